This is an optimization exercise on Yosys and OpenROAD, whose aim is small area, not a production implementation.
RTL that was checked went through simulation tests only; none was proved equivalent to the original.
The runs stand in the order in which they began. Some may have run side by side, so a run need not build on the results above it, and the first need not be the original design.
Not every run is shown, and edits may drop behaviour that the tests do not exercise.
For runs 3 to 6, only the layout was checked, not whether the RTL still works.
Power and IR drop assume default switching activity. No driver is modelled on the clock port, so clocking that relies on it looks cheaper here than on a real chip.

### run.sh
#!/bin/bash
# synth_recipe.tcl (not shown) runs the flow's synth.tcl, then flattens the netlist and writes it again
# the make line also repeats each setting of config.mk as NAME=value (left out here)
make -C /OpenROAD-flow-scripts/flow DESIGN_CONFIG=/design/flow/config.mk WORK_HOME=/design/flow/orfs CLKGATE_MAP_FILE= SYNTH_SCRIPT=/design/flow/synth_recipe.tcl finish
### config.mk
export PLATFORM = sky130hd
export DESIGN_NAME = branch_train_queue
export DESIGN_NICKNAME = branch_train_queue
export VERILOG_FILES = /design/flow/design.v
export SDC_FILE = /design/flow/constraint.sdc
export NUM_CORES = 4
export LEC_CHECK = 0
export CAP_MARGIN = 20
export CORE_MARGIN = 2
export CORE_UTILIZATION = 40
export SLEW_MARGIN = 20
### constraint.sdc
create_clock -name core_clock -period 5.0 [get_ports {clk}]
set_input_delay 1.0000 -clock core_clock [delete_from_list [all_inputs] [get_ports {clk}]]
set_output_delay 1.0000 -clock core_clock [all_outputs]
set_load 0.01 [all_outputs]
### design.v
package branch_train_queue_pkg;
  localparam int DEF_DEPTH = 16;
  localparam int DEF_AW    = 32;
  function automatic int rec_w(input int aw);
    rec_w = 2 + 2 * aw;
  endfunction
  function automatic int off_target(input int aw);
    off_target = 0 * aw;
  endfunction
  function automatic int off_pc(input int aw);
    off_pc = aw;
  endfunction
  function automatic int off_taken(input int aw);
    off_taken = 2 * aw;
  endfunction
  function automatic int off_isbranch(input int aw);
    off_isbranch = 2 * aw + 1;
  endfunction
endpackage
module btq_storage #(
  parameter int DEPTH = 16,
  parameter int W     = 66
) (
  input  logic                     clk,
  input  logic                     we0,
  input  logic [$clog2(DEPTH)-1:0] waddr0,
  input  logic [W-1:0]             wdata0,
  input  logic                     we1,
  input  logic [$clog2(DEPTH)-1:0] waddr1,
  input  logic [W-1:0]             wdata1,
  input  logic [$clog2(DEPTH)-1:0] raddr0,
  input  logic [$clog2(DEPTH)-1:0] raddr1,
  output logic [W-1:0]             rdata0,
  output logic [W-1:0]             rdata1
);
  logic [W-1:0] mem [DEPTH];
  always_ff @(posedge clk) begin
    if (we0) mem[waddr0] <= wdata0;
    if (we1) mem[waddr1] <= wdata1;
  end
  assign rdata0 = mem[raddr0];
  assign rdata1 = mem[raddr1];
endmodule
module branch_train_queue #(
  parameter int DEPTH = branch_train_queue_pkg::DEF_DEPTH,
  parameter int AW    = branch_train_queue_pkg::DEF_AW
) (
  input  logic                       clk,
  input  logic                       rst,
  input  logic                       in_valid0,
  input  logic                       in_valid1,
  input  logic                       in_isbranch0,
  input  logic                       in_isbranch1,
  input  logic                       in_taken0,
  input  logic                       in_taken1,
  input  logic [AW-1:0]              in_pc0,
  input  logic [AW-1:0]              in_pc1,
  input  logic [AW-1:0]              in_target0,
  input  logic [AW-1:0]              in_target1,
  output logic                       in_ready,
  input  logic                       drain_en,
  output logic                       train_valid0,
  output logic                       train_valid1,
  output logic                       isbranch0,
  output logic                       isbranch1,
  output logic                       taken0,
  output logic                       taken1,
  output logic [AW-1:0]              address_branch0,
  output logic [AW-1:0]              address_branch1,
  output logic [AW-1:0]              address_result0,
  output logic [AW-1:0]              address_result1,
  output logic [$clog2(DEPTH):0]     count,
  output logic                       err_overflow
);
  localparam int PW  = $clog2(DEPTH);
  localparam int CW  = PW + 1;
  localparam int RW  = branch_train_queue_pkg::rec_w(AW);
  localparam int OTG = branch_train_queue_pkg::off_target(AW);
  localparam int OPC = branch_train_queue_pkg::off_pc(AW);
  localparam int OTK = branch_train_queue_pkg::off_taken(AW);
  localparam int OIB = branch_train_queue_pkg::off_isbranch(AW);
  logic [PW-1:0] wr_ptr, rd_ptr;
  logic [CW-1:0] count_q;
  logic [1:0]    n_in, n_out;
  logic [RW-1:0] rec0, rec1, rdata0, rdata1;
  logic [PW-1:0] waddr1;
  assign count    = count_q;
  assign in_ready = count_q <= CW'(DEPTH - 2);
  assign n_in     = in_ready ? ({1'b0, in_valid0} + {1'b0, in_valid1}) : 2'd0;
  always_comb begin
    n_out = 2'd0;
    if (drain_en) n_out = (count_q >= CW'(2)) ? 2'd2 : count_q[1:0];
  end
  assign rec0   = {in_isbranch0, in_taken0, in_pc0, in_target0};
  assign rec1   = {in_isbranch1, in_taken1, in_pc1, in_target1};
  assign waddr1 = in_valid0 ? wr_ptr + PW'(1) : wr_ptr;
  btq_storage #(.DEPTH(DEPTH), .W(RW)) u_storage (
    .clk    (clk),
    .we0    (in_ready & in_valid0),
    .waddr0 (wr_ptr),
    .wdata0 (rec0),
    .we1    (in_ready & in_valid1),
    .waddr1 (waddr1),
    .wdata1 (rec1),
    .raddr0 (rd_ptr),
    .raddr1 (rd_ptr + PW'(1)),
    .rdata0 (rdata0),
    .rdata1 (rdata1)
  );
  always_ff @(posedge clk) begin
    if (rst) begin
      wr_ptr          <= '0;
      rd_ptr          <= '0;
      count_q         <= '0;
      err_overflow    <= 1'b0;
      train_valid0    <= 1'b0;
      train_valid1    <= 1'b0;
      isbranch0       <= 1'b0;
      isbranch1       <= 1'b0;
      taken0          <= 1'b0;
      taken1          <= 1'b0;
      address_branch0 <= '0;
      address_branch1 <= '0;
      address_result0 <= '0;
      address_result1 <= '0;
    end else begin
      wr_ptr       <= wr_ptr + PW'(n_in);
      rd_ptr       <= rd_ptr + PW'(n_out);
      count_q      <= count_q + CW'(n_in) - CW'(n_out);
      train_valid0 <= n_out != 2'd0;
      train_valid1 <= n_out == 2'd2;
      if (!in_ready && (in_valid0 || in_valid1)) err_overflow <= 1'b1;
      if (n_out != 2'd0) begin
        isbranch0       <= rdata0[OIB];
        taken0          <= rdata0[OTK];
        address_branch0 <= rdata0[OPC +: AW];
        address_result0 <= rdata0[OTG +: AW];
      end
      if (n_out == 2'd2) begin
        isbranch1       <= rdata1[OIB];
        taken1          <= rdata1[OTK];
        address_branch1 <= rdata1[OPC +: AW];
        address_result1 <= rdata1[OTG +: AW];
      end
    end
  end
endmodule
==> results.sh, run 1 <==
export IMPL_synth_top_area_frac=0.482
export IMPL_ctsRootBufferMaster="clkbuf_16"
export IMPL_worst_hold_path_endpoint="address_branch1[6]$_SDFFE_PP0P_"
export IMPL_ant_nets=0
export IMPL_r2r_end="u_storage.mem[12][55]$_DFFE_PP_"
export IMPL_cts_sinks=1204
export IMPL_worst_setup_path_end_kind="primary output"
export IMPL_reg2reg_depth=7
export IMPL_wirelength_mm=213
export IMPL_drv_cap=0
export IMPL_switching_power_w=0.0111
export IMPL_pwr_share_clk=0.290
export IMPL_grt_max_degree=133
export IMPL_rows=148
export IMPL_r2r_start="count_q[2]$_SDFF_PP0_"
export IMPL_start_kind="flop"
export IMPL_synth_edff_count=1056
export IMPL_grt_pass1_vias=41300
export IMPL_final_cell_mix="edfxtp_1 (1056), mux2_2 (969), mux4_2 (528)"
export IMPL_cts_buffers=139
export IMPL_dieWidth_um=410
export IMPL_swShare=0.320
export IMPL_gp_congestion=0.795
export IMPL_pwr_density_cell_nw_per_um2=457
export IMPL_grtUsageMet2=0.419
export IMPL_via_count=40700
export IMPL_top_usage_layer="met2"
export IMPL_cts_setup_buffers=0
export IMPL_nFillCells=14200
export IMPL_dieArea_um2=168000
export IMPL_wl_per_cell_um=32.6
export IMPL_path_max_fanout=12
export IMPL_rrSetupSlack_ns=1.55
export IMPL_max_freq_mhz=265
export IMPL_pin_count=278
export IMPL_drive_gt1_frac=0.429
export IMPL_vdd_drop_max_mv=0.430
export IMPL_synthToLayoutAreaGrowth_pct=15.4
export IMPL_arrival_ns=2.78
export IMPL_final_hold_viol_count=0
export IMPL_grt_ovfl_total=0
export IMPL_grt_antenna_before_repair=30
export IMPL_synth_top_cell_by_area="edfxtp_1"
export IMPL_fin_util=0.466
export IMPL_rsz0062_at_grt="no"
export IMPL_async_flop_share=0
export IMPL_max_slew_margin=0.272
export IMPL_slew_violations=0
export IMPL_grt_met1_usage=0.336
export IMPL_holdCritStartpoint="address_branch1[6]$_SDFFE_PP0P_"
export IMPL_h_tree_depth=4
export IMPL_worstSkewPairLatency_ns=0.79
export IMPL_avgSynthCellArea_um2=15.9
export IMPL_clk_pin_slew_worst_paths_ns=0.06
export IMPL_use_met3=0.0422
export IMPL_yosys_warnings=2
export IMPL_p_leak_nw=24.0
export IMPL_io_buffers=277
export IMPL_start_util=0.404
export IMPL_status="finished clean"
export IMPL_grt_pass1_wl_mm=305
export IMPL_seqPwrFrac=0.378
export IMPL_final_common_cell="edfxtp_1"
export IMPL_synth_seq_cells=1204
export IMPL_post_route_min_period_ns=3.78
export IMPL_worstPathRequired_ns=4.00
export IMPL_cts_hold_buf=0
export IMPL_worstMarginPinSlew_ns=1.09
export IMPL_critPathKind="reg2out"
export IMPL_viasPerCell=6.23
export IMPL_first_pass_iters=6
export IMPL_cts_buffer_depth=3
export IMPL_synth_nets=4301
export IMPL_power_total_w=0.0347
export IMPL_synth_top_flop_cell="edfxtp_1"
export IMPL_synth_area_leaders="edfxtp_1 (48%), mux4_2 (18%), mux2_2 (17%)"
export IMPL_timing_final_crit_share=0.755
export IMPL_fin_worst_skew_ns=0.0298
export IMPL_hp_class="reg2reg"
export IMPL_die_y_um=410
export IMPL_setup_viol=0
export IMPL_final_nets=4384
export IMPL_whs_path_depth=1
export IMPL_holdWs_ns=0.465
export IMPL_drc=0
export IMPL_yosysSeqAreaShare=0.527
export IMPL_cts_tree="done"
export IMPL_power_frac_comb=0.332
export IMPL_grt_use_total=0.252
export IMPL_drt_iter0_drc=4417
export IMPL_synth_distinct_cells=42
export IMPL_syn_inst=4140
export IMPL_internal_power_w=0.0236
export IMPL_dp_hpwl_mm=117
export IMPL_ctsResizeCount=0
export IMPL_syn_area_um2=65800
export IMPL_design_core_area_um2=163000
[cells in the mapped netlist (3+ instances only)]
master and n:
edfxtp_1 1056, mux2_2 969, mux4_2 528, nand2_1 344, clkbuf_1 249, dfxtp_1 148, a21oi_1 138, a22oi_1 133
buf_2 111, mux2_1 87, buf_4 70, a22o_1 67, a211o_1 66, nor2_1 34, buf_1 29, ha_1 20
inv_1 20, o22ai_1 16, nor2b_1 10, xnor2_1 6, xor2_1 6, fa_1 4, and2_1 3
[how the worst max path moves through the flow]
stage,startpoint,to
2_1_floorplan,in_valid0,u_storage.mem[10][0]$_DFFE_PP_
3_3_place_gp,in_valid0,u_storage.mem[2][22]$_DFFE_PP_
3_5_place_dp,in_valid0,u_storage.mem[3][44]$_DFFE_PP_
4_1_cts,count_q[2]$_SDFF_PP0_,in_ready
5_1_grt,count_q[2]$_SDFF_PP0_,in_ready
6_report,count_q[2]$_SDFF_PP0_,in_ready
[power groups by stage]
stage / combinational (W) / clock [W] / sequential (W)
final: 0.0115 / 0.0101 / 0.0131
after global routing: 0.0123 / 0.0106 / 0.0132
after CTS: 0.0117 / 0.0102 / 0.0131
after detailed placement: 0.0116 / 0 / 0.0133
after global placement: 0.0115 / 0 / 0.0133
after floorplan: 0.00726 / 0 / 0.0131
[worst max-delay path, stage by stage, from the launching register on]
cell	delay, ns
dfxtp_1	0.46
ha_1	0.19
nand2b_1	0.06
a41oi_2	0.60
clkdlybuf4s50_1	0.67
[cells by family after synthesis]
group,Yosys count,share of synthesized area
AOI/OAI and AO/OA,433,0.0469
xor gates and xnor gates,13,0.00184
adders and majority gates,24,0.00502
buffers and inverters,479,0.0334
DFF,1204,0.527
muxes,1584,0.361
and+or+nand+nor,403,0.0243
[stage by stage]
stage / area (um^2) / cells / TNS, ns / setup WS [ns]
CTS: 75900 / 6511 / 0 / 1.16
floorplan: 65900 / 4140 / -139.45 / -0.356
detailed placement: 71500 / 6257 / 0 / 0.633
global placement: 71500 / 6257 / 0 / 0.689
global route: 75900 / 6520 / 0 / 1.09
finish: 75900 / 6527 / 0 / 1.22
[layout make-up]
type                       instances  area (um^2)  area share
multi-input combinational       2457        29400       0.387
sequential                      1204        34700       0.457
timing repair buffer             401         4640      0.0612
inverter                          20         75.1    0.000989
antenna                           16         40.0    0.000527
clock buffer                     192         3760      0.0495
clock inverter                    62          624     0.00823
tap                             2175         2720      0.0359
[registers in the layout (all words and copies together), names as in the netlist, 4 cells and up]
name             cells
address_branch0     32
wr_ptr               4
address_result1     32
address_branch1     32
address_result0     32
count_q              5
rd_ptr               4
u_storage.mem     1056
[routing by layer]
| layer | vias to the layer above | wire [um] |
|---|---|---|
| met2 | 1630 | 105000 |
| met5 | - | 163 |
| li1 | 16900 | - |
| met3 | 331 | 14400 |
| met1 | 21700 | 86900 |
| met4 | 24 | 6130 |
==> run 2: changes to the inputs <==
==> design.v (replaced) <==
package branch_train_queue_pkg;
  localparam int DEF_DEPTH = 16;
  localparam int DEF_AW    = 32;
  function automatic int rec_w(input int aw);
    rec_w = 2 + 2 * aw;
  endfunction
  function automatic int off_target(input int aw);
    off_target = 0 * aw;
  endfunction
  function automatic int off_pc(input int aw);
    off_pc = aw;
  endfunction
  function automatic int off_taken(input int aw);
    off_taken = 2 * aw;
  endfunction
  function automatic int off_isbranch(input int aw);
    off_isbranch = 2 * aw + 1;
  endfunction
endpackage
module btq_bank #(
  parameter int DEPTH = 8,
  parameter int W     = 66
) (
  input  logic                     clk,
  input  logic                     we,
  input  logic [$clog2(DEPTH)-1:0] waddr,
  input  logic [W-1:0]             wdata,
  input  logic [DEPTH-1:0]         rsel,
  output logic [W-1:0]             rdata
);
  logic [W-1:0] mem [DEPTH];
  logic [DEPTH-1:0] col [W];
  always_ff @(posedge clk) begin
    if (we) mem[waddr] <= wdata;
  end
  for (genvar b = 0; b < W; b++) begin : g_rd
    for (genvar i = 0; i < DEPTH; i++) begin : g_e
      assign col[b][i] = mem[i][b];
    end
    btq_sel #(.N(DEPTH)) u_sel (.d(col[b]), .sel(rsel), .q(rdata[b]));
  end
endmodule
module btq_sel #(
  parameter int N = 8
) (
  input  logic [N-1:0] d,
  input  logic [N-1:0] sel,
  output logic         q
);
  assign q = |(d & sel);
endmodule
module branch_train_queue #(
  parameter int DEPTH = branch_train_queue_pkg::DEF_DEPTH,
  parameter int AW    = branch_train_queue_pkg::DEF_AW
) (
  input  logic                       clk,
  input  logic                       rst,
  input  logic                       in_valid0,
  input  logic                       in_valid1,
  input  logic                       in_isbranch0,
  input  logic                       in_isbranch1,
  input  logic                       in_taken0,
  input  logic                       in_taken1,
  input  logic [AW-1:0]              in_pc0,
  input  logic [AW-1:0]              in_pc1,
  input  logic [AW-1:0]              in_target0,
  input  logic [AW-1:0]              in_target1,
  output logic                       in_ready,
  input  logic                       drain_en,
  output logic                       train_valid0,
  output logic                       train_valid1,
  output logic                       isbranch0,
  output logic                       isbranch1,
  output logic                       taken0,
  output logic                       taken1,
  output logic [AW-1:0]              address_branch0,
  output logic [AW-1:0]              address_branch1,
  output logic [AW-1:0]              address_result0,
  output logic [AW-1:0]              address_result1,
  output logic [$clog2(DEPTH):0]     count,
  output logic                       err_overflow
);
  localparam int PW  = $clog2(DEPTH);
  localparam int BW  = PW - 1;
  localparam int CW  = PW + 1;
  localparam int RW  = branch_train_queue_pkg::rec_w(AW);
  localparam int OTG = branch_train_queue_pkg::off_target(AW);
  localparam int OPC = branch_train_queue_pkg::off_pc(AW);
  localparam int OTK = branch_train_queue_pkg::off_taken(AW);
  localparam int OIB = branch_train_queue_pkg::off_isbranch(AW);
  logic [PW-1:0] wr_ptr, rd_ptr, out_ptr, out_ptr1;
  logic [CW-1:0] count_q;
  logic [1:0]    n_in, n_out;
  logic [RW-1:0] rec0, rec1, wdata_a, wdata_b, rdata_a, rdata_b, slot0, slot1;
  logic [PW-1:0] wr_ptr1;
  logic          we_a, we_b, sel0_a, sel0_b;
  logic [DEPTH/2-1:0] rsel_a, rsel_b;
  assign count    = count_q;
  assign in_ready = count_q <= CW'(DEPTH - 2);
  assign n_in     = in_ready ? ({1'b0, in_valid0} + {1'b0, in_valid1}) : 2'd0;
  always_comb begin
    n_out = 2'd0;
    if (drain_en) n_out = (count_q >= CW'(2)) ? 2'd2 : count_q[1:0];
  end
  assign rec0 = {in_isbranch0, in_taken0, in_pc0, in_target0};
  assign rec1 = {in_isbranch1, in_taken1, in_pc1, in_target1};
  assign wr_ptr1 = wr_ptr + PW'(1);
  assign sel0_a  = in_valid0 & ~wr_ptr[0];
  assign sel0_b  = in_valid0 &  wr_ptr[0];
  assign wdata_a = sel0_a ? rec0 : rec1;
  assign wdata_b = sel0_b ? rec0 : rec1;
  assign we_a    = (n_in == 2'd2) | ((n_in == 2'd1) & ~wr_ptr[0]);
  assign we_b    = (n_in == 2'd2) | ((n_in == 2'd1) &  wr_ptr[0]);
  btq_bank #(.DEPTH(DEPTH / 2), .W(RW)) u_bank_a (
    .clk   (clk),
    .we    (we_a),
    .waddr (wr_ptr1[PW-1:1]),
    .wdata (wdata_a),
    .rsel  (rsel_a),
    .rdata (rdata_a)
  );
  btq_bank #(.DEPTH(DEPTH / 2), .W(RW)) u_bank_b (
    .clk   (clk),
    .we    (we_b),
    .waddr (wr_ptr[PW-1:1]),
    .wdata (wdata_b),
    .rsel  (rsel_b),
    .rdata (rdata_b)
  );
  assign out_ptr1 = out_ptr + PW'(1);
  always_comb begin
    for (int i = 0; i < DEPTH / 2; i++) begin
      rsel_a[i] = out_ptr1[PW-1:1] == BW'(i);
      rsel_b[i] = out_ptr[PW-1:1] == BW'(i);
    end
  end
  assign slot0    = out_ptr[0] ? rdata_b : rdata_a;
  assign slot1    = out_ptr[0] ? rdata_a : rdata_b;
  assign isbranch0       = slot0[OIB];
  assign taken0          = slot0[OTK];
  assign address_branch0 = slot0[OPC +: AW];
  assign address_result0 = slot0[OTG +: AW];
  assign isbranch1       = slot1[OIB];
  assign taken1          = slot1[OTK];
  assign address_branch1 = slot1[OPC +: AW];
  assign address_result1 = slot1[OTG +: AW];
  always_ff @(posedge clk) begin
    if (rst) begin
      wr_ptr       <= '0;
      rd_ptr       <= '0;
      count_q      <= '0;
      err_overflow <= 1'b0;
      train_valid0 <= 1'b0;
      train_valid1 <= 1'b0;
    end else begin
      wr_ptr       <= wr_ptr + PW'(n_in);
      rd_ptr       <= rd_ptr + PW'(n_out);
      count_q      <= count_q + CW'(n_in) - CW'(n_out);
      train_valid0 <= n_out != 2'd0;
      train_valid1 <= n_out == 2'd2;
      if (!in_ready && (in_valid0 || in_valid1)) err_overflow <= 1'b1;
    end
  end
  always_ff @(posedge clk) begin
    if (n_out != 2'd0) out_ptr <= rd_ptr;
  end
endmodule
--- a/config.mk
+++ b/config.mk
@@ -9,3 +9,5 @@
 export CORE_MARGIN = 2
 export CORE_UTILIZATION = 40
 export SLEW_MARGIN = 20
+export SYNTH_HIERARCHICAL = 1
+export SYNTH_MINIMUM_KEEP_SIZE = 0
==> run 2 against run 1 <==
Against the previous run:
- cell count is 38% lower
- clock-buffer cell count is 58 lower
- register-to-register slack better by 0.15 ns
- synthesized cell count is 47% lower
- combinational power is 11% lower
- clock skew hardly changed
- utilization is 2.1 points higher
- sequential power is 16% lower
- non-clock buffer count is 57 lower
- critical endpoint is now isbranch1
- largest cell class unchanged
- highest routed layer is now met4
==> results.sh, run 2 <==
export IMPL_status="finished clean"
export IMPL_dieWidth_um=326
export IMPL_rows=118
export IMPL_wl_per_cell_um=27.3
export IMPL_cts_buffers=106
export IMPL_fin_worst_skew_ns=0.0300
export IMPL_crit_path_top_delay_cell="clkdlybuf4s50_1"
export IMPL_worstSkewPairLatency_ns=0.69
export IMPL_synth_distinct_cells=41
export IMPL_cp_top_family="buffers and inverters"
export IMPL_cts_tree="done"
export IMPL_arrival_ns=3.80
export IMPL_post_route_min_period_ns=4.80
export IMPL_drv_cap=0
export IMPL_grt_met1_usage=0.266
export IMPL_final_hold_viol_count=0
export IMPL_synth_area_leaders="edfxtp_1 (77%), a22oi_1 (9.6%), mux2_2 (6.1%)"
export IMPL_grtUsageMet2=0.346
export IMPL_crit_cells=9
export IMPL_synthToLayoutAreaGrowth_pct=21.0
export IMPL_p_leak_nw=15.7
export IMPL_final_nets=2750
export IMPL_via_count=23300
export IMPL_max_freq_mhz=208
export IMPL_start_kind="flop"
export IMPL_grt_pass1_wl_mm=157
export IMPL_synth_edff_count=1060
export IMPL_wirelength_mm=111
export IMPL_avgSynthCellArea_um2=19.1
export IMPL_pin_count=278
export IMPL_design_core_area_um2=103000
export IMPL_drt_iter0_drc=2465
export IMPL_viasPerCell=5.76
export IMPL_rsz0062_at_grt="no"
export IMPL_worst_setup_path_end_kind="primary output"
export IMPL_timing_final_crit_share=0.960
export IMPL_synth_nets=2332
export IMPL_cts_buffer_depth=3
export IMPL_grt_max_degree=67
export IMPL_hp_class="reg2reg"
export IMPL_whs_path_depth=0
export IMPL_slew_violations=0
export IMPL_setup_tns_final_ns=0
export IMPL_io_buffers=277
export IMPL_reg2reg_depth=7
export IMPL_synth_seq_cells=1076
export IMPL_fin_util=0.486
export IMPL_yosysSeqAreaShare=0.776
export IMPL_nFillCells=8513
export IMPL_cts_hold_buf=0
export IMPL_grt_antenna_before_repair=2
export IMPL_syn_inst=2174
export IMPL_vdd_drop_max_mv=0.522
export IMPL_final_common_cell="edfxtp_1"
export IMPL_synth_top_flop_cell="edfxtp_1"
export IMPL_h_tree_depth=3
export IMPL_worstMarginPinSlew_ns=0.915
export IMPL_final_cell_mix="edfxtp_1 (1060), a22oi_1 (528), clkdlybuf4s50_1 (277)"
export IMPL_worstPathRequired_ns=4.00
export IMPL_cts_sinks=1076
export IMPL_synth_top_cell_by_area="edfxtp_1"
export IMPL_top_usage_layer="met2"
export IMPL_yosys_warnings=10
export IMPL_dieArea_um2=106000
export IMPL_drive_gt1_frac=0.191
export IMPL_reg_top3="u_bank_a.mem: 528 flops, u_bank_b.mem: 528 flops, count_q: 5 flops"
export IMPL_gp_congestion=0.725
export IMPL_drc=0
export IMPL_critPathMaxStageDelay_ns=0.54
export IMPL_setup_viol=0
export IMPL_path_buf_inv=2
export IMPL_max_slew_margin=0.385
export IMPL_path_max_fanout=23
export IMPL_async_flop_share=0
export IMPL_syn_area_um2=41400
export IMPL_critPathKind="reg2out"
export IMPL_cp_cell_sequence="ha_1, xor2_2, nand2_1, nor2_4, buf_4, a22oi_1, nand4_1, mux2_2, clkdlybuf4s50_1"
export IMPL_ant_nets=0
export IMPL_synth_most_common_cell="edfxtp_1"
export IMPL_use_met3=0.0346
export IMPL_pwr_density_cell_nw_per_um2=573
export IMPL_grt_ovfl_total=0
export IMPL_first_pass_iters=5
export IMPL_grt_pass1_vias=23500
export IMPL_synth_top_area_frac=0.769
export IMPL_diodes=0
export IMPL_die_y_um=326
export IMPL_start_util=0.402
export IMPL_ctsRootBufferMaster="clkbuf_16"
export IMPL_yosys_top_cells_count="edfxtp_1 (1060), a22oi_1 (528), mux2_2 (226), nand4_1 (132), mux2_4 (40)"
export IMPL_dp_hpwl_mm=60.4
export IMPL_clk_pin_slew_worst_paths_ns=0.06
export IMPL_grt_use_total=0.202
[run 2: cell count changes after synthesis, sizes merged, moves of 67 or more]
cell and delta:
mux2 -790, nand4 +128, mux4 -528, nand2 -338, clkbuf -246, a21oi -131, a22o -67, dfxtp -132
a22oi +393, buf -179
[run 2: kinds of logic (layout without fill, tap and decap cells)]
family	Yosys count	count (layout)	share of synthesized area
simple gates	206	206	0.0323
fa+ha+maj	21	21	0.00707
compound gates	544	544	0.0981
mux	266	266	0.0759
flops	1076	1076	0.776
xor+xnor	9	9	0.00190
buf+inv	52	552	0.00846
[run 2: path summary, 6_finish.rpt]
check	startpoint	to	slack, ns
worst max-delay path	out_ptr[0]$_DFFE_PP_	isbranch1	0.20
worst min-delay path	rd_ptr[3]$_SDFF_PP0_	out_ptr[3]$_DFFE_PP_	0.46
worst max register to register	count_q[4]$_SDFF_PP0_	u_bank_b.mem[5][6]$_DFFE_PP_	1.70
worst min register to register	rd_ptr[3]$_SDFF_PP0_	out_ptr[3]$_DFFE_PP_	0.46
[run 2: final cells by class]
cell class	instances	area (um^2)	share of cell area
clock buffer	134	2760	0.0550
clock inverter	56	568	0.0113
inverter	18	67.6	0.00135
multi-input combinational	1046	9140	0.182
sequential	1076	32200	0.642
tap	1380	1730	0.0345
timing repair buffer	344	3710	0.0740
[run 2: routing by layer]
layer / vias to the layer above / share of wire / wire, um
met4: 0 / 0.019 / 2150
met1: 12100 / 0.42 / 45900
li1: 10200 / - / -
met2: 881 / 0.50 / 55500
met3: 143 / 0.063 / 6910
met5: - / 0 / 0
[run 2: per-stage QoR]
stage	power (W)	area [um^2]	hold WS, ns	std cells	setup slack [ns]
after CTS	0.0290	50100	0.464	4050	0.00659
after floorplan	0.0162	41500	0.415	2174	0.164
after global routing	0.0299	50100	0.474	4054	0.0736
after detailed placement	0.0213	46700	0.453	3858	0.647
after global placement	0.0212	46700	0.441	3858	0.718
final	0.0287	50100	0.465	4054	0.200
[run 2: worst register-to-register path: stages, from the launching register on]
cell and delay (ns):
dfxtp_1 0.40, inv_1 0.11, ha_1 0.18, and3_1 0.20
a21oi_2 0.34, a21boi_0 0.79, and4b_4 0.38, buf_12 0.31
[run 2: power breakdown]
group / switching [W] / leakage [nW] / total (W) / internal (W)
combinational: 0.00561 / 4.42 / 0.0102 / 0.00456
sequential: 0.000190 / 9.70 / 0.0110 / 0.0108
clock: 0.00327 / 1.61 / 0.00760 / 0.00433
total: 0.00907 / 15.7 / 0.0287 / 0.0197
[run 2: timing repair]
item | 4_1_cts | 5_1_grt
setup endpoints to repair | 39 | 61
gates resized for setup | 1 | 7
setup buffers | 2 | 4
gates cloned | 0 | 0
==> run 3: changes to the inputs <==
--- a/design.v
+++ b/design.v
@@ -47,7 +47,19 @@
   input  logic [N-1:0] sel,
   output logic         q
 );
-  assign q = |(d & sel);
+  logic [1:0] g_n;
+  btq_aoi #(.N(3)) u_g0 (.d(d[2:0]), .sel(sel[2:0]), .y_n(g_n[0]));
+  btq_aoi #(.N(3)) u_g1 (.d(d[5:3]), .sel(sel[5:3]), .y_n(g_n[1]));
+  assign q = ~&g_n | |(d[7:6] & sel[7:6]);
+endmodule
+module btq_aoi #(
+  parameter int N = 3
+) (
+  input  logic [N-1:0] d,
+  input  logic [N-1:0] sel,
+  output logic         y_n
+);
+  assign y_n = ~|(d & sel);
 endmodule
 module branch_train_queue #(
   parameter int DEPTH = branch_train_queue_pkg::DEF_DEPTH,
==> flow/run.sh (new file) <==
#!/bin/bash
# Standard ORFS layout, with smaller port buffers and a clock tree without dummy loads.
set -e
cp standard.sh standard.sh.txt
cp config.mk config.mk.orig
cat >> config.mk <<'EOF'
export BUFFER_PORTS_ARGS = -buffer_cell sky130_fd_sc_hd__buf_1
export CTS_ARGS = -sink_clustering_enable -repair_clock_nets -dont_use_dummy_load -buf_list {sky130_fd_sc_hd__clkbuf_4}
EOF
bash standard.sh > standard.log 2>&1
==> standard.sh (new file) <==
#!/bin/bash
# synth_recipe.tcl (not shown) runs the flow's synth.tcl, then flattens the netlist and writes it again
# the make line also repeats each setting of config.mk as NAME=value (left out here)
make -C /OpenROAD-flow-scripts/flow DESIGN_CONFIG=/design/flow/config.mk WORK_HOME=/design/flow/orfs CLKGATE_MAP_FILE= SYNTH_SCRIPT=/design/flow/synth_recipe.tcl "${@:-finish}"
--- a/config.mk
+++ b/config.mk
@@ -11,3 +11,5 @@
 export SLEW_MARGIN = 20
 export SYNTH_HIERARCHICAL = 1
 export SYNTH_MINIMUM_KEEP_SIZE = 0
+export BUFFER_PORTS_ARGS = -buffer_cell sky130_fd_sc_hd__buf_1
+export CTS_ARGS = -sink_clustering_enable -repair_clock_nets -dont_use_dummy_load -buf_list {sky130_fd_sc_hd__clkbuf_4}
removed: run.sh
==> run 3 against run 2 <==
Against the previous run:
- highest routed layer is now met5
- still clean
- routed wire length rose by 1.9%
- critical path depth is the same
- non-clock buffer count grew 10
==> results.sh, run 3 <==
export IMPL_status="finished clean"
export IMPL_avgSynthCellArea_um2=20.0
export IMPL_pin_count=278
export IMPL_max_freq_mhz=206
export IMPL_synth_compound_area_share=0.0912
export IMPL_final_nets=2823
export IMPL_syn_area_um2=40900
export IMPL_cts_buffers=300
export IMPL_yosys_top_cells_count="edfxtp_1 (1060), a222oi_1 (264), mux2_2 (226), nand3_1 (134), a22oi_1 (132)"
export IMPL_p_leak_nw=14.9
export IMPL_gp_congestion=0.720
export IMPL_cts_hold_buf=0
export IMPL_cts_buffer_depth=4
export IMPL_pwr_share_clk=0.224
export IMPL_power_frac_comb=0.346
export IMPL_drc=0
export IMPL_max_slew_margin=0.287
export IMPL_yosysSeqAreaShare=0.786
export IMPL_post_place_ws_ns=0.602
export IMPL_fin_worst_skew_ns=0.0904
export IMPL_synth_xor_area_share=0.00193
export IMPL_synth_edff_count=1060
export IMPL_synthAdderAreaFrac=0.00715
export IMPL_synth_area_leaders="edfxtp_1 (78%), a222oi_1 (6.5%), mux2_2 (6.2%)"
export IMPL_rows=117
export IMPL_hp_class="in2reg"
export IMPL_async_flop_share=0
export IMPL_cts_tree="done"
export IMPL_holdCritStartpoint="in_pc1[7]"
export IMPL_drt_iter0_drc=3363
export IMPL_worstSetupStartpoint="out_ptr[0]$_DFFE_PP_"
export IMPL_dieWidth_um=324
export IMPL_drive_gt1_frac=0.256
export IMPL_seqPwrFrac=0.430
export IMPL_start_util=0.403
export IMPL_synth_top_cell_by_area="edfxtp_1"
export IMPL_grt_antenna_before_repair=5
export IMPL_grt_pass1_wl_mm=161
export IMPL_worstPathRequired_ns=4.00
export IMPL_slew_violations=0
export IMPL_synth_top_flop_cell="edfxtp_1"
export IMPL_synth_seq_cells=1076
export IMPL_critPathKind="reg2out"
export IMPL_fin_util=0.462
export IMPL_via_count=24100
export IMPL_ctsRootBufferMaster="clkbuf_4"
export IMPL_swShare=0.344
export IMPL_fin_ws_ns=0.156
export IMPL_design_core_area_um2=102000
export IMPL_synthToLayoutAreaGrowth_pct=14.7
export IMPL_drv_cap=0
export IMPL_die_y_um=324
export IMPL_wirelength_mm=113
export IMPL_reg_top3="u_bank_a.mem: 528 flops, u_bank_b.mem: 528 flops, count_q: 5 flops"
export IMPL_synth_nets=2200
export IMPL_cts_sinks=1076
export IMPL_synth_comb_area_leader="compound AO/OA/AOI/OAI gates"
export IMPL_r2r_start="count_q[4]$_SDFF_PP0_"
export IMPL_dp_cells=3717
export IMPL_grt_pass1_vias=25000
export IMPL_h_tree_depth=5
export IMPL_start_kind="flop"
export IMPL_grt_max_degree=71
export IMPL_rsz0062_at_grt="no"
export IMPL_grt_ovfl_total=0
export IMPL_ant_nets=0
export IMPL_clk_pin_slew_worst_paths_ns=0.07
export IMPL_timing_final_crit_share=0.969
export IMPL_synth_simple_area_share=0.0286
export IMPL_synthMuxAreaShare=0.0769
export IMPL_final_cells=4037
export IMPL_switching_power_w=0.00879
export IMPL_setup_tns_final_ns=0
export IMPL_worstMarginPinSlew_ns=1.06
export IMPL_internal_power_w=0.0167
export IMPL_syn_inst=2042
export IMPL_dp_hpwl_mm=61.2
export IMPL_io_buffers=277
export IMPL_worstSkewPairLatency_ns=1.14
export IMPL_final_cell_mix="edfxtp_1 (1060), clkbuf_4 (300), buf_1 (277)"
export IMPL_first_pass_iters=10
export IMPL_synth_top_area_frac=0.778
export IMPL_setup_viol=0
export IMPL_final_common_cell="edfxtp_1"
export IMPL_worst_setup_path_end_kind="primary output"
export IMPL_synth_distinct_cells=41
export IMPL_wl_per_cell_um=27.9
export IMPL_pwr_density_cell_nw_per_um2=543
export IMPL_viasPerCell=5.97
export IMPL_arrival_ns=3.84
export IMPL_dieArea_um2=105000
export IMPL_synth_most_common_cell="edfxtp_1"
export IMPL_post_route_min_period_ns=4.84
export IMPL_vdd_drop_max_mv=0.328
export IMPL_grt_use_total=0.213
export IMPL_final_hold_viol_count=0
export IMPL_path_max_fanout=66
export IMPL_yosys_warnings=10
export IMPL_holdWs_ns=0.258
[run 3: logic make-up (layout without fill, tap and decap cells)]
| logic type | Yosys count | count (layout) |
|---|---|---|
| multiplexers | 266 | 266 |
| adder cells (fa/ha/maj) | 21 | 21 |
| other | 0 | 6 |
| flip-flops | 1076 | 1076 |
| AO/OA/AOI/OAI | 412 | 412 |
| AND/OR/NAND/NOR | 206 | 207 |
| buffers and inverters | 52 | 672 |
| XOR/XNOR | 9 | 9 |
[run 3: through the flow]
step	cell area, um^2	total power [W]
floorplan	41000	0.0162
global placement	44500	0.0197
detailed placement	44500	0.0199
CTS	46900	0.0258
global route	46900	0.0269
finish	46900	0.0255
[run 3: cell type report]
class,instances,area [um^2]
Fill cell,8782,54600
Tap cell,1368,1710
Sequential cell,1076,32200
Clock buffer,300,2250
Multi-Input combinational cell,915,8650
Antenna cell,6,15.0
Inverter,18,67.6
Timing Repair Buffer,354,2100
[run 3: worst paths after layout]
path	to	slack (ns)	cells after the start
worst max-delay path	address_branch0[29]	0.16	9
worst min-delay path	u_bank_b.mem[1][39]$_DFFE_PP_	0.26	2
worst max register to register	u_bank_b.mem[7][17]$_DFFE_PP_	1.45	7
worst min register to register	out_ptr[0]$_DFFE_PP_	0.45	0
[run 3: critical path: stages (launching register included)]
cell,delay [ns]
edfxtp_1,0.45
ha_1,0.29
xor2_2,0.23
nand2_1,0.21
nor2_4,0.06
buf_12,0.24
a222oi_1,0.39
nand3_1,0.34
mux2_2,0.37
buf_1,0.13
[run 3: per-layer routing]
| metal | global-route usage | routed length, um | up-vias | share of wire |
|---|---|---|---|---|
| met5 | 0 | 34 | - | 0.00030 |
| met2 | 0.354 | 55500 | 1148 | 0.49 |
| li1 | - | - | 10400 | - |
| met1 | 0.280 | 46200 | 12400 | 0.41 |
| met3 | 0.0444 | 8850 | 165 | 0.079 |
| met4 | 0.0698 | 1980 | 6 | 0.018 |
[run 3: power by group through the flow]
stage | Sequential (W) | Clock [W] | Combinational (W)
global route | 0.0110 | 0.00639 | 0.00950
CTS | 0.0110 | 0.00595 | 0.00892
finish | 0.0110 | 0.00572 | 0.00883
global placement | 0.0111 | 0 | 0.00861
detailed placement | 0.0112 | 0 | 0.00874
floorplan | 0.0111 | 0 | 0.00514
[run 3: repair_timing]
item	in CTS	in global routing
gates resized for setup	2	3
setup buffers	12	0
setup endpoints to repair	132	45
cloned	1	0
pin swaps	2	3
==> run 4: changes to the inputs <==
==> run.sh (new file) <==
#!/bin/bash
# synth_recipe.tcl (not shown) runs the flow's synth.tcl, then flattens the netlist and writes it again
# the make line also repeats each setting of config.mk as NAME=value (left out here)
make -C /OpenROAD-flow-scripts/flow DESIGN_CONFIG=/design/flow/config.mk WORK_HOME=/design/flow/orfs CLKGATE_MAP_FILE= SYNTH_SCRIPT=/design/flow/synth_recipe.tcl finish
--- a/config.mk
+++ b/config.mk
@@ -8,8 +8,7 @@
 export CAP_MARGIN = 20
 export CORE_MARGIN = 2
 export CORE_UTILIZATION = 40
+export CTS_BUF_LIST = sky130_fd_sc_hd__clkbuf_4
 export SLEW_MARGIN = 20
 export SYNTH_HIERARCHICAL = 1
 export SYNTH_MINIMUM_KEEP_SIZE = 0
-export BUFFER_PORTS_ARGS = -buffer_cell sky130_fd_sc_hd__buf_1
-export CTS_ARGS = -sink_clustering_enable -repair_clock_nets -dont_use_dummy_load -buf_list {sky130_fd_sc_hd__clkbuf_4}
removed: flow/run.sh
removed: standard.sh
==> run 4 against run 3 <==
Against the previous run:
- synthesized area is the same
- still clean
- global-route usage grew 0.30 points
- highest routed layer unchanged
- clock power grew 25%
- sequential power is essentially flat
- worst setup slack lost 0.045 ns
- maximum frequency shrank 0.93%
==> results.sh, run 4 <==
export IMPL_yosysSeqAreaShare=0.786
export IMPL_max_freq_mhz=205
export IMPL_design_core_area_um2=102000
export IMPL_viasPerCell=5.76
export IMPL_rows=117
export IMPL_timing_final_crit_share=0.978
export IMPL_synth_xor_area_share=0.00193
export IMPL_async_flop_share=0
export IMPL_syn_area_um2=40900
export IMPL_cp_cell_sequence="ha_4, xor2_1, buf_4, buf_12, nor3_4, buf_8, a222oi_1, nand3_1, mux2_2, clkdlybuf4s50_1"
export IMPL_synth_distinct_cells=41
export IMPL_path_max_fanout=29
export IMPL_drc=0
export IMPL_die_y_um=324
export IMPL_fin_util=0.495
export IMPL_synth_edff_count=1060
export IMPL_synth_compound_area_share=0.0912
export IMPL_drv_cap=0
export IMPL_start_util=0.403
export IMPL_max_slew_margin=0.414
export IMPL_vdd_drop_max_mv=0.332
export IMPL_yosys_top_cells_count="edfxtp_1 (1060), a222oi_1 (264), mux2_2 (226), nand3_1 (134), a22oi_1 (132)"
export IMPL_final_common_cell="edfxtp_1"
export IMPL_cts_tree="done"
export IMPL_ctsRootBufferMaster="clkbuf_4"
export IMPL_synthMuxAreaShare=0.0769
export IMPL_yosys_warnings=10
export IMPL_synth_most_common_cell="edfxtp_1"
export IMPL_drive_gt1_frac=0.287
export IMPL_dp_hpwl_mm=61.6
export IMPL_slew_violations=0
export IMPL_fin_ws_ns=0.110
export IMPL_start_kind="flop"
export IMPL_synth_comb_area_leader="compound AO/OA/AOI/OAI gates"
export IMPL_grt_antenna_before_repair=5
export IMPL_drt_iter0_drc=3303
export IMPL_worstPathRequired_ns=4.00
export IMPL_hp_class="reg2reg"
export IMPL_via_count=24400
export IMPL_status="finished clean"
export IMPL_wirelength_mm=115
export IMPL_synth_area_leaders="edfxtp_1 (78%), a222oi_1 (6.5%), mux2_2 (6.2%)"
export IMPL_cts_buffer_depth=4
export IMPL_internal_power_w=0.0190
export IMPL_grt_ovfl_total=0
export IMPL_rsz0062_at_grt="yes"
export IMPL_swShare=0.326
export IMPL_cp_top_family="buffers and inverters"
export IMPL_dieWidth_um=324
export IMPL_power_total_w=0.0282
export IMPL_synth_top_cell_by_area="edfxtp_1"
export IMPL_io_buffers=277
export IMPL_first_pass_iters=10
export IMPL_final_cells=4239
export IMPL_critPathKind="reg2out"
export IMPL_worstMarginPinSlew_ns=0.879
export IMPL_pin_count=278
export IMPL_dieArea_um2=105000
export IMPL_synthToLayoutAreaGrowth_pct=22.8
export IMPL_fin_worst_skew_ns=0.0781
export IMPL_grt_pass1_wl_mm=163
export IMPL_avgSynthCellArea_um2=20.0
export IMPL_path_buf_inv=4
export IMPL_syn_inst=2042
export IMPL_final_hold_viol_count=0
export IMPL_final_cell_mix="edfxtp_1 (1060), clkbuf_4 (395), a222oi_1 (264)"
export IMPL_synth_seq_cells=1076
export IMPL_worstSkewPairLatency_ns=1.17
export IMPL_p_leak_nw=17.3
export IMPL_post_route_min_period_ns=4.89
export IMPL_design_area_um2=50300
export IMPL_setup_viol=0
export IMPL_synthAdderAreaFrac=0.00715
export IMPL_wl_per_cell_um=27.2
export IMPL_pwr_density_cell_nw_per_um2=561
export IMPL_synth_simple_area_share=0.0286
export IMPL_switching_power_w=0.00921
export IMPL_placed_area_um2=46300
export IMPL_clk_pin_slew_worst_paths_ns=0.06
export IMPL_pwr_share_clk=0.254
export IMPL_reg_top3="u_bank_a.mem: 528 flops, u_bank_b.mem: 528 flops, count_q: 5 flops"
export IMPL_grt_pass1_vias=25100
export IMPL_seqPwrFrac=0.388
export IMPL_cts_buffers=291
export IMPL_cts_sinks=1076
export IMPL_ant_nets=0
export IMPL_power_frac_comb=0.358
export IMPL_grt_max_degree=67
export IMPL_critPathMaxStageDelay_ns=0.51
export IMPL_final_nets=2842
export IMPL_dp_cells=3727
export IMPL_h_tree_depth=5
export IMPL_crit_path_top_delay_cell="edfxtp_1"
export IMPL_synth_top_area_frac=0.778
export IMPL_synth_nets=2200
export IMPL_arrival_ns=3.89
export IMPL_post_place_ws_ns=0.521
export IMPL_gp_congestion=0.707
export IMPL_grt_use_total=0.216
export IMPL_worst_setup_path_end_kind="primary output"
export IMPL_synth_top_flop_cell="edfxtp_1"
run 4: cell types whose count changed in the layout (fill, tap and decap cells not counted), moves of 4 or more:
cell / change
clkinv_1: +68
buf_4: +8
mux2_4: +4
buf_1: -277
clkdlybuf4s50_1: +147
buf_6: +9
dlymetal6s2s_1: +57
clkbuf_4: +95
inv_2: +4
buf_16: +4
clkinv_2: +6
dlygate4sd2_1: +69
mux2_2: -4
run 4: cells by family after synthesis:
logic type	count (synthesis)
DFF	1076
AOI/OAI and AO/OA	412
muxes	266
and+or+nand+nor	206
buffers and inverters	52
adders and majority gates	21
xor gates and xnor gates	9
run 4: final timing paths:
| check | from | endpoint | slack [ns] | cells after the start |
|---|---|---|---|---|
| min | rd_ptr[0]$_SDFF_PP0_ | out_ptr[0]$_DFFE_PP_ | 0.46 | 0 |
| max | out_ptr[0]$_DFFE_PP_ | address_branch0[26] | 0.11 | 10 |
| max reg2reg | count_q[4]$_SDFF_PP0_ | count_q[4]$_SDFF_PP0_ | 1.77 | 10 |
| min reg2reg | rd_ptr[0]$_SDFF_PP0_ | out_ptr[0]$_DFFE_PP_ | 0.46 | 0 |
run 4: final cells by class:
class                           count  area (um^2)
Tap cell                         1368         1710
Antenna cell                        3         7.51
Clock inverter                     82          398
Multi-Input combinational cell    916         8720
Clock buffer                      395         2970
Sequential cell                  1076        32200
Timing Repair Buffer              381         4250
Fill cell                        8570        51300
Inverter                           18         67.6
run 4: metrics by stage:
stage	hold WS, ns	setup TNS (ns)
4_1_cts	0.475	-0.625
2_1_floorplan	0.415	0
3_3_place_gp	0.437	0
6_report	0.463	0
5_1_grt	0.487	-0.458
3_5_place_dp	0.455	0
run 4: timing repair:
item,in CTS,in global routing
resized for setup,105,76
hold buffers,0,0
setup buffers,20,7
gates cloned,4,1
pin swaps,66,66
endpoints found under the setup margin,132,75
run 4: power groups by stage:
| stage | clock network (W) | registers [W] | logic, W |
|---|---|---|---|
| floorplan | 0 | 0.0111 | 0.00514 |
| global placement | 0 | 0.0111 | 0.0101 |
| detailed placement | 0 | 0.0112 | 0.0101 |
| CTS | 0.00736 | 0.0110 | 0.0102 |
| global route | 0.00783 | 0.0110 | 0.0108 |
| finish | 0.00716 | 0.0110 | 0.0101 |
run 4: layer usage:
metal	GRT usage	wire length, um	vias to the layer above
li1	-	-	10600
met1	0.283	46700	12500
met2	0.356	56400	1236
met3	0.0504	10000	143
met4	0.0708	2250	4
met5	0	27	-
==> run 5: changes to the inputs <==
--- a/design.v
+++ b/design.v
@@ -60,6 +60,16 @@
   output logic         y_n
 );
   assign y_n = ~|(d & sel);
+endmodule
+module btq_swap (
+  input  logic s,
+  input  logic a,
+  input  logic b,
+  output logic y0,
+  output logic y1
+);
+  assign y0 = s ? b : a;
+  assign y1 = s ? a : b;
 endmodule
 module branch_train_queue #(
   parameter int DEPTH = branch_train_queue_pkg::DEF_DEPTH,
@@ -139,15 +149,23 @@
     .rsel  (rsel_b),
     .rdata (rdata_b)
   );
-  assign out_ptr1 = out_ptr + PW'(1);
+  assign out_ptr1 = rd_ptr - PW'(train_valid1);
+  assign out_ptr  = out_ptr1 - PW'(1);
   always_comb begin
     for (int i = 0; i < DEPTH / 2; i++) begin
       rsel_a[i] = out_ptr1[PW-1:1] == BW'(i);
       rsel_b[i] = out_ptr[PW-1:1] == BW'(i);
     end
   end
-  assign slot0    = out_ptr[0] ? rdata_b : rdata_a;
-  assign slot1    = out_ptr[0] ? rdata_a : rdata_b;
+  for (genvar b = 0; b < RW; b++) begin : g_swap
+    btq_swap u_swap (
+      .s  (out_ptr[0]),
+      .a  (rdata_a[b]),
+      .b  (rdata_b[b]),
+      .y0 (slot0[b]),
+      .y1 (slot1[b])
+    );
+  end
   assign isbranch0       = slot0[OIB];
   assign taken0          = slot0[OTK];
   assign address_branch0 = slot0[OPC +: AW];
@@ -173,7 +191,4 @@
       if (!in_ready && (in_valid0 || in_valid1)) err_overflow <= 1'b1;
     end
   end
-  always_ff @(posedge clk) begin
-    if (n_out != 2'd0) out_ptr <= rd_ptr;
-  end
 endmodule
==> flow/run.sh (new file) <==
#!/bin/bash
# The standard ORFS layout (standard.sh), with three changes to how it is built:
#  - ports are buffered with the smallest buffer (buf_1) instead of a delay buffer,
#  - the clock tree uses clkbuf_16 with larger sink clusters and no dummy loads,
#  - everything else (synthesis, floorplan, placement, routing) is unchanged.
# Each tool's output goes to the ORFS logs under orfs/logs; make's own output to
# standard.log in this folder.
set -e
cat >> config.mk <<'EOF'
export BUFFER_PORTS_ARGS = -buffer_cell sky130_fd_sc_hd__buf_1
export CTS_ARGS = -sink_clustering_enable -repair_clock_nets -dont_use_dummy_load -buf_list {sky130_fd_sc_hd__clkbuf_16} -sink_clustering_size 30 -sink_clustering_max_diameter 100
EOF
bash standard.sh > standard.log 2>&1
==> standard.sh (new file) <==
#!/bin/bash
# synth_recipe.tcl (not shown) runs the flow's synth.tcl, then flattens the netlist and writes it again
# the make line also repeats each setting of config.mk as NAME=value (left out here)
make -C /OpenROAD-flow-scripts/flow DESIGN_CONFIG=/design/flow/config.mk WORK_HOME=/design/flow/orfs CLKGATE_MAP_FILE= SYNTH_SCRIPT=/design/flow/synth_recipe.tcl "${@:-finish}"
--- a/config.mk
+++ b/config.mk
@@ -8,7 +8,8 @@
 export CAP_MARGIN = 20
 export CORE_MARGIN = 2
 export CORE_UTILIZATION = 40
-export CTS_BUF_LIST = sky130_fd_sc_hd__clkbuf_4
 export SLEW_MARGIN = 20
 export SYNTH_HIERARCHICAL = 1
 export SYNTH_MINIMUM_KEEP_SIZE = 0
+export BUFFER_PORTS_ARGS = -buffer_cell sky130_fd_sc_hd__buf_1
+export CTS_ARGS = -sink_clustering_enable -repair_clock_nets -dont_use_dummy_load -buf_list {sky130_fd_sc_hd__clkbuf_16} -sink_clustering_size 30 -sink_clustering_max_diameter 100
removed: run.sh
==> run 5 against run 4 <==
Against the previous run:
- flip-flop and latch count shrank 4
- first-iteration DRC count grew 3.8%
- clock power shrank 43%
- sequential share of layout area grew 6.0 points
- clock-buffer cell count shrank 351
- clock skew grew 0.0021 ns
- critical path type unchanged
- highest routed layer unchanged
==> results.sh, run 5 <==
export IMPL_final_cell_mix="edfxtp_1 (1056), buf_1 (277), a222oi_1 (264)"
export IMPL_status="finished clean"
export IMPL_drive_gt1_frac=0.188
export IMPL_cts_hold_buf=0
export IMPL_synth_top_area_frac=0.783
export IMPL_io_buffers=277
export IMPL_internal_power_w=0.0175
export IMPL_design_area_um2=45800
export IMPL_rows=116
export IMPL_drv_cap=0
export IMPL_cts_sinks=1072
export IMPL_pin_count=278
export IMPL_worstMarginPinSlew_ns=0.970
export IMPL_synth_nets=2186
export IMPL_avgSynthCellArea_um2=20.0
export IMPL_die_y_um=322
export IMPL_setup_tns_final_ns=0
export IMPL_syn_area_um2=40500
export IMPL_grt_pass1_vias=22900
export IMPL_clk_pin_slew_worst_paths_ns=0.10
export IMPL_worst_setup_path_end_kind="primary output"
export IMPL_synthToLayoutAreaGrowth_pct=13.0
export IMPL_wl_per_cell_um=29.6
export IMPL_async_flop_share=0
export IMPL_slew_violations=0
export IMPL_h_tree_depth=2
export IMPL_yosys_top_cells_count="edfxtp_1 (1056), a222oi_1 (264), mux2_2 (264), nand3_1 (134), a22oi_1 (132)"
export IMPL_placed_area_um2=44500
export IMPL_max_slew_margin=0.353
export IMPL_swShare=0.401
export IMPL_synth_top_cell_by_area="edfxtp_1"
export IMPL_first_pass_iters=9
export IMPL_pwr_density_cell_nw_per_um2=638
export IMPL_final_common_cell="edfxtp_1"
export IMPL_timing_final_crit_share=0.971
export IMPL_cts_tree="done"
export IMPL_post_route_min_period_ns=4.86
export IMPL_final_hold_viol_count=0
export IMPL_grt_ovfl_total=0
export IMPL_synth_seq_cells=1072
export IMPL_drt_iter0_drc=3427
export IMPL_hp_class="reg2reg"
export IMPL_pwr_share_clk=0.139
export IMPL_grt_max_degree=56
export IMPL_path_max_fanout=12
export IMPL_rsz0062_at_grt="no"
export IMPL_cts_buffers=44
export IMPL_critPathKind="reg2out"
export IMPL_grt_antenna_before_repair=4
export IMPL_wirelength_mm=112
export IMPL_start_util=0.404
export IMPL_seqPwrFrac=0.373
export IMPL_p_leak_nw=14.0
export IMPL_viasPerCell=6.05
export IMPL_drc=0
export IMPL_cts_buffer_depth=3
export IMPL_fin_worst_skew_ns=0.0802
export IMPL_arrival_ns=3.86
export IMPL_dieWidth_um=322
export IMPL_max_freq_mhz=206
export IMPL_grt_use_total=0.210
export IMPL_gp_congestion=0.735
export IMPL_design_core_area_um2=100000
export IMPL_dp_hpwl_mm=63.9
export IMPL_vdd_drop_max_mv=0.704
export IMPL_syn_inst=2026
export IMPL_dieArea_um2=104000
export IMPL_switching_power_w=0.0117
export IMPL_yosys_warnings=10
export IMPL_setup_viol=0
export IMPL_grt_pass1_wl_mm=158
export IMPL_synth_top_flop_cell="edfxtp_1"
export IMPL_final_cells=3784
export IMPL_dp_cells=3725
export IMPL_final_nets=2587
export IMPL_synth_edff_count=1056
export IMPL_via_count=22900
export IMPL_nFillCells=8579
export IMPL_ctsRootBufferMaster="clkbuf_16"
export IMPL_yosysSeqAreaShare=0.790
export IMPL_synth_most_common_cell="edfxtp_1"
export IMPL_start_kind="flop"
export IMPL_synth_area_leaders="edfxtp_1 (78%), mux2_2 (7.3%), a222oi_1 (6.5%)"
export IMPL_reg_top3="u_bank_a.mem: 528 flops, u_bank_b.mem: 528 flops, count_q: 5 flops"
export IMPL_worstPathRequired_ns=4.00
export IMPL_worstSkewPairLatency_ns=0.64
export IMPL_power_frac_comb=0.488
export IMPL_ant_nets=0
export IMPL_synth_distinct_cells=40
[run 5: changes by cell type in the layout (fill, tap and decap cells not counted), sizes merged, moves of 5 or more]
cell and change:
buf +264, clkbuf -352, clkdlybuf4s50 -147, clkinv -74, dlygate4sd2 -69, dlymetal6s2s -57
inv -5, nand2 +7, nor2 +5, xnor2 +5
[run 5: critical path, stage by stage, from the launching register on]
cell,delay [ns]
dfxtp_2,0.34
inv_1,0.06
ha_4,0.17
ha_4,0.28
buf_6,0.15
nand2_1,0.07
xor3_2,0.27
a22oi_2,0.33
nor2_4,0.09
buf_12,0.17
a222oi_1,0.53
nand3_1,0.32
mux2_4,0.34
buf_1,0.12
[run 5: timing repair]
action / CTS / global route
cloned: 1 / 2
pin swaps: 5 / 6
setup buffers: 6 / 4
endpoints found under the setup margin: 66 / 108
gates resized for setup: 1 / 16
[run 5: path summary, 6_finish.rpt]
kind | startpoint | to | slack [ns] | cells past startpoint
max reg2reg | count_q[2]$_SDFF_PP0_ | count_q[4]$_SDFF_PP0_ | 1.64 | 11
min | err_overflow$_SDFFE_PP0P_ | err_overflow$_SDFFE_PP0P_ | 0.49 | 1
max | rd_ptr[0]$_SDFF_PP0_ | address_branch1[31] | 0.14 | 13
min reg2reg | err_overflow$_SDFFE_PP0P_ | err_overflow$_SDFFE_PP0P_ | 0.49 | 1
[run 5: layer usage]
| layer | vias up | GRT usage | part of all wire |
|---|---|---|---|
| li1 | 9774 | - | - |
| met1 | 12000 | 0.286 | 0.41 |
| met2 | 1004 | 0.367 | 0.50 |
| met3 | 100 | 0.0235 | 0.069 |
| met4 | 2 | 0.0361 | 0.016 |
| met5 | - | 0 | 0.00011 |
[run 5: cells by family (layout without fill, tap and decap cells)]
kind of cell / count (synthesis) / in the layout / share of synthesized area
xor+xnor: 14 / 14 / 0.00361
mux: 264 / 264 / 0.0734
simple gates: 204 / 205 / 0.0281
other cells: 0 / 2 / 0
buf+inv: 33 / 431 / 0.00343
compound gates: 416 / 416 / 0.0932
fa+ha+maj: 23 / 23 / 0.00784
flops: 1072 / 1072 / 0.790
[run 5: area by class of cell]
class,instances,area (um^2),area share
flip-flops and latches,1072,32000,0.700
multi-input cells,922,8690,0.190
repair buffers,369,2190,0.0477
well taps,1357,1700,0.0371
clock buffers,44,1100,0.0240
inverters,18,71.3,0.00156
diodes,2,5.00,0.000109
[run 5: modules after synthesis (local to each module, per instance), excerpt]
| module | copies in the design | cell area, um^2 |
|---|---|---|
| branch_train_queue | 1 | 2840 |
| btq_swap | 66 | 22.5 |
[run 5: power groups by stage]
stage | Combinational, W | Sequential [W] | Clock [W]
3_5_place_dp | 0.0140 | 0.0111 | 0
6_report | 0.0142 | 0.0109 | 0.00407
5_1_grt | 0.0153 | 0.0109 | 0.00444
4_1_cts | 0.0142 | 0.0109 | 0.00418
2_1_floorplan | 0.00804 | 0.0111 | 0
3_3_place_gp | 0.0138 | 0.0110 | 0
[run 5: metrics by stage]
stage / hold slack, ns / util / setup WS [ns] / power (W)
final: 0.495 / 0.457 / 0.143 / 0.0292
after detailed placement: 0.480 / 0.443 / 0.525 / 0.0251
after floorplan: 0.525 / - / 0.0434 / 0.0191
after CTS: 0.501 / 0.455 / 0.0518 / 0.0292
after global placement: 0.471 / 0.443 / 0.592 / 0.0249
after global routing: 0.525 / 0.456 / 0.0385 / 0.0306
==> run 6: changes to the inputs <==
--- a/config.mk
+++ b/config.mk
@@ -7,7 +7,7 @@
 export LEC_CHECK = 0
 export CAP_MARGIN = 20
 export CORE_MARGIN = 2
-export CORE_UTILIZATION = 40
+export CORE_UTILIZATION = 60
 export SLEW_MARGIN = 20
 export SYNTH_HIERARCHICAL = 1
 export SYNTH_MINIMUM_KEEP_SIZE = 0
==> run 6 against run 5 <==
Against the previous run:
- still clean on timing, DRC and antenna
- die area shrank 33%
- synthesized area unchanged
- total power decreased by 1.5%
- clock-buffer cell count down 3
- routed wire length is 4.0% lower
- maximum frequency grew 0.90%
- clock power fell by 3%
- clock skew decreased by 0.039 ns
- synthesized cell count unchanged
- combinational power hardly changed
- via count rose by 2.0%
- cell count down 13%
==> results.sh, run 6 <==
export IMPL_yosys_warnings=10
export IMPL_wl_per_cell_um=32.6
export IMPL_first_pass_iters=10
export IMPL_cp_cell_sequence="inv_1, ha_4, ha_4, buf_6, nand2_1, xor3_2, a22oi_2, nor2_4, buf_6, a222oi_1, nand3_1, mux2_2, buf_1"
export IMPL_worstPathRequired_ns=4.00
export IMPL_cts_hold_buf=0
export IMPL_status="finished clean"
export IMPL_synth_nets=2186
export IMPL_slew_violations=0
export IMPL_drt_iter0_drc=3985
export IMPL_ff_latch_area_um2=32000
export IMPL_critPathMaxStageDelay_ns=0.50
export IMPL_arrival_ns=3.81
export IMPL_cts_sinks=1072
export IMPL_synth_top_flop_cell="edfxtp_1"
export IMPL_reg_top3="u_bank_a.mem: 528 flops, u_bank_b.mem: 528 flops, count_q: 5 flops"
export IMPL_path_max_fanout=33
export IMPL_yosysSeqAreaShare=0.790
export IMPL_drv_cap=0
export IMPL_syn_area_um2=40500
export IMPL_grt_ovfl_total=0
export IMPL_worst_setup_path_end_kind="primary output"
export IMPL_drc=0
export IMPL_post_route_min_period_ns=4.81
export IMPL_clk_pin_slew_worst_paths_ns=0.11
export IMPL_synth_most_common_cell="edfxtp_1"
export IMPL_p_leak_nw=13.9
export IMPL_start_kind="flop"
export IMPL_pin_count=278
export IMPL_rows=95
export IMPL_dieWidth_um=264
export IMPL_gp_congestion=0.751
export IMPL_timing_final_crit_share=0.963
export IMPL_h_tree_depth=2
export IMPL_rrSetupSlack_ns=1.86
export IMPL_whs_path_depth=1
export IMPL_hp_class="reg2reg"
export IMPL_grt_pass1_wl_mm=154
export IMPL_via_count=23400
export IMPL_max_freq_mhz=208
export IMPL_yosys_top_cells_count="edfxtp_1 (1056), a222oi_1 (264), mux2_2 (264), nand3_1 (134), a22oi_1 (132)"
export IMPL_async_flop_share=0
export IMPL_synth_edff_count=1056
export IMPL_nFillCells=4526
export IMPL_ctsRootBufferMaster="clkbuf_16"
export IMPL_dieArea_um2=69600
export IMPL_fin_worst_skew_ns=0.0414
export IMPL_setup_viol=0
export IMPL_synthToLayoutAreaGrowth_pct=11.3
export IMPL_setup_tns_final_ns=0
export IMPL_vdd_drop_max_mv=0.722
export IMPL_cts_tree="done"
export IMPL_wirelength_mm=107
export IMPL_r2r_end="count_q[4]$_SDFF_PP0_"
export IMPL_final_cell_mix="edfxtp_1 (1056), buf_1 (277), a222oi_1 (264)"
export IMPL_synth_seq_cells=1072
export IMPL_cts_buffers=41
export IMPL_design_area_um2=45100
export IMPL_synth_distinct_cells=40
export IMPL_die_y_um=264
export IMPL_avgSynthCellArea_um2=20.0
export IMPL_final_nets=2575
export IMPL_worstSkewPairLatency_ns=0.62
export IMPL_final_common_cell="edfxtp_1"
export IMPL_r2r_start="count_q[2]$_SDFF_PP0_"
export IMPL_rsz0062_at_grt="no"
export IMPL_start_util=0.604
export IMPL_design_core_area_um2=67000
export IMPL_pwr_density_cell_nw_per_um2=637
export IMPL_multi_input_area_um2=8660
export IMPL_synth_top_area_frac=0.783
export IMPL_reg2reg_depth=11
export IMPL_dp_hpwl_mm=57.3
export IMPL_final_hold_viol_count=0
export IMPL_placed_area_um2=43900
export IMPL_ant_nets=0
export IMPL_holdCritStartpoint="err_overflow$_SDFFE_PP0P_"
export IMPL_io_buffers=277
export IMPL_synth_area_leaders="edfxtp_1 (78%), mux2_2 (7.3%), a222oi_1 (6.5%)"
export IMPL_grt_pass1_vias=23400
export IMPL_worstMarginPinSlew_ns=1.07
export IMPL_syn_inst=2026
export IMPL_synth_top_cell_by_area="edfxtp_1"
export IMPL_grt_antenna_before_repair=7
export IMPL_cts_buffer_depth=3
export IMPL_drive_gt1_frac=0.181
export IMPL_grt_use_total=0.303
export IMPL_viasPerCell=7.11
export IMPL_worst_hold_path_endpoint="err_overflow$_SDFFE_PP0P_"
export IMPL_max_slew_margin=0.284
export IMPL_crit_path_top_delay_cell="a222oi_1"
export IMPL_critPathKind="reg2out"
export IMPL_grt_max_degree=67
==> run 6: cell count changes in the layout (fill, tap and decap cells not counted), sizes merged <==
| cell | before | now |
|---|---|---|
| clkbuf | 46 | 43 |
| nor2 | 21 | 20 |
| buf | 367 | 359 |
| diode | 2 | 4 |
==> run 6: cell families (layout without fill, tap and decap cells) <==
| family | after synthesis | count (layout) | synth area share |
|---|---|---|---|
| and+or+nand+nor | 204 | 204 | 0.0281 |
| adders and majority gates | 23 | 23 | 0.00784 |
| buffers and inverters | 33 | 420 | 0.00343 |
| DFF | 1072 | 1072 | 0.790 |
| xor gates and xnor gates | 14 | 14 | 0.00361 |
| muxes | 264 | 264 | 0.0734 |
| AOI/OAI and AO/OA | 416 | 416 | 0.0932 |
| other | 0 | 4 | 0 |
==> run 6: what timing repair did <==
action | in CTS | in global routing
gates resized for setup | 0 | 11
cloned | 0 | 3
endpoints found under the setup margin | 95 | 96
setup buffers | 2 | 4
pin swaps | 1 | 3
==> run 6: stage by stage <==
| stage | setup slack [ns] | utilization | power [W] | hold WS [ns] | std cells |
|---|---|---|---|---|---|
| global route | 0.0664 | 0.673 | 0.0300 | 0.533 | 3289 |
| finish | 0.187 | 0.673 | 0.0287 | 0.503 | 3290 |
| floorplan | 0.0434 | - | 0.0191 | 0.525 | 2026 |
| detailed placement | 0.553 | 0.655 | 0.0246 | 0.484 | 3236 |
| CTS | 0.00879 | 0.671 | 0.0285 | 0.505 | 3279 |
| global placement | 0.559 | 0.655 | 0.0244 | 0.465 | 3236 |
==> run 6: final cells by class <==
class,instances,area share
Antenna cell,4,0.000222
Sequential cell,1072,0.710
Timing Repair Buffer,361,0.0492
Multi-Input combinational cell,921,0.192
Inverter,18,0.00158
Clock buffer,41,0.0227
Tap cell,873,0.0242
==> run 6: worst max path at each step <==
stage | start | to | slack, ns | cells past startpoint
CTS | rd_ptr[1]$_SDFF_PP0_ | address_result0[23] | 0.009 | 12
finish | rd_ptr[0]$_SDFF_PP0_ | address_result0[11] | 0.19 | 13
floorplan | rd_ptr[0]$_SDFF_PP0_ | address_branch0[0] | 0.04 | 8
global route | rd_ptr[0]$_SDFF_PP0_ | address_branch1[8] | 0.07 | 13
detailed placement | rd_ptr[1]$_SDFF_PP0_ | address_result0[25] | 0.55 | 10
global placement | rd_ptr[0]$_SDFF_PP0_ | address_result0[25] | 0.56 | 11
==> run 6: Yosys stat by module, one instance, submodules excluded, a selection <==
module	cells inside	area, um^2
btq_swap	2	22.5
branch_train_queue	294	2840
==> run 6: routing by layer <==
metal | share of wire | up-vias | GRT usage | wire length, um
met2 | 0.50 | 1369 | 0.513 | 53400
met5 | 0.00045 | - | 0 | 48
met1 | 0.39 | 12100 | 0.425 | 41500
met4 | 0.018 | 6 | 0.0627 | 1910
met3 | 0.098 | 120 | 0.0442 | 10500
li1 | - | 9746 | - | -
==> run 6: power by group <==
part,total [W],internal (W),leakage [nW],switching [W]
logic,0.0139,0.00517,3.75,0.00875
registers,0.0109,0.0107,9.66,0.000166
clock network,0.00395,0.00149,0.505,0.00246
==> run 6: critical path, delay by kind of cell (launching register included) <==
| family | cells | cell delay (ns) |
|---|---|---|
| AO/OA/AOI/OAI | 2 | 0.83 |
| buffers and inverters | 4 | 0.60 |
| adder cells (fa/ha/maj) | 2 | 0.45 |
| AND/OR/NAND/NOR | 3 | 0.36 |
| flip-flops | 1 | 0.35 |
| multiplexers | 1 | 0.29 |
| XOR/XNOR | 1 | 0.26 |
==> run 7: changes to the inputs <==
--- a/design.v
+++ b/design.v
@@ -63,13 +63,27 @@
 endmodule
 module btq_swap (
   input  logic s,
+  input  logic s_n,
   input  logic a,
   input  logic b,
   output logic y0,
   output logic y1
 );
-  assign y0 = s ? b : a;
-  assign y1 = s ? a : b;
+  assign y0 = ~((s & b) | (s_n & a));
+  assign y1 = ~((s & a) | (s_n & b));
+endmodule
+module btq_wsel (
+  input  logic sa0,
+  input  logic sa1,
+  input  logic sb0,
+  input  logic sb1,
+  input  logic d0,
+  input  logic d1,
+  output logic qa_n,
+  output logic qb_n
+);
+  assign qa_n = ~((sa0 & d0) | (sa1 & d1));
+  assign qb_n = ~((sb0 & d0) | (sb1 & d1));
 endmodule
 module branch_train_queue #(
   parameter int DEPTH = branch_train_queue_pkg::DEF_DEPTH,
@@ -129,8 +143,18 @@
   assign wr_ptr1 = wr_ptr + PW'(1);
   assign sel0_a  = in_valid0 & ~wr_ptr[0];
   assign sel0_b  = in_valid0 &  wr_ptr[0];
-  assign wdata_a = sel0_a ? rec0 : rec1;
-  assign wdata_b = sel0_b ? rec0 : rec1;
+  for (genvar b = 0; b < RW; b++) begin : g_wsel
+    btq_wsel u_wsel (
+      .sa0  (sel0_a),
+      .sa1  (~sel0_a),
+      .sb0  (sel0_b),
+      .sb1  (~sel0_b),
+      .d0   (rec0[b]),
+      .d1   (rec1[b]),
+      .qa_n (wdata_a[b]),
+      .qb_n (wdata_b[b])
+    );
+  end
   assign we_a    = (n_in == 2'd2) | ((n_in == 2'd1) & ~wr_ptr[0]);
   assign we_b    = (n_in == 2'd2) | ((n_in == 2'd1) &  wr_ptr[0]);
   btq_bank #(.DEPTH(DEPTH / 2), .W(RW)) u_bank_a (
@@ -160,6 +184,7 @@
   for (genvar b = 0; b < RW; b++) begin : g_swap
     btq_swap u_swap (
       .s  (out_ptr[0]),
+      .s_n(~out_ptr[0]),
       .a  (rdata_a[b]),
       .b  (rdata_b[b]),
       .y0 (slot0[b]),
==> run 7 against run 6 <==
Against the previous run:
- still clean
- synthesized cell count decreased by 0.49%
- cell count increased by 0.12%
- maximum frequency decreased by 0.49%
- via count increased by 4.8%
- total power increased by 0.37%
- die area decreased by 2.5%
- combinational power about the same
- register-to-register slack got worse by 0.14 ns
==> results.sh, run 7 <==
export IMPL_worstMarginPinSlew_ns=1.12
export IMPL_clk_pin_slew_worst_paths_ns=0.11
export IMPL_timing_final_crit_share=0.967
export IMPL_hp_class="reg2reg"
export IMPL_die_y_um=261
export IMPL_arrival_ns=3.84
export IMPL_grt_pass1_wl_mm=159
export IMPL_synth_edff_count=1056
export IMPL_dieWidth_um=261
export IMPL_max_freq_mhz=207
export IMPL_synth_nets=2176
export IMPL_grt_use_total=0.324
export IMPL_syn_inst=2016
export IMPL_cts_hold_buf=0
export IMPL_fin_util=0.675
export IMPL_holdWs_ns=0.497
export IMPL_design_core_area_um2=65500
export IMPL_post_route_min_period_ns=4.84
export IMPL_seqPwrFrac=0.381
export IMPL_setup_viol=0
export IMPL_final_hold_viol_count=0
export IMPL_p_leak_nw=13.5
export IMPL_cts_buffer_depth=3
export IMPL_critPathKind="reg2out"
export IMPL_reg_top3="u_bank_a.mem: 528 flops, u_bank_b.mem: 528 flops, count_q: 5 flops"
export IMPL_drive_gt1_frac=0.0766
export IMPL_rows=94
export IMPL_grt_pass1_vias=23700
export IMPL_nFillCells=4382
export IMPL_yosysSeqAreaShare=0.811
export IMPL_slew_violations=0
export IMPL_gp_congestion=0.787
export IMPL_dp_cells=3247
export IMPL_start_kind="flop"
export IMPL_pwr_density_cell_nw_per_um2=652
export IMPL_swShare=0.415
export IMPL_synth_top_flop_cell="edfxtp_1"
export IMPL_cp_cell_sequence="ha_4, nor3b_4, xor2_4, nor3_4, buf_12, a222oi_1, nand3_1, a22oi_1, buf_1"
export IMPL_worstPathRequired_ns=4.00
export IMPL_drc=0
export IMPL_synth_top_cell_by_area="edfxtp_1"
export IMPL_async_flop_share=0
export IMPL_pin_count=278
export IMPL_path_max_fanout=50
export IMPL_worstSkewPairLatency_ns=0.62
export IMPL_final_nets=2589
export IMPL_first_pass_iters=8
export IMPL_worst_setup_path_end_kind="primary output"
export IMPL_synth_distinct_cells=42
export IMPL_final_cell_mix="edfxtp_1 (1056), a22oi_1 (396), buf_1 (277)"
export IMPL_synth_seq_cells=1072
export IMPL_wl_per_cell_um=33.9
export IMPL_ctsRootBufferMaster="clkbuf_16"
export IMPL_drv_cap=0
export IMPL_switching_power_w=0.0120
export IMPL_synth_most_common_cell="edfxtp_1"
export IMPL_cts_buffers=41
export IMPL_cts_sinks=1072
export IMPL_internal_power_w=0.0169
export IMPL_grt_ovfl_total=0
export IMPL_final_cells=3294
export IMPL_critPathMaxStageDelay_ns=0.88
export IMPL_synth_area_leaders="edfxtp_1 (80%), a22oi_1 (7.5%), a222oi_1 (6.7%)"
export IMPL_pwr_share_clk=0.138
export IMPL_ant_nets=0
export IMPL_h_tree_depth=2
export IMPL_vdd_drop_max_mv=0.604
export IMPL_syn_area_um2=39500
export IMPL_crit_path_top_delay_cell="nor3_4"
export IMPL_final_common_cell="edfxtp_1"
export IMPL_start_util=0.603
export IMPL_dieArea_um2=67900
export IMPL_viasPerCell=7.44
export IMPL_yosys_top_cells_count="edfxtp_1 (1056), a22oi_1 (396), a222oi_1 (264), nand3_1 (134), inv_1 (21)"
export IMPL_wirelength_mm=112
export IMPL_synthToLayoutAreaGrowth_pct=12.0
export IMPL_grt_antenna_before_repair=3
export IMPL_status="finished clean"
export IMPL_via_count=24500
export IMPL_cts_tree="done"
export IMPL_power_frac_comb=0.481
export IMPL_synth_top_area_frac=0.803
export IMPL_grt_max_degree=93
export IMPL_fin_worst_skew_ns=0.0233
export IMPL_dp_hpwl_mm=63.3
export IMPL_max_slew_margin=0.257
export IMPL_io_buffers=277
export IMPL_yosys_warnings=10
export IMPL_avgSynthCellArea_um2=19.6
export IMPL_drt_iter0_drc=4567
-- run 7: cell count changes in the layout (fill, tap and decap cells not counted), moves of 3 or more --
cell / delta
a22oi_1: +264
mux2_2: -263
buf_4: +14
o22ai_4: +6
nand2_1: -5
buf_6: -4
buf_12: +3
nor2_1: -3
-- run 7: power by group through the flow --
| stage | Sequential (W) | Combinational [W] | Clock (W) |
|---|---|---|---|
| after global placement | 0.0112 | 0.0133 | 0 |
| after global routing | 0.0110 | 0.0147 | 0.00430 |
| after detailed placement | 0.0112 | 0.0135 | 0 |
| after CTS | 0.0110 | 0.0136 | 0.00402 |
| after floorplan | 0.0112 | 0.00771 | 0 |
| final | 0.0110 | 0.0139 | 0.00397 |
-- run 7: cell families (layout without fill, tap and decap cells) --
group / count (synthesis) / in the layout / synth area share
adder cells (fa/ha/maj): 23 / 23 / 0.00805
buffers and inverters: 23 / 434 / 0.00219
other: 0 / 3 / 0
flip-flops: 1072 / 1072 / 0.811
XOR/XNOR: 13 / 13 / 0.00345
AO/OA/AOI/OAI: 682 / 682 / 0.146
AND/OR/NAND/NOR: 203 / 203 / 0.0292
-- run 7: per-layer routing --
| metal | vias up | share of wire | global-route usage |
|---|---|---|---|
| li1 | 10000 | - | - |
| met1 | 12600 | 0.38 | 0.472 |
| met2 | 1692 | 0.49 | 0.529 |
| met3 | 139 | 0.11 | 0.0437 |
| met4 | 0 | 0.021 | 0.0803 |
| met5 | - | 0 | 0.000712 |
-- run 7: layout make-up --
cell class                 instances  area, um^2  share of cell area
inverter                          21        81.3             0.00184
sequential                      1072       32000               0.724
antenna                            3        7.51            0.000170
timing repair buffer             372        2290              0.0518
clock buffer                      41        1030              0.0232
tap                              864        1080              0.0244
multi-input combinational        921        7700               0.174
-- run 7: modules after synthesis (local to each module, per instance), a selection --
module / copies in the design / cells / flip-flops and latches
branch_train_queue: 1 / 152 / 16
btq_swap: 66 / 2 / 0
btq_wsel: 66 / 2 / 0
-- run 7: metrics by stage --
stage	area (um^2)	setup slack, ns	total power (W)	setup TNS, ns
global route	44200	-0.00383	0.0301	-0.00383
global placement	43100	0.547	0.0245	0
floorplan	39700	0.0283	0.0189	0
detailed placement	43100	0.450	0.0247	0
CTS	44100	0.0243	0.0286	0
finish	44200	0.163	0.0289	0
-- run 7: timing repair --
action | CTS | global route
gates resized for setup | 4 | 5
hold endpoints to repair | 0 | 0
setup endpoints to repair | 126 | 120
setup buffers | 0 | 3
pin swaps | 1 | 3
-- run 7: worst max-delay path, delay by kind of cell, from the launching register on --
kind	cells	cell delay, ns
adder cells (fa/ha/maj)	1	0.18
XOR/XNOR	1	0.16
AO/OA/AOI/OAI	2	0.28
AND/OR/NAND/NOR	3	1.52
buffers and inverters	2	0.61
flip-flops	1	0.42
-- run 7: final timing paths --
path,start,endpoint,slack [ns],cells after the start
worst min-delay path,err_overflow$_SDFFE_PP0P_,err_overflow$_SDFFE_PP0P_,0.50,1
worst min register to register,err_overflow$_SDFFE_PP0P_,err_overflow$_SDFFE_PP0P_,0.50,1
worst max-delay path,train_valid1$_SDFF_PP0_,address_result1[11],0.16,9
worst max register to register,wr_ptr[0]$_SDFF_PP0_,u_bank_a.mem[2][11]$_DFFE_PP_,1.72,4
==> run 8: changes to the inputs <==
--- a/config.mk
+++ b/config.mk
@@ -5,10 +5,10 @@
 export SDC_FILE = /design/flow/constraint.sdc
 export NUM_CORES = 4
 export LEC_CHECK = 0
-export CAP_MARGIN = 20
+export CAP_MARGIN = 0
 export CORE_MARGIN = 2
 export CORE_UTILIZATION = 60
-export SLEW_MARGIN = 20
+export SLEW_MARGIN = 0
 export SYNTH_HIERARCHICAL = 1
 export SYNTH_MINIMUM_KEEP_SIZE = 0
 export BUFFER_PORTS_ARGS = -buffer_cell sky130_fd_sc_hd__buf_1
==> run 8 against run 7 <==
Against the previous run:
- still clean
- hold slack unchanged
- flip-flop and latch count unchanged
- first-iteration DRC count unchanged
- cell count unchanged
- sequential power about the same
- register-to-register slack about the same
- utilization unchanged
- cell area unchanged
==> results.sh, run 8 <==
export IMPL_arrival_ns=3.84
export IMPL_synth_area_leaders="edfxtp_1 (80%), a22oi_1 (7.5%), a222oi_1 (6.7%)"
export IMPL_synth_top_flop_cell="edfxtp_1"
export IMPL_synthToLayoutAreaGrowth_pct=12.0
export IMPL_worstSkewPairLatency_ns=0.62
export IMPL_fin_worst_skew_ns=0.0233
export IMPL_synth_compound_area_share=0.146
export IMPL_synth_distinct_cells=42
export IMPL_cts_buffer_depth=3
export IMPL_rows=94
export IMPL_final_cells=3294
export IMPL_synth_top_area_frac=0.803
export IMPL_dieArea_um2=67900
export IMPL_met2_length_mm=54.8
export IMPL_synthAdderAreaFrac=0.00805
export IMPL_drv_cap=0
export IMPL_path_buf_inv=2
export IMPL_worst_setup_path_end_kind="primary output"
export IMPL_cp_cell_sequence="ha_4, nor3b_4, xor2_4, nor3_4, buf_12, a222oi_1, nand3_1, a22oi_1, buf_1"
export IMPL_grt_use_total=0.324
export IMPL_cts_tree="done"
export IMPL_final_common_cell="edfxtp_1"
export IMPL_syn_area_um2=39500
export IMPL_grt_max_degree=93
export IMPL_critPathKind="reg2out"
export IMPL_dp_hpwl_mm=63.3
export IMPL_synthMuxAreaShare=0
export IMPL_grt_antenna_before_repair=3
export IMPL_synth_comb_area_leader="compound AO/OA/AOI/OAI gates"
export IMPL_synth_most_common_cell="edfxtp_1"
export IMPL_drc=0
export IMPL_holdWs_ns=0.497
export IMPL_final_nets=2589
export IMPL_io_buffers=277
export IMPL_pwr_density_cell_nw_per_um2=652
export IMPL_start_util=0.603
export IMPL_worstSetupStartpoint="train_valid1$_SDFF_PP0_"
export IMPL_max_freq_mhz=207
export IMPL_ctsRootBufferMaster="clkbuf_16"
export IMPL_first_pass_iters=8
export IMPL_dieWidth_um=261
export IMPL_synth_simple_area_share=0.0292
export IMPL_slew_violations=0
export IMPL_synth_top_cell_by_area="edfxtp_1"
export IMPL_die_y_um=261
export IMPL_top_layer_used="met4"
export IMPL_ant_nets=0
export IMPL_power_total_w=0.0289
export IMPL_yosysSeqAreaShare=0.811
export IMPL_final_cell_mix="edfxtp_1 (1056), a22oi_1 (396), buf_1 (277)"
export IMPL_worstMarginPinSlew_ns=1.12
export IMPL_drt_iter0_drc=4567
export IMPL_yosys_warnings=10
export IMPL_path_max_fanout=50
export IMPL_p_leak_nw=13.5
export IMPL_cts_sinks=1072
export IMPL_r2r_start="wr_ptr[0]$_SDFF_PP0_"
export IMPL_post_route_min_period_ns=4.84
export IMPL_syn_inst=2016
export IMPL_gp_congestion=0.787
export IMPL_dp_cells=3247
export IMPL_h_tree_depth=2
export IMPL_timing_final_crit_share=0.967
export IMPL_synth_seq_cells=1072
export IMPL_holdCritStartpoint="err_overflow$_SDFFE_PP0P_"
export IMPL_yosys_top_cells_count="edfxtp_1 (1056), a22oi_1 (396), a222oi_1 (264), nand3_1 (134), inv_1 (21)"
export IMPL_cts_buffers=41
export IMPL_dr_wl_met3_mm=12.3
export IMPL_synth_nets=2176
export IMPL_setup_viol=0
export IMPL_synth_xor_area_share=0.00345
export IMPL_crit_path_top_delay_cell="nor3_4"
export IMPL_viasPerCell=7.44
export IMPL_pin_count=278
export IMPL_hp_class="reg2reg"
export IMPL_cp_top_family="simple AND/OR/NAND/NOR gates"
export IMPL_wl_per_cell_um=33.9
export IMPL_grt_pass1_vias=23700
export IMPL_async_flop_share=0
export IMPL_avgSynthCellArea_um2=19.6
export IMPL_grt_ovfl_total=0
export IMPL_worstPathRequired_ns=4.00
export IMPL_start_kind="flop"
export IMPL_met1_length_mm=42.3
export IMPL_synth_edff_count=1056
export IMPL_max_slew_margin=0.257
export IMPL_via_count=24500
export IMPL_clk_pin_slew_worst_paths_ns=0.11
export IMPL_vdd_drop_max_mv=0.604
export IMPL_status="finished clean"
export IMPL_critPathMaxStageDelay_ns=0.88
export IMPL_final_hold_viol_count=0
export IMPL_grt_pass1_wl_mm=159
export IMPL_reg_top3="u_bank_a.mem: 528 flops, u_bank_b.mem: 528 flops, count_q: 5 flops"
export IMPL_drive_gt1_frac=0.0766
export IMPL_cts_hold_buf=0
export IMPL_wirelength_mm=112
export IMPL_design_core_area_um2=65500
run 8: cell counts in the layout (fill, tap and decap cells not counted):
Identical to the previous run, type by type.
run 8: worst paths after layout:
check                                                endpoint  depth (start not counted)  slack [ns]
worst min register to register      err_overflow$_SDFFE_PP0P_                          1        0.50
worst max register to register  u_bank_a.mem[2][11]$_DFFE_PP_                          4        1.72
worst max-delay path                      address_result1[11]                          9        0.16
worst min-delay path                err_overflow$_SDFFE_PP0P_                          1        0.50
run 8: through the flow:
stage                     setup TNS, ns   util  instance area [um^2]  worst slack, ns
after detailed placement              0  0.658                 43100            0.450
after CTS                             0  0.673                 44100           0.0243
final                                 0  0.675                 44200            0.163
after global routing           -0.00383  0.675                 44200         -0.00383
after global placement                0  0.658                 43100            0.547
after floorplan                       0      -                 39700           0.0283
run 8: layout make-up:
class / instances / area, um^2
flip-flops and latches: 1072 / 32000
well taps: 864 / 1080
clock buffers: 41 / 1030
multi-input cells: 921 / 7700
fillers: 4382 / 21300
inverters: 21 / 81.3
repair buffers: 372 / 2290
diodes: 3 / 7.51
run 8: modules after synthesis (local to each module, per instance), a selection:
module | cells inside | flip-flops and latches | times used | cell area, um^2
branch_train_queue | 152 | 16 | 1 | 1310
btq_swap | 2 | 0 | 66 | 15.0
btq_wsel | 2 | 0 | 66 | 15.0
run 8: worst register-to-register path: cells and delay by family, from the launching register on:
family | cells | cell delay (ns)
buffers and inverters | 2 | 1.00
AO/OA/AOI/OAI | 1 | 0.81
AND/OR/NAND/NOR | 1 | 0.62
flip-flops | 1 | 0.53
run 8: timing repair:
item                       CTS  global route
pin swaps                    1             3
setup endpoints to repair  126           120
gates resized for setup      4             5
setup buffers                0             3
run 8: cell families after synthesis:
group / after synthesis
flops: 1072
buf+inv: 23
simple gates: 203
compound gates: 682
xor+xnor: 13
fa+ha+maj: 23
run 8: metal layers:
layer,track usage,vias to the layer above
met1,0.472,12600
met3,0.0437,139
met2,0.529,1692
met5,0.000712,-
met4,0.0803,0
li1,-,10000
run 8: power by group:
part	switching [W]	total, W	internal, W
clock network	0.00248	0.00397	0.00149
logic	0.00933	0.0139	0.00455
registers	0.000171	0.0110	0.0108
total	0.0120	0.0289	0.0169
==> run 9: changes to the inputs <==
--- a/design.v
+++ b/design.v
@@ -132,6 +132,7 @@
   logic          we_a, we_b, sel0_a, sel0_b;
   logic [DEPTH/2-1:0] rsel_a, rsel_b;
   assign count    = count_q;
+  assign wr_ptr   = rd_ptr + count_q[PW-1:0];
   assign in_ready = count_q <= CW'(DEPTH - 2);
   assign n_in     = in_ready ? ({1'b0, in_valid0} + {1'b0, in_valid1}) : 2'd0;
   always_comb begin
@@ -201,14 +202,12 @@
   assign address_result1 = slot1[OTG +: AW];
   always_ff @(posedge clk) begin
     if (rst) begin
-      wr_ptr       <= '0;
       rd_ptr       <= '0;
       count_q      <= '0;
       err_overflow <= 1'b0;
       train_valid0 <= 1'b0;
       train_valid1 <= 1'b0;
     end else begin
-      wr_ptr       <= wr_ptr + PW'(n_in);
       rd_ptr       <= rd_ptr + PW'(n_out);
       count_q      <= count_q + CW'(n_in) - CW'(n_out);
       train_valid0 <= n_out != 2'd0;
--- a/config.mk
+++ b/config.mk
@@ -5,10 +5,11 @@
 export SDC_FILE = /design/flow/constraint.sdc
 export NUM_CORES = 4
 export LEC_CHECK = 0
-export CAP_MARGIN = 0
+export CAP_MARGIN = 20
 export CORE_MARGIN = 2
 export CORE_UTILIZATION = 60
-export SLEW_MARGIN = 0
+export GPL_TIMING_DRIVEN = 0
+export SLEW_MARGIN = 20
 export SYNTH_HIERARCHICAL = 1
 export SYNTH_MINIMUM_KEEP_SIZE = 0
 export BUFFER_PORTS_ARGS = -buffer_cell sky130_fd_sc_hd__buf_1
==> run 9 against run 8 <==
Against the previous run:
- routed wire length decreased by 3.1%
- register-to-register slack got worse by 0.84 ns
- highest routed layer is now met5
- total power increased by 12%
- clock-buffer cell count unchanged
- critical path depth increased by 6
- via count decreased by 1.2%
- worst setup slack got worse by 0.081 ns
- utilization increased by 2.1 points
- flip-flop and latch count decreased by 4
- synthesized area decreased by 0.27%
- sequential share of layout area decreased by 1.4 points
==> results.sh, run 9 <==
export IMPL_fin_util=0.696
export IMPL_clk_pin_slew_worst_paths_ns=0.09
export IMPL_reg_top3="u_bank_a.mem: 528 flops, u_bank_b.mem: 528 flops, count_q: 5 flops"
export IMPL_worstPathRequired_ns=4.00
export IMPL_die_y_um=260
export IMPL_grt_use_total=0.315
export IMPL_synthToLayoutAreaGrowth_pct=14.3
export IMPL_max_freq_mhz=203
export IMPL_rsz0062_at_grt="yes"
export IMPL_vdd_drop_max_mv=0.626
export IMPL_setup_viol=0
export IMPL_final_cells=3300
export IMPL_wl_per_cell_um=32.8
export IMPL_start_util=0.609
export IMPL_fin_worst_skew_ns=0.0179
export IMPL_worstMarginPinSlew_ns=0.882
export IMPL_timing_final_crit_share=0.984
export IMPL_max_slew_margin=0.412
export IMPL_worst_setup_path_end_kind="primary output"
export IMPL_cts_tree="done"
export IMPL_design_core_area_um2=64700
export IMPL_dp_cells=3235
export IMPL_worstSkewPairLatency_ns=0.61
export IMPL_synth_edff_count=1056
export IMPL_synth_seq_cells=1068
export IMPL_synth_top_area_frac=0.805
export IMPL_synth_area_leaders="edfxtp_1 (81%), a22oi_1 (7.5%), a222oi_1 (6.7%)"
export IMPL_setup_tns_final_ns=0
export IMPL_final_hold_viol_count=0
export IMPL_dieWidth_um=260
export IMPL_synth_most_common_cell="edfxtp_1"
export IMPL_grt_ovfl_total=0
export IMPL_syn_inst=2006
export IMPL_synth_nets=2167
export IMPL_grt_antenna_before_repair=5
export IMPL_final_nets=2605
export IMPL_slew_violations=0
export IMPL_final_cell_mix="edfxtp_1 (1056), a22oi_1 (387), buf_1 (266)"
export IMPL_grt_max_degree=73
export IMPL_dieArea_um2=67700
export IMPL_io_buffers=277
export IMPL_post_place_ws_ns=-0.109
export IMPL_synth_top_cell_by_area="edfxtp_1"
export IMPL_grt_pass1_vias=23600
export IMPL_first_pass_iters=10
export IMPL_drt_iter0_drc=4402
export IMPL_cts_sinks=1068
export IMPL_rows=93
export IMPL_path_max_fanout=14
export IMPL_avgSynthCellArea_um2=19.6
export IMPL_ctsRootBufferMaster="clkbuf_16"
export IMPL_yosys_top_cells_count="edfxtp_1 (1056), a22oi_1 (396), a222oi_1 (264), nand3_1 (134), ha_1 (20)"
export IMPL_viasPerCell=7.33
export IMPL_final_common_cell="edfxtp_1"
export IMPL_p_leak_nw=13.9
export IMPL_async_flop_share=0
export IMPL_pwr_density_cell_nw_per_um2=717
export IMPL_status="finished clean"
export IMPL_h_tree_depth=2
export IMPL_cts_buffer_depth=3
export IMPL_synth_top_flop_cell="edfxtp_1"
export IMPL_hp_class="reg2reg"
export IMPL_ant_nets=0
export IMPL_syn_area_um2=39400
export IMPL_pin_count=278
export IMPL_drc=0
export IMPL_wirelength_mm=108
export IMPL_gp_congestion=0.733
export IMPL_yosysSeqAreaShare=0.811
export IMPL_drv_cap=0
export IMPL_via_count=24200
export IMPL_synth_distinct_cells=37
export IMPL_post_route_min_period_ns=4.92
export IMPL_grt_pass1_wl_mm=155
export IMPL_drive_gt1_frac=0.0971
export IMPL_arrival_ns=3.92
export IMPL_yosys_warnings=10
export IMPL_critPathKind="reg2out"
export IMPL_start_kind="flop"
export IMPL_cts_buffers=41
export IMPL_fin_ws_ns=0.0816
export IMPL_dp_hpwl_mm=66.5
==> run 9: power by group <==
group,internal [W],switching [W]
Combinational,0.00566,0.0104
Clock,0.00149,0.00243
Sequential,0.0119,0.000340
==> run 9: modules after synthesis (local to each module, per instance), excerpt <==
module | times used | area, um^2
btq_wsel | 66 | 15.0
branch_train_queue | 1 | 1210
btq_swap | 66 | 15.0
==> run 9: critical path, stage by stage (launching register included) <==
cell,delay (ns)
dfxtp_2,0.34
inv_1,0.06
ha_4,0.17
ha_4,0.30
ha_4,0.16
a21oi_1,0.05
mux2_4,0.28
mux2_2,0.28
nor2b_4,0.17
clkbuf_16,0.17
buf_16,0.16
buf_16,0.16
a222oi_1,0.29
nand3_1,0.27
a22oi_1,0.24
buf_2,0.17
==> run 9: timing repair <==
action                                  CTS  global route
cloned                                    0             1
pin swaps                                 5            19
setup buffers                             7            15
endpoints found under the setup margin  132            56
gates resized for setup                  21            24
hold buffers                              0             0
==> run 9: cell families after synthesis <==
group           share of synthesized area
simple gates                       0.0285
fa+ha+maj                         0.00839
flops                               0.811
mux                               0.00172
compound gates                      0.145
buf+inv                           0.00200
xor+xnor                          0.00267
==> run 9: path summary, 6_finish.rpt <==
path         cells after the start  slack, ns                 startpoint                       endpoint
max                             15       0.08       rd_ptr[0]$_SDFF_PP0_             address_branch0[2]
min                              2       0.48  err_overflow$_SDFFE_PP0P_      err_overflow$_SDFFE_PP0P_
max reg2reg                     11       0.88       rd_ptr[0]$_SDFF_PP0_  u_bank_a.mem[0][20]$_DFFE_PP_
min reg2reg                      2       0.48  err_overflow$_SDFFE_PP0P_      err_overflow$_SDFFE_PP0P_
==> run 9: layout make-up <==
cell class	count	area [um^2]
Buffer	2	11.3
Multi-Input combinational cell	917	7730
Fill cell	4236	19700
Antenna cell	3	7.51
Tap cell	855	1070
Clock buffer	41	1030
Sequential cell	1068	32000
Timing Repair Buffer	395	3130
Inverter	19	83.8
==> run 9: per-layer routing <==
layer	track usage	up-vias	share of wire
met2	0.524	1471	0.50
met4	0.0729	4	0.019
met1	0.446	12500	0.38
met3	0.0481	134	0.10
li1	-	10100	-
met5	0	-	0.00021
==> run 9: per-stage QoR <==
step                hold WS [ns]  cell area, um^2  total power [W]
finish                     0.478            45000           0.0323
global route               0.515            45000           0.0336
CTS                        0.480            44800           0.0318
detailed placement         0.457            43700           0.0279
global placement           0.458            41600           0.0262
floorplan                  0.502            39500           0.0206
==> run 10: changes to the inputs <==
--- a/design.v
+++ b/design.v
@@ -124,7 +124,8 @@
   localparam int OPC = branch_train_queue_pkg::off_pc(AW);
   localparam int OTK = branch_train_queue_pkg::off_taken(AW);
   localparam int OIB = branch_train_queue_pkg::off_isbranch(AW);
-  logic [PW-1:0] wr_ptr, rd_ptr, out_ptr, out_ptr1;
+  logic [PW-1:0] wr_ptr, rd_ptr, out_ptr1;
+  logic          out_ptr0;
   logic [CW-1:0] count_q;
   logic [1:0]    n_in, n_out;
   logic [RW-1:0] rec0, rec1, wdata_a, wdata_b, rdata_a, rdata_b, slot0, slot1;
@@ -174,18 +175,18 @@
     .rsel  (rsel_b),
     .rdata (rdata_b)
   );
-  assign out_ptr1 = rd_ptr - PW'(train_valid1);
-  assign out_ptr  = out_ptr1 - PW'(1);
-  always_comb begin
+  assign out_ptr1 = rd_ptr + PW'(1);
+  always_ff @(posedge clk) begin
     for (int i = 0; i < DEPTH / 2; i++) begin
-      rsel_a[i] = out_ptr1[PW-1:1] == BW'(i);
-      rsel_b[i] = out_ptr[PW-1:1] == BW'(i);
+      rsel_a[i] <= out_ptr1[PW-1:1] == BW'(i);
+      rsel_b[i] <= rd_ptr[PW-1:1] == BW'(i);
     end
+    out_ptr0 <= rd_ptr[0];
   end
   for (genvar b = 0; b < RW; b++) begin : g_swap
     btq_swap u_swap (
-      .s  (out_ptr[0]),
-      .s_n(~out_ptr[0]),
+      .s  (out_ptr0),
+      .s_n(~out_ptr0),
       .a  (rdata_a[b]),
       .b  (rdata_b[b]),
       .y0 (slot0[b]),
--- a/config.mk
+++ b/config.mk
@@ -8,7 +8,7 @@
 export CAP_MARGIN = 20
 export CORE_MARGIN = 2
 export CORE_UTILIZATION = 60
-export GPL_TIMING_DRIVEN = 0
+export PLACE_DENSITY = 0.9
 export SLEW_MARGIN = 20
 export SYNTH_HIERARCHICAL = 1
 export SYNTH_MINIMUM_KEEP_SIZE = 0
==> run 10 against run 9 <==
Against the previous run:
- cell area shrank 3.6%
- flip-flop and latch count grew 17
- non-clock buffer count shrank 81
- highest routed layer unchanged
- synthesized cell count grew 0.20%
- critical endpoint is now u_bank_a.mem[7][38]$_DFFE_PP_
- clock-buffer cell count grew 1
- sequential share of layout area grew 3.5 points
- critical path type is now reg2reg
- combinational power shrank about 60%
==> results.sh, run 10 <==
export IMPL_cts_sinks=1085
export IMPL_arrival_ns=4.54
export IMPL_dp_cells=3187
export IMPL_slew_violations=0
export IMPL_cts_buffer_depth=3
export IMPL_wl_per_cell_um=35.4
export IMPL_vdd_drop_max_mv=0.619
export IMPL_synth_simple_area_share=0.0286
export IMPL_drive_gt1_frac=0.0516
export IMPL_avgSynthCellArea_um2=19.7
export IMPL_design_core_area_um2=65500
export IMPL_dieWidth_um=261
export IMPL_worstPathRequired_ns=5.29
export IMPL_synth_edff_count=1056
export IMPL_hp_class="reg2reg"
export IMPL_synthToLayoutAreaGrowth_pct=9.59
export IMPL_fin_worst_skew_ns=0.0554
export IMPL_synth_distinct_cells=36
export IMPL_final_cells=3231
export IMPL_final_cell_mix="edfxtp_1 (1056), a22oi_1 (396), buf_1 (277)"
export IMPL_synth_compound_area_share=0.144
export IMPL_nFillCells=3981
export IMPL_synth_top_flop_cell="edfxtp_1"
export IMPL_h_tree_depth=2
export IMPL_syn_area_um2=39600
export IMPL_cts_hold_buf=0
export IMPL_synth_area_leaders="edfxtp_1 (80%), a22oi_1 (7.5%), a222oi_1 (6.7%)"
export IMPL_dieArea_um2=68100
export IMPL_rrSetupSlack_ns=0.75
export IMPL_worstSkewPairLatency_ns=0.62
export IMPL_gp_congestion=0.861
export IMPL_critPathKind="reg2reg"
export IMPL_synth_nets=2169
export IMPL_synthMuxAreaShare=0
export IMPL_path_max_fanout=36
export IMPL_drt_iter0_drc=6239
export IMPL_grt_ovfl_total=0
export IMPL_holdCritStartpoint="rd_ptr[0]$_SDFF_PP0_"
export IMPL_fin_util=0.663
export IMPL_dp_hpwl_mm=64.3
export IMPL_setup_viol=0
export IMPL_r2r_start="count_q[0]$_SDFF_PP0_"
export IMPL_pin_count=278
export IMPL_via_count=25900
export IMPL_ant_nets=0
export IMPL_first_pass_iters=11
export IMPL_yosys_warnings=10
export IMPL_grt_pass1_vias=25000
export IMPL_final_nets=2526
export IMPL_r2r_end="u_bank_a.mem[7][38]$_DFFE_PP_"
export IMPL_worstMarginPinSlew_ns=1.21
export IMPL_worst_hold_path_endpoint="out_ptr0$_DFF_P_"
export IMPL_drc=0
export IMPL_whs_path_depth=0
export IMPL_grt_use_total=0.328
export IMPL_rsz0062_at_grt="no"
export IMPL_grt_antenna_before_repair=2
export IMPL_status="finished clean"
export IMPL_clk_pin_slew_worst_paths_ns=0.10
export IMPL_post_route_min_period_ns=4.25
export IMPL_synth_top_cell_by_area="edfxtp_1"
export IMPL_grt_max_degree=91
export IMPL_cts_tree="done"
export IMPL_final_hold_viol_count=0
export IMPL_drv_cap=0
export IMPL_async_flop_share=0
export IMPL_cts_buffers=42
export IMPL_wirelength_mm=114
export IMPL_ctsResizeCount=0
export IMPL_worst_setup_path_end_kind="flop"
export IMPL_rows=94
export IMPL_synth_xor_area_share=0.00265
export IMPL_start_util=0.605
export IMPL_yosysSeqAreaShare=0.815
export IMPL_start_kind="flop"
export IMPL_grt_pass1_wl_mm=162
export IMPL_final_common_cell="edfxtp_1"
export IMPL_reg_top3="u_bank_a.mem: 528 flops, u_bank_b.mem: 528 flops"
export IMPL_max_freq_mhz=235
export IMPL_synth_seq_cells=1085
export IMPL_synthAdderAreaFrac=0.00771
export IMPL_die_y_um=261
export IMPL_synth_most_common_cell="edfxtp_1"
export IMPL_viasPerCell=8.02
export IMPL_max_slew_margin=0.197
export IMPL_syn_inst=2010
export IMPL_p_leak_nw=13.3
export IMPL_io_buffers=277
export IMPL_pwr_density_cell_nw_per_um2=539
export IMPL_setup_tns_final_ns=0
export IMPL_timing_final_crit_share=0.850
export IMPL_synth_comb_area_leader="compound AO/OA/AOI/OAI gates"
export IMPL_cts_setup_buffers=0
export IMPL_yosys_top_cells_count="edfxtp_1 (1056), a22oi_1 (396), a222oi_1 (264), nand3_1 (134), dfxtp_1 (29)"
export IMPL_synth_top_area_frac=0.801
export IMPL_reg2reg_depth=7
export IMPL_ctsRootBufferMaster="clkbuf_16"
run 10: through the flow:
stage	hold slack, ns	total power [W]	area [um^2]	setup WS (ns)
3_3_place_gp	0.387	0.0188	42400	0.852
5_1_grt	0.432	0.0239	43400	0.695
4_1_cts	0.413	0.0231	43400	0.922
3_5_place_dp	0.397	0.0192	42400	0.817
2_1_floorplan	0.379	0.0162	39600	0.201
6_report	0.416	0.0234	43400	0.751
run 10: where the power goes:
part | total (W) | switching (W) | internal (W)
combinational | 0.00642 | 0.00465 | 0.00177
clock | 0.00398 | 0.00245 | 0.00152
sequential | 0.0130 | 0.000881 | 0.0121
total | 0.0234 | 0.00799 | 0.0154
run 10: per-module statistics from Yosys, one instance, submodules excluded, excerpt:
module              cells inside  flip-flops and latches
btq_wsel                       2                       0
btq_swap                       2                       0
branch_train_queue           146                      29
run 10: layout make-up:
| class | instances | area [um^2] | area share |
|---|---|---|---|
| flip-flops and latches | 1085 | 32400 | 0.745 |
| multi-input cells | 906 | 7320 | 0.169 |
| repair buffers | 316 | 1530 | 0.0353 |
| well taps | 864 | 1080 | 0.0249 |
| clock buffers | 42 | 1050 | 0.0242 |
| inverters | 16 | 65.1 | 0.00150 |
| diodes | 2 | 5.00 | 0.000115 |
run 10: worst max path at each step:
stage                                startpoint                            end  slack (ns)  cells after the start
after floorplan                out_ptr0$_DFF_P_             address_branch0[0]        0.20                      2
after global placement                in_valid0   u_bank_a.mem[0][8]$_DFFE_PP_        0.85                      7
after detailed placement              in_valid0  u_bank_a.mem[0][39]$_DFFE_PP_        0.82                      7
after CTS                 count_q[0]$_SDFF_PP0_  u_bank_a.mem[7][10]$_DFFE_PP_        0.92                      7
after global routing      count_q[0]$_SDFF_PP0_  u_bank_a.mem[7][10]$_DFFE_PP_        0.69                      7
final                     count_q[0]$_SDFF_PP0_  u_bank_a.mem[7][38]$_DFFE_PP_        0.75                      7
run 10: metal layers:
metal / track usage / vias up / share of wire
met5: 0 / - / 0.00013
met4: 0.144 / 2 / 0.051
met3: 0.0790 / 489 / 0.16
met2: 0.531 / 3047 / 0.48
met1: 0.428 / 12500 / 0.31
li1: - / 9902 / -
run 10: worst max-delay path, stage by stage (launching register included):
cell,delay (ns)
dfxtp_1,0.41
ha_1,0.26
fa_1,0.38
xor2_1,0.72
nand3_1,0.22
xnor2_1,0.80
and4_4,0.77
buf_12,0.34
run 10: cells by family after synthesis:
logic type	after synthesis
flip-flops	1085
AO/OA/AOI/OAI	675
AND/OR/NAND/NOR	197
adder cells (fa/ha/maj)	22
buffers and inverters	19
XOR/XNOR	12
==> run 11: changes to the inputs <==
--- a/design.v
+++ b/design.v
@@ -30,8 +30,15 @@
 );
   logic [W-1:0] mem [DEPTH];
   logic [DEPTH-1:0] col [W];
-  always_ff @(posedge clk) begin
-    if (we) mem[waddr] <= wdata;
+  logic [DEPTH-1:0] wr, keep;
+  for (genvar i = 0; i < DEPTH; i++) begin : g_ent
+    assign wr[i]   = we & (waddr == ($clog2(DEPTH))'(i));
+    assign keep[i] = ~wr[i];
+    for (genvar b = 0; b < W; b++) begin : g_bit
+      logic nxt;
+      btq_hold u_hold (.q(mem[i][b]), .keep(keep[i]), .wr(wr[i]), .d(wdata[b]), .nxt(nxt));
+      always_ff @(posedge clk) mem[i][b] <= nxt;
+    end
   end
   for (genvar b = 0; b < W; b++) begin : g_rd
     for (genvar i = 0; i < DEPTH; i++) begin : g_e
@@ -84,6 +91,15 @@
 );
   assign qa_n = ~((sa0 & d0) | (sa1 & d1));
   assign qb_n = ~((sb0 & d0) | (sb1 & d1));
+endmodule
+module btq_hold (
+  input  logic q,
+  input  logic keep,
+  input  logic wr,
+  input  logic d,
+  output logic nxt
+);
+  assign nxt = (q & keep) | (d & wr);
 endmodule
 module branch_train_queue #(
   parameter int DEPTH = branch_train_queue_pkg::DEF_DEPTH,
--- a/flow/run.sh
+++ b/flow/run.sh
@@ -8,6 +8,6 @@
 set -e
 cat >> config.mk <<'EOF'
 export BUFFER_PORTS_ARGS = -buffer_cell sky130_fd_sc_hd__buf_1
-export CTS_ARGS = -sink_clustering_enable -repair_clock_nets -dont_use_dummy_load -buf_list {sky130_fd_sc_hd__clkbuf_16} -sink_clustering_size 30 -sink_clustering_max_diameter 100
+export CTS_ARGS = -sink_clustering_enable -repair_clock_nets -dont_use_dummy_load -buf_list {sky130_fd_sc_hd__clkbuf_16} -sink_clustering_size 28 -sink_clustering_max_diameter 70
 EOF
 bash standard.sh > standard.log 2>&1
--- a/config.mk
+++ b/config.mk
@@ -13,4 +13,4 @@
 export SYNTH_HIERARCHICAL = 1
 export SYNTH_MINIMUM_KEEP_SIZE = 0
 export BUFFER_PORTS_ARGS = -buffer_cell sky130_fd_sc_hd__buf_1
-export CTS_ARGS = -sink_clustering_enable -repair_clock_nets -dont_use_dummy_load -buf_list {sky130_fd_sc_hd__clkbuf_16} -sink_clustering_size 30 -sink_clustering_max_diameter 100
+export CTS_ARGS = -sink_clustering_enable -repair_clock_nets -dont_use_dummy_load -buf_list {sky130_fd_sc_hd__clkbuf_16} -sink_clustering_size 28 -sink_clustering_max_diameter 70
==> run 11 against run 10 <==
Against the previous run:
- largest power group unchanged
- cell count grew 34%
- critical path depth down 2
- register-to-register slack gained 0.43 ns
==> results.sh, run 11 <==
export IMPL_ant_nets=0
export IMPL_first_pass_iters=12
export IMPL_via_count=34600
export IMPL_ctsRootBufferMaster="clkbuf_16"
export IMPL_vdd_drop_max_mv=0.756
export IMPL_synth_top_area_frac=0.565
export IMPL_synth_seq_cells=1085
export IMPL_grt_use_total=0.368
export IMPL_final_cell_mix="dfxtp_1 (1068), a22o_1 (1056), a22oi_1 (396)"
export IMPL_cts_buffer_depth=3
export IMPL_critPathKind="reg2out"
export IMPL_avgSynthCellArea_um2=12.4
export IMPL_hp_class="reg2reg"
export IMPL_cts_hold_buf=0
export IMPL_viasPerCell=7.98
export IMPL_grt_pass1_wl_mm=194
export IMPL_max_freq_mhz=254
export IMPL_start_util=0.609
export IMPL_worst_setup_path_end_kind="primary output"
export IMPL_synthToLayoutAreaGrowth_pct=11.3
export IMPL_switching_power_w=0.0118
export IMPL_clk_pin_slew_worst_paths_ns=0.11
export IMPL_yosysSeqAreaShare=0.565
export IMPL_drt_iter0_drc=6590
export IMPL_placed_area_um2=41600
export IMPL_pwr_density_cell_nw_per_um2=748
export IMPL_syn_area_um2=38500
export IMPL_swShare=0.370
export IMPL_worstPathRequired_ns=4.00
export IMPL_ctsResizeCount=0
export IMPL_seqPwrFrac=0.470
export IMPL_dieArea_um2=66200
export IMPL_arrival_ns=2.94
export IMPL_post_route_min_period_ns=3.94
export IMPL_grt_max_degree=93
export IMPL_power_total_w=0.0320
export IMPL_critPathMaxStageDelay_ns=1.04
export IMPL_fin_ws_ns=1.06
export IMPL_rsz0062_at_grt="no"
export IMPL_design_area_um2=42800
export IMPL_worstSkewPairLatency_ns=0.65
export IMPL_power_frac_comb=0.394
export IMPL_reg_top3="u_bank_a.mem: 528 flops, u_bank_b.mem: 528 flops"
export IMPL_drv_cap=0
export IMPL_worstMarginPinSlew_ns=1.17
export IMPL_die_y_um=257
export IMPL_synth_top_cell_by_area="dfxtp_1"
export IMPL_io_buffers=277
export IMPL_cts_setup_buffers=0
export IMPL_grt_antenna_before_repair=2
export IMPL_dieWidth_um=257
export IMPL_status="finished clean"
export IMPL_h_tree_depth=2
export IMPL_cts_buffers=49
export IMPL_setup_viol=0
export IMPL_whs_path_depth=0
export IMPL_final_common_cell="dfxtp_1"
export IMPL_synth_distinct_cells=40
export IMPL_syn_inst=3093
export IMPL_pin_count=278
export IMPL_pwr_share_clk=0.136
export IMPL_start_kind="flop"
export IMPL_async_flop_share=0
export IMPL_crit_path_top_delay_cell="dfxtp_2"
export IMPL_internal_power_w=0.0202
export IMPL_slew_violations=0
export IMPL_gp_congestion=0.820
export IMPL_design_core_area_um2=63200
export IMPL_rrSetupSlack_ns=1.18
export IMPL_final_hold_viol_count=0
export IMPL_wirelength_mm=130
export IMPL_synth_edff_count=0
export IMPL_yosys_top_cells_count="dfxtp_1 (1085), a22o_1 (1056), a22oi_1 (396), a222oi_1 (264), nand3_1 (134)"
export IMPL_wl_per_cell_um=29.9
export IMPL_dp_hpwl_mm=74.3
export IMPL_cts_tree="done"
export IMPL_synth_nets=3252
export IMPL_drive_gt1_frac=0.0518
export IMPL_drc=0
export IMPL_synth_area_leaders="dfxtp_1 (56%), a22o_1 (24%), a22oi_1 (7.7%)"
export IMPL_holdWs_ns=0.449
export IMPL_nFillCells=4484
export IMPL_grt_pass1_vias=33100
export IMPL_timing_final_crit_share=0.788
export IMPL_crit_top_cell="a22oi_1"
export IMPL_reg2reg_depth=6
export IMPL_rows=92
export IMPL_cp_cell_sequence="buf_4, a22oi_1, nand3_1, a22oi_1, buf_1"
export IMPL_p_leak_nw=16.4
export IMPL_max_slew_margin=0.218
export IMPL_path_max_fanout=34
export IMPL_fin_worst_skew_ns=0.0724
export IMPL_synth_top_flop_cell="dfxtp_1"
export IMPL_final_nets=3652
export IMPL_post_place_ws_ns=1.01
export IMPL_grt_ovfl_total=0
export IMPL_setup_tns_final_ns=0
export IMPL_cts_sinks=1085
export IMPL_yosys_warnings=12
export IMPL_synth_most_common_cell="dfxtp_1"
[run 11: worst max-delay path, delay by kind of cell, from the launching register on]
family | cells | cell delay [ns]
DFF | 1 | 1.04
buffers and inverters | 2 | 0.74
and+or+nand+nor | 1 | 0.20
AOI/OAI and AO/OA | 2 | 0.27
[run 11: modules after synthesis, one instance, submodules excluded, a selection]
module	times used	area [um^2]	cells
branch_train_queue	1	1430	149
btq_hold	1056	8.76	1
btq_swap	66	15.0	2
btq_wsel	66	15.0	2
[run 11: layer usage]
metal	routed length (um)	up-vias	global-route usage
met4	6120	4	0.168
met3	18000	504	0.103
met1	49000	16800	0.492
met2	56500	2985	0.552
met5	31	-	0
li1	-	14400	-
[run 11: worst paths after layout]
path,startpoint,endpoint
max,rsel_a[6]$_DFF_P_,address_branch1[5]
min,rd_ptr[0]$_SDFF_PP0_,out_ptr0$_DFF_P_
max reg2reg,rd_ptr[0]$_SDFF_PP0_,u_bank_a.mem[4][41]$_DFF_P_
min reg2reg,rd_ptr[0]$_SDFF_PP0_,out_ptr0$_DFF_P_
[run 11: through the flow]
stage | utilization | std cells
2_1_floorplan | - | 3093
6_report | 0.678 | 4338
5_1_grt | 0.678 | 4337
3_5_place_dp | 0.658 | 4288
3_3_place_gp | 0.658 | 4288
4_1_cts | 0.678 | 4337
[run 11: power groups by stage]
stage	registers [W]	logic, W	clock network, W
global route	0.0154	0.0132	0.00465
detailed placement	0.0150	0.0122	0
finish	0.0151	0.0126	0.00437
CTS	0.0149	0.0122	0.00435
floorplan	0.0145	0.00842	0
global placement	0.0149	0.0117	0
[run 11: logic make-up after synthesis]
| kind of cell | Yosys count | synth area share |
|---|---|---|
| AOI/OAI and AO/OA | 1731 | 0.389 |
| xor gates and xnor gates | 12 | 0.00273 |
| adders and majority gates | 22 | 0.00794 |
| buffers and inverters | 30 | 0.00325 |
| DFF | 1085 | 0.565 |
| and+or+nand+nor | 213 | 0.0329 |
[run 11: area by class of cell]
class / instances / area (um^2) / area share
antenna: 1 / 2.50 / 0.0000584
clock buffer: 49 / 1230 / 0.0286
inverter: 19 / 73.8 / 0.00172
multi-input combinational: 1978 / 16800 / 0.393
sequential: 1085 / 21700 / 0.508
tap: 846 / 1060 / 0.0247
timing repair buffer: 360 / 1910 / 0.0447
==> run 12: changes to the inputs <==
--- a/design.v
+++ b/design.v
@@ -100,6 +100,15 @@
   output logic nxt
 );
   assign nxt = (q & keep) | (d & wr);
+endmodule
+module btq_rot (
+  input  logic s,
+  input  logic s_n,
+  input  logic d1,
+  input  logic d0,
+  output logic q
+);
+  assign q = (s & d1) | (s_n & d0);
 endmodule
 module branch_train_queue #(
   parameter int DEPTH = branch_train_queue_pkg::DEF_DEPTH,
@@ -140,7 +149,7 @@
   localparam int OPC = branch_train_queue_pkg::off_pc(AW);
   localparam int OTK = branch_train_queue_pkg::off_taken(AW);
   localparam int OIB = branch_train_queue_pkg::off_isbranch(AW);
-  logic [PW-1:0] wr_ptr, rd_ptr, out_ptr1;
+  logic [PW-1:0] wr_ptr, rd_ptr;
   logic          out_ptr0;
   logic [CW-1:0] count_q;
   logic [1:0]    n_in, n_out;
@@ -191,13 +200,18 @@
     .rsel  (rsel_b),
     .rdata (rdata_b)
   );
-  assign out_ptr1 = rd_ptr + PW'(1);
   always_ff @(posedge clk) begin
-    for (int i = 0; i < DEPTH / 2; i++) begin
-      rsel_a[i] <= out_ptr1[PW-1:1] == BW'(i);
-      rsel_b[i] <= rd_ptr[PW-1:1] == BW'(i);
-    end
+    for (int i = 0; i < DEPTH / 2; i++) rsel_b[i] <= rd_ptr[PW-1:1] == BW'(i);
     out_ptr0 <= rd_ptr[0];
+  end
+  for (genvar i = 0; i < DEPTH / 2; i++) begin : g_rot
+    btq_rot u_rot (
+      .s   (out_ptr0),
+      .s_n (~out_ptr0),
+      .d1  (rsel_b[(i + DEPTH / 2 - 1) % (DEPTH / 2)]),
+      .d0  (rsel_b[i]),
+      .q   (rsel_a[i])
+    );
   end
   for (genvar b = 0; b < RW; b++) begin : g_swap
     btq_swap u_swap (
==> run 12 against run 11 <==
Against the previous run:
- worst setup slack worse by 0.81 ns
- first-iteration DRC count decreased by 0.36%
- flip-flop and latch count decreased by 8
- die area is 0.42% lower
- total power grew 1.9%
- sequential power barely moved
- cell area fell by 0.73%
- non-clock buffer count decreased by 22
- via count increased by 0.53%
- clock skew shrank 0.0080 ns
- maximum frequency down 17%
- largest power group unchanged
- highest routed layer unchanged
==> results.sh, run 12 <==
export IMPL_status="finished clean"
export IMPL_vdd_drop_max_mv=0.630
export IMPL_reg_top3="u_bank_a.mem: 528 flops, u_bank_b.mem: 528 flops, rsel_b: 8 flops"
export IMPL_rrSetupSlack_ns=1.02
export IMPL_slew_violations=0
export IMPL_final_cell_mix="dfxtp_1 (1068), a22o_1 (1056), a22oi_1 (396)"
export IMPL_clk_pin_slew_worst_paths_ns=0.11
export IMPL_pin_count=278
export IMPL_die_y_um=257
export IMPL_max_freq_mhz=211
export IMPL_critPathMaxStageDelay_ns=0.83
export IMPL_arrival_ns=3.75
export IMPL_wl_per_cell_um=31.5
export IMPL_holdWs_ns=0.471
export IMPL_async_flop_share=0
export IMPL_synth_compound_area_share=0.392
export IMPL_synth_seq_cells=1077
export IMPL_cts_setup_buffers=0
export IMPL_gp_congestion=0.831
export IMPL_h_tree_depth=2
export IMPL_synth_comb_area_leader="compound AO/OA/AOI/OAI gates"
export IMPL_placed_area_um2=41300
export IMPL_critPathKind="reg2out"
export IMPL_diodes=0
export IMPL_design_core_area_um2=63100
export IMPL_whs_path_depth=2
export IMPL_via_count=34800
export IMPL_setup_viol=0
export IMPL_yosys_top_cells_count="dfxtp_1 (1077), a22o_1 (1064), a22oi_1 (396), a222oi_1 (264), nand3_1 (133)"
export IMPL_synth_xor_area_share=0.00297
export IMPL_cts_buffer_depth=3
export IMPL_post_place_ws_ns=0.946
export IMPL_post_route_min_period_ns=4.75
export IMPL_fin_ws_ns=0.251
export IMPL_timing_final_crit_share=0.950
export IMPL_synth_simple_area_share=0.0315
export IMPL_cp_cell_sequence="clkinvlp_4, a22o_4, a222oi_1, nand3_1, a22oi_1, buf_1"
export IMPL_synth_top_area_frac=0.563
export IMPL_dieWidth_um=257
export IMPL_first_pass_iters=13
export IMPL_drc=0
export IMPL_cts_hold_buf=0
export IMPL_cts_buffers=48
export IMPL_grt_pass1_vias=33400
export IMPL_grt_antenna_before_repair=5
export IMPL_drt_iter0_drc=6566
export IMPL_yosysSeqAreaShare=0.563
export IMPL_syn_area_um2=38300
export IMPL_worst_hold_path_endpoint="err_overflow$_SDFFE_PP0P_"
export IMPL_worstPathRequired_ns=4.00
export IMPL_rsz0062_at_grt="no"
export IMPL_synth_edff_count=0
export IMPL_drive_gt1_frac=0.0461
export IMPL_worstSkewPairLatency_ns=0.68
export IMPL_synth_top_cell_by_area="dfxtp_1"
export IMPL_design_area_um2=42500
export IMPL_ant_nets=0
export IMPL_final_common_cell="dfxtp_1"
export IMPL_rows=92
export IMPL_dieArea_um2=65900
export IMPL_grt_use_total=0.386
export IMPL_synth_most_common_cell="dfxtp_1"
export IMPL_setup_tns_final_ns=0
export IMPL_ctsResizeCount=0
export IMPL_ctsRootBufferMaster="clkbuf_16"
export IMPL_final_nets=3607
export IMPL_reg2reg_depth=7
export IMPL_start_kind="flop"
export IMPL_r2r_start="rd_ptr[0]$_SDFF_PP0_"
export IMPL_p_leak_nw=16.2
export IMPL_cts_tree="done"
export IMPL_worst_setup_path_end_kind="primary output"
export IMPL_start_util=0.607
export IMPL_hp_class="reg2reg"
export IMPL_synth_nets=3230
export IMPL_wirelength_mm=135
export IMPL_nFillCells=4653
export IMPL_grt_ovfl_total=0
export IMPL_holdCritStartpoint="err_overflow$_SDFFE_PP0P_"
export IMPL_r2r_end="u_bank_a.mem[5][13]$_DFF_P_"
export IMPL_dp_hpwl_mm=73.8
export IMPL_synth_distinct_cells=43
export IMPL_crit_path_top_delay_cell="a22o_4"
export IMPL_grt_pass1_wl_mm=200
export IMPL_synthAdderAreaFrac=0.00764
export IMPL_fin_worst_skew_ns=0.0644
export IMPL_fin_util=0.674
export IMPL_final_hold_viol_count=0
export IMPL_synth_area_leaders="dfxtp_1 (56%), a22o_1 (24%), a22oi_1 (7.8%)"
export IMPL_pwr_density_cell_nw_per_um2=768
export IMPL_viasPerCell=8.10
export IMPL_synthToLayoutAreaGrowth_pct=11.0
export IMPL_drv_cap=0
export IMPL_max_slew_margin=0.214
export IMPL_io_buffers=277
export IMPL_cts_sinks=1077
export IMPL_yosys_warnings=12
export IMPL_grt_max_degree=107
export IMPL_synth_top_flop_cell="dfxtp_1"
export IMPL_path_max_fanout=66
export IMPL_worstMarginPinSlew_ns=1.18
export IMPL_syn_inst=3072
export IMPL_avgSynthCellArea_um2=12.5
export IMPL_synthMuxAreaShare=0
## run 12: per-stage QoR
step / total power (W) / instances
5_1_grt: 0.0338 / 4293
2_1_floorplan: 0.0232 / 3072
4_1_cts: 0.0319 / 4291
6_report: 0.0327 / 4293
3_3_place_gp: 0.0271 / 4243
3_5_place_dp: 0.0277 / 4243
## run 12: logic make-up after synthesis
group                      after synthesis
xor gates and xnor gates                10
DFF                                   1077
adders and majority gates               21
buffers and inverters                   26
AOI/OAI and AO/OA                     1738
and+or+nand+nor                        200
## run 12: per-module statistics from Yosys (local to each module, per instance), a selection
| module | cell area (um^2) | copies in the design | cells inside | flops+latches |
|---|---|---|---|---|
| branch_train_queue | 1200 | 1 | 120 | 21 |
| btq_hold | 8.76 | 1056 | 1 | 0 |
| btq_rot | 8.76 | 8 | 1 | 0 |
| btq_swap | 15.0 | 66 | 2 | 0 |
| btq_wsel | 15.0 | 66 | 2 | 0 |
## run 12: critical path: cells and delay by family (launching register included)
family,cells,cell delay [ns]
AO/OA/AOI/OAI,3,1.63
buffers and inverters,2,0.76
flip-flops,1,0.38
AND/OR/NAND/NOR,1,0.32
## run 12: worst max path at each step
stage / depth (start not counted) / slack [ns] / end / startpoint
global route: 6 / 0.15 / address_result1[26] / out_ptr0$_DFF_P_
finish: 6 / 0.25 / address_result1[26] / out_ptr0$_DFF_P_
floorplan: 5 / -0.52 / address_branch1[0] / out_ptr0$_DFF_P_
detailed placement: 9 / 0.95 / u_bank_a.mem[5][43]$_DFF_P_ / in_valid0
CTS: 6 / 0.42 / address_branch1[12] / out_ptr0$_DFF_P_
global placement: 9 / 1.04 / u_bank_a.mem[5][6]$_DFF_P_ / in_valid0
## run 12: cell type report
cell class / instances / area, um^2 / share of cell area
Sequential cell: 1077 / 21600 / 0.508
Multi-Input combinational cell: 1969 / 16900 / 0.397
Timing Repair Buffer: 338 / 1710 / 0.0403
Clock buffer: 48 / 1200 / 0.0283
Tap cell: 846 / 1060 / 0.0249
Inverter: 15 / 60.1 / 0.00141
## run 12: power breakdown
group | internal (W) | leakage (nW) | switching, W
Sequential | 0.0126 | 8.98 | 0.00244
Combinational | 0.00593 | 6.62 | 0.00730
Clock | 0.00172 | 0.592 | 0.00264
## run 12: routing by layer
layer  share of wire  up-vias  track usage
met5         0.00041        -            0
met4           0.050       10        0.188
met3            0.15      576        0.129
met2            0.43     3061        0.571
met1            0.37    16900        0.506
li1                -    14200            -
==> run 13: changes to the inputs <==
==> flow/run.sh (replaced) <==
#!/bin/bash
# The standard ORFS layout (standard.sh), with two changes to how it is built:
#  - ports are buffered with the smallest buffer (buf_1) instead of a delay buffer,
#  - the clock tree uses clkbuf_16 with larger sink clusters and no dummy loads.
# Everything else (synthesis, floorplan, placement, routing) is the standard flow.
# Each tool writes its full output to its own log under orfs/logs/ in this folder;
# make's own output goes to standard.log here.
set -e
cat >> config.mk <<'EOF'
export BUFFER_PORTS_ARGS = -buffer_cell sky130_fd_sc_hd__buf_1
export CTS_ARGS = -sink_clustering_enable -repair_clock_nets -dont_use_dummy_load -buf_list {sky130_fd_sc_hd__clkbuf_16} -sink_clustering_size 30 -sink_clustering_max_diameter 80
EOF
bash standard.sh > standard.log 2>&1
--- a/config.mk
+++ b/config.mk
@@ -13,4 +13,4 @@
 export SYNTH_HIERARCHICAL = 1
 export SYNTH_MINIMUM_KEEP_SIZE = 0
 export BUFFER_PORTS_ARGS = -buffer_cell sky130_fd_sc_hd__buf_1
-export CTS_ARGS = -sink_clustering_enable -repair_clock_nets -dont_use_dummy_load -buf_list {sky130_fd_sc_hd__clkbuf_16} -sink_clustering_size 28 -sink_clustering_max_diameter 70
+export CTS_ARGS = -sink_clustering_enable -repair_clock_nets -dont_use_dummy_load -buf_list {sky130_fd_sc_hd__clkbuf_16} -sink_clustering_size 30 -sink_clustering_max_diameter 80
==> run 13 against run 12 <==
Against the previous run:
- still clean on timing, DRC and antenna
- via count grew 0.42%
- cell area shrank 0.17%
- sequential power is essentially flat
- critical endpoint is now address_branch1[9]
- largest power group unchanged
==> results.sh, run 13 <==
export IMPL_status="finished clean"
export IMPL_worst_setup_path_end_kind="primary output"
export IMPL_grt_ovfl_total=0
export IMPL_grt_pass1_vias=33300
export IMPL_slew_violations=0
export IMPL_worstPathRequired_ns=4.00
export IMPL_synthToLayoutAreaGrowth_pct=10.8
export IMPL_synth_seq_cells=1077
export IMPL_syn_area_um2=38300
export IMPL_start_kind="flop"
export IMPL_synth_most_common_cell="dfxtp_1"
export IMPL_fin_worst_skew_ns=0.0479
export IMPL_r2r_end="u_bank_a.mem[4][37]$_DFF_P_"
export IMPL_p_leak_nw=16.2
export IMPL_synth_top_area_frac=0.563
export IMPL_whs_path_depth=2
export IMPL_wl_per_cell_um=31.5
export IMPL_gp_congestion=0.831
export IMPL_drc=0
export IMPL_cts_buffers=45
export IMPL_cp_endpoint="address_branch1[9]"
export IMPL_fin_util=0.673
export IMPL_r2r_start="rd_ptr[0]$_SDFF_PP0_"
export IMPL_vdd_drop_max_mv=0.631
export IMPL_ctsRootBufferMaster="clkbuf_16"
export IMPL_viasPerCell=8.14
export IMPL_hp_class="reg2reg"
export IMPL_yosysSeqAreaShare=0.563
export IMPL_rsz0062_at_grt="no"
export IMPL_async_flop_share=0
export IMPL_critPathKind="reg2out"
export IMPL_worstSkewPairLatency_ns=0.64
export IMPL_worstSetupStartpoint="out_ptr0$_DFF_P_"
export IMPL_first_pass_iters=14
export IMPL_cts_tree="done"
export IMPL_wirelength_mm=135
export IMPL_power_total_w=0.0325
export IMPL_dieWidth_um=257
export IMPL_grt_max_degree=107
export IMPL_die_y_um=257
export IMPL_arrival_ns=3.76
export IMPL_via_count=34900
export IMPL_ctsResizeCount=0
export IMPL_start_util=0.607
export IMPL_drt_iter0_drc=6730
export IMPL_h_tree_depth=2
export IMPL_holdCritStartpoint="err_overflow$_SDFFE_PP0P_"
export IMPL_reg_top3="u_bank_a.mem: 528 flops, u_bank_b.mem: 528 flops, rsel_b: 8 flops"
export IMPL_synth_top_cell_by_area="dfxtp_1"
export IMPL_synth_nets=3230
export IMPL_final_common_cell="dfxtp_1"
export IMPL_dp_hpwl_mm=73.8
export IMPL_cts_buffer_depth=3
export IMPL_rrSetupSlack_ns=0.96
export IMPL_grt_antenna_before_repair=4
export IMPL_cts_sinks=1077
export IMPL_syn_inst=3072
export IMPL_synth_distinct_cells=43
export IMPL_cts_setup_buffers=0
export IMPL_clk_pin_slew_worst_paths_ns=0.11
export IMPL_grt_use_total=0.385
export IMPL_drv_cap=0
export IMPL_pin_count=278
export IMPL_grt_pass1_wl_mm=200
export IMPL_drive_gt1_frac=0.0453
export IMPL_max_freq_mhz=210
export IMPL_synth_edff_count=0
export IMPL_timing_final_crit_share=0.952
export IMPL_synth_area_leaders="dfxtp_1 (56%), a22o_1 (24%), a22oi_1 (7.8%)"
export IMPL_design_core_area_um2=63100
export IMPL_rows=92
export IMPL_avgSynthCellArea_um2=12.5
export IMPL_final_cell_mix="dfxtp_1 (1068), a22o_1 (1056), a22oi_1 (396)"
export IMPL_setup_tns_final_ns=0
export IMPL_io_buffers=277
export IMPL_pwr_density_cell_nw_per_um2=766
export IMPL_ant_nets=0
export IMPL_dieArea_um2=65900
export IMPL_reg2reg_depth=8
export IMPL_cts_hold_buf=0
export IMPL_max_slew_margin=0.214
export IMPL_worstMarginPinSlew_ns=1.18
export IMPL_post_route_min_period_ns=4.76
export IMPL_setup_viol=0
export IMPL_yosys_top_cells_count="dfxtp_1 (1077), a22o_1 (1064), a22oi_1 (396), a222oi_1 (264), nand3_1 (133)"
export IMPL_final_nets=3604
export IMPL_synth_top_flop_cell="dfxtp_1"
export IMPL_yosys_warnings=12
export IMPL_final_hold_viol_count=0
export IMPL_path_max_fanout=66
[run 13: cell counts after synthesis]
No cell type changed its count.
[run 13: final cells by class]
cell class / count / area (um^2)
Antenna cell: 1 / 2.50
Tap cell: 846 / 1060
Timing Repair Buffer: 338 / 1710
Fill cell: 4651 / 20600
Clock buffer: 45 / 1130
Inverter: 15 / 60.1
Sequential cell: 1077 / 21600
Multi-Input combinational cell: 1969 / 16900
[run 13: per-layer routing]
layer	part of all wire	vias up	track usage
li1	-	14200	-
met3	0.15	548	0.126
met2	0.43	3168	0.578
met4	0.050	8	0.188
met1	0.36	17000	0.502
met5	0.00043	-	0
[run 13: worst max-delay path: stages, from the launching register on]
cell	delay (ns)
dfxtp_4	0.38
clkinvlp_4	0.55
a22o_4	0.82
a222oi_1	0.56
nand3_1	0.35
a22oi_1	0.27
buf_1	0.17
[run 13: through the flow]
step,cell area (um^2),setup slack (ns),hold WS (ns),cells
finish,42400,0.238,0.470,4291
global route,42400,0.176,0.489,4290
CTS,42400,0.363,0.453,4288
detailed placement,41300,0.946,0.453,4243
global placement,41300,1.04,0.456,4243
floorplan,38300,-0.519,0.349,3072
[run 13: cells by family (layout without fill, tap and decap cells)]
family / count (synthesis) / after routing / synth area share
compound gates: 1738 / 1738 / 0.392
xor+xnor: 10 / 10 / 0.00297
fa+ha+maj: 21 / 21 / 0.00764
buf+inv: 26 / 398 / 0.00304
flops: 1077 / 1077 / 0.563
other cells: 0 / 1 / 0
simple gates: 200 / 200 / 0.0315
[run 13: power breakdown]
group          internal (W)  leakage [nW]  switching, W
clock               0.00162         0.555       0.00259
sequential           0.0126          8.98       0.00245
combinational       0.00593          6.62       0.00731
total                0.0202          16.2        0.0124
[run 13: modules after synthesis (local to each module, per instance), a selection]
module / copies in the design / flops+latches / cells / cell area [um^2]
btq_swap: 66 / 0 / 2 / 15.0
btq_rot: 8 / 0 / 1 / 8.76
branch_train_queue: 1 / 21 / 120 / 1200
btq_hold: 1056 / 0 / 1 / 8.76
btq_wsel: 66 / 0 / 2 / 15.0
[run 13: how the worst min path moves through the flow]
stage                                end
2_1_floorplan           out_ptr0$_DFF_P_
3_3_place_gp   err_overflow$_SDFFE_PP0P_
4_1_cts                 out_ptr0$_DFF_P_
6_report       err_overflow$_SDFFE_PP0P_
5_1_grt                 out_ptr0$_DFF_P_
3_5_place_dp   err_overflow$_SDFFE_PP0P_
==> run 14: changes to the inputs <==
--- a/design.v
+++ b/design.v
@@ -76,8 +76,8 @@
   output logic y0,
   output logic y1
 );
-  assign y0 = ~((s & b) | (s_n & a));
-  assign y1 = ~((s & a) | (s_n & b));
+  assign y0 = ~((s | a) & (s_n | b));
+  assign y1 = ~((s | b) & (s_n | a));
 endmodule
 module btq_wsel (
   input  logic sa0,
@@ -89,8 +89,8 @@
   output logic qa_n,
   output logic qb_n
 );
-  assign qa_n = ~((sa0 & d0) | (sa1 & d1));
-  assign qb_n = ~((sb0 & d0) | (sb1 & d1));
+  assign qa_n = ~((sa0 | d1) & (sa1 | d0));
+  assign qb_n = ~((sb0 | d1) & (sb1 | d0));
 endmodule
 module btq_hold (
   input  logic q,
==> run 14 against run 13 <==
Against the previous run:
- still clean on timing, DRC and antenna
- flip-flop and latch count unchanged
- sequential share of layout area grew 0.28 points
- die area fell by 0.85%
- combinational power barely moved
- critical path depth is 1 higher
- non-clock buffer count increased by 18
- first-iteration DRC count shrank 1.6%
- critical path type unchanged
==> results.sh, run 14 <==
export IMPL_cts_setup_buffers=0
export IMPL_synth_top_area_frac=0.568
export IMPL_vdd_drop_max_mv=0.650
export IMPL_synth_nets=3230
export IMPL_async_flop_share=0
export IMPL_cts_buffer_depth=3
export IMPL_start_util=0.604
export IMPL_worstMarginPinSlew_ns=1.20
export IMPL_synth_distinct_cells=44
export IMPL_syn_area_um2=38000
export IMPL_crit_top_cell="buf_4"
export IMPL_synth_edff_count=0
export IMPL_cts_sinks=1077
export IMPL_reg_top3="u_bank_a.mem: 528 flops, u_bank_b.mem: 528 flops, rsel_b: 8 flops"
export IMPL_via_count=34800
export IMPL_synth_top_cell_by_area="dfxtp_1"
export IMPL_io_buffers=277
export IMPL_crit_path_top_delay_cell="a22o_2"
export IMPL_yosys_top_cells_count="dfxtp_1 (1077), a22o_1 (1064), a222oi_1 (264), o22ai_1 (264), nand3_1 (133)"
export IMPL_timing_final_crit_share=0.950
export IMPL_start_kind="flop"
export IMPL_dieWidth_um=256
export IMPL_max_slew_margin=0.197
export IMPL_worstPathRequired_ns=4.00
export IMPL_grt_max_degree=71
export IMPL_r2r_end="u_bank_a.mem[5][15]$_DFF_P_"
export IMPL_design_core_area_um2=62900
export IMPL_post_route_min_period_ns=4.75
export IMPL_design_area_um2=42200
export IMPL_holdCritStartpoint="rd_ptr[0]$_SDFF_PP0_"
export IMPL_max_freq_mhz=210
export IMPL_synthToLayoutAreaGrowth_pct=11.1
export IMPL_grt_ovfl_total=0
export IMPL_final_nets=3621
export IMPL_syn_inst=3072
export IMPL_fin_worst_skew_ns=0.104
export IMPL_dieArea_um2=65300
export IMPL_final_common_cell="dfxtp_1"
export IMPL_gp_congestion=0.859
export IMPL_ant_nets=0
export IMPL_p_leak_nw=15.7
export IMPL_avgSynthCellArea_um2=12.4
export IMPL_worst_setup_path_end_kind="primary output"
export IMPL_slew_violations=0
export IMPL_pwr_density_cell_nw_per_um2=757
export IMPL_grt_pass1_vias=33600
export IMPL_holdWs_ns=0.417
export IMPL_drv_cap=0
export IMPL_clk_pin_slew_worst_paths_ns=0.11
export IMPL_worstSkewPairLatency_ns=0.65
export IMPL_cp_top_family="buffers and inverters"
export IMPL_synth_seq_cells=1077
export IMPL_path_buf_inv=3
export IMPL_wirelength_mm=133
export IMPL_grt_pass1_wl_mm=201
export IMPL_yosysSeqAreaShare=0.568
export IMPL_cts_buffers=44
export IMPL_setup_viol=0
export IMPL_dp_hpwl_mm=77.1
export IMPL_reg2reg_depth=6
export IMPL_synth_most_common_cell="dfxtp_1"
export IMPL_viasPerCell=8.06
export IMPL_cts_tree="done"
export IMPL_r2r_start="count_q[0]$_SDFF_PP0_"
export IMPL_final_hold_viol_count=0
export IMPL_final_cell_mix="dfxtp_1 (1068), a22o_1 (1056), buf_1 (277)"
export IMPL_synth_top_flop_cell="dfxtp_1"
export IMPL_dp_cells=4262
export IMPL_drt_iter0_drc=6622
export IMPL_drc=0
export IMPL_h_tree_depth=2
export IMPL_critPathMaxStageDelay_ns=0.77
export IMPL_rrSetupSlack_ns=0.84
export IMPL_placed_area_um2=41100
export IMPL_ctsResizeCount=0
export IMPL_rows=92
export IMPL_status="finished clean"
export IMPL_arrival_ns=3.75
export IMPL_drive_gt1_frac=0.0503
export IMPL_ctsRootBufferMaster="clkbuf_16"
export IMPL_grt_use_total=0.385
export IMPL_rsz0062_at_grt="no"
export IMPL_final_cells=4311
export IMPL_hp_class="reg2reg"
export IMPL_synth_area_leaders="dfxtp_1 (57%), a22o_1 (25%), a222oi_1 (7.0%)"
export IMPL_whs_path_depth=0
export IMPL_wl_per_cell_um=30.9
export IMPL_cp_cell_sequence="buf_4, a22o_2, buf_4, a22oi_1, nand3_1, o22ai_1, buf_1"
export IMPL_setup_tns_final_ns=0
export IMPL_yosys_warnings=12
export IMPL_grt_antenna_before_repair=5
export IMPL_critPathKind="reg2out"
export IMPL_pin_count=278
export IMPL_die_y_um=256
export IMPL_worst_hold_path_endpoint="out_ptr0$_DFF_P_"
export IMPL_first_pass_iters=13
export IMPL_path_max_fanout=46
export IMPL_cts_hold_buf=0
==> run 14: cell count changes after synthesis, sizes merged <==
cell	change
o22ai	+264
a22oi	-264
==> run 14: how the worst max path moves through the flow <==
stage                                start                          end  slack (ns)  cells after the start
after global routing      out_ptr0$_DFF_P_          address_branch0[20]        0.18                      7
after global placement           in_valid0  u_bank_a.mem[5][60]$_DFF_P_        0.99                      8
after CTS                 out_ptr0$_DFF_P_          address_result0[14]        0.24                      7
after detailed placement         in_valid0  u_bank_a.mem[5][19]$_DFF_P_        0.84                      8
final                     out_ptr0$_DFF_P_          address_result0[23]        0.25                      7
after floorplan           out_ptr0$_DFF_P_           address_branch0[0]       -0.54                      5
==> run 14: metrics by stage <==
| step | power [W] | utilization | worst slack [ns] |
|---|---|---|---|
| 5_1_grt | 0.0331 | 0.671 | 0.180 |
| 2_1_floorplan | 0.0228 | - | -0.542 |
| 6_report | 0.0320 | 0.671 | 0.249 |
| 4_1_cts | 0.0313 | 0.671 | 0.242 |
| 3_5_place_dp | 0.0272 | 0.653 | 0.840 |
| 3_3_place_gp | 0.0266 | 0.653 | 0.995 |
==> run 14: cell type report <==
class / count / area [um^2]
Antenna cell: 4 / 10.0
Inverter: 15 / 60.1
Fill cell: 4598 / 20700
Sequential cell: 1077 / 21600
Timing Repair Buffer: 356 / 1870
Tap cell: 846 / 1060
Multi-Input combinational cell: 1969 / 16500
Clock buffer: 44 / 1100
==> run 14: worst register-to-register path, stage by stage (launching register included) <==
cell	delay, ns
dfxtp_1	0.40
ha_1	0.26
fa_1	0.98
ha_1	0.65
and4b_2	1.16
buf_4	0.49
a22o_1	0.20
==> run 14: metal layers <==
layer,up-vias,wire (um),part of all wire,GRT usage
met5,-,12,0.000090,0
met4,2,8190,0.062,0.228
met3,597,18500,0.14,0.104
met2,3080,57700,0.43,0.585
met1,16800,48700,0.37,0.494
li1,14300,-,-,-
==> run 14: logic make-up (layout without fill, tap and decap cells) <==
group / Yosys count / in the layout / synth area share
fa+ha+maj: 21 / 21 / 0.00771
buf+inv: 26 / 415 / 0.00306
xor+xnor: 10 / 10 / 0.00300
flops: 1077 / 1077 / 0.568
other cells: 0 / 4 / 0
compound gates: 1738 / 1738 / 0.387
simple gates: 200 / 200 / 0.0317
==> run 14: Yosys stat by module, one instance, submodules excluded, a selection <==
module,cells inside,copies in the design,flops+latches,area [um^2]
branch_train_queue,120,1,21,1200
btq_hold,1,1056,0,8.76
btq_rot,1,8,0,8.76
btq_swap,2,66,0,12.5
btq_wsel,2,66,0,12.5
==> run 14: where the power goes <==
part / total (W) / internal (W) / switching [W] / leakage (nW)
clock: 0.00418 / 0.00159 / 0.00259 / 0.542
combinational: 0.0130 / 0.00582 / 0.00717 / 6.24
sequential: 0.0148 / 0.0125 / 0.00231 / 8.95
total: 0.0320 / 0.0199 / 0.0121 / 15.7
==> run 15: changes to the inputs <==
--- a/flow/run.sh
+++ b/flow/run.sh
@@ -8,6 +8,6 @@
 set -e
 cat >> config.mk <<'EOF'
 export BUFFER_PORTS_ARGS = -buffer_cell sky130_fd_sc_hd__buf_1
-export CTS_ARGS = -sink_clustering_enable -repair_clock_nets -dont_use_dummy_load -buf_list {sky130_fd_sc_hd__clkbuf_16} -sink_clustering_size 30 -sink_clustering_max_diameter 80
+export CTS_ARGS = -sink_clustering_enable -repair_clock_nets -dont_use_dummy_load -buf_list {sky130_fd_sc_hd__clkbuf_16} -sink_clustering_size 28 -sink_clustering_max_diameter 70
 EOF
 bash standard.sh > standard.log 2>&1
--- a/config.mk
+++ b/config.mk
@@ -13,4 +13,4 @@
 export SYNTH_HIERARCHICAL = 1
 export SYNTH_MINIMUM_KEEP_SIZE = 0
 export BUFFER_PORTS_ARGS = -buffer_cell sky130_fd_sc_hd__buf_1
-export CTS_ARGS = -sink_clustering_enable -repair_clock_nets -dont_use_dummy_load -buf_list {sky130_fd_sc_hd__clkbuf_16} -sink_clustering_size 30 -sink_clustering_max_diameter 80
+export CTS_ARGS = -sink_clustering_enable -repair_clock_nets -dont_use_dummy_load -buf_list {sky130_fd_sc_hd__clkbuf_16} -sink_clustering_size 28 -sink_clustering_max_diameter 70
==> run 15 against run 14 <==
Against the previous run:
- first-iteration DRC count grew 8.1%
- synthesized cell count did not move
- utilization is 0.16 points higher
- cell area is 0.24% higher
- routed wire length up 0.42%
- sequential power hardly changed
- critical endpoint unchanged
==> results.sh, run 15 <==
export IMPL_io_buffers=277
export IMPL_cts_hold_buf=0
export IMPL_async_flop_share=0
export IMPL_hp_class="reg2reg"
export IMPL_synthAdderAreaFrac=0.00771
export IMPL_rows=92
export IMPL_drc=0
export IMPL_dieArea_um2=65300
export IMPL_synth_compound_area_share=0.387
export IMPL_holdCritStartpoint="rd_ptr[0]$_SDFF_PP0_"
export IMPL_critPathKind="reg2out"
export IMPL_syn_inst=3072
export IMPL_nFillCells=4600
export IMPL_fin_worst_skew_ns=0.0920
export IMPL_syn_area_um2=38000
export IMPL_synth_top_flop_cell="dfxtp_1"
export IMPL_synth_simple_area_share=0.0317
export IMPL_p_leak_nw=15.8
export IMPL_grt_pass1_wl_mm=202
export IMPL_gp_congestion=0.859
export IMPL_via_count=34900
export IMPL_final_hold_viol_count=0
export IMPL_grt_antenna_before_repair=7
export IMPL_synthToLayoutAreaGrowth_pct=11.4
export IMPL_synth_comb_area_leader="compound AO/OA/AOI/OAI gates"
export IMPL_synth_edff_count=0
export IMPL_post_route_min_period_ns=4.76
export IMPL_setup_viol=0
export IMPL_design_core_area_um2=62900
export IMPL_synth_nets=3230
export IMPL_cts_buffer_depth=3
export IMPL_synth_most_common_cell="dfxtp_1"
export IMPL_grt_use_total=0.387
export IMPL_worstSetupStartpoint="out_ptr0$_DFF_P_"
export IMPL_synth_top_cell_by_area="dfxtp_1"
export IMPL_ant_nets=0
export IMPL_avgSynthCellArea_um2=12.4
export IMPL_synth_distinct_cells=44
export IMPL_cts_tree="done"
export IMPL_cts_setup_buffers=0
export IMPL_synth_area_leaders="dfxtp_1 (57%), a22o_1 (25%), a222oi_1 (7.0%)"
export IMPL_grt_pass1_vias=33500
export IMPL_synth_seq_cells=1077
export IMPL_max_slew_margin=0.222
export IMPL_wl_per_cell_um=31.0
export IMPL_ctsRootBufferMaster="clkbuf_16"
export IMPL_final_nets=3625
export IMPL_final_common_cell="dfxtp_1"
export IMPL_yosysSeqAreaShare=0.568
export IMPL_timing_final_crit_share=0.952
export IMPL_start_util=0.604
export IMPL_vdd_drop_max_mv=0.544
export IMPL_yosys_warnings=12
export IMPL_dieWidth_um=256
export IMPL_dp_cells=4262
export IMPL_wirelength_mm=134
export IMPL_drive_gt1_frac=0.0514
export IMPL_setup_tns_final_ns=0
export IMPL_start_kind="flop"
export IMPL_worstMarginPinSlew_ns=1.17
export IMPL_status="finished clean"
export IMPL_viasPerCell=8.08
export IMPL_cts_sinks=1077
export IMPL_final_cell_mix="dfxtp_1 (1068), a22o_1 (1056), buf_1 (277)"
export IMPL_worstPathRequired_ns=4.00
export IMPL_cts_buffers=48
export IMPL_clk_pin_slew_worst_paths_ns=0.11
export IMPL_dp_hpwl_mm=77.1
export IMPL_drt_iter0_drc=7157
export IMPL_grt_ovfl_total=0
export IMPL_reg_top3="u_bank_a.mem: 528 flops, u_bank_b.mem: 528 flops, rsel_b: 8 flops"
export IMPL_pin_count=278
export IMPL_multi_input_area_um2=16500
export IMPL_max_freq_mhz=210
export IMPL_ctsResizeCount=0
export IMPL_synthMuxAreaShare=0
export IMPL_ff_latch_area_um2=21600
export IMPL_slew_violations=0
export IMPL_drv_cap=0
export IMPL_h_tree_depth=2
export IMPL_pwr_density_cell_nw_per_um2=760
export IMPL_grt_max_degree=71
export IMPL_worst_setup_path_end_kind="primary output"
export IMPL_r2r_start="rd_ptr[0]$_SDFF_PP0_"
export IMPL_arrival_ns=3.76
export IMPL_synth_xor_area_share=0.00300
export IMPL_final_cells=4315
export IMPL_synth_top_area_frac=0.568
export IMPL_yosys_top_cells_count="dfxtp_1 (1077), a22o_1 (1064), a222oi_1 (264), o22ai_1 (264), nand3_1 (133)"
export IMPL_die_y_um=256
export IMPL_rsz0062_at_grt="no"
export IMPL_worstSkewPairLatency_ns=0.66
export IMPL_first_pass_iters=11
export IMPL_path_max_fanout=46
## run 15: cell count changes in the layout (fill, tap and decap cells not counted)
| cell | previous run | this run |
|---|---|---|
| clkbuf_16 | 44 | 48 |
## run 15: final timing paths
kind                                               endpoint  slack (ns)  cells after the start
worst max register to register  u_bank_a.mem[5][19]$_DFF_P_        0.83                      6
worst min-delay path                       out_ptr0$_DFF_P_        0.48                      0
worst max-delay path                    address_result0[23]        0.24                      7
worst min register to register             out_ptr0$_DFF_P_        0.48                      0
## run 15: layout make-up
class / count / area share
Antenna cell: 4 / 0.000237
Clock buffer: 48 / 0.0284
Inverter: 15 / 0.00142
Multi-Input combinational cell: 1969 / 0.390
Sequential cell: 1077 / 0.510
Tap cell: 846 / 0.0250
Timing Repair Buffer: 356 / 0.0442
## run 15: stage by stage
stage          utilization  area [um^2]  power (W)  hold WS, ns  setup slack [ns]
2_1_floorplan            -        38000     0.0228        0.349            -0.542
3_3_place_gp         0.653        41100     0.0266        0.453             0.995
3_5_place_dp         0.653        41100     0.0272        0.450             0.840
4_1_cts              0.672        42300     0.0315        0.457             0.265
5_1_grt              0.673        42300     0.0333        0.453             0.199
6_report             0.673        42300     0.0322        0.477             0.242
## run 15: Yosys stat by module, one instance, submodules excluded, excerpt
module              times used  cells inside  area (um^2)
branch_train_queue           1           120         1200
btq_hold                  1056             1         8.76
btq_rot                      8             1         8.76
btq_wsel                    66             2         12.5
btq_swap                    66             2         12.5
## run 15: logic make-up after synthesis
logic type / Yosys count
buf+inv: 26
fa+ha+maj: 21
compound gates: 1738
flops: 1077
xor+xnor: 10
simple gates: 200
## run 15: worst max-delay path, stage by stage (launching register included)
cell and delay, ns:
dfxtp_4 0.64, buf_4 0.54, a22o_2 0.78, buf_4 0.37, a22oi_1 0.13, nand3_1 0.35, o22ai_1 0.13, buf_1 0.17
## run 15: per-layer routing
layer / vias up / track usage / wire length [um]
li1: 14300 / - / -
met1: 16800 / 0.504 / 48700
met2: 3151 / 0.581 / 58100
met3: 586 / 0.0967 / 18800
met4: 6 / 0.237 / 8000
met5: - / 0 / 46
## run 15: power by group
group          switching, W  total (W)  internal (W)
Sequential          0.00232     0.0148        0.0125
Clock               0.00263    0.00435       0.00172
Combinational       0.00720     0.0130       0.00582

==> re-timing with driven ports <==
In the flow no input, the clock included, has a driving cell. The finished layouts below were timed again as built, in two steps. Step 1 assumes that a clkbuf_16 drives the clock port and a buf_2 every other input. Step 2 moves the port delays by t, midway between the first and last clock arrival at a register: inputs arrive t later, outputs are due t later. That takes back most of the time a late clock gives input paths. Slacks: ideal ports / drivers / drivers and shift; pairs: ideal ports / drivers.
run | shift t [ns] | setup WS [ns] | hold slack, ns
run 1 | 0.861 | 1.224 / 1.145 / 0.607 | 0.465 / 0.465 / 0.465
run 2 | 0.738 | 0.200 / 0.133 / 0.603 | 0.465 / 0.465 / 0.465
run 3 | 1.146 | 0.156 / 0.093 / 0.734 | 0.258 / 0.226 / 0.450
run 4 | 1.171 | 0.110 / 0.045 / 0.527 | 0.463 / 0.463 / 0.463
run 5 | 0.655 | 0.143 / 0.077 / 0.732 | 0.495 / 0.495 / 0.495
run 6 | 0.669 | 0.187 / 0.119 / 0.789 | 0.503 / 0.503 / 0.503
run 7 | 0.677 | 0.163 / 0.097 / 0.774 | 0.497 / 0.497 / 0.497
run 8 | 0.677 | 0.163 / 0.097 / 0.774 | 0.497 / 0.497 / 0.497
run 9 | 0.671 | 0.082 / 0.015 / 0.386 | 0.478 / 0.478 / 0.478
run 10 | 0.654 | 0.751 / 0.751 / 0.629 | 0.416 / 0.416 / 0.416
run 11 | 0.669 | 1.062 / 1.005 / 0.891 | 0.449 / 0.449 / 0.449
run 12 | 0.692 | 0.251 / 0.187 / 0.810 | 0.471 / 0.471 / 0.471
run 13 | 0.664 | 0.238 / 0.175 / 0.840 | 0.470 / 0.470 / 0.470
run 14 | 0.657 | 0.249 / 0.187 / 0.687 | 0.417 / 0.417 / 0.417
run 15 | 0.676 | 0.242 / 0.180 / 0.684 | 0.477 / 0.477 / 0.477
After both steps every run listed still meets setup and hold. For run 1, which loses most, drivers alone change the setup slack by -0.079 ns; drivers and shift together by -0.617 ns.
